This design comes from an exercise in tuning for small area, a short achievable clock period and few clock cycles on the open sky130 flow, not from production work. At most, simulation tests tie the RTL to the original design; equivalence was not proved. Order is by start time. A run may have started before the one above it ended, and the first run may already hold edits. Some runs may be left out. An edit can pass the tests and still lose a function that they never use. For run 10, only the layout was checked, not whether the RTL still works. No activity file was given, so power comes from the tool's default toggle rates.

==> flow/design.v <==
package lcg_pkg;
	localparam int CNT_W = 7;
	localparam int REG_W = 5;
	localparam int VAL_W = 32;
	localparam int POS_W = 4;
	typedef logic [CNT_W-1:0] cnt_t;
	typedef logic [REG_W-1:0] reg_t;
	localparam logic CMD_LOAD = 1'b0;
	localparam logic CMD_NEXT = 1'b1;
	localparam logic REG_LIST_LEN = 1'b0;
	localparam logic REG_CHOOSE   = 1'b1;
	typedef enum logic [2:0] {
		OP_HOLD,
		OP_INIT,
		OP_START,
		OP_SEEK,
		OP_FILL,
		OP_ROT
	} cell_op_t;
	typedef struct packed {
		cell_op_t op;
		cnt_t     k;
		cnt_t     limit;
	} cell_ctl_t;
	typedef struct packed {
		logic hit;
		logic miss;
		logic busy;
	} cell_stat_t;
endpackage
module lcg_cell
#(
	parameter int IDX    = 0,
	parameter int SLOT_W = 4
) (
	input  logic              clk,
	input  logic              arst_n,
	input  lcg_pkg::cell_ctl_t ctl,
	input  logic [SLOT_W-1:0] head_slot,
	input  logic [SLOT_W-1:0] right_slot,
	input  logic [SLOT_W-1:0] left_slot,
	input  logic              seek_in,
	input  logic              fill_in,
	output logic [SLOT_W-1:0] slot,
	output logic [SLOT_W-1:0] slot_next,
	output logic              seek_out,
	output logic              fill_out,
	output lcg_pkg::cell_stat_t stat
);
	localparam logic [lcg_pkg::CNT_W-1:0] POS = lcg_pkg::CNT_W'(IDX);
	localparam logic FIRST = (IDX == 0);
	logic [SLOT_W-1:0] slot_q, slot_d;
	logic              seek_q, seek_d;
	logic              fill_q, fill_d;
	logic              act, is_last, at_max;
	assign act     = POS < ctl.k;
	assign is_last = (POS + lcg_pkg::CNT_W'(1)) == ctl.k;
	assign at_max  = lcg_pkg::CNT_W'(slot_q) == (ctl.limit + POS);
	always_comb begin
		slot_d    = slot_q;
		seek_d    = seek_q;
		fill_d    = fill_q;
		seek_out  = 1'b0;
		fill_out  = 1'b0;
		stat.hit  = 1'b0;
		stat.miss = 1'b0;
		stat.busy = fill_q;
		unique case (ctl.op)
			lcg_pkg::OP_HOLD: begin
			end
			lcg_pkg::OP_INIT: begin
				slot_d = SLOT_W'(IDX);
				seek_d = 1'b0;
				fill_d = 1'b0;
			end
			lcg_pkg::OP_START: begin
				seek_d = is_last;
				fill_d = 1'b0;
			end
			lcg_pkg::OP_SEEK: begin
				seek_d = seek_in;
				fill_d = fill_in;
				if (seek_q) begin
					if (!at_max) begin
						slot_d   = slot_q + SLOT_W'(1);
						stat.hit = 1'b1;
						fill_out = !is_last;
					end else if (FIRST) begin
						stat.miss = 1'b1;
					end else begin
						seek_out = 1'b1;
					end
				end
			end
			lcg_pkg::OP_FILL: begin
				fill_d = fill_in;
				if (fill_q) begin
					slot_d   = left_slot + SLOT_W'(1);
					fill_out = !is_last;
				end
			end
			lcg_pkg::OP_ROT: begin
				if (act) begin
					slot_d = is_last ? head_slot : right_slot;
				end
			end
			default: begin
			end
		endcase
	end
	always_ff @(posedge clk or negedge arst_n) begin
		if (!arst_n) begin
			slot_q <= '0;
			seek_q <= 1'b0;
			fill_q <= 1'b0;
		end else begin
			slot_q <= slot_d;
			seek_q <= seek_d;
			fill_q <= fill_d;
		end
	end
	assign slot      = slot_q;
	assign slot_next = slot_d;
endmodule
module lcg_ram #(
	parameter int WIDTH = 32,
	parameter int DEPTH = 16
) (
	input  logic                                       clk,
	input  logic                                       we,
	input  logic [((DEPTH > 1) ? $clog2(DEPTH) : 1)-1:0] waddr,
	input  logic [WIDTH-1:0]                           wdata,
	input  logic [((DEPTH > 1) ? $clog2(DEPTH) : 1)-1:0] raddr,
	output logic [WIDTH-1:0]                           rdata
);
	logic [WIDTH-1:0] mem_q [DEPTH];
	logic [WIDTH-1:0] rdata_q;
	always_ff @(posedge clk) begin
		if (we) begin
			mem_q[waddr] <= wdata;
		end
		rdata_q <= mem_q[raddr];
	end
	assign rdata = rdata_q;
endmodule
module lex_combination_generator_top
#(
	parameter int MAX_LIST   = 16,
	parameter int MAX_CHOOSE = 16
) (
	input  logic               clk,
	input  logic               arst_n,
	input  logic               psel,
	input  logic               penable,
	input  logic               pwrite,
	input  logic [2:0]         paddr,
	input  logic [31:0]        pwdata,
	output logic [31:0]        prdata,
	output logic               pready,
	input  logic               in_valid,
	output logic               in_stall,
	input  logic               command,
	input  logic [3:0]         load_index,
	input  logic signed [31:0] load_value,
	output logic               out_valid,
	input  logic               out_stall,
	output logic signed [31:0] elem_value,
	output logic [3:0]         elem_position,
	output logic               found,
	output logic               empty_comb,
	output logic               last
);
	localparam int SLOT_W = (MAX_LIST > 1) ? $clog2(MAX_LIST) : 1;
	typedef enum logic [2:0] {
		S_IDLE,
		S_SEEK,
		S_FILL,
		S_EMIT,
		S_ONE
	} state_t;
	state_t            state_q;
	lcg_pkg::reg_t              n_q;
	lcg_pkg::reg_t              k_q;
	logic              started_q, exhausted_q;
	logic              one_found_q, one_empty_q;
	lcg_pkg::cnt_t              cnt_q;
	logic              out_valid_q;
	logic [lcg_pkg::VAL_W-1:0]  elem_value_q;
	logic [lcg_pkg::POS_W-1:0]  elem_position_q;
	logic              found_q, empty_comb_q, last_q;
	lcg_pkg::cnt_t              n_eff;
	lcg_pkg::cnt_t              k_eff;
	logic              k_gt_n;
	logic              cfg_wr, in_take, out_load, ram_we;
	logic [lcg_pkg::VAL_W-1:0]  rd_data;
	lcg_pkg::cell_ctl_t         ctl;
	logic [SLOT_W-1:0] slot_w      [MAX_CHOOSE];
	logic [SLOT_W-1:0] slot_next_w [MAX_CHOOSE];
	logic              seek_w      [MAX_CHOOSE];
	logic              fill_w      [MAX_CHOOSE];
	logic [MAX_CHOOSE-1:0] hit_v, miss_v, busy_v;
	logic              hit_any, miss_any, fill_any;
	assign n_eff  = (lcg_pkg::CNT_W'(n_q) > lcg_pkg::CNT_W'(MAX_LIST)) ? lcg_pkg::CNT_W'(MAX_LIST) : lcg_pkg::CNT_W'(n_q);
	assign k_eff  = (lcg_pkg::CNT_W'(k_q) > lcg_pkg::CNT_W'(MAX_CHOOSE)) ? lcg_pkg::CNT_W'(MAX_CHOOSE) : lcg_pkg::CNT_W'(k_q);
	assign k_gt_n = k_eff > n_eff;
	assign pready   = 1'b1;
	assign cfg_wr   = psel & penable & pwrite;
	assign in_stall = state_q != S_IDLE;
	assign in_take  = in_valid && (state_q == S_IDLE);
	assign out_load = !out_valid_q || !out_stall;
	assign ram_we   = in_take && (command == lcg_pkg::CMD_LOAD) && (32'(load_index) < MAX_LIST);
	always_comb begin
		unique case (paddr[2])
			lcg_pkg::REG_LIST_LEN: prdata = 32'(n_q);
			lcg_pkg::REG_CHOOSE:   prdata = 32'(k_q);
			default:      prdata = '0;
		endcase
	end
	always_comb begin
		ctl.k     = k_eff;
		ctl.limit = n_eff - k_eff;
		ctl.op    = lcg_pkg::OP_HOLD;
		unique case (state_q)
			S_IDLE: begin
				if (in_take && (command == lcg_pkg::CMD_NEXT) && !exhausted_q) begin
					if (!started_q) begin
						if (!k_gt_n) begin
							ctl.op = lcg_pkg::OP_INIT;
						end
					end else if ((k_eff != '0) && !k_gt_n) begin
						ctl.op = lcg_pkg::OP_START;
					end
				end
			end
			S_SEEK: ctl.op = lcg_pkg::OP_SEEK;
			S_FILL: ctl.op = fill_any ? lcg_pkg::OP_FILL : lcg_pkg::OP_HOLD;
			S_EMIT: ctl.op = out_load ? lcg_pkg::OP_ROT : lcg_pkg::OP_HOLD;
			S_ONE:  ctl.op = lcg_pkg::OP_HOLD;
			default: ctl.op = lcg_pkg::OP_HOLD;
		endcase
	end
	for (genvar gi = 0; gi < MAX_CHOOSE; gi++) begin : g_cell
		logic [SLOT_W-1:0] right_slot, left_slot;
		logic              seek_in, fill_in;
		lcg_pkg::cell_stat_t stat;
		if (gi == MAX_CHOOSE - 1) begin : g_tail
			assign right_slot = '0;
			assign seek_in    = 1'b0;
		end else begin : g_body
			assign right_slot = slot_w[gi+1];
			assign seek_in    = seek_w[gi+1];
		end
		if (gi == 0) begin : g_head
			assign left_slot = '0;
			assign fill_in   = 1'b0;
		end else begin : g_rest
			assign left_slot = slot_w[gi-1];
			assign fill_in   = fill_w[gi-1];
		end
		lcg_cell #(
			.IDX    (gi),
			.SLOT_W (SLOT_W)
		) u_cell (
			.clk        (clk),
			.arst_n     (arst_n),
			.ctl        (ctl),
			.head_slot  (slot_w[0]),
			.right_slot (right_slot),
			.left_slot  (left_slot),
			.seek_in    (seek_in),
			.fill_in    (fill_in),
			.slot       (slot_w[gi]),
			.slot_next  (slot_next_w[gi]),
			.seek_out   (seek_w[gi]),
			.fill_out   (fill_w[gi]),
			.stat       (stat)
		);
		assign hit_v[gi]  = stat.hit;
		assign miss_v[gi] = stat.miss;
		assign busy_v[gi] = stat.busy;
	end
	assign hit_any  = |hit_v;
	assign miss_any = |miss_v;
	assign fill_any = |busy_v;
	lcg_ram #(
		.WIDTH (lcg_pkg::VAL_W),
		.DEPTH (MAX_LIST)
	) u_list (
		.clk   (clk),
		.we    (ram_we),
		.waddr (SLOT_W'(load_index)),
		.wdata (load_value),
		.raddr (slot_next_w[0]),
		.rdata (rd_data)
	);
	always_ff @(posedge clk or negedge arst_n) begin
		if (!arst_n) begin
			state_q         <= S_IDLE;
			n_q             <= '0;
			k_q             <= '0;
			started_q       <= 1'b0;
			exhausted_q     <= 1'b0;
			one_found_q     <= 1'b0;
			one_empty_q     <= 1'b0;
			cnt_q           <= '0;
			out_valid_q     <= 1'b0;
			elem_value_q    <= '0;
			elem_position_q <= '0;
			found_q         <= 1'b0;
			empty_comb_q    <= 1'b0;
			last_q          <= 1'b0;
		end else begin
			if (cfg_wr) begin
				unique case (paddr[2])
					lcg_pkg::REG_LIST_LEN: n_q <= pwdata[lcg_pkg::REG_W-1:0];
					lcg_pkg::REG_CHOOSE:   k_q <= pwdata[lcg_pkg::REG_W-1:0];
					default: begin
					end
				endcase
				started_q   <= 1'b0;
				exhausted_q <= 1'b0;
			end
			if (out_valid_q && !out_stall) begin
				out_valid_q <= 1'b0;
			end
			unique case (state_q)
				S_IDLE: begin
					if (in_take) begin
						if (command == lcg_pkg::CMD_LOAD) begin
							started_q   <= 1'b0;
							exhausted_q <= 1'b0;
						end else if (exhausted_q) begin
							one_found_q <= 1'b0;
							one_empty_q <= 1'b0;
							state_q     <= S_ONE;
						end else if (!started_q) begin
							started_q <= 1'b1;
							if (k_gt_n) begin
								exhausted_q <= 1'b1;
								one_found_q <= 1'b0;
								one_empty_q <= 1'b0;
								state_q     <= S_ONE;
							end else if (k_eff == '0) begin
								one_found_q <= 1'b1;
								one_empty_q <= 1'b1;
								state_q     <= S_ONE;
							end else begin
								cnt_q   <= k_eff;
								state_q <= S_EMIT;
							end
						end else if ((k_eff == '0) || k_gt_n) begin
							exhausted_q <= 1'b1;
							one_found_q <= 1'b0;
							one_empty_q <= 1'b0;
							state_q     <= S_ONE;
						end else begin
							state_q <= S_SEEK;
						end
					end
				end
				S_SEEK: begin
					if (miss_any) begin
						exhausted_q <= 1'b1;
						one_found_q <= 1'b0;
						one_empty_q <= 1'b0;
						state_q     <= S_ONE;
					end else if (hit_any) begin
						state_q <= S_FILL;
					end
				end
				S_FILL: begin
					if (!fill_any) begin
						cnt_q   <= k_eff;
						state_q <= S_EMIT;
					end
				end
				S_EMIT: begin
					if (out_load) begin
						out_valid_q     <= 1'b1;
						elem_value_q    <= rd_data;
						elem_position_q <= lcg_pkg::POS_W'(slot_w[0]);
						found_q         <= 1'b1;
						empty_comb_q    <= 1'b0;
						last_q          <= cnt_q == lcg_pkg::CNT_W'(1);
						cnt_q           <= cnt_q - lcg_pkg::CNT_W'(1);
						if (cnt_q == lcg_pkg::CNT_W'(1)) begin
							state_q <= S_IDLE;
						end
					end
				end
				S_ONE: begin
					if (out_load) begin
						out_valid_q     <= 1'b1;
						elem_value_q    <= '0;
						elem_position_q <= '0;
						found_q         <= one_found_q;
						empty_comb_q    <= one_empty_q;
						last_q          <= 1'b1;
						state_q         <= S_IDLE;
					end
				end
				default: state_q <= S_IDLE;
			endcase
		end
	end
	assign out_valid     = out_valid_q;
	assign elem_value    = elem_value_q;
	assign elem_position = elem_position_q;
	assign found         = found_q;
	assign empty_comb    = empty_comb_q;
	assign last          = last_q;
endmodule
==> flow/run.sh <==
#!/bin/bash
# synth_recipe.tcl (not shown) runs the flow's synth.tcl, then flattens the netlist and writes it again
# the make line also repeats each setting of config.mk as NAME=value (left out here)
make -C /OpenROAD-flow-scripts/flow DESIGN_CONFIG=/design/flow/config.mk WORK_HOME=/design/flow/orfs CLKGATE_MAP_FILE= SYNTH_SCRIPT=/design/flow/synth_recipe.tcl finish
==> flow/config.mk <==
export PLATFORM = sky130hd
export DESIGN_NAME = lex_combination_generator_top
export DESIGN_NICKNAME = lex_combination_generator_top
export VERILOG_FILES = /design/flow/design.v
export SDC_FILE = /design/flow/constraint.sdc
export NUM_CORES = 4
export LEC_CHECK = 0
export CAP_MARGIN = 20
export CORE_MARGIN = 2
export CORE_UTILIZATION = 40
export SLEW_MARGIN = 20
==> flow/constraint.sdc <==
create_clock -name core_clock -period 6.0 [get_ports {clk}]
set_input_delay 1.2000 -clock core_clock [delete_from_list [all_inputs] [get_ports {clk}]]
set_output_delay 1.2000 -clock core_clock [all_outputs]
set_load 0.01 [all_outputs]
==> out/qor.yml, run 1 <==
route:
  drcViolationCount: 0
  drt_iter0_drc: 1967
  via_count: 21411
  routed_via_density: 5.80
  routedWlPerCell_um: 24.9
  routed_wl_um: 92100
  final_antenna_net_count: 0
  dr.pass1.iters: 6
cts:
  cts.sinks: 702
  clk_pin_slew_worst_paths_ps: 60
  postCtsSetupBuffers: 0
  insertion_delay_ps: 620
  cts_resized: 0
  clock-root-buffer: "clkbuf_16"
  cts_max_level: 3
  holdBufCountCts: 0
  cts_tree: "done"
  clock_path_buffers: 3
  cts_made_buffers: 76
sta:
  rsz0062_at_grt: "false"
  setup_viol: 0
  period_minus_slack_ps: 5640
  clock_skew_ps: 31.3
  setup_tns_ps: 0
  slew_headroom_pct: 22.6
  fmax_mhz: 177
  drv_slew: 0
  worst_slack_ps: 356
  final_hold_viol_count: 0
  post-route-period-util_pct: 94.1
  tightest_slew_ps: 1150
layout:
  final_nets: 2681
  area_delta_synth_final_pct: 15.7
  layoutNonFillerInstCount: 3693
  drive_gt1_share_pct: 12.2
  diodes: 0
synthesis:
  synthTopCellsByCount: "512 x edfxtp_1, 278 x mux2i_1, 170 x o22ai_1"
  yosysSeqAreaShare_pct: 62.0
  synthMuxAreaShare_pct: 10.1
  synth_compound_area_share_pct: 12.3
  synth.cell_area_um2: 32200
  ys.flop_type: "edfxtp_1"
  synth_edf_count: 512
  synth_comb_area_leader: "compound AO/OA/AOI/OAI gates"
  ys_types: 93
  synth_top_cell_by_area: "edfxtp_1"
  synthSimpleGateAreaFrac_pct: 7.56
  synth-async-reset-ratio_pct: 22.5
  post-synth-top-count-cell: "edfxtp_1"
  synthCells: 2453
  synth_top_area_share_pct: 47.7
  synth_seq_cells: 702
  synthXorXnorAreaFrac_pct: 3.05
  synth_fa_ha_area_share_pct: 1.31
  synth_area_per_cell_um2: 13.1
  yosys_warnings: 22
  synth_area_leaders: "edfxtp_1 48%, dfrtp_1 12%, mux2i_1 8.6%"
worst_setup_path:
  startpoint_type: "flip-flop"
  endpoint: "u_list.rdata_q[29]"
  r2r_slack_ps: 360
  r2r-end: "u_list.rdata_q[29]"
  timing.critical_path.mode_cell: "buf_4"
  arrival_ps: 6110
  critPathCaptureType: "flip-flop"
  slowest_delay_ps: 590
  required_ps: 6470
  r2r-start: "k_q[4]"
  slowest_stage: "or4_1"
  path_class: "flip-flop to flip-flop"
  path_cells: "clkinv_1, nand2_1, inv_1, ha_1, fa_1, xnor2_2, xnor2_1, o2111ai_1, buf_4, o31ai_1, o221ai_1, o211ai_2, or3_2, buf_4, o22ai_1, or4_1"
  startpoint: "k_q[4]"
  r2r_cells: 16
  worstPathMaxFanout: 24
place:
  port_buffers: 95
  placed_cells: 3551
  dp_hpwl_um: 58600
  gp_congestion: 0.932
  post-place-ws_ps: 435
floorplanning:
  initial_core_util_pct: 40.2
  dieHeight_um: 288
  coreArea_um2: 80200
  row_count: 104
  dieArea_um2: 82800
  die_w_um: 288
  ios: 153
power_and_ir_drop:
  p_total_uw: 17000
  p_leak_uw: 0.0147
  ir_drop_uv: 233
  powerDensity_nw_per_um2: 457
grt:
  antenna_found_initial: 4
  grt-ovfl-total: 0
  track_usage_pct: 22.0
  grt_pass1_wl_um: 136000
  grt_max_degree: 67
  grt_pass1_vias: 21023
hold_path:
  min_path_type: "flip-flop to flip-flop"
  holdPathStages: 1
flow_run:
  max-cap-violations: 0
status:
  status: "timing/DRC/antenna clean"
[sequential cells by signal, indices dropped and copies added, names as in the netlist]
signal and count:
elem_value_q 32, exhausted_q 1, empty_comb_q 1, g_cell.u_cell.slot_q 64, g_cell.u_cell.seek_q 16, elem_position_q 4, state_q 3, u_list.mem_q 512
k_q 5, started_q 1, n_q 5, last_q 1, out_valid_q 1, u_list.rdata_q 32, cnt_q 7, found_q 1
g_cell.u_cell.fill_q 15, one_empty_q 1
[kinds of logic (layout without fill, tap and decap cells)]
logic type      count (synthesis)  in the layout
xor+xnor                      104            104
mux                           319            319
other cells                     2             28
simple gates                  490            490
flops                         702            702
compound gates                573            573
fa+ha+maj                      33             33
buf+inv                       230            384
[layout make-up]
type                       count  area, µm²
fill                        7121      42900
inverter                      37        139
sequential                   702      20000
timing repair buffer         205       1990
clock inverter                30        367
tap                         1060       1330
multi-input combinational   1547      11300
clock buffer                 112       2140
[how the worst min path moves through the flow]
stage	from	to	slack [ps]
after detailed placement	u_list.rdata_q[27]	elem_value_q[27]	440
after global placement	u_list.rdata_q[8]	elem_value_q[8]	440
after floorplan	u_list.rdata_q[0]	elem_value_q[0]	430
after CTS	u_list.rdata_q[8]	elem_value_q[8]	450
after global routing	u_list.rdata_q[8]	elem_value_q[8]	460
final	u_list.rdata_q[8]	elem_value_q[8]	450
[critical path, delay by kind of cell, from the launching register on]
family,cells,cell delay (ps)
simple gates,3,1000
flops,1,540
fa+ha+maj,2,770
buf+inv,4,910
compound gates,5,1540
xor+xnor,2,710
[cell usage in the layout, fill, tap and decap left out, types with 18 or more instances in the layout]
cell type and instances:
xor2_1 35, dfrtp_1 158, o21ai_0 69, nand3_1 79
dfxtp_1 32, nor2_1 122, buf_4 93, a22o_1 53
a21oi_1 91, clkdlybuf4s50_1 94, clkbuf_16 77, xnor2_1 62
edfxtp_1 512, mux2_2 41, nor3_1 39, conb_1 28
or4_1 36, o22ai_1 170, nand2_1 90, mux2i_1 278
a31oi_1 38, o211ai_1 18, clkbuf_1 27, ha_1 32
inv_1 34
[layer usage]
layer	GRT usage (%)	vias to the layer above	share of wire (%)
met5	0	-	0.054
met4	5.88	8	2.0
met3	3.65	127	5.5
met2	38.5	678	51
met1	28.1	10895	41
li1	-	9703	-
[power breakdown]
group | switching [µW] | leakage [µW] | total [µW] | internal (µW)
combinational | 3780 | 0.00663 | 6160 | 2380
clock | 1920 | 0.00121 | 4640 | 2720
sequential | 539 | 0.00686 | 6210 | 5670
total | 6240 | 0.0147 | 17000 | 10800
[stage by stage]
step | hold slack [ps] | instance area [µm²] | utilization [%]
5_1_grt | 465 | 37300 | 46.5
2_1_floorplan | 433 | 32300 | -
3_5_place_dp | 443 | 34700 | 43.3
6_report | 448 | 37300 | 46.5
4_1_cts | 454 | 37300 | 46.5
3_3_place_gp | 443 | 34700 | 43.3
Testbench counts, summed over its fixed seeds: cycles 28,578.
==> run 2, diff against run 1 <==
==> flow/design.v (replaced) <==
package lcg_pkg;
	localparam int REG_W = 5;
	localparam int VAL_W = 32;
	localparam int POS_W = 4;
	localparam int NPOS  = 16;
endpackage
module lcg_cell (
	input  logic [15:0] m,
	input  logic [15:0] vm,       
	input  logic [4:0]  ne,       
	output logic [15:0] nxt,
	output logic        has_next
);
	logic [15:0] ext, run, cand, so;
	logic [4:0]  p, zb, hi;
	always_comb begin
		ext = m | ~vm;
		run[15] = ext[15];
		for (int i = 14; i >= 0; i--) run[i] = ext[i] & run[i+1];
		cand = m & ~run;
		so[15] = cand[15];
		for (int i = 14; i >= 0; i--) so[i] = cand[i] | so[i+1];
		has_next = so[0];
		p  = '0;
		for (int i = 0; i < 16; i++) if (cand[i] && !(i < 15 && so[i+1])) p = 5'(i);
		zb = 5'd16;
		for (int i = 15; i >= 0; i--) if (run[i]) zb = 5'(i);
		hi = p + 5'd1 + (ne - zb);
		for (int i = 0; i < 16; i++) begin
			if (i < 15 && so[i+1])  nxt[i] = m[i];
			else if (so[i])         nxt[i] = 1'b0;
			else                    nxt[i] = (5'(i) <= hi);
		end
	end
endmodule
module lcg_ram (
	input  logic        clk,
	input  logic        we,
	input  logic [3:0]  waddr,
	input  logic [31:0] wdata,
	input  logic [15:0] rsel,
	output logic [31:0] rdata
);
	logic [31:0] mem_q [16];
	always_ff @(posedge clk) begin
		if (we) mem_q[waddr] <= wdata;
	end
	always_comb begin
		rdata = '0;
		for (int i = 0; i < 16; i++) rdata = rdata | (mem_q[i] & {32{rsel[i]}});
	end
endmodule
module lex_combination_generator_top
#(
	parameter int MAX_LIST   = 16,
	parameter int MAX_CHOOSE = 16
) (
	input  logic               clk,
	input  logic               arst_n,
	input  logic               psel,
	input  logic               penable,
	input  logic               pwrite,
	input  logic [2:0]         paddr,
	input  logic [31:0]        pwdata,
	output logic [31:0]        prdata,
	output logic               pready,
	input  logic               in_valid,
	output logic               in_stall,
	input  logic               command,
	input  logic [3:0]         load_index,
	input  logic signed [31:0] load_value,
	output logic               out_valid,
	input  logic               out_stall,
	output logic signed [31:0] elem_value,
	output logic [3:0]         elem_position,
	output logic               found,
	output logic               empty_comb,
	output logic               last
);
	logic [4:0]  n_q, k_q;
	logic [4:0]  n_eff, k_eff;
	logic [15:0] vm, kth;
	logic        k_gt_n, k_zero;
	logic        started_q, exh_q;
	logic        busy_q, jsp_q, jf_q;
	logic [15:0] jm_q, nm_q;
	logic        ov_q;
	logic [31:0] val_q;
	logic [3:0]  pos_q;
	logic        fnd_q, emp_q, last_q;
	logic        cfg_wr, acc, acc_ld, acc_nx, ol, normal, jm_ge2, spec_f;
	logic        emit_n;
	logic [15:0] low, rest, succ, wr_kth;
	logic        succ_ok;
	logic [31:0] rd_val;
	logic [3:0]  rd_pos;
	assign n_eff  = (n_q > 5'd16) ? 5'd16 : n_q;
	assign k_eff  = (k_q > 5'd16) ? 5'd16 : k_q;
	assign k_gt_n = k_eff > n_eff;
	assign k_zero = k_q == 5'd0;
	always_comb begin
		for (int i = 0; i < 16; i++) begin
			vm[i]     = 5'(i) < n_q;
			kth[i]    = 5'(i) < k_q;
			wr_kth[i] = 5'(i) < pwdata[4:0];
		end
	end
	assign pready = 1'b1;
	assign prdata = {27'd0, paddr[2] ? k_q : n_q};
	assign cfg_wr = psel & penable & pwrite;
	assign acc    = in_valid & ~busy_q;
	assign acc_ld = acc & ~command;
	assign acc_nx = acc & command;
	assign ol     = ~ov_q | ~out_stall;
	assign normal = ~exh_q & (started_q | (~k_gt_n & ~k_zero));
	assign spec_f = ~exh_q & ~started_q & k_zero;
	always_comb begin
		logic seen;
		seen = 1'b0;
		for (int i = 0; i < 16; i++) begin
			low[i] = jm_q[i] & ~seen;
			seen   = seen | jm_q[i];
		end
	end
	assign rest   = jm_q & ~low;
	assign jm_ge2 = |rest;
	always_comb begin
		rd_pos = '0;
		for (int i = 0; i < 16; i++) if (low[i]) rd_pos = rd_pos | 4'(i);
	end
	lcg_cell u_succ (
		.m        (jm_q),
		.vm       (vm),
		.ne       (n_eff),
		.nxt      (succ),
		.has_next (succ_ok)
	);
	lcg_ram u_list (
		.clk   (clk),
		.we    (acc_ld),
		.waddr (load_index),
		.wdata (load_value),
		.rsel  (low),
		.rdata (rd_val)
	);
	assign emit_n = busy_q ? ~jsp_q : (acc_nx & normal);
	always_ff @(posedge clk or negedge arst_n) begin
		if (!arst_n) begin
			ov_q <= 1'b0;
		end else if (ol) begin
			ov_q <= busy_q | acc_nx;
		end
	end
	always_ff @(posedge clk) begin
		if (ol) begin
			val_q  <= emit_n ? rd_val : 32'd0;
			pos_q  <= emit_n ? rd_pos : 4'd0;
			fnd_q  <= emit_n | (busy_q ? jf_q : spec_f);
			emp_q  <= ~emit_n & (busy_q ? jf_q : spec_f);
			last_q <= ~emit_n | ~jm_ge2;
		end
	end
	always_ff @(posedge clk or negedge arst_n) begin
		if (!arst_n) begin
			n_q       <= '0;
			k_q       <= '0;
			started_q <= 1'b0;
			exh_q     <= 1'b0;
			busy_q    <= 1'b0;
			jsp_q     <= 1'b0;
		end else begin
			if (cfg_wr) begin
				if (paddr[2]) k_q <= pwdata[4:0];
				else          n_q <= pwdata[4:0];
				started_q <= 1'b0;
				exh_q     <= 1'b0;
			end
			if (busy_q) begin
				if (ol && (jsp_q || !jm_ge2)) begin
					busy_q <= 1'b0;
					jsp_q  <= 1'b0;
				end
			end else if (acc_ld) begin
				started_q <= 1'b0;
				exh_q     <= 1'b0;
			end else if (acc_nx) begin
				started_q <= 1'b1;
				exh_q     <= ~normal | ~succ_ok;
				if (normal) begin
					busy_q <= ~ol | jm_ge2;
				end else begin
					busy_q <= ~ol;
					jsp_q  <= ~ol;
				end
			end
		end
	end
	always_ff @(posedge clk) begin
		if (!busy_q && acc_nx) begin
			jf_q <= spec_f;
			nm_q <= succ;
		end
		if (cfg_wr) begin
			jm_q <= paddr[2] ? wr_kth : kth;
		end else if (busy_q) begin
			if (ol && !jsp_q) jm_q <= jm_ge2 ? rest : nm_q;
		end else if (acc_ld) begin
			jm_q <= kth;
		end else if (acc_nx && normal && ol) begin
			jm_q <= jm_ge2 ? rest : {jm_q[14:0], 1'b0};
		end
	end
	assign in_stall      = busy_q;
	assign out_valid     = ov_q;
	assign elem_value    = val_q;
	assign elem_position = pos_q;
	assign found         = fnd_q;
	assign empty_comb    = emp_q;
	assign last          = last_q;
endmodule
==> run 2 against run 1 <==
Effect of this change:
- highest routed layer unchanged
- clock-buffer cell count down 38
- non-clock buffer count down 62
- wire length down 30%
- flip-flop and latch count down 103
- sequential power down 23%
- first-iteration DRC count up 4.6%
- fmax up 4.1%
- still clean on timing, DRC and antenna
- largest cell class unchanged
- synthesized cell count down 30%
- register-to-register slack better by 220 ps
- critical endpoint is now nm_q[3]
==> out/qor.yml, run 2 <==
power_and_ir_drop:
  ir_drop_uv: 224  # -3.9%
  powerDensity_nw_per_um2: 353  # -23%
  p_leak_uw: 0.00923  # -37%
synthesis:
  synthTopCellsByCount: "584 x edfxtp_1, 218 x nand2_1, 151 x a21oi_1"
  synthCells: 1723  # -30%
  synth_area_leaders: "edfxtp_1 72%, nand2_1 3.4%, a21oi_1 3.1%"
  synth.cell_area_um2: 24400  # -24%
  synth_area_per_cell_um2: 14.2  # +7.9%
  yosysSeqAreaShare_pct: 73.4  # +11 points
  ys_types: 81  # -13%
  synth-async-reset-ratio_pct: 2.50  # -20 points
  synth_top_area_share_pct: 71.9  # +24 points
  post-synth-top-count-cell: "edfxtp_1"
  synth_edf_count: 584  # +14%
  synth_seq_cells: 599  # -15%
  yosys_warnings: 5  # -77%
  synth_top_cell_by_area: "edfxtp_1"
  ys.flop_type: "edfxtp_1"
cts:
  clk_pin_slew_worst_paths_ps: 60  # about the same
  clock-root-buffer: "clkbuf_16"
  cts.sinks: 599  # -15%
  clock_path_buffers: 3  # unchanged
  holdBufCountCts: 0  # unchanged
  cts_tree: "done"
  cts_resized: 0  # unchanged
  insertion_delay_ps: 620  # about the same
  postCtsSetupBuffers: 0  # unchanged
  cts_made_buffers: 60  # -21%
  cts_max_level: 2  # -1
worst_setup_path:
  arrival_ps: 5790  # -320 ps
  worstPathMaxFanout: 14  # -42%
  startpoint_type: "flip-flop"
  slowest_delay_ps: 560  # -30 ps
  r2r-start: "n_q[1]"
  slowest_stage: "dfrtp_1"
  r2r_slack_ps: 580  # +220 ps
  endpoint: "nm_q[3]"
  required_ps: 6370  # -100 ps
  path_cells: "a41oi_1, a21oi_1, o31ai_1, nand4_1, or2_1, inv_2, nand3_2, o221ai_1, nand2_1, fa_1, fa_1, o21ai_0, a21oi_1, xnor2_1, buf_4, and2_1, o21ai_0, a221o_1"
  path_class: "flip-flop to flip-flop"
  r2r-end: "nm_q[3]"
  r2r_cells: 18  # +2
  critPathCaptureType: "flip-flop"
  startpoint: "n_q[1]"
sta:
  tightest_slew_ps: 1170  # +14.9 ps
  slew_headroom_pct: 22.1  # -0.54 points
  rsz0062_at_grt: "false"
  setup_tns_ps: 0  # unchanged
  post-route-period-util_pct: 90.3  # -3.7 points
  drv_slew: 0  # unchanged
  clock_skew_ps: 37.5  # +6.25 ps
  fmax_mhz: 184  # +4.1%
  final_hold_viol_count: 0  # unchanged
  setup_viol: 0  # unchanged
  hold_slack_ps: 520  # +71.9 ps
  period_minus_slack_ps: 5420  # -224 ps
floorplanning:
  initial_core_util_pct: 40.4  # +0.25 points
  dieArea_um2: 63000  # -24%
  dieHeight_um: 251  # -13%
  die_w_um: 251  # -13%
  row_count: 90  # -13%
  coreArea_um2: 60400  # -25%
  ios: 153  # unchanged
place:
  dp_hpwl_um: 36600  # -37%
  gp_congestion: 0.866  # -7.0%
  port_buffers: 95  # unchanged
layout:
  area_delta_synth_final_pct: 15.6  # about the same
  largestRegisters: "u_list.mem_q: 512 flops, val_q: 32 flops"
  largest_reg_flops: 512  # unchanged
  top_register: "u_list.mem_q"
  diodes: 0  # unchanged
  drive_gt1_share_pct: 9.99  # -2.2 points
  layout_common_cells: "584 x edfxtp_1, 217 x nand2_1, 150 x a21oi_1, 112 x nor2_1, 95 x clkdlybuf4s50_1"
  layout_commonest_cell: "edfxtp_1"
  final_nets: 1915  # -29%
route:
  routed_wl_um: 64900  # -30%
  via_count: 15509  # -28%
  routed_via_density: 5.84  # +0.79%
  routedWlPerCell_um: 24.4  # -2.0%
  drcViolationCount: 0  # unchanged
  dr.pass1.iters: 9  # +3
  drt_iter0_drc: 2058  # +4.6%
  final_antenna_net_count: 0  # unchanged
grt:
  antenna_found_initial: 2  # -2
  grt_pass1_wl_um: 96600  # -29%
  grt_max_degree: 74  # +10%
  grt-ovfl-total: 0  # unchanged
  track_usage_pct: 20.4  # -1.6 points
  grt_pass1_vias: 15177  # -28%
status:
  status: "timing/DRC/antenna clean"
flow_run:
  max-cap-violations: 0  # unchanged
hold_path:
  min_path_type: "flip-flop to flip-flop"
## run 2: cell count changes after synthesis, sizes merged, moves of 49 or more
cell    change
mux2i     -275
o22ai     -160
dfrtp     -143
nand2     +126
buf        -73
edfxtp     +72
xnor2      -64
nand3      -62
a21oi      +61
a222oi     +58
a221oi     +49
## run 2: worst min-delay path by stage
stage / from / end / slack [ps] / cells after the start
after floorplan: started_q / started_q / 470 / 2
after global placement: started_q / started_q / 490 / 2
after detailed placement: started_q / started_q / 510 / 2
after CTS: started_q / started_q / 520 / 2
after global routing: started_q / started_q / 580 / 2
final: started_q / started_q / 520 / 2
## run 2: metal layers
metal  up-vias  GRT usage (%)  wire, µm
met5         -              0        26
li1       6915              -         -
met3       110           3.79      5550
met1      7729           29.0     28000
met2       751           31.9     29500
met4         4           6.56      1730
## run 2: cell families (layout without fill, tap and decap cells)
family	after synthesis	count (layout)	synth area share, %
AOI/OAI and AO/OA	434	434	12.6
DFF	599	599	73.4
xor gates and xnor gates	3	3	0.108
muxes	14	14	0.631
other	2	28	0.0308
buffers and inverters	158	281	2.97
and+or+nand+nor	496	496	9.26
adders and majority gates	17	17	0.954
## run 2: cell type report
| class | instances | area (µm²) |
|---|---|---|
| repair buffers | 143 | 1320 |
| clock buffers | 74 | 1550 |
| well taps | 782 | 978 |
| flip-flops and latches | 599 | 17900 |
| clock inverters | 37 | 290 |
| inverters | 27 | 101 |
| multi-input cells | 992 | 6050 |
| fillers | 5274 | 32100 |
## run 2: critical path: cells and delay by family (launching register included)
family          cells  cell delay (ps)
flops               1              560
simple gates        5             1070
compound gates      8             2190
buf+inv             2              310
xor+xnor            1              160
fa+ha+maj           2              860
## run 2: stage by stage
step / total power [µW] / util (%) / cell area, µm² / cells / setup WS (ps)
global route: 10400 / 46.7 / 28200 / 2654 / 162
global placement: 6470 / 43.7 / 26400 / 2543 / 776
floorplan: 5970 / - / 24500 / 1749 / 1180
detailed placement: 6490 / 43.7 / 26400 / 2543 / 681
CTS: 10000 / 46.7 / 28200 / 2654 / 654
finish: 9970 / 46.7 / 28200 / 2654 / 580
## run 2: where the power goes
group          leakage, µW  switching (µW)  internal (µW)
sequential         0.00548            95.5           4700
combinational      0.00284             985            645
clock             0.000905            1540           2000
Testbench counts for the RTL of run 2, summed over its fixed seeds: cycles 16,535.
==> run 3, diff against run 2 <==
==> flow/design.v (replaced) <==
package lcg_pkg;
	localparam int REG_W = 5;
	localparam int VAL_W = 32;
	localparam int POS_W = 4;
	localparam int NPOS  = 16;
endpackage
module lcg_cell (
	input  logic [15:0] s,
	input  logic [3:0]  p,
	input  logic [3:0]  h,
	input  logic [3:0]  top,      
	output logic [15:0] nxt,
	output logic        has_next,  
	output logic        at_top,
	output logic [3:0]  p_nxt,
	output logic [3:0]  h_nxt
);
	logic [15:0] below, above, le, q;
	logic        q_any;
	logic [3:0]  qhi;
	always_comb begin
		for (int i = 0; i < 16; i++) begin
			below[i] = 4'(i) < p;
			above[i] = 4'(i) > p;
			le[i]    = 4'(i) <= h;
		end
		q   = s & below;
		nxt = q | (above & le);
		q_any = |q;
		qhi = '0;
		for (int i = 0; i < 16; i++) if (q[i]) qhi = 4'(i);
		at_top   = h == top;
		has_next = !(at_top && !q_any);
		p_nxt    = at_top ? qhi : h;
		h_nxt    = at_top ? (h + 4'd1 - p) : (h + 4'd1);
	end
endmodule
module lcg_ram (
	input  logic        clk,
	input  logic        arst_n,
	input  logic        we,       
	input  logic        ws,
	input  logic [31:0] wdata,
	output logic [3:0]  ph,
	input  logic [15:0] rsel,
	output logic [31:0] rdata
);
	logic [31:0] ring_q [16];
	logic [3:0]  ph_q;
	assign ph = ph_q;
	always_ff @(posedge clk or negedge arst_n) begin
		if (!arst_n) ph_q <= '0;
		else         ph_q <= ph_q + 4'd1;
	end
	always_ff @(posedge clk) begin
		for (int s = 0; s < 16; s++) begin
			if (s == 0 && we && !ws)      ring_q[s] <= wdata;
			else if (s == 8 && we && ws)  ring_q[s] <= wdata;
			else                          ring_q[s] <= ring_q[(s + 1) % 16];
		end
	end
	always_comb begin
		rdata = '0;
		for (int s = 0; s < 16; s++) rdata = rdata | (ring_q[s] & {32{rsel[s]}});
	end
endmodule
module lex_combination_generator_top
#(
	parameter int MAX_LIST   = 16,
	parameter int MAX_CHOOSE = 16
) (
	input  logic               clk,
	input  logic               arst_n,
	input  logic               psel,
	input  logic               penable,
	input  logic               pwrite,
	input  logic [2:0]         paddr,
	input  logic [31:0]        pwdata,
	output logic [31:0]        prdata,
	output logic               pready,
	input  logic               in_valid,
	output logic               in_stall,
	input  logic               command,
	input  logic [3:0]         load_index,
	input  logic signed [31:0] load_value,
	output logic               out_valid,
	input  logic               out_stall,
	output logic signed [31:0] elem_value,
	output logic [3:0]         elem_position,
	output logic               found,
	output logic               empty_comb,
	output logic               last
);
	logic [4:0]  n_q, k_q;
	logic [4:0]  n_eff, k_eff, wk_eff;
	logic [3:0]  n_top;
	logic [15:0] kth, wr_kth;
	logic        k_gt_n, k_zero, k_eq_n;
	logic        started_q, exh_q, has_q, fix_q;
	logic        busy_q, jsp_q, jf_q, stall_q;
	logic [15:0] jm_q, nm_q;
	logic [3:0]  p_q, h_q;
	logic        ov_q, shown_q;
	logic [15:0] sel_q;
	logic [3:0]  pos_q;
	logic        fnd_q, emp_q, last_q;
	logic        wp_q;
	logic [3:0]  wd_q;
	logic [31:0] wdat_q;
	logic        cfg_wr, acc, acc_ld, acc_nx, ol, normal, jm_ge2, spec_f, emit_n;
	logic        wr_now, busy_d, wp_d, ov_d;
	logic [3:0]  wd_d;
	logic [15:0] low, rest, succ;
	logic        succ_has, succ_top;
	logic [3:0]  succ_p, succ_h;
	logic [31:0] rd_val;
	logic [3:0]  rd_pos, ph, slot;
	assign n_eff  = (n_q > 5'd16) ? 5'd16 : n_q;
	assign k_eff  = (k_q > 5'd16) ? 5'd16 : k_q;
	assign wk_eff = (pwdata[4:0] > 5'd16) ? 5'd16 : pwdata[4:0];
	assign n_top  = 4'(n_eff - 5'd1);
	assign k_gt_n = k_eff > n_eff;
	assign k_eq_n = k_eff == n_eff;
	assign k_zero = k_q == 5'd0;
	always_comb begin
		for (int i = 0; i < 16; i++) begin
			kth[i]    = 5'(i) < k_q;
			wr_kth[i] = 5'(i) < pwdata[4:0];
		end
	end
	assign pready = 1'b1;
	assign prdata = {27'd0, paddr[2] ? k_q : n_q};
	assign cfg_wr = psel & penable & pwrite;
	assign acc    = in_valid & ~stall_q;
	assign acc_ld = acc & ~command;
	assign acc_nx = acc & command;
	assign ol     = ~ov_q | ~out_stall;
	assign normal = ~exh_q & (started_q | (~k_gt_n & ~k_zero));
	assign spec_f = ~exh_q & ~started_q & k_zero;
	always_comb begin
		logic seen;
		seen = 1'b0;
		for (int i = 0; i < 16; i++) begin
			low[i] = jm_q[i] & ~seen;
			seen   = seen | jm_q[i];
		end
	end
	assign rest   = jm_q & ~low;
	assign jm_ge2 = |rest;
	always_comb begin
		rd_pos = '0;
		for (int i = 0; i < 16; i++) if (low[i]) rd_pos = rd_pos | 4'(i);
	end
	lcg_cell u_succ (
		.s        (jm_q),
		.p        (p_q),
		.h        (h_q),
		.top      (n_top),
		.nxt      (succ),
		.has_next (succ_has),
		.at_top   (succ_top),
		.p_nxt    (succ_p),
		.h_nxt    (succ_h)
	);
	assign wr_now = wp_q & (wd_q[2:0] == 3'd0) & ~ov_q;
	lcg_ram u_list (
		.clk    (clk),
		.arst_n (arst_n),
		.we     (wr_now),
		.ws     (wd_q[3]),
		.wdata  (wdat_q),
		.ph     (ph),
		.rsel   (sel_q),
		.rdata  (rd_val)
	);
	assign slot   = rd_pos + ~ph;
	assign emit_n = busy_q ? ~jsp_q : (acc_nx & normal);
	assign wp_d = acc_ld | (wp_q & ~wr_now);
	assign wd_d = acc_ld ? (load_index - ph - 4'd2) : (wd_q - 4'd1);
	assign ov_d = ol ? (busy_q | acc_nx) : ov_q;
	always_comb begin
		busy_d = busy_q;
		if (busy_q) begin
			if (ol && (jsp_q || !jm_ge2)) busy_d = 1'b0;
		end else if (acc_nx) begin
			busy_d = normal ? (~ol | jm_ge2) : ~ol;
		end
	end
	always_ff @(posedge clk or negedge arst_n) begin
		if (!arst_n) begin
			ov_q    <= 1'b0;
			busy_q  <= 1'b0;
			stall_q <= 1'b0;
			wp_q    <= 1'b0;
		end else begin
			ov_q    <= ov_d;
			busy_q  <= busy_d;
			wp_q    <= wp_d;
			stall_q <= busy_d | (wp_d & ~((wd_d[2:0] == 3'd0) & ~ov_d));
		end
	end
	always_ff @(posedge clk) begin
		if (ol) begin
			sel_q   <= emit_n ? (16'd1 << slot) : 16'd0;
			shown_q <= emit_n;
			pos_q   <= emit_n ? rd_pos : 4'd0;
			fnd_q   <= emit_n | (busy_q ? jf_q : spec_f);
			emp_q   <= ~emit_n & (busy_q ? jf_q : spec_f);
			last_q  <= ~emit_n | ~jm_ge2;
		end else begin
			sel_q <= {sel_q[0], sel_q[15:1]};
		end
		wd_q <= wd_d;
		if (acc_ld) wdat_q <= load_value;
	end
	always_ff @(posedge clk or negedge arst_n) begin
		if (!arst_n) begin
			n_q       <= '0;
			k_q       <= '0;
			started_q <= 1'b0;
			exh_q     <= 1'b0;
			jsp_q     <= 1'b0;
			fix_q     <= 1'b0;
		end else begin
			fix_q <= 1'b0;
			if (cfg_wr) begin
				if (paddr[2]) k_q <= pwdata[4:0];
				else          n_q <= pwdata[4:0];
				started_q <= 1'b0;
				exh_q     <= 1'b0;
			end
			if (busy_q) begin
				if (ol && jsp_q) jsp_q <= 1'b0;
			end else if (acc_ld) begin
				started_q <= 1'b0;
				exh_q     <= 1'b0;
			end else if (acc_nx) begin
				started_q <= 1'b1;
				exh_q     <= ~normal | (started_q ? ~has_q : k_eq_n);
				if (normal) begin
					fix_q <= succ_top;
				end else begin
					jsp_q <= ~ol;
				end
			end
		end
	end
	always_ff @(posedge clk) begin
		if (!busy_q && acc_nx) begin
			jf_q  <= spec_f;
			nm_q  <= succ;
			has_q <= succ_has;
		end
		if (cfg_wr) begin
			jm_q <= paddr[2] ? wr_kth : kth;
		end else if (busy_q) begin
			if (ol && !jsp_q) jm_q <= jm_ge2 ? rest : nm_q;
		end else if (acc_ld) begin
			jm_q <= kth;
		end else if (acc_nx && normal && ol) begin
			jm_q <= jm_ge2 ? rest : {jm_q[14:0], 1'b0};
		end
		if (cfg_wr) begin
			p_q <= 4'(paddr[2] ? wk_eff - 5'd1 : k_eff - 5'd1);
			h_q <= 4'(paddr[2] ? wk_eff : k_eff);
		end else if (!busy_q && acc_ld) begin
			p_q <= 4'(k_eff - 5'd1);
			h_q <= 4'(k_eff);
		end else if (!busy_q && acc_nx && normal) begin
			p_q <= succ_p;
			h_q <= succ_h;
		end else if (fix_q) begin
			h_q <= h_q + p_q;
		end
	end
	assign in_stall      = stall_q;
	assign out_valid     = ov_q;
	assign elem_value    = rd_val;
	assign elem_position = pos_q;
	assign found         = fnd_q;
	assign empty_comb    = emp_q;
	assign last          = last_q;
endmodule
--- a/flow/config.mk
+++ b/flow/config.mk
@@ -8,4 +8,5 @@
 export CAP_MARGIN = 20
 export CORE_MARGIN = 2
-export CORE_UTILIZATION = 40
+export CORE_UTILIZATION = 55
+export SETUP_SLACK_MARGIN = 3.3
 export SLEW_MARGIN = 20
==> run 3 against run 2 <==
Effect of this change:
- power rose by 3.4%
- synthesized cell count fell by 0.35%
- via count rose by 1.3%
- still clean
- non-clock buffer count rose by 164
- sequential power rose by 4%
- flip-flop and latch count rose by 36
- wire length rose by 4.6%
- fmax rose by 65%
- highest routed layer is now met4
- area after synthesis fell by 13%
- first-iteration DRC count fell by 24%
- core utilization rose by 27 points
- critical path type is now flip-flop to primary output
- hold slack got worse by 180 ps
==> out/qor.yml, run 3 <==
hold_path:
  hp-start: "u_list.ring_q[5][6]"
  holdPathStages: 0  # -2
  holdPathEnd: "u_list.ring_q[4][6]"
  min_path_type: "flip-flop to flip-flop"
synthesis:
  synth_seq_cells: 635  # +6.0%
  synthCells: 1717  # -0.35%
  synthSimpleGateAreaFrac_pct: 7.01  # -2.3 points
  synthMuxAreaShare_pct: 4.27  # +3.6 points
  synthXorXnorAreaFrac_pct: 0.908  # +0.80 points
  yosys_warnings: 4  # -1
  synth_top_area_share_pct: 50.2  # -22 points
  yosysSeqAreaShare_pct: 64.2  # -9.2 points
  synth-async-reset-ratio_pct: 3.46  # +0.96 points
  synthTopCellsByCount: "532 x dfxtp_1, 141 x a22o_1, 131 x a221oi_1"
  ys_types: 86  # +6.2%
  synth_area_leaders: "dfxtp_1 50%, edfxtp_1 11%, a22o_1 5.8%"
  synth_comb_area_leader: "compound AO/OA/AOI/OAI gates"
  synth_area_per_cell_um2: 12.4  # -13%
  post-synth-top-count-cell: "dfxtp_1"
  ys.flop_type: "dfxtp_1"
  synth_compound_area_share_pct: 17.9  # +5.3 points
  synth_top_cell_by_area: "dfxtp_1"
  synth.cell_area_um2: 21200  # -13%
  synth_edf_count: 81  # -86%
  synth_fa_ha_area_share_pct: 1.96  # +1.0 points
place:
  placed_area_um2: 22500  # -15%
  gp_congestion: 0.913  # +5.4%
  dp_hpwl_um: 33000  # -10%
  port_buffers: 95  # unchanged
cts:
  cts_made_buffers: 59  # -1.7%
  clock_path_buffers: 3  # unchanged
  clock-root-buffer: "clkbuf_16"
  insertion_delay_ps: 630  # about the same
  cts.sinks: 635  # +6.0%
  cts_max_level: 2  # unchanged
  clk_pin_slew_worst_paths_ps: 60  # about the same
  cts_tree: "done"
layout:
  layout_commonest_cell: "dfxtp_1"
  largestRegisters: "u_list.ring_q: 512 flops, wdat_q: 32 flops"
  final_nets: 2076  # +8.4%
  largest_reg_flops: 512  # unchanged
  design_area_um2: 27900  # -1.1%
  diodes: 0  # unchanged
  postLayoutCoreUtil_pct: 73.7  # +27 points
  drive_gt1_share_pct: 31.3  # +21 points
  area_delta_synth_final_pct: 31.5
  top_register: "u_list.ring_q"
  layout_common_cells: "516 x dfxtp_1, 140 x a22o_1, 120 x buf_4, 99 x a221oi_2, 81 x edfxtp_1"
worst_setup_path:
  required_ps: 4800  # -1570 ps
  worstPathMaxFanout: 12  # -2
  r2r_slack_ps: 2870  # +2290 ps
  path_class: "flip-flop to primary output"
  startpoint_type: "flip-flop"
  arrival_ps: 2080  # -3710 ps
  r2r-end: "sel_q[12]"
  r2r_cells: 14  # -4
  r2r-start: "jm_q[1]"
  critPathCaptureType: "primary output"
floorplanning:
  dieArea_um2: 40200  # -36%
  die_w_um: 200  # -20%
  ios: 153  # unchanged
  row_count: 71  # -21%
  initial_core_util_pct: 56.1  # +16 points
  coreArea_um2: 37800  # -37%
  dieHeight_um: 200  # -20%
flow_run:
  max-cap-violations: 0  # unchanged
sta:
  rsz0062_at_grt: "true"
  setup_viol: 0  # unchanged
  tightest_slew_ps: 836  # -330 ps
  post-route-period-util_pct: 54.7  # -36 points
  setup_tns_ps: 0  # unchanged
  clock_skew_ps: 23.9  # -13.6 ps
  final_hold_viol_count: 0  # unchanged
  period_minus_slack_ps: 3280  # -2140 ps
  drv_slew: 0  # unchanged
  slew_headroom_pct: 44.3  # +22 points
  fmax_mhz: 305  # +65%
route:
  routed_via_density: 6.21  # +6.3%
  routedWlPerCell_um: 26.8  # +9.9%
  drt_iter0_drc: 1566  # -24%
  via_count: 15704  # +1.3%
  drcViolationCount: 0  # unchanged
  dr.pass1.iters: 6  # -3
  final_antenna_net_count: 0  # unchanged
  routed_wl_um: 67900  # +4.6%
power_and_ir_drop:
  p_leak_uw: 0.0112  # +21%
  p_total_uw: 10300  # +3.4%
  powerDensity_nw_per_um2: 370  # +4.5%
  ir_drop_uv: 255  # +14%
grt:
  grt_pass1_wl_um: 97600  # +1.0%
  grt_pass1_vias: 15548  # +2.4%
  track_usage_pct: 32.1  # +12 points
  grt-ovfl-total: 0  # unchanged
  grt_max_degree: 33  # -55%
  antenna_found_initial: 0  # -2
status:
  status: "timing/DRC/antenna clean"
==> run 3: changes by cell type in the layout (fill, tap and decap cells not counted), moves of 73 or more <==
cell,previous run,this run
edfxtp_1,584,81
buf_4,47,120
nand2_1,217,72
a21oi_1,150,43
a22o_1,8,140
a221oi_2,0,99
dfxtp_1,0,516
==> run 3: worst max-delay path by stage <==
stage               startpoint            end  slack, ps  cells after the start
finish                sel_q[5]  elem_value[7]       2720                      5
global route          sel_q[9]  elem_value[7]       2690                      5
CTS                   sel_q[9]  elem_value[3]       2760                      5
detailed placement    paddr[2]      prdata[1]       1580                      3
global placement      paddr[2]      prdata[0]       1560                      3
floorplan              jm_q[1]       sel_q[8]       2910                     13
==> run 3: area by class of cell <==
class	count	area, µm²
clock buffers	89	1780
clock inverters	22	199
fillers	2509	9940
inverters	31	139
multi-input cells	931	8020
flip-flops and latches	635	13700
well taps	511	639
repair buffers	307	3410
repair inverters	2	17.5
==> run 3: power breakdown <==
group / switching, µW / leakage, µW / internal (µW) / total [µW]
Sequential: 313 / 0.00533 / 4680 / 4990
Clock: 1650 / 0.000978 / 2110 / 3760
Combinational: 808 / 0.00487 / 749 / 1560
==> run 3: timing repair <==
item | CTS | global route
endpoints found under the setup margin | 124 | 96
setup buffers | 142 | 43
hold buffers | 0 | 0
cloned | 13 | 4
gates resized for setup | 338 | 95
pin swaps | 65 | 67
==> run 3: critical path, cell delays in order, from the launching register on <==
cell and delay, ps:
dfxtp_4 400, buf_16 180, a22o_1 230, a221oi_2 210
nand4_1 230, buf_2 210
==> run 3: metrics by stage <==
step | cells | hold slack, ps | worst slack (ps)
after floorplan | 1743 | 331 | 2910
after global placement | 2215 | 332 | 1560
after global routing | 2528 | 340 | 2690
after CTS | 2481 | 332 | 2760
after detailed placement | 2215 | 337 | 1580
final | 2528 | 343 | 2720
==> run 3: kinds of logic (layout without fill, tap and decap cells) <==
group | count (synthesis) | after routing
flops | 635 | 635
compound gates | 485 | 485
simple gates | 284 | 284
buf+inv | 177 | 451
mux | 81 | 81
fa+ha+maj | 31 | 31
xor+xnor | 22 | 22
other cells | 2 | 28
==> run 3: metal layers <==
| layer | vias to the layer above | routed length, µm | part of all wire, % | GRT usage, % |
|---|---|---|---|---|
| met1 | 7839 | 27800 | 41 | 41.0 |
| met4 | 0 | 3180 | 4.7 | 14.8 |
| met2 | 716 | 32900 | 48 | 54.2 |
| li1 | 6959 | - | - | - |
| met5 | - | 0 | 0 | 0 |
| met3 | 190 | 3970 | 5.8 | 4.37 |
Testbench counts for the RTL of run 3, summed over its fixed seeds: cycles 16,772.
==> run 4, diff against run 3 <==
--- a/flow/config.mk
+++ b/flow/config.mk
@@ -9,4 +9,6 @@
 export CORE_MARGIN = 2
 export CORE_UTILIZATION = 55
-export SETUP_SLACK_MARGIN = 3.3
+export CTS_BUF_LIST = sky130_fd_sc_hd__clkbuf_4 sky130_fd_sc_hd__clkbuf_8
+export CTS_CLUSTER_SIZE = 30
+export SETUP_SLACK_MARGIN = 2.8
 export SLEW_MARGIN = 20
==> run 4 against run 3 <==
Effect of this change:
- still clean on timing, DRC and antenna
- setup slack got worse by 120 ps
- area after synthesis stayed put
- global-route usage decreased by 0.31 points
- combinational power is 13% lower
- clock-buffer cell count up 66
- core utilization decreased by 1.5 points
- clock power grew 5.6%
- sequential power barely moved
- final area down 2.0%
- non-clock buffer count down 42
- flip-flop and latch count unchanged
- largest cell class unchanged
- highest routed layer unchanged
==> out/qor.yml, run 4 <==
status:
  status: "timing/DRC/antenna clean"
worst_setup_path:
  startpoint_type: "flip-flop"
  critPathCaptureType: "primary output"
  arrival_ps: 2210  # +130 ps
  r2r_slack_ps: 2710  # -160 ps
  required_ps: 4800  # about the same
  r2r_cells: 13  # -1
  worstPathMaxFanout: 6  # -6
  crit_cells: 6  # +1
  r2r-end: "sel_q[8]"
  path_class: "flip-flop to primary output"
  path_delay_family: "buffers and inverters"
  r2r-start: "jm_q[7]"
  slowest_delay_ps: 370  # -30 ps
  slowest_stage: "dfxtp_4"
  path_buf_inv: 3  # +1
  path_cells: "buf_8, buf_16, a22o_1, a221oi_2, nand4_1, buf_2"
grt:
  grt_pass1_wl_um: 96500  # -1.1%
  busiest_layer: "met2"
  grtUsageMet3_pct: 5.08  # +0.71 points
  grt-ovfl-total: 0  # unchanged
  gr-usage-met2_pct: 50.2  # -4.0 points
  grt_max_degree: 33  # unchanged
  antenna_found_initial: 0  # unchanged
  track_usage_pct: 31.7  # -0.31 points
  grt_pass1_vias: 15267  # -1.8%
  use_met1_pct: 43.9  # +2.9 points
synthesis:
  synth.cell_area_um2: 21200  # unchanged
  synth_area_per_cell_um2: 12.4  # unchanged
  synth_edf_count: 81  # unchanged
  yosysSeqAreaShare_pct: 64.2  # unchanged
  synth-async-reset-ratio_pct: 3.46  # unchanged
  synthCells: 1717  # unchanged
  synthTopCellsByCount: "532 x dfxtp_1, 141 x a22o_1, 131 x a221oi_1"
  ys_types: 86  # unchanged
  synth_top_cell_by_area: "dfxtp_1"
  post-synth-top-count-cell: "dfxtp_1"
  synth_top_area_share_pct: 50.2  # unchanged
  synth_seq_cells: 635  # unchanged
  yosys_warnings: 4  # unchanged
  ys.flop_type: "dfxtp_1"
  synth_area_leaders: "dfxtp_1 50%, edfxtp_1 11%, a22o_1 5.8%"
place:
  post-place-ws_ps: 1660  # +81.8 ps
  dp_hpwl_um: 32300  # -2.1%
  placed_area_um2: 22400  # -0.31%
  gp_congestion: 0.906  # -0.73%
  port_buffers: 95  # unchanged
layout:
  layout_commonest_cell: "dfxtp_1"
  final_nets: 2071  # -0.24%
  top_register: "u_list.ring_q"
  drive_gt1_share_pct: 29.8  # -1.5 points
  design_area_um2: 27400  # -2.0%
  fill_cells: 2553  # +1.8%
  diodes: 0  # unchanged
  area_delta_synth_final_pct: 28.9
  largestRegisters: "u_list.ring_q: 512 flops, wdat_q: 32 flops"
  layout_common_cells: "516 x dfxtp_1, 141 x a22o_1, 127 x clkbuf_8, 90 x a221oi_2, 89 x buf_4"
  largest_reg_flops: 512  # unchanged
sta:
  slew_headroom_pct: 41.7  # -2.6 points
  setup_viol: 0  # unchanged
  tightest_slew_ps: 874  # +38.4 ps
  final_hold_viol_count: 0  # unchanged
  fmax_mhz: 294  # -3.6%
  clock_skew_ps: 38.7  # +14.8 ps
  post-route-period-util_pct: 56.8  # +2.1 points
  period_minus_slack_ps: 3410  # +124 ps
  drv_slew: 0  # unchanged
  rsz0062_at_grt: "true"
  worst_slack_ps: 2590  # -124 ps
  setup_tns_ps: 0  # unchanged
power_and_ir_drop:
  p_sw_uw: 2760  # -0.63%
  ir_drop_uv: 286  # +12%
  p_leak_uw: 0.0110  # -1.4%
  intPower_uw: 7550  # +0.11%
  switching_share_pct: 26.7  # -0.15 points
  pwr-share-comb_pct: 13.1  # -2.0 points
  powerDensity_nw_per_um2: 377  # +1.9%
  sequentialPowerShare_pct: 48.4  # about the same
  p_clk_share_pct: 38.5  # +2.0 points
cts:
  cts.sinks: 635  # unchanged
  clock-root-buffer: "clkbuf_8"
  clock_path_buffers: 3  # unchanged
  cts_max_level: 3  # +1
  cts_made_buffers: 97  # +64%
  clk_pin_slew_worst_paths_ps: 60  # about the same
  cts_tree: "done"
  insertion_delay_ps: 690  # +60 ps
floorplanning:
  ios: 153  # unchanged
  dieArea_um2: 40200  # unchanged
  row_count: 71  # unchanged
  initial_core_util_pct: 56.1  # unchanged
  dieHeight_um: 200  # unchanged
  coreArea_um2: 37800  # unchanged
  die_w_um: 200  # unchanged
route:
  drcViolationCount: 0  # unchanged
  routed_wl_um: 66500  # -2.1%
  routedWlPerCell_um: 26.0  # -3.0%
  dr.pass1.iters: 7  # +1
  via_count: 15655  # -0.31%
  routed_via_density: 6.13  # -1.3%
  final_antenna_net_count: 0  # unchanged
  drt_iter0_drc: 1416  # -9.6%
hold_path:
  holdPathEnd: "u_list.ring_q[5][17]"
  holdPathStages: 0  # unchanged
  hp-start: "u_list.ring_q[6][17]"
  min_path_type: "flip-flop to flip-flop"
flow_run:
  max-cap-violations: 0  # unchanged
## run 4: worst register-to-register path: stages (launching register included)
cell and delay (ps):
edfxtp_1 590, nor2_2 320, nand3_4 120, or3_4 390, o211ai_1 190, buf_4 180, ha_4 200, a21o_1 160
a21oi_2 160, xor2_2 190, xnor2_2 110, or2_1 290, nor2_2 160, a22o_1 150
## run 4: timing repair
item                       4_1_cts  5_1_grt
setup buffers                   98       41
gates cloned                    11        4
setup endpoints to repair       78       53
gates resized for setup        286       79
pin swaps                       37       58
hold buffers                     0        0
## run 4: worst max-delay path by stage
| stage | slack, ps | from | to |
|---|---|---|---|
| floorplan | 2810 | command | jm_q[0] |
| global placement | 1650 | paddr[2] | prdata[1] |
| detailed placement | 1660 | paddr[2] | prdata[1] |
| CTS | 2580 | sel_q[5] | elem_value[0] |
| global route | 2530 | sel_q[11] | elem_value[0] |
| finish | 2590 | sel_q[11] | elem_value[0] |
## run 4: power by group through the flow
stage / Combinational (µW) / Sequential, µW / Clock (µW)
5_1_grt: 1420 / 5020 / 4190
6_report: 1350 / 4990 / 3970
2_1_floorplan: 629 / 4890 / 0
3_5_place_dp: 804 / 5120 / 0
4_1_cts: 1210 / 4960 / 3990
3_3_place_gp: 796 / 5120 / 0
## run 4: through the flow
step,instances,util (%),hold WS (ps),power (µW)
after detailed placement,2220,59.3,336,5930
after floorplan,1743,-,331,5520
final,2553,72.3,329,10300
after global placement,2220,59.3,333,5910
after CTS,2508,70.1,319,10200
after global routing,2553,72.3,342,10600
## run 4: final cells by class
type / instances / area, µm² / area share, %
inverter: 31 / 129 / 0.471
clock buffer: 155 / 1960 / 7.16
timing repair inverter: 1 / 8.76 / 0.0320
timing repair buffer: 265 / 2990 / 10.9
clock inverter: 24 / 262 / 0.956
sequential: 635 / 13700 / 50.1
tap: 511 / 639 / 2.34
multi-input combinational: 931 / 7670 / 28.0
## run 4: cell families (layout without fill, tap and decap cells)
| kind of cell | after synthesis | after routing | synth area share [%] |
|---|---|---|---|
| AND/OR/NAND/NOR | 284 | 284 | 7.01 |
| flip-flops | 635 | 635 | 64.2 |
| buffers and inverters | 177 | 476 | 3.71 |
| adder cells (fa/ha/maj) | 31 | 31 | 1.96 |
| AO/OA/AOI/OAI | 485 | 485 | 17.9 |
| other | 2 | 28 | 0.0354 |
| multiplexers | 81 | 81 | 4.27 |
| XOR/XNOR | 22 | 22 | 0.908 |
## run 4: layer usage
metal,up-vias,share of wire [%]
met5,-,0
met3,165,7.1
met1,7793,43
met2,726,46
met4,0,4.2
li1,6971,-
==> run 5, diff against run 4 <==
--- a/flow/config.mk
+++ b/flow/config.mk
@@ -9,6 +9,4 @@
 export CORE_MARGIN = 2
 export CORE_UTILIZATION = 55
-export CTS_BUF_LIST = sky130_fd_sc_hd__clkbuf_4 sky130_fd_sc_hd__clkbuf_8
-export CTS_CLUSTER_SIZE = 30
 export SETUP_SLACK_MARGIN = 2.8
 export SLEW_MARGIN = 20
==> run 5 against run 4 <==
Effect of this change:
- sequential power about the same
- clock skew decreased by 13 ps
- first-iteration DRC count increased by 2.2%
- register-to-register slack about the same
- via count decreased by 3.5%
- wire length decreased by 2.5%
- core utilization decreased by 2.1 points
- power decreased by 4.1%
- area after synthesis unchanged
- largest cell class unchanged
- still clean
==> out/qor.yml, run 5 <==
power_and_ir_drop:
  powerDensity_nw_per_um2: 372  # -1.2%
  p_clk_share_pct: 36.7  # -1.8 points
  sequentialPowerShare_pct: 50.5  # +2.1 points
  p_sw_uw: 2670  # -3.0%
  intPower_uw: 7210  # -4.5%
  pwr-share-comb_pct: 12.8  # -0.3 points
  p_leak_uw: 0.0106  # -4.2%
  ir_drop_uv: 241  # -16%
  switching_share_pct: 27.1  # +0.30 points
worst_setup_path:
  r2r_cells: 14  # +1
  slowest_delay_ps: 410  # +40 ps
  r2r-start: "jm_q[0]"
  r2r-end: "sel_q[8]"
  required_ps: 4800  # about the same
  slowest_stage: "dfxtp_4"
  critPathCaptureType: "primary output"
  r2r_slack_ps: 2700  # about the same
  arrival_ps: 2100  # -110 ps
  path_class: "flip-flop to primary output"
  startpoint_type: "flip-flop"
  worstPathMaxFanout: 12  # +6
  path_cells: "buf_16, a22o_1, a221oi_1, nand4_1, buf_2"
synthesis:
  yosys_warnings: 4  # unchanged
  synth_compound_area_share_pct: 17.9  # unchanged
  post-synth-top-count-cell: "dfxtp_1"
  synth_top_cell_by_area: "dfxtp_1"
  synth_area_leaders: "dfxtp_1 50%, edfxtp_1 11%, a22o_1 5.8%"
  synthTopCellsByCount: "532 x dfxtp_1, 141 x a22o_1, 131 x a221oi_1"
  synthMuxAreaShare_pct: 4.27  # unchanged
  synth-async-reset-ratio_pct: 3.46  # unchanged
  synthXorXnorAreaFrac_pct: 0.908  # unchanged
  synth.cell_area_um2: 21200  # unchanged
  synth_fa_ha_area_share_pct: 1.96  # unchanged
  ys.flop_type: "dfxtp_1"
  ys_types: 86  # unchanged
  synth_top_area_share_pct: 50.2  # unchanged
  synth_area_per_cell_um2: 12.4  # unchanged
  yosysSeqAreaShare_pct: 64.2  # unchanged
  synthCells: 1717  # unchanged
  synth_edf_count: 81  # unchanged
  synth_comb_area_leader: "compound AO/OA/AOI/OAI gates"
  synthSimpleGateAreaFrac_pct: 7.01  # unchanged
  synth_seq_cells: 635  # unchanged
layout:
  postLayoutCoreUtil_pct: 70.1  # -2.1 points
  drive_gt1_share_pct: 25.6  # -4.3 points
  final_nets: 2006  # -3.1%
  layout_common_cells: "516 x dfxtp_1, 140 x a22o_1, 85 x a221oi_2, 84 x buf_4, 81 x edfxtp_1"
  diodes: 0  # unchanged
  largest_reg_flops: 512  # unchanged
  largestRegisters: "u_list.ring_q: 512 flops, wdat_q: 32 flops"
  top_register: "u_list.ring_q"
  layoutNonFillerInstCount: 2456  # -3.8%
  layout_commonest_cell: "dfxtp_1"
  area_delta_synth_final_pct: 25.0
cts:
  clock-root-buffer: "clkbuf_16"
  cts.sinks: 635  # unchanged
  clk_pin_slew_worst_paths_ps: 70  # about the same
  insertion_delay_ps: 640  # -50 ps
  cts_max_level: 2  # -1
  cts_made_buffers: 58  # -40%
  holdBufCountCts: 0  # unchanged
  clock_path_buffers: 3  # unchanged
  cts_tree: "done"
hold_path:
  holdPathStages: 0  # unchanged
  hp-start: "u_list.ring_q[2][3]"
  min_path_type: "flip-flop to flip-flop"
  holdPathEnd: "u_list.ring_q[1][3]"
sta:
  clock_skew_ps: 25.3  # -13.4 ps
  slew_headroom_pct: 40.6  # -1.1 points
  final_hold_viol_count: 0  # unchanged
  post-route-period-util_pct: 55.0  # -1.8 points
  fmax_mhz: 303  # +3.2%
  drv_slew: 0  # unchanged
  worst_slack_ps: 2700  # +106 ps
  rsz0062_at_grt: "true"
  period_minus_slack_ps: 3300  # -106 ps
  setup_tns_ps: 0  # unchanged
  setup_viol: 0  # unchanged
  tightest_slew_ps: 890  # +15.6 ps
floorplanning:
  coreArea_um2: 37800  # unchanged
  dieArea_um2: 40200  # unchanged
  ios: 153  # unchanged
  die_w_um: 200  # unchanged
  row_count: 71  # unchanged
  initial_core_util_pct: 56.1  # unchanged
  dieHeight_um: 200  # unchanged
place:
  gp_congestion: 0.906  # unchanged
  placed_cells: 2220  # unchanged
  port_buffers: 95  # unchanged
  dp_hpwl_um: 32300  # unchanged
  post-place-ws_ps: 1660  # unchanged
route:
  drcViolationCount: 0  # unchanged
  final_antenna_net_count: 0  # unchanged
  routed_wl_um: 64800  # -2.5%
  drt_iter0_drc: 1447  # +2.2%
  dr.pass1.iters: 7  # unchanged
  routedWlPerCell_um: 26.4  # +1.3%
  via_count: 15113  # -3.5%
  routed_via_density: 6.15  # +0.35%
grt:
  busiest_layer: "met2"
  grt-ovfl-total: 0  # unchanged
  grt_max_degree: 34  # +3.0%
  gr-usage-met2_pct: 48.3  # -1.8 points
  grt_pass1_vias: 14712  # -3.6%
  grtUsageMet3_pct: 5.45  # +0.37 points
  track_usage_pct: 30.1  # -1.6 points
  grt_pass1_wl_um: 92000  # -4.7%
  antenna_found_initial: 0  # unchanged
  use_met1_pct: 41.0  # -2.9 points
status:
  status: "timing/DRC/antenna clean"
flow_run:
  max-cap-violations: 0  # unchanged
run 5: cell counts after synthesis:
Identical to the previous run, type by type.
run 5: cell type report:
class / count / area, µm²
flip-flops and latches: 635 / 13700
fillers: 2672 / 11300
multi-input cells: 931 / 7640
repair buffers: 239 / 2550
clock buffers: 82 / 1680
well taps: 511 / 639
clock inverters: 26 / 194
inverters: 31 / 129
repair inverters: 1 / 8.76
run 5: power by group through the flow:
stage	combinational (µW)	sequential [µW]	clock [µW]
6_report	1270	4990	3620
5_1_grt	1340	5020	3830
4_1_cts	1090	4960	3640
3_5_place_dp	804	5120	0
3_3_place_gp	796	5120	0
2_1_floorplan	629	4890	0
run 5: metrics by stage:
stage | power, µW | cell area (µm²) | hold WS (ps)
finish | 9880 | 26500 | 341
global placement | 5910 | 22400 | 333
global route | 10200 | 26500 | 353
CTS | 9690 | 25500 | 343
detailed placement | 5930 | 22400 | 336
floorplan | 5520 | 21400 | 331
run 5: kinds of logic (layout without fill, tap and decap cells):
kind of cell | Yosys count | count (layout)
xor gates and xnor gates | 22 | 22
and+or+nand+nor | 284 | 284
buffers and inverters | 177 | 379
other | 2 | 28
muxes | 81 | 81
AOI/OAI and AO/OA | 485 | 485
adders and majority gates | 31 | 31
DFF | 635 | 635
run 5: critical path, delay by kind of cell (launching register included):
family | cells | cell delay (ps)
DFF | 1 | 410
AOI/OAI and AO/OA | 2 | 490
buffers and inverters | 2 | 370
and+or+nand+nor | 1 | 200
run 5: timing repair:
action | in CTS | in global routing
pin swaps | 19 | 47
hold endpoints to repair | 0 | 0
setup endpoints to repair | 80 | 54
resized for setup | 235 | 94
gates cloned | 4 | 10
setup buffers | 72 | 42
run 5: how the worst max path moves through the flow:
stage | start | to | slack (ps) | cells past startpoint
floorplan | command | jm_q[0] | 2810 | 6
global placement | paddr[2] | prdata[1] | 1650 | 3
detailed placement | paddr[2] | prdata[1] | 1660 | 3
CTS | sel_q[4] | elem_value[0] | 2650 | 5
global route | jm_q[0] | sel_q[8] | 2600 | 14
finish | sel_q[12] | elem_value[22] | 2700 | 5
run 5: per-layer routing:
metal,wire [µm],vias to the layer above,part of all wire (%)
met2,30000,690,46
met3,5050,141,7.8
li1,-,6813,-
met4,2290,0,3.5
met1,27400,7469,42
met5,0,-,0
==> run 6, diff against run 5 <==
--- a/flow/config.mk
+++ b/flow/config.mk
@@ -9,4 +9,5 @@
 export CORE_MARGIN = 2
 export CORE_UTILIZATION = 55
-export SETUP_SLACK_MARGIN = 2.8
+export CTS_BUF_LIST = sky130_fd_sc_hd__clkbuf_8
+export SETUP_SLACK_MARGIN = 2.6
 export SLEW_MARGIN = 20
==> run 6 against run 5 <==
Effect of this change:
- largest power group unchanged
- synthesized cell count unchanged
- global-route usage is 0.32 points lower
- clock-buffer cell count increased by 41
- highest routed layer unchanged
- area after synthesis stayed put
- clock skew shrank 2.1 ps
- first-iteration DRC count down 11%
- critical path depth rose by 1
==> out/qor.yml, run 6 <==
route:
  routed_wl_um: 61300  # -5.4%
  drcViolationCount: 0  # unchanged
  via_count: 15004  # -0.72%
  drt_iter0_drc: 1293  # -11%
  final_antenna_net_count: 0  # unchanged
  routedWlPerCell_um: 24.7  # -6.2%
  routed_via_density: 6.05  # -1.6%
  dr.pass1.iters: 6  # -1
sta:
  fmax_mhz: 294  # -3.0%
  clock_skew_ps: 23.2  # -2.05 ps
  rsz0062_at_grt: "true"
  period_minus_slack_ps: 3400  # +101 ps
  setup_tns_ps: 0  # unchanged
  drv_slew: 0  # unchanged
  tightest_slew_ps: 1020  # +126 ps
  slew_headroom_pct: 32.3  # -8.3 points
  post-route-period-util_pct: 56.7  # +1.7 points
  hold_slack_ps: 336  # -5.91 ps
  setup_viol: 0  # unchanged
  final_hold_viol_count: 0  # unchanged
grt:
  grt_pass1_wl_um: 91000  # -1.1%
  track_usage_pct: 29.8  # -0.32 points
  grt_max_degree: 38  # +12%
  antenna_found_initial: 1  # +1
  grt_pass1_vias: 15117  # +2.8%
  grt-ovfl-total: 0  # unchanged
worst_setup_path:
  r2r-start: "jm_q[2]"
  path_buf_inv: 3  # +1
  path_cells: "buf_12, buf_16, a22o_1, a221oi_2, nand4_1, buf_2"
  arrival_ps: 2200  # +100 ps
  required_ps: 4800  # about the same
  slowest_delay_ps: 360  # -50 ps
  r2r-end: "sel_q[12]"
  path_class: "flip-flop to primary output"
  r2r_cells: 8  # -6
  r2r_slack_ps: 2660  # -40 ps
  startpoint: "sel_q[9]"
  critPathCaptureType: "primary output"
  worstPathMaxFanout: 16  # +4
  slowest_stage: "dfxtp_4"
  path_delay_family: "buffers and inverters"
  startpoint_type: "flip-flop"
synthesis:
  synth_top_cell_by_area: "dfxtp_1"
  yosys_warnings: 4  # unchanged
  synth_area_leaders: "dfxtp_1 50%, edfxtp_1 11%, a22o_1 5.8%"
  synth.cell_area_um2: 21200  # unchanged
  synth_edf_count: 81  # unchanged
  yosysSeqAreaShare_pct: 64.2  # unchanged
  synth_seq_cells: 635  # unchanged
  ys_types: 86  # unchanged
  post-synth-top-count-cell: "dfxtp_1"
  synthTopCellsByCount: "532 x dfxtp_1, 141 x a22o_1, 131 x a221oi_1"
  synth_top_area_share_pct: 50.2  # unchanged
  synthCells: 1717  # unchanged
  synth_area_per_cell_um2: 12.4  # unchanged
  synth-async-reset-ratio_pct: 3.46  # unchanged
  ys.flop_type: "dfxtp_1"
layout:
  drive_gt1_share_pct: 21.3  # -4.3 points
  largest_reg_flops: 512  # unchanged
  design_area_um2: 25700  # -3.2%
  layout_commonest_cell: "dfxtp_1"
  largestRegisters: "u_list.ring_q: 512 flops, wdat_q: 32 flops"
  layout_common_cells: "516 x dfxtp_1, 141 x a22o_1, 123 x clkbuf_8, 98 x a221oi_1, 81 x edfxtp_1"
  area_delta_synth_final_pct: 21.1
  top_register: "u_list.ring_q"
  final_nets: 1997  # -0.45%
floorplanning:
  dieHeight_um: 200  # unchanged
  ios: 153  # unchanged
  die_w_um: 200  # unchanged
  coreArea_um2: 37800  # unchanged
  initial_core_util_pct: 56.1  # unchanged
  row_count: 71  # unchanged
  dieArea_um2: 40200  # unchanged
hold_path:
  holdPathEnd: "u_list.ring_q[6][19]"
  min_path_type: "flip-flop to flip-flop"
  hp-start: "u_list.ring_q[7][19]"
  holdPathStages: 0  # unchanged
place:
  placed_area_um2: 22400  # about the same
  gp_congestion: 0.915  # +0.95%
  port_buffers: 95  # unchanged
  dp_hpwl_um: 33400  # +3.6%
power_and_ir_drop:
  p_leak_uw: 0.0103  # -2.1%
  ir_drop_uv: 245  # +1.5%
  powerDensity_nw_per_um2: 379  # +1.8%
cts:
  cts.sinks: 635  # unchanged
  cts_max_level: 3  # +1
  clk_pin_slew_worst_paths_ps: 60  # about the same
  cts_tree: "done"
  cts_made_buffers: 100  # +72%
  insertion_delay_ps: 660  # +20 ps
  clock_path_buffers: 3  # unchanged
  clock-root-buffer: "clkbuf_8"
flow_run:
  max-cap-violations: 0  # unchanged
status:
  status: "timing/DRC/antenna clean"
run 6: what timing repair did:
item | CTS | global route
setup endpoints to repair | 53 | 48
hold buffers | 0 | 0
pin swaps | 14 | 13
setup buffers | 44 | 25
hold endpoints to repair | 0 | 0
gates resized for setup | 149 | 61
gates cloned | 3 | 1
run 6: final cells by class:
cell class	instances	area [µm²]
Fill cell	2851	12100
Clock buffer	123	1690
Tap cell	511	639
Sequential cell	635	13700
Multi-Input combinational cell	931	7200
Inverter	31	119
Clock inverter	57	338
Antenna cell	1	2.50
Timing Repair Buffer	189	2020
run 6: stage by stage:
stage,instances,util [%],total power [µW],setup WS [ps]
2_1_floorplan,1743,-,5520,2620
3_3_place_gp,2224,59.3,5930,1650
3_5_place_dp,2224,59.3,5940,1670
4_1_cts,2451,66.8,9680,2520
5_1_grt,2478,67.9,10100,2530
6_report,2478,67.9,9730,2600
run 6: cell families after synthesis:
group / synth area share [%]
adder cells (fa/ha/maj): 1.96
flip-flops: 64.2
AO/OA/AOI/OAI: 17.9
buffers and inverters: 3.71
other: 0.0354
multiplexers: 4.27
AND/OR/NAND/NOR: 7.01
XOR/XNOR: 0.908
run 6: power breakdown:
| part | internal (µW) | switching [µW] |
|---|---|---|
| combinational | 474 | 647 |
| sequential | 4680 | 298 |
| clock | 1980 | 1650 |
| total | 7140 | 2600 |
run 6: worst max-delay path by stage:
stage / to / slack, ps / cells past startpoint
6_report: elem_value[19] / 2600 / 6
5_1_grt: sel_q[11] / 2530 / 13
4_1_cts: elem_value[23] / 2520 / 6
3_5_place_dp: prdata[0] / 1670 / 3
3_3_place_gp: prdata[0] / 1650 / 3
2_1_floorplan: prdata[2] / 2620 / 3
run 6: metal layers:
metal  share of wire (%)  track usage, %  vias to the layer above
met2                  47            47.7                      706
met5                   0               0                        -
met4                 2.9            11.4                        0
met1                  43            40.0                     7395
met3                 7.4            6.25                      107
li1                    -               -                     6796
==> run 7, diff against run 6 <==
==> flow/flow/run.sh (new file) <==
#!/bin/bash
# The standard layout, except that the clock tree is built from clkbuf_8 cells and
# without dummy load cells. Each tool's output goes to the ORFS logs under orfs/logs/; the
# make output goes to standard.log here.
set -euo pipefail
export CTS_ARGS="-sink_clustering_enable -repair_clock_nets -dont_use_dummy_load -buf_list sky130_fd_sc_hd__clkbuf_8"
bash standard.sh > standard.log 2>&1
==> flow/standard.sh (new file) <==
#!/bin/bash
# synth_recipe.tcl (not shown) runs the flow's synth.tcl, then flattens the netlist and writes it again
# the make line also repeats each setting of config.mk as NAME=value (left out here)
make -C /OpenROAD-flow-scripts/flow DESIGN_CONFIG=/design/flow/config.mk WORK_HOME=/design/flow/orfs CLKGATE_MAP_FILE= SYNTH_SCRIPT=/design/flow/synth_recipe.tcl "${@:-finish}"
--- a/flow/config.mk
+++ b/flow/config.mk
@@ -9,5 +9,4 @@
 export CORE_MARGIN = 2
 export CORE_UTILIZATION = 55
-export CTS_BUF_LIST = sky130_fd_sc_hd__clkbuf_8
-export SETUP_SLACK_MARGIN = 2.6
+export SETUP_SLACK_MARGIN = 2.7
 export SLEW_MARGIN = 20
removed: flow/run.sh
==> run 7 against run 6 <==
Effect of this change:
- flip-flop and latch count stayed put
- largest power group unchanged
- critical endpoint is now sel_q[15]
- critical path depth is 8 higher
- sequential share of layout area is 0.73 points higher
- register-to-register slack worse by 30 ps
- synthesized cell count stayed put
- wire length is 3.8% higher
- highest routed layer unchanged
- cell count is 2.4% lower
- global-route usage is 1.3 points higher
==> out/qor.yml, run 7 <==
status:
  status: "timing/DRC/antenna clean"
route:
  drt_iter0_drc: 1329  # +2.8%
  routedWlPerCell_um: 26.3  # +6.3%
  routed_via_density: 6.26  # +3.4%
  via_count: 15143  # +0.93%
  drcViolationCount: 0  # unchanged
  dr.pass1.iters: 6  # unchanged
  routed_wl_um: 63600  # +3.8%
  final_antenna_net_count: 0  # unchanged
sta:
  period_minus_slack_ps: 3370  # -31.1 ps
  post-route-period-util_pct: 56.2  # -0.52 points
  final_hold_viol_count: 0  # unchanged
  rsz0062_at_grt: "true"
  setup_viol: 0  # unchanged
  worst_slack_ps: 2630  # +31.1 ps
  clock_skew_ps: 58.2  # +35.0 ps
  tightest_slew_ps: 936  # -80.2 ps
  fmax_mhz: 297  # +0.92%
  drv_slew: 0  # unchanged
  slew_headroom_pct: 37.6  # +5.3 points
  setup_tns_ps: 0  # unchanged
place:
  placed_cells: 2216  # -0.36%
  post-place-ws_ps: 1670  # -4.34 ps
  placed_area_um2: 22400  # -0.15%
  gp_congestion: 0.940  # +2.8%
  port_buffers: 95  # unchanged
  dp_hpwl_um: 33200  # -0.62%
floorplanning:
  dieHeight_um: 200  # unchanged
  die_w_um: 200  # unchanged
  initial_core_util_pct: 56.1  # unchanged
  dieArea_um2: 40200  # unchanged
  row_count: 71  # unchanged
  ios: 153  # unchanged
  coreArea_um2: 37800  # unchanged
worst_setup_path:
  critPathCaptureType: "flip-flop"
  path_class: "flip-flop to flip-flop"
  worstPathMaxFanout: 3  # -13
  startpoint_type: "flip-flop"
  r2r-start: "jm_q[0]"
  required_ps: 6550  # +1750 ps
  startpoint: "jm_q[0]"
  timing.critical_path.mode_cell: "buf_4"
  path_buf_inv: 2  # -1
  endpoint: "sel_q[15]"
  r2r_cells: 14  # +6
  arrival_ps: 3920  # +1720 ps
  path_delay_family: "simple AND/OR/NAND/NOR gates"
  path_cells: "nor4_4, buf_4, nand3_4, or3_4, o211ai_1, buf_4, ha_4, a21o_1, a21oi_2, xor2_2, xnor2_2, or2_1, nor2_2, a22o_1"
  r2r-end: "sel_q[15]"
  r2r_slack_ps: 2630  # -30 ps
  slowest_stage: "edfxtp_1"
  crit_cells: 14  # +8
  slowest_delay_ps: 490  # +130 ps
layout:
  drive_gt1_share_pct: 22.9  # +1.6 points
  top_register: "u_list.ring_q"
  largest_reg_flops: 512  # unchanged
  multi_input_area_um2: 7390  # +2.6%
  design_area_um2: 25400  # -1.3%
  largestRegisters: "u_list.ring_q: 512 flops, wdat_q: 32 flops"
  layout_commonest_cell: "dfxtp_1"
  final_nets: 2019  # +1.1%
  fill_cells: 2893  # +1.5%
  layout_common_cells: "516 x dfxtp_1, 141 x a22o_1, 97 x clkbuf_8, 81 x edfxtp_1, 81 x buf_4"
  seq_area_um2: 13700  # about the same
  layoutNonFillerInstCount: 2419  # -2.4%
  diodes: 0  # -1
  area_delta_synth_final_pct: 19.5
synthesis:
  synth_comb_area_leader: "compound AO/OA/AOI/OAI gates"
  synthMuxAreaShare_pct: 4.27  # unchanged
  synth_edf_count: 81  # unchanged
  synth-async-reset-ratio_pct: 3.46  # unchanged
  ys_types: 86  # unchanged
  synthSimpleGateAreaFrac_pct: 7.01  # unchanged
  synth_fa_ha_area_share_pct: 1.96  # unchanged
  yosys_warnings: 4  # unchanged
  synthCells: 1717  # unchanged
  ys.flop_type: "dfxtp_1"
  synth_seq_cells: 635  # unchanged
  synth_top_cell_by_area: "dfxtp_1"
  yosysSeqAreaShare_pct: 64.2  # unchanged
  synth_area_per_cell_um2: 12.4  # unchanged
  synth_area_leaders: "dfxtp_1 50%, edfxtp_1 11%, a22o_1 5.8%"
  synth.cell_area_um2: 21200  # unchanged
  post-synth-top-count-cell: "dfxtp_1"
  synthTopCellsByCount: "532 x dfxtp_1, 141 x a22o_1, 131 x a221oi_1"
  synth_top_area_share_pct: 50.2  # unchanged
  synthXorXnorAreaFrac_pct: 0.908  # unchanged
  synth_compound_area_share_pct: 17.9  # unchanged
flow_run:
  max-cap-violations: 0  # unchanged
cts:
  cts_made_buffers: 97  # -3.0%
  cts.sinks: 635  # unchanged
  holdBufCountCts: 0  # unchanged
  insertion_delay_ps: 640  # -20 ps
  clk_pin_slew_worst_paths_ps: 60  # about the same
  cts_max_level: 3  # unchanged
  clock-root-buffer: "clkbuf_8"
  cts_tree: "done"
  clock_path_buffers: 3  # unchanged
power_and_ir_drop:
  p_total_uw: 9040  # -7.1%
  powerDensity_nw_per_um2: 357  # -5.8%
  ir_drop_uv: 188  # -23%
  p_leak_uw: 0.0100  # -3.2%
grt:
  grt_pass1_wl_um: 94100  # +3.4%
  antenna_found_initial: 0  # -1
  grt-ovfl-total: 0  # unchanged
  track_usage_pct: 31.1  # +1.3 points
  grt_max_degree: 42  # +11%
  grt_pass1_vias: 15256  # +0.92%
hold_path:
  min_path_type: "flip-flop to flip-flop"
run 7: report_power, final:
group	total, µW	internal, µW	leakage, µW	switching, µW
Combinational	1180	498	0.00398	681
Clock	2870	1420	0.000697	1450
Sequential	4990	4680	0.00533	310
run 7: metrics by stage:
stage	util [%]	hold WS (ps)
floorplan	-	331
global placement	59.2	333
detailed placement	59.2	336
CTS	65.8	290
global route	67.0	297
finish	67.0	290
run 7: final cells by class:
cell class                      instances  area share (%)
Sequential cell                       635            54.0
Multi-Input combinational cell        931            29.1
Timing Repair Buffer                  214            8.57
Clock buffer                           97            5.27
Tap cell                              511            2.52
Inverter                               31           0.508
run 7: kinds of logic after synthesis:
logic type,count (synthesis)
buf+inv,177
other cells,2
fa+ha+maj,31
flops,635
compound gates,485
mux,81
simple gates,284
xor+xnor,22
run 7: per-layer routing:
metal,global-route usage (%),share of wire (%),up-vias
met4,14.7,4.1,0
li1,-,-,6772
met1,41.6,43,7522
met2,48.5,45,705
met3,6.66,7.6,144
met5,0,0,-
run 7: repair_timing:
item,4_1_cts,5_1_grt
cloned,2,0
setup buffers,93,11
gates resized for setup,161,92
setup endpoints to repair,77,68
pin swaps,13,36
run 7: worst min-delay path by stage:
stage | startpoint | end | slack [ps] | cells past startpoint
3_3_place_gp | u_list.ring_q[12][2] | u_list.ring_q[11][2] | 330 | 0
4_1_cts | u_list.ring_q[10][20] | u_list.ring_q[9][20] | 290 | 0
6_report | u_list.ring_q[10][20] | u_list.ring_q[9][20] | 290 | 0
2_1_floorplan | u_list.ring_q[0][0] | u_list.ring_q[15][0] | 330 | 0
3_5_place_dp | u_list.ring_q[5][26] | u_list.ring_q[4][26] | 340 | 0
5_1_grt | u_list.ring_q[10][20] | u_list.ring_q[9][20] | 300 | 0
run 7: worst register-to-register path, cell delays in order (launching register included):
cell      delay, ps
edfxtp_1        490
nor4_4          390
buf_4           200
nand3_4          90
or3_4           410
o211ai_1        180
buf_4           180
ha_4            200
a21o_1          160
a21oi_2         170
xor2_2          200
xnor2_2         100
or2_1           290
nor2_2          140
a22o_1          130
==> run 8, diff against run 7 <==
==> flow/run.sh (new file) <==
#!/bin/bash
# synth_recipe.tcl (not shown) runs the flow's synth.tcl, then flattens the netlist and writes it again
# the make line also repeats each setting of config.mk as NAME=value (left out here)
make -C /OpenROAD-flow-scripts/flow DESIGN_CONFIG=/design/flow/config.mk WORK_HOME=/design/flow/orfs CLKGATE_MAP_FILE= SYNTH_SCRIPT=/design/flow/synth_recipe.tcl finish
--- a/flow/config.mk
+++ b/flow/config.mk
@@ -8,5 +8,6 @@
 export CAP_MARGIN = 20
 export CORE_MARGIN = 2
-export CORE_UTILIZATION = 55
+export CORE_UTILIZATION = 70
+export CTS_BUF_LIST = sky130_fd_sc_hd__clkbuf_8
 export SETUP_SLACK_MARGIN = 2.7
 export SLEW_MARGIN = 20
removed: flow/flow/run.sh
removed: flow/standard.sh
==> run 8 against run 7 <==
Effect of this change:
- critical path type unchanged
- largest cell class unchanged
- area after synthesis is the same
- fmax down 1.6%
- sequential share of layout area down 0.63 points
- global-route usage increased by 8.8 points
- sequential power increased by 0.8%
- largest power group unchanged
- register-to-register slack worse by 50 ps
- synthesized cell count unchanged
- critical path depth did not move
- clock power up about 20%
- wire length is 5.5% higher
==> out/qor.yml, run 8 <==
worst_setup_path:
  startpoint: "jm_q[0]"
  startpoint_type: "flip-flop"
  r2r-start: "jm_q[0]"
  critPathCaptureType: "flip-flop"
  required_ps: 6500  # -50 ps
  worstPathMaxFanout: 3  # unchanged
  path_class: "flip-flop to flip-flop"
  arrival_ps: 3920  # about the same
  timing.critical_path.mode_cell: "buf_4"
  slowest_delay_ps: 530  # +40 ps
  r2r_slack_ps: 2580  # -50 ps
  slowest_stage: "o22ai_1"
  path_cells: "nor4_4, buf_4, buf_4, buf_4, nand3_1, o22ai_1, ha_1, a21o_1, a21oi_2, xor2_2, xnor2_2, or2_1, nor2_2, a22o_1"
place:
  gp_congestion: 0.949  # +0.90%
  port_buffers: 95  # unchanged
  dp_hpwl_um: 31800  # -4.3%
layout:
  layout_common_cells: "516 x dfxtp_1, 141 x a22o_1, 115 x clkbuf_8, 81 x edfxtp_1, 77 x nand2_1"
  largestRegisters: "u_list.ring_q: 512 flops, wdat_q: 32 flops"
  seq_area_um2: 13700  # unchanged
  multi_input_area_um2: 7430  # +0.58%
  drive_gt1_share_pct: 23.6  # +0.65 points
  postLayoutCoreUtil_pct: 86.3  # +19 points
  fill_cells: 1408  # -51%
  diodes: 0  # unchanged
  final_nets: 1991  # -1.4%
  area_delta_synth_final_pct: 20.9
  top_register: "u_list.ring_q"
  largest_reg_flops: 512  # unchanged
  layout_commonest_cell: "dfxtp_1"
route:
  final_antenna_net_count: 0  # unchanged
  m1WireLength_um: 24800  # -9.8%
  routedWlPerCell_um: 28.6  # +8.7%
  via_count: 16439  # +8.6%
  wl_met3_um: 7750  # +60%
  routed_wl_um: 67100  # +5.5%
  dr.max_layer_used: "met4"
  drcViolationCount: 0  # unchanged
  drt_iter0_drc: 2330  # +75%
  routed_via_density: 7.00  # +12%
  dr.pass1.iters: 8  # +2
  wl_met2_um: 29900  # +4.0%
cts:
  cts_tree: "done"
  cts_made_buffers: 91  # -6.2%
  cts_max_level: 3  # unchanged
  clk_pin_slew_worst_paths_ps: 70  # about the same
  clock-root-buffer: "clkbuf_8"
  insertion_delay_ps: 640  # about the same
  holdBufCountCts: 0  # unchanged
  cts.sinks: 635  # unchanged
  clock_path_buffers: 3  # unchanged
hold_path:
  hp-start: "u_list.ring_q[13][15]"
  min_path_type: "flip-flop to flip-flop"
floorplanning:
  initial_core_util_pct: 71.4  # +15 points
  die_w_um: 178  # -11%
  coreArea_um2: 29700  # -21%
  row_count: 63  # -11%
  dieArea_um2: 31700  # -21%
  ios: 153  # unchanged
  dieHeight_um: 178  # -11%
synthesis:
  yosys_warnings: 4  # unchanged
  synth_top_cell_by_area: "dfxtp_1"
  ys.flop_type: "dfxtp_1"
  synth_area_leaders: "dfxtp_1 50%, edfxtp_1 11%, a22o_1 5.8%"
  synth_edf_count: 81  # unchanged
  synthCells: 1717  # unchanged
  synth_top_area_share_pct: 50.2  # unchanged
  synth_area_per_cell_um2: 12.4  # unchanged
  synth_seq_cells: 635  # unchanged
  synthTopCellsByCount: "532 x dfxtp_1, 141 x a22o_1, 131 x a221oi_1"
  yosysSeqAreaShare_pct: 64.2  # unchanged
  post-synth-top-count-cell: "dfxtp_1"
  ys_types: 86  # unchanged
  synth.cell_area_um2: 21200  # unchanged
  synth-async-reset-ratio_pct: 3.46  # unchanged
sta:
  post-route-period-util_pct: 57.1  # +0.89 points
  tightest_slew_ps: 987  # +51.1 ps
  setup_viol: 0  # unchanged
  fmax_mhz: 292  # -1.6%
  drv_slew: 0  # unchanged
  clock_skew_ps: 41.4  # -16.8 ps
  rsz0062_at_grt: "true"
  slew_headroom_pct: 34.2  # -3.4 points
  hold_slack_ps: 329  # +39.0 ps
  period_minus_slack_ps: 3420  # +53.5 ps
  setup_tns_ps: 0  # unchanged
  final_hold_viol_count: 0  # unchanged
power_and_ir_drop:
  p_total_uw: 9640  # +6.5%
  ir_drop_uv: 279  # +48%
  p_leak_uw: 0.0103  # +3.3%
  powerDensity_nw_per_um2: 376  # +5.3%
grt:
  grt_max_degree: 34  # -19%
  track_usage_pct: 40.0  # +8.8 points
  grt_pass1_vias: 15828  # +3.7%
  antenna_found_initial: 1  # +1
  grt-ovfl-total: 0  # unchanged
  grt_pass1_wl_um: 94500  # +0.39%
flow_run:
  max-cap-violations: 0  # unchanged
status:
  status: "timing/DRC/antenna clean"
==> run 8: cell counts after synthesis <==
No cell type changed its count.
==> run 8: report_power, final <==
part	switching (µW)	internal (µW)	leakage [µW]	total (µW)
registers	349	4680	0.00533	5030
clock network	1690	1750	0.00109	3440
logic	686	486	0.00392	1170
total	2720	6920	0.0103	9640
==> run 8: path summary, 6_finish.rpt <==
| kind | endpoint | depth (start not counted) |
|---|---|---|
| max | sel_q[8] | 14 |
| max reg2reg | sel_q[8] | 14 |
| min | u_list.ring_q[12][15] | 0 |
| min in group asynchronous | k_q[1] | 1 |
| max in group asynchronous | k_q[4] | 1 |
| min reg2reg | u_list.ring_q[12][15] | 0 |
==> run 8: kinds of logic after synthesis <==
family / Yosys count / synth area share (%)
AO/OA/AOI/OAI: 485 / 17.9
XOR/XNOR: 22 / 0.908
adder cells (fa/ha/maj): 31 / 1.96
buffers and inverters: 177 / 3.71
flip-flops: 635 / 64.2
multiplexers: 81 / 4.27
other: 2 / 0.0354
AND/OR/NAND/NOR: 284 / 7.01
==> run 8: per-stage QoR <==
| step | area (µm²) | setup WS, ps | cells |
|---|---|---|---|
| 2_1_floorplan | 21400 | 2730 | 1743 |
| 3_3_place_gp | 22200 | 1520 | 2090 |
| 3_5_place_dp | 22200 | 1490 | 2090 |
| 4_1_cts | 25200 | 2580 | 2330 |
| 5_1_grt | 25700 | 2550 | 2347 |
| 6_report | 25700 | 2580 | 2347 |
==> run 8: area by class of cell <==
cell class                      instances  share of cell area [%]
Clock inverter                         53                    1.07
Timing Repair inverter                  1                  0.0341
Multi-Input combinational cell        931                    29.0
Clock buffer                          115                    6.17
Timing Repair Buffer                  191                    7.99
Inverter                               31                   0.502
Tap cell                              390                    1.90
Sequential cell                       635                    53.4
==> run 8: critical path, delay by kind of cell, from the launching register on <==
family / cells / cell delay, ps
compound gates: 4 / 980
xor+xnor: 2 / 440
fa+ha+maj: 1 / 330
buf+inv: 3 / 390
flops: 1 / 470
simple gates: 4 / 710
==> run 8: per-layer routing <==
layer	track usage (%)	vias up
met4	23.2	0
li1	-	6799
met5	0	-
met2	61.8	1357
met3	10.6	334
met1	51.0	7949
==> run 8: repair_timing <==
item / 4_1_cts / 5_1_grt
pin swaps: 10 / 26
setup buffers: 70 / 17
endpoints found under the hold margin: 0 / 0
resized for setup: 147 / 94
cloned: 2 / 0
setup endpoints to repair: 83 / 68
==> run 9, diff against run 8 <==
==> flow/flow/run.sh (new file) <==
#!/bin/bash
# The standard layout, except that the clock tree is built from clkbuf_8 cells and
# without dummy load cells. Each tool's output goes to the ORFS logs under orfs/logs/; the
# make output goes to standard.log here.
set -euo pipefail
export CTS_ARGS="-sink_clustering_enable -repair_clock_nets -dont_use_dummy_load -buf_list sky130_fd_sc_hd__clkbuf_8"
bash standard.sh > standard.log 2>&1
==> flow/standard.sh (new file) <==
#!/bin/bash
# synth_recipe.tcl (not shown) runs the flow's synth.tcl, then flattens the netlist and writes it again
# the make line also repeats each setting of config.mk as NAME=value (left out here)
make -C /OpenROAD-flow-scripts/flow DESIGN_CONFIG=/design/flow/config.mk WORK_HOME=/design/flow/orfs CLKGATE_MAP_FILE= SYNTH_SCRIPT=/design/flow/synth_recipe.tcl "${@:-finish}"
--- a/flow/config.mk
+++ b/flow/config.mk
@@ -8,6 +8,5 @@
 export CAP_MARGIN = 20
 export CORE_MARGIN = 2
-export CORE_UTILIZATION = 70
-export CTS_BUF_LIST = sky130_fd_sc_hd__clkbuf_8
-export SETUP_SLACK_MARGIN = 2.7
+export CORE_UTILIZATION = 55
+export SETUP_SLACK_MARGIN = 2.9
 export SLEW_MARGIN = 20
removed: flow/run.sh
==> run 9 against run 8 <==
Effect of this change:
- still clean on timing, DRC and antenna
- fmax increased by 2.9%
- non-clock buffer count rose by 49
- wire length decreased by 3.0%
- highest routed layer unchanged
==> out/qor.yml, run 9 <==
layout:
  area_delta_synth_final_pct: 24.3
  largestRegisters: "u_list.ring_q: 512 flops, wdat_q: 32 flops"
  top_register: "u_list.ring_q"
  final_nets: 2047  # +2.8%
  drive_gt1_share_pct: 26.9  # +3.3 points
  diodes: 0  # unchanged
  largest_reg_flops: 512  # unchanged
  fill_cells: 2731  # +94%
  layout_common_cells: "516 x dfxtp_1, 141 x a22o_1, 98 x clkbuf_8, 92 x a221oi_2, 81 x edfxtp_1"
  layout_commonest_cell: "dfxtp_1"
route:
  via_count: 15327  # -6.8%
  dr.pass1.iters: 5  # -3
  drcViolationCount: 0  # unchanged
  routedWlPerCell_um: 26.6  # -7.0%
  final_antenna_net_count: 0  # unchanged
  drt_iter0_drc: 1497  # -36%
  routed_wl_um: 65100  # -3.0%
  routed_via_density: 6.26  # -11%
synthesis:
  synth_edf_count: 81  # unchanged
  synth_top_cell_by_area: "dfxtp_1"
  ys_types: 86  # unchanged
  yosys_warnings: 4  # unchanged
  synth_seq_cells: 635  # unchanged
  yosysSeqAreaShare_pct: 64.2  # unchanged
  synth-async-reset-ratio_pct: 3.46  # unchanged
  synth_top_area_share_pct: 50.2  # unchanged
  synthCells: 1717  # unchanged
  post-synth-top-count-cell: "dfxtp_1"
  synth.cell_area_um2: 21200  # unchanged
  synthTopCellsByCount: "532 x dfxtp_1, 141 x a22o_1, 131 x a221oi_1"
  synth_area_per_cell_um2: 12.4  # unchanged
  synth_area_leaders: "dfxtp_1 50%, edfxtp_1 11%, a22o_1 5.8%"
  ys.flop_type: "dfxtp_1"
floorplanning:
  dieHeight_um: 200  # +13%
  dieArea_um2: 40200  # +27%
  initial_core_util_pct: 56.1  # -15 points
  ios: 153  # unchanged
  coreArea_um2: 37800  # +27%
  row_count: 71  # +13%
  die_w_um: 200  # +13%
sta:
  setup_tns_ps: 0  # unchanged
  tightest_slew_ps: 883  # -104 ps
  rsz0062_at_grt: "true"
  slew_headroom_pct: 41.2  # +6.9 points
  final_hold_viol_count: 0  # unchanged
  fmax_mhz: 301  # +2.9%
  period_minus_slack_ps: 3330  # -95.7 ps
  hold_slack_ps: 297  # -32.3 ps
  clock_skew_ps: 75.2  # +33.9 ps
  setup_viol: 0  # unchanged
  post-route-period-util_pct: 55.5  # -1.6 points
  drv_slew: 0  # unchanged
cts:
  clk_pin_slew_worst_paths_ps: 60  # about the same
  clock-root-buffer: "clkbuf_8"
  cts_tree: "done"
  cts_max_level: 3  # unchanged
  cts.sinks: 635  # unchanged
  holdBufCountCts: 0  # unchanged
  insertion_delay_ps: 670  # +30 ps
  clock_path_buffers: 3  # unchanged
  cts_made_buffers: 98  # +7.7%
worst_setup_path:
  worstPathMaxFanout: 5  # +2
  required_ps: 4800  # -1700 ps
  path_class: "flip-flop to primary output"
  slowest_delay_ps: 390  # -140 ps
  slowest_stage: "dfxtp_4"
  path_delay_family: "buffers and inverters"
  critPathCaptureType: "primary output"
  startpoint_type: "flip-flop"
  path_buf_inv: 3  # unchanged
  arrival_ps: 2130  # -1790 ps
  path_cells: "buf_12, buf_16, a22o_1, a221oi_2, nand4_1, buf_2"
place:
  port_buffers: 95  # unchanged
  gp_congestion: 0.886  # -6.6%
  dp_hpwl_um: 33200  # +4.4%
grt:
  track_usage_pct: 31.0  # -9.0 points
  antenna_found_initial: 0  # -1
  grt-ovfl-total: 0  # unchanged
  grt_pass1_wl_um: 94500  # about the same
  grt_max_degree: 34  # unchanged
  grt_pass1_vias: 15210  # -3.9%
power_and_ir_drop:
  powerDensity_nw_per_um2: 349  # -7.1%
  ir_drop_uv: 217  # -22%
  p_leak_uw: 0.0104  # +0.90%
status:
  status: "timing/DRC/antenna clean"
hold_path:
  min_path_type: "flip-flop to flip-flop"
flow_run:
  max-cap-violations: 0  # unchanged
-- run 9: path summary, 6_finish.rpt --
path | end | slack [ps] | startpoint | cells past startpoint
setup / recovery | elem_value[11] | 2670 | sel_q[3] | 6
hold / removal | u_list.ring_q[7][20] | 300 | u_list.ring_q[8][20] | 0
setup reg to reg | sel_q[15] | 2850 | jm_q[3] | 15
hold reg to reg | u_list.ring_q[7][20] | 300 | u_list.ring_q[8][20] | 0
max in group asynchronous | k_q[4] | 5030 | arst_n | 1
min in group asynchronous | k_q[2] | 570 | arst_n | 1
-- run 9: final cells by class --
cell class / count / area (µm²) / share of cell area [%]
Multi-Input combinational cell: 931 / 7760 / 29.4
Inverter: 31 / 133 / 0.503
Timing Repair Buffer: 240 / 2800 / 10.6
Sequential cell: 635 / 13700 / 51.9
Clock buffer: 98 / 1350 / 5.11
Timing Repair inverter: 1 / 8.76 / 0.0332
Tap cell: 511 / 639 / 2.42
-- run 9: kinds of logic (layout without fill, tap and decap cells) --
kind of cell / Yosys count / count (layout) / share of synthesized area (%)
xor+xnor: 22 / 22 / 0.908
compound gates: 485 / 485 / 17.9
other cells: 2 / 28 / 0.0354
buf+inv: 177 / 370 / 3.71
flops: 635 / 635 / 64.2
simple gates: 284 / 284 / 7.01
mux: 81 / 81 / 4.27
fa+ha+maj: 31 / 31 / 1.96
-- run 9: stage by stage --
stage	utilization [%]	setup WS (ps)	power (µW)	instance area, µm²	cells
after floorplan	-	2910	5520	21400	1743
after global placement	59.4	1670	5920	22500	2221
after detailed placement	59.4	1690	5940	22500	2222
after CTS	67.5	2610	9050	25600	2410
after global routing	69.7	2600	9530	26400	2447
final	69.7	2670	9210	26400	2447
-- run 9: where the power goes --
group | internal, µW | total, µW | leakage [µW] | switching (µW)
Sequential | 4680 | 5000 | 0.00533 | 319
Combinational | 594 | 1320 | 0.00441 | 722
Clock | 1430 | 2890 | 0.000705 | 1450
Total | 6710 | 9210 | 0.0104 | 2500
-- run 9: worst reg2reg max path: stages (launching register included) --
cell	delay [ps]
edfxtp_1	460
nor4_4	370
buf_4	190
nand4_4	120
nor3_4	160
o21ai_1	90
o211ai_1	100
buf_4	180
ha_4	200
a21o_1	180
a21oi_2	140
xor2_1	230
xnor2_2	180
or2_1	180
nor2_2	60
a22o_1	210
-- run 9: repair_timing --
action                                  in CTS  in global routing
gates resized for setup                    297                 88
gates cloned                                15                  6
setup buffers                               75                 31
endpoints found under the setup margin      80                 57
pin swaps                                   32                 77
-- run 9: metal layers --
layer  GRT usage (%)  vias to the layer above  part of all wire [%]
li1                -                     6841                     -
met1            42.9                     7651                    44
met2            50.0                      690                    46
met3            4.59                      145                   7.1
met4            11.0                        0                   3.0
met5               0                        -                     0
==> run 10, diff against run 9 <==
--- a/flow/design.v
+++ b/flow/design.v
@@ -98,5 +98,5 @@
 	logic        k_gt_n, k_zero, k_eq_n;
 	logic        started_q, exh_q, has_q, fix_q;
-	logic        busy_q, jsp_q, jf_q, stall_q;
+	logic        busy_q, jsp_q, jf_q;
 	logic [15:0] jm_q, nm_q;
 	logic [3:0]  p_q, h_q;
@@ -105,10 +105,7 @@
 	logic [3:0]  pos_q;
 	logic        fnd_q, emp_q, last_q;
-	logic        wp_q;
-	logic [3:0]  wd_q;
-	logic [31:0] wdat_q;
-	logic        cfg_wr, acc, acc_ld, acc_nx, ol, normal, jm_ge2, spec_f, emit_n;
-	logic        wr_now, busy_d, wp_d, ov_d;
-	logic [3:0]  wd_d;
+	logic        cfg_wr, acc_ld, acc_nx, ol, normal, jm_ge2, spec_f, emit_n;
+	logic        ld_ok, busy_d, ov_d;
+	logic [3:0]  wd;
 	logic [15:0] low, rest, succ;
 	logic        succ_has, succ_top;
@@ -132,7 +129,9 @@
 	assign prdata = {27'd0, paddr[2] ? k_q : n_q};
 	assign cfg_wr = psel & penable & pwrite;
-	assign acc    = in_valid & ~stall_q;
-	assign acc_ld = acc & ~command;
-	assign acc_nx = acc & command;
+	assign wd     = load_index - ph - 4'd1;
+	assign ld_ok  = (wd[2:0] == 3'd0) & ~(ov_q & (wd[3] ? sel_q[9] : sel_q[1]));
+	assign in_stall = busy_q | (~command & ~ld_ok);
+	assign acc_ld = in_valid & ~command & ~busy_q & ld_ok;
+	assign acc_nx = in_valid & command & ~busy_q;
 	assign ol     = ~ov_q | ~out_stall;
 	assign normal = ~exh_q & (started_q | (~k_gt_n & ~k_zero));
@@ -163,11 +162,10 @@
 		.h_nxt    (succ_h)
 	);
-	assign wr_now = wp_q & (wd_q[2:0] == 3'd0) & ~ov_q;
 	lcg_ram u_list (
 		.clk    (clk),
 		.arst_n (arst_n),
-		.we     (wr_now),
-		.ws     (wd_q[3]),
-		.wdata  (wdat_q),
+		.we     (acc_ld),
+		.ws     (wd[3]),
+		.wdata  (load_value),
 		.ph     (ph),
 		.rsel   (sel_q),
@@ -176,6 +174,4 @@
 	assign slot   = rd_pos + ~ph;
 	assign emit_n = busy_q ? ~jsp_q : (acc_nx & normal);
-	assign wp_d = acc_ld | (wp_q & ~wr_now);
-	assign wd_d = acc_ld ? (load_index - ph - 4'd2) : (wd_q - 4'd1);
 	assign ov_d = ol ? (busy_q | acc_nx) : ov_q;
 	always_comb begin
@@ -191,11 +187,7 @@
 			ov_q    <= 1'b0;
 			busy_q  <= 1'b0;
-			stall_q <= 1'b0;
-			wp_q    <= 1'b0;
 		end else begin
 			ov_q    <= ov_d;
 			busy_q  <= busy_d;
-			wp_q    <= wp_d;
-			stall_q <= busy_d | (wp_d & ~((wd_d[2:0] == 3'd0) & ~ov_d));
 		end
 	end
@@ -211,6 +203,4 @@
 			sel_q <= {sel_q[0], sel_q[15:1]};
 		end
-		wd_q <= wd_d;
-		if (acc_ld) wdat_q <= load_value;
 	end
 	always_ff @(posedge clk or negedge arst_n) begin
@@ -274,5 +264,4 @@
 		end
 	end
-	assign in_stall      = stall_q;
 	assign out_valid     = ov_q;
 	assign elem_value    = rd_val;
--- a/flow/flow/run.sh
+++ b/flow/flow/run.sh
@@ -4,4 +4,4 @@
 # make output goes to standard.log here.
 set -euo pipefail
-export CTS_ARGS="-sink_clustering_enable -repair_clock_nets -dont_use_dummy_load -buf_list sky130_fd_sc_hd__clkbuf_8"
+export CTS_ARGS="-sink_clustering_enable -repair_clock_nets -dont_use_dummy_load -buf_list sky130_fd_sc_hd__clkbuf_4"
 bash standard.sh > standard.log 2>&1
--- a/flow/config.mk
+++ b/flow/config.mk
@@ -9,4 +9,4 @@
 export CORE_MARGIN = 2
 export CORE_UTILIZATION = 55
-export SETUP_SLACK_MARGIN = 2.9
+export SETUP_SLACK_MARGIN = 2.7
 export SLEW_MARGIN = 20
==> run 10 against run 9 <==
Effect of this change:
- sequential power down 14%
- final area down 3.2%
- critical path depth up 2
- clock power down 12%
- area after synthesis down 5.3%
- power down 12%
- largest power group unchanged
- clock skew up 15 ps
- core utilization up 0.72 points
- highest routed layer is now met5
- critical path type is now primary input to primary output
==> out/qor.yml, run 10 <==
synthesis:
  synth_fa_ha_area_share_pct: 1.98  # +0.022 points
  synth_top_area_share_pct: 52.6  # +2.4 points
  synthMuxAreaShare_pct: 4.77  # +0.50 points
  synthSimpleGateAreaFrac_pct: 6.99  # -0.019 points
  synth_comb_area_leader: "compound AO/OA/AOI/OAI gates"
  synth_area_per_cell_um2: 11.9  # -3.6%
  ys_types: 80  # -7.0%
  synthCells: 1686  # -1.8%
  synth_compound_area_share_pct: 18.8  # +0.89 points
  yosys_warnings: 4  # unchanged
  yosysSeqAreaShare_pct: 62.4  # -1.8 points
  synth_area_leaders: "dfxtp_1 53%, edfxtp_1 7.3%, a221oi_1 5.7%"
  ys.flop_type: "dfxtp_1"
  synth_edf_count: 49  # -40%
  synthTopCellsByCount: "528 x dfxtp_1, 131 x a221oi_1, 130 x a22o_1"
  synth_top_cell_by_area: "dfxtp_1"
  post-synth-top-count-cell: "dfxtp_1"
  synth-async-reset-ratio_pct: 3.35  # -0.11 points
  synth_seq_cells: 597  # -6.0%
  synthXorXnorAreaFrac_pct: 1.05  # +0.14 points
  synth.cell_area_um2: 20100  # -5.3%
sta:
  fmax_mhz: 272  # -9.4%
  rsz0062_at_grt: "true"
  slew_headroom_pct: 37.6  # -3.6 points
  clock_skew_ps: 90.0  # +14.8 ps
  period_minus_slack_ps: 3670  # +344 ps
  final_hold_viol_count: 0  # unchanged
  drv_slew: 0  # unchanged
  tightest_slew_ps: 936  # +53.0 ps
  setup_viol: 0  # unchanged
  hold_slack_ps: 271  # -26.5 ps
  post-route-period-util_pct: 61.2  # +5.7 points
  setup_tns_ps: 0  # unchanged
  worst_slack_ps: 2330  # -344 ps
cts:
  insertion_delay_ps: 820  # +150 ps
  cts_max_level: 4  # +1
  holdBufCountCts: 0  # unchanged
  clk_pin_slew_worst_paths_ps: 60  # about the same
  cts_tree: "done"
  clock_path_buffers: 3  # unchanged
  cts.sinks: 597  # -6.0%
  clock-root-buffer: "clkbuf_4"
  cts_made_buffers: 150  # +53%
layout:
  layout_common_cells: "512 x dfxtp_1, 150 x clkbuf_4, 130 x a22o_1, 106 x a221oi_2, 104 x buf_4"
  drive_gt1_share_pct: 32.0  # +5.2 points
  layout_commonest_cell: "dfxtp_1"
  fill_cells: 2611  # -4.4%
  top_register: "u_list.ring_q"
  largest_reg_flops: 512  # unchanged
  area_delta_synth_final_pct: 27.1
  final_nets: 2105  # +2.8%
status:
  status: "timing/DRC/antenna clean"
worst_setup_path:
  worstPathMaxFanout: 3  # -2
  arrival_ps: 2470  # +340 ps
  startpoint_type: "primary input"
  slowest_delay_ps: 290  # -100 ps
  critPathCaptureType: "primary output"
  path_cells: "buf_2, ha_4, a21oi_4, a21o_1, a21o_1, and3_4, o21bai_4, buf_6"
  timing.critical_path.mode_cell: "a21o_1"
  path_class: "primary input to primary output"
  required_ps: 4800  # about the same
  slowest_stage: "ha_4"
floorplanning:
  coreArea_um2: 36300  # -4.2%
  row_count: 70  # -1.4%
  ios: 153  # unchanged
  dieArea_um2: 38100  # -5.2%
  dieHeight_um: 195  # -2.6%
  initial_core_util_pct: 55.4  # -0.65 points
  die_w_um: 195  # -2.6%
place:
  port_buffers: 95  # unchanged
  post-place-ws_ps: 1220  # -471 ps
  dp_hpwl_um: 32200  # -3.1%
  gp_congestion: 0.904  # +1.9%
grt:
  grt_pass1_wl_um: 94300  # -0.22%
  grt_pass1_vias: 15572  # +2.4%
  grt-ovfl-total: 0  # unchanged
  grt_max_degree: 33  # -2.9%
  track_usage_pct: 33.2  # +2.2 points
  antenna_found_initial: 2  # +2
power_and_ir_drop:
  sequentialPowerShare_pct: 52.8  # -1.5 points
  p_sw_uw: 2260  # -9.3%
  p_leak_uw: 0.0104  # -0.49%
  powerDensity_nw_per_um2: 317  # -9.1%
  switching_share_pct: 27.9  # +0.82 points
  intPower_uw: 5840  # -13%
  p_clk_share_pct: 31.3  # about the same
  ir_drop_uv: 180  # -17%
  pwr-share-comb_pct: 15.9  # +1.6 points
route:
  drt_iter0_drc: 1532  # +2.3%
  routedWlPerCell_um: 26.7  # +0.44%
  dr.pass1.iters: 6  # +1
  final_antenna_net_count: 0  # unchanged
  drcViolationCount: 0  # unchanged
  routed_via_density: 6.31  # +0.70%
  via_count: 15554  # +1.5%
  routed_wl_um: 65900  # +1.2%
flow_run:
  max-cap-violations: 0  # unchanged
hold_path:
  min_path_type: "flip-flop to flip-flop"
run 10: cell count changes after synthesis, moves of 12 or more:
cell,before,now
edfxtp_1,81,49
mux2_1,0,32
mux2_2,76,46
o21ai_1,5,32
nor2_1,56,41
a22oi_1,13,1
run 10: worst max-delay path: cells and delay by family:
kind,cells,cell delay [ps]
adder cells (fa/ha/maj),1,290
buffers and inverters,2,220
AND/OR/NAND/NOR,1,180
AO/OA/AOI/OAI,4,570
run 10: final timing paths:
| path | cells past startpoint | slack [ps] | start | to |
|---|---|---|---|---|
| max in group asynchronous | 1 | 5220 | arst_n | u_list.ph_q[1] |
| max | 8 | 2330 | load_index[2] | in_stall |
| max reg2reg | 8 | 2740 | k_q[4] | jm_q[5] |
| min reg2reg | 0 | 270 | u_list.ring_q[0][14] | u_list.ring_q[15][14] |
| min in group asynchronous | 1 | 390 | arst_n | n_q[1] |
| min | 0 | 270 | u_list.ring_q[0][14] | u_list.ring_q[15][14] |
run 10: cell type report:
type / instances / area [µm²] / area share, %
sequential: 597 / 12600 / 49.4
tap: 468 / 586 / 2.29
antenna: 1 / 2.50 / 0.00980
inverter: 23 / 91.3 / 0.358
multi-input combinational: 937 / 7860 / 30.8
clock buffer: 150 / 1130 / 4.41
timing repair buffer: 290 / 3260 / 12.8
run 10: routing by layer:
| metal | vias up | global-route usage [%] | share of wire (%) |
|---|---|---|---|
| met5 | - | 0 | 0.021 |
| met4 | 2 | 16.7 | 5.1 |
| met3 | 181 | 7.94 | 7.2 |
| met2 | 782 | 54.4 | 47 |
| met1 | 7647 | 41.2 | 41 |
| li1 | 6942 | - | - |
run 10: timing repair:
action	4_1_cts	5_1_grt
setup buffers	100	64
setup endpoints to repair	137	72
pin swaps	48	74
gates resized for setup	327	81
gates cloned	12	5
run 10: logic make-up (layout without fill, tap and decap cells):
group / after synthesis / count (layout)
AOI/OAI and AO/OA: 494 / 494
xor gates and xnor gates: 24 / 24
adders and majority gates: 30 / 30
buffers and inverters: 178 / 463
DFF: 597 / 597
muxes: 86 / 86
other: 2 / 29
and+or+nand+nor: 275 / 275
run 10: power groups by stage:
stage,combinational (µW),sequential (µW),clock [µW]
floorplan,551,4240,0
global placement,636,4460,0
detailed placement,650,4460,0
CTS,1120,4270,2570
global route,1350,4290,2780
finish,1290,4280,2530
run 10: metrics by stage:
step / instance area, µm² / instances / total power [µW] / utilization (%)
global placement: 21300 / 2133 / 5100 / 58.7
detailed placement: 21300 / 2134 / 5110 / 58.8
floorplan: 20400 / 1712 / 4790 / -
finish: 25500 / 2466 / 8110 / 70.4
CTS: 24500 / 2396 / 7960 / 67.5
global route: 25500 / 2466 / 8410 / 70.4
==> run 11, diff against run 10 <==
--- a/flow/design.v
+++ b/flow/design.v
@@ -50,5 +50,5 @@
 	assign ph = ph_q;
 	always_ff @(posedge clk or negedge arst_n) begin
-		if (!arst_n) ph_q <= '0;
+		if (!arst_n) ph_q <= 4'd1;
 		else         ph_q <= ph_q + 4'd1;
 	end
@@ -129,6 +129,6 @@
 	assign prdata = {27'd0, paddr[2] ? k_q : n_q};
 	assign cfg_wr = psel & penable & pwrite;
-	assign wd     = load_index - ph - 4'd1;
-	assign ld_ok  = (wd[2:0] == 3'd0) & ~(ov_q & (wd[3] ? sel_q[9] : sel_q[1]));
+	assign wd     = {load_index[3] ^ ph[3], 3'd0};
+	assign ld_ok  = (load_index[2:0] == ph[2:0]) & ~(ov_q & (wd[3] ? sel_q[9] : sel_q[1]));
 	assign in_stall = busy_q | (~command & ~ld_ok);
 	assign acc_ld = in_valid & ~command & ~busy_q & ld_ok;
@@ -172,5 +172,5 @@
 		.rdata  (rd_val)
 	);
-	assign slot   = rd_pos + ~ph;
+	assign slot   = rd_pos - ph;
 	assign emit_n = busy_q ? ~jsp_q : (acc_nx & normal);
 	assign ov_d = ol ? (busy_q | acc_nx) : ov_q;
--- a/flow/flow/run.sh
+++ b/flow/flow/run.sh
@@ -4,4 +4,4 @@
 # make output goes to standard.log here.
 set -euo pipefail
-export CTS_ARGS="-sink_clustering_enable -repair_clock_nets -dont_use_dummy_load -buf_list sky130_fd_sc_hd__clkbuf_4"
+export CTS_ARGS="-sink_clustering_enable -repair_clock_nets -dont_use_dummy_load -buf_list sky130_fd_sc_hd__clkbuf_8"
 bash standard.sh > standard.log 2>&1
==> run 11 against run 10 <==
Effect of this change:
- wire length shrank 11%
- area after synthesis down 0.89%
- setup slack improved by 250 ps
- fmax is 7.3% higher
- die area down 0.87%
- global-route usage decreased by 2.6 points
- synthesized cell count is 2.4% lower
- clock-buffer cell count decreased by 59
- clock skew shrank 44 ps
- highest routed layer is now met4
==> out/qor.yml, run 11 <==
power_and_ir_drop:
  switching_share_pct: 26.1  # -1.8 points
  intPower_uw: 5920  # +1.3%
  p_sw_uw: 2090  # -7.8%
  ir_drop_uv: 191  # +6.0%
  p_clk_share_pct: 34.0  # +2.7 points
  powerDensity_nw_per_um2: 333  # +4.9%
  sequentialPowerShare_pct: 53.5  # +0.7 points
  p_leak_uw: 0.00965  # -7.1%
  pwr-share-comb_pct: 12.5  # -3.4 points
floorplanning:
  die_w_um: 194  # -0.44%
  ios: 153  # unchanged
  coreArea_um2: 35700  # -1.7%
  initial_core_util_pct: 55.9  # +0.44 points
  row_count: 69  # -1.4%
  dieHeight_um: 194  # -0.44%
  dieArea_um2: 37800  # -0.87%
route:
  drcViolationCount: 0  # unchanged
  final_antenna_net_count: 0  # unchanged
  drt_iter0_drc: 1099  # -28%
  routed_via_density: 6.30  # -0.13%
  via_count: 14431  # -7.2%
  routed_wl_um: 58700  # -11%
  routedWlPerCell_um: 25.6  # -4.2%
  dr.pass1.iters: 23  # +17
synthesis:
  synthMuxAreaShare_pct: 4.72  # -0.045 points
  synth_comb_area_leader: "compound AO/OA/AOI/OAI gates"
  synth_top_area_share_pct: 53.1  # +0.47 points
  synth_top_cell_by_area: "dfxtp_1"
  synth_area_per_cell_um2: 12.1  # +1.6%
  ys.flop_type: "dfxtp_1"
  synth_edf_count: 49  # unchanged
  synthCells: 1645  # -2.4%
  synth.cell_area_um2: 19900  # -0.89%
  yosys_warnings: 4  # unchanged
  synthSimpleGateAreaFrac_pct: 6.84  # -0.15 points
  synth_compound_area_share_pct: 18.7  # -0.039 points
  ys_types: 78  # -2.5%
  synth-async-reset-ratio_pct: 3.35  # unchanged
  synthXorXnorAreaFrac_pct: 0.967  # -0.079 points
  synth_fa_ha_area_share_pct: 1.71  # -0.26 points
  yosysSeqAreaShare_pct: 63.0  # +0.57 points
  synth_seq_cells: 597  # unchanged
  post-synth-top-count-cell: "dfxtp_1"
  synthTopCellsByCount: "528 x dfxtp_1, 145 x a22o_1, 129 x a221oi_1"
  synth_area_leaders: "dfxtp_1 53%, edfxtp_1 7.4%, a22o_1 6.4%"
sta:
  fmax_mhz: 292  # +7.3%
  slew_headroom_pct: 36.9  # -0.66 points
  setup_viol: 0  # unchanged
  tightest_slew_ps: 943  # +7.50 ps
  drv_slew: 0  # unchanged
  clock_skew_ps: 45.7  # -44.4 ps
  post-route-period-util_pct: 57.0  # -4.2 points
  final_hold_viol_count: 0  # unchanged
  period_minus_slack_ps: 3420  # -250 ps
  rsz0062_at_grt: "true"
  setup_tns_ps: 0  # unchanged
layout:
  layout_common_cells: "512 x dfxtp_1, 145 x a22o_1, 91 x clkbuf_8, 83 x buf_4, 73 x mux2_2"
  layout_commonest_cell: "dfxtp_1"
  largest_reg_flops: 512  # unchanged
  layoutNonFillerInstCount: 2291  # -7.1%
  top_register: "u_list.ring_q"
  area_delta_synth_final_pct: 20.7
  seq_area_um2: 12600  # about the same
  drive_gt1_share_pct: 24.0  # -8.1 points
  final_nets: 1934  # -8.1%
  multi_input_area_um2: 7190  # -8.6%
  fill_cells: 2712  # +3.9%
  diodes: 0  # -1
grt:
  grt-ovfl-total: 0  # unchanged
  grt_pass1_vias: 14281  # -8.3%
  track_usage_pct: 30.6  # -2.6 points
  grt_max_degree: 50  # +52%
  grt_pass1_wl_um: 87400  # -7.3%
  antenna_found_initial: 0  # -2
flow_run:
  max-cap-violations: 0  # unchanged
status:
  status: "timing/DRC/antenna clean"
place:
  gp_congestion: 0.872  # -3.5%
  port_buffers: 95  # unchanged
  placed_cells: 2087  # -2.2%
  dp_hpwl_um: 30300  # -5.9%
cts:
  clock-root-buffer: "clkbuf_8"
  clock_path_buffers: 3  # unchanged
  clk_pin_slew_worst_paths_ps: 60  # about the same
  cts_tree: "done"
  cts.sinks: 597  # unchanged
  cts_max_level: 3  # -1
  cts_made_buffers: 91  # -39%
  insertion_delay_ps: 650  # -170 ps
worst_setup_path:
  startpoint_type: "primary input"
  arrival_ps: 2220  # -250 ps
  critPathCaptureType: "primary output"
  required_ps: 4800  # about the same
  worstPathMaxFanout: 2  # -1
  path_class: "primary input to primary output"
hold_path:
  min_path_type: "flip-flop to flip-flop"
## run 11: cell count changes after synthesis, sizes merged, moves of 9 or more
cell / delta
a22o: +15
buf: +9
nand2: -21
and3: +11
o21ai: -19
clkbuf: -11
a31oi: -10
## run 11: worst max-delay path: stages
cell	delay, ps
buf_8	100
xor2_4	160
mux2i_2	250
nor2_1	80
nor4_2	170
o21ai_1	100
buf_2	160
## run 11: what timing repair did
item                       in CTS  in global routing
resized for setup             202                 77
gates cloned                    6                  0
hold buffers                    0                  0
pin swaps                      17                 24
setup endpoints to repair     121                112
setup buffers                  83                 24
## run 11: path summary, 6_finish.rpt
kind | depth (start not counted) | slack (ps) | to | start
setup / recovery | 7 | 2580 | in_stall | load_index[3]
hold / removal | 0 | 330 | u_list.ring_q[14][24] | u_list.ring_q[15][24]
hold reg to reg | 0 | 330 | u_list.ring_q[14][24] | u_list.ring_q[15][24]
setup reg to reg | 8 | 2820 | jm_q[0] | jm_q[0]
max in group asynchronous | 1 | 4260 | k_q[2] | arst_n
min in group asynchronous | 1 | 1110 | n_q[1] | arst_n
## run 11: final cells by class
class	instances	share of cell area [%]
repair buffers	221	9.67
inverters	24	0.375
flip-flops and latches	597	52.4
well taps	461	2.40
multi-input cells	897	29.9
clock buffers	91	5.21
## run 11: cells by family (layout without fill, tap and decap cells)
kind of cell | after synthesis | count (layout)
AO/OA/AOI/OAI | 478 | 478
XOR/XNOR | 22 | 22
adder cells (fa/ha/maj) | 26 | 26
buffers and inverters | 177 | 336
flip-flops | 597 | 597
multiplexers | 84 | 84
other | 2 | 28
AND/OR/NAND/NOR | 259 | 259
## run 11: power by group through the flow
stage | registers, µW | logic [µW] | clock network (µW)
after detailed placement | 4460 | 579 | 0
final | 4280 | 1000 | 2720
after global routing | 4290 | 1060 | 2910
after floorplan | 4250 | 511 | 0
after global placement | 4460 | 573 | 0
after CTS | 4280 | 919 | 2750
## run 11: layer usage
layer  vias to the layer above  global-route usage [%]  wire length, µm
met5                         -                       0                0
met1                      7193                    42.3            25700
met4                         0                    9.12             1550
li1                       6490                       -                -
met3                       127                    5.43             4320
met2                       621                    49.4            27000
## run 11: through the flow
| stage | utilization, % | setup slack, ps | power [µW] | cell area, µm² | hold WS, ps |
|---|---|---|---|---|---|
| 4_1_cts | 65.9 | 2550 | 7950 | 23500 | 313 |
| 2_1_floorplan | - | 2710 | 4760 | 20000 | 331 |
| 3_5_place_dp | 58.8 | 1560 | 5040 | 21000 | 337 |
| 6_report | 67.4 | 2580 | 8000 | 24000 | 327 |
| 3_3_place_gp | 58.8 | 1600 | 5040 | 21000 | 332 |
| 5_1_grt | 67.4 | 2450 | 8270 | 24000 | 326 |
Testbench counts for the RTL of run 11, summed over its fixed seeds: cycles 17,050.
==> run 12, diff against run 11 <==
--- a/flow/design.v
+++ b/flow/design.v
@@ -130,5 +130,5 @@
 	assign cfg_wr = psel & penable & pwrite;
 	assign wd     = {load_index[3] ^ ph[3], 3'd0};
-	assign ld_ok  = (load_index[2:0] == ph[2:0]) & ~(ov_q & (wd[3] ? sel_q[9] : sel_q[1]));
+	assign ld_ok  = (load_index[2:0] == ph[2:0]) & ~(ov_q & (sel_q[9] | sel_q[1]));
 	assign in_stall = busy_q | (~command & ~ld_ok);
 	assign acc_ld = in_valid & ~command & ~busy_q & ld_ok;
--- a/flow/config.mk
+++ b/flow/config.mk
@@ -6,7 +6,8 @@
 export NUM_CORES = 4
 export LEC_CHECK = 0
+export ABC_AREA = 1
 export CAP_MARGIN = 20
 export CORE_MARGIN = 2
 export CORE_UTILIZATION = 55
-export SETUP_SLACK_MARGIN = 2.7
+export SETUP_SLACK_MARGIN = 2.75
 export SLEW_MARGIN = 20
==> run 12 against run 11 <==
Effect of this change:
- clock power about the same
- highest routed layer unchanged
- hold slack got worse by 11 ps
- combinational power about the same
- wire length decreased by 2.0%
- cell count increased by 22%
- sequential share of layout area decreased by 0.32 points
- still clean
- die area increased by 1.1%
- non-clock buffer count decreased by 25
==> out/qor.yml, run 12 <==
status:
  status: "timing/DRC/antenna clean"
worst_setup_path:
  path_class: "flip-flop to primary output"
  arrival_ps: 2200  # -20 ps
  path_buf_inv: 2  # unchanged
  required_ps: 4800  # about the same
  path_delay_family: "simple AND/OR/NAND/NOR gates"
  timing.critical_path.mode_cell: "nand4_1"
  worstPathMaxFanout: 5  # +3
  r2r_cells: 15  # +7
  slowest_delay_ps: 390  # +140 ps
  startpoint_type: "flip-flop"
  path_cells: "buf_12, nand2_2, nand4_1, a21oi_2, nand4_1, a21oi_2, nand4_1, a21oi_2, nand4_1, buf_2"
  crit_cells: 10  # +3
  slowest_stage: "dfxtp_4"
  critPathCaptureType: "primary output"
synthesis:
  synth_top_cell_by_area: "dfxtp_1"
  yosys_warnings: 4  # unchanged
  synth-async-reset-ratio_pct: 3.35  # unchanged
  post-synth-top-count-cell: "nand2_1"
  synth_area_leaders: "dfxtp_1 52%, nand2_1 11%, edfxtp_1 7.3%"
  synthCells: 2124  # +29%
  synth_seq_cells: 597  # unchanged
  yosysSeqAreaShare_pct: 62.3  # -0.70 points
  ys_types: 56  # -28%
  synth_top_area_share_pct: 52.5  # -0.59 points
  synthTopCellsByCount: "593 x nand2_1, 528 x dfxtp_1, 140 x o21ai_0"
  synth_area_per_cell_um2: 9.48  # -22%
  synth_edf_count: 49  # unchanged
  ys.flop_type: "dfxtp_1"
  synth.cell_area_um2: 20100  # +1.1%
floorplanning:
  row_count: 70  # +1.4%
  die_w_um: 195  # +0.55%
  ios: 153  # unchanged
  initial_core_util_pct: 55.4  # -0.45 points
  dieArea_um2: 38200  # +1.1%
  dieHeight_um: 195  # +0.55%
  coreArea_um2: 36300  # +1.9%
sta:
  post-route-period-util_pct: 56.7  # -0.35 points
  tightest_slew_ps: 1100  # +155 ps
  slew_headroom_pct: 26.8  # -10 points
  setup_viol: 0  # unchanged
  fmax_mhz: 294  # +0.61%
  clock_skew_ps: 55.8  # +10.2 ps
  setup_tns_ps: 0  # unchanged
  period_minus_slack_ps: 3400  # -20.8 ps
  rsz0062_at_grt: "true"
  final_hold_viol_count: 0  # unchanged
  drv_slew: 0  # unchanged
layout:
  drive_gt1_share_pct: 16.9  # -7.1 points
  area_delta_synth_final_pct: 20.0
  fill_cells: 3010  # +11%
  seq_area_um2: 12600  # about the same
  diodes: 0  # unchanged
  layout_common_cells: "580 x nand2_1, 512 x dfxtp_1, 133 x o21ai_0, 129 x inv_1, 91 x clkbuf_8"
  layout_commonest_cell: "nand2_1"
  top_register: "u_list.ring_q"
  postLayoutCoreUtil_pct: 66.5  # -0.88 points
  largest_reg_flops: 512  # unchanged
  final_nets: 2423  # +25%
  multi_input_area_um2: 7140  # -0.63%
route:
  drt_iter0_drc: 1183  # +7.6%
  drcViolationCount: 0  # unchanged
  final_antenna_net_count: 0  # unchanged
  routedWlPerCell_um: 20.6  # -19%
  routed_via_density: 5.59  # -11%
  dr.pass1.iters: 5  # -78%
  routed_wl_um: 57500  # -2.0%
  via_count: 15572  # +7.9%
power_and_ir_drop:
  powerDensity_nw_per_um2: 327  # -1.9%
  ir_drop_uv: 226  # +19%
  p_leak_uw: 0.0104  # +7.4%
cts:
  cts.sinks: 597  # unchanged
  holdBufCountCts: 0  # unchanged
  clock_path_buffers: 3  # unchanged
  clock-root-buffer: "clkbuf_8"
  cts_tree: "done"
  cts_made_buffers: 91  # unchanged
  clk_pin_slew_worst_paths_ps: 60  # about the same
  insertion_delay_ps: 660  # about the same
  cts_max_level: 3  # unchanged
grt:
  track_usage_pct: 29.9  # -0.67 points
  grt_max_degree: 48  # -4.0%
  antenna_found_initial: 0  # unchanged
  grt-ovfl-total: 0  # unchanged
  grt_pass1_wl_um: 87400  # about the same
  grt_pass1_vias: 15374  # +7.7%
hold_path:
  holdPathStages: 0  # unchanged
  min_path_type: "flip-flop to flip-flop"
flow_run:
  max-cap-violations: 0  # unchanged
place:
  dp_hpwl_um: 31100  # +2.8%
  gp_congestion: 0.935  # +7.2%
  port_buffers: 95  # unchanged
## run 12: changes by cell type after synthesis, moves of 67 or more
cell / before / now
o21ai_0: 45 / 140
nand3_1: 22 / 89
inv_1: 24 / 133
a22o_1: 145 / 29
nand2_1: 62 / 593
mux2_2: 73 / 0
## run 12: cell type report
| type | count | area share (%) |
|---|---|---|
| flip-flops and latches | 597 | 52.1 |
| multi-input cells | 1296 | 29.5 |
| repair buffers | 196 | 8.55 |
| clock buffers | 91 | 5.18 |
| well taps | 468 | 2.42 |
| inverters | 139 | 2.19 |
## run 12: kinds of logic (layout without fill, tap and decap cells)
family / Yosys count / in the layout / share of synthesized area (%)
buffers and inverters: 257 / 426 / 5.55
xor gates and xnor gates: 19 / 19 / 0.826
and+or+nand+nor: 859 / 859 / 18.1
muxes: 1 / 1 / 0.0497
adders and majority gates: 23 / 23 / 1.54
DFF: 597 / 597 / 62.3
other: 2 / 28 / 0.0373
AOI/OAI and AO/OA: 366 / 366 / 11.6
## run 12: power breakdown
group,total [µW],internal [µW],switching [µW]
registers,4220,4120,108
logic,971,386,586
clock network,2710,1330,1370
## run 12: timing repair
action / 4_1_cts / 5_1_grt
endpoints found under the setup margin: 98 / 81
setup buffers: 68 / 23
gates resized for setup: 221 / 101
pin swaps: 30 / 45
cloned: 1 / 1
## run 12: through the flow
stage               total power, µW  std cells  area (µm²)  setup slack, ps  hold slack, ps
floorplan                      4700       2150       20200             2960             327
global placement               4960       2603       21300             2070             330
detailed placement             4970       2603       21300             2090             335
CTS                            7840       2763       23600             2580             308
global route                   8180       2787       24200             2470             308
finish                         7900       2787       24200             2600             316
## run 12: path summary, 6_finish.rpt
kind	startpoint	end	slack, ps
max	sel_q[2]	elem_value[31]	2600
min	u_list.ring_q[11][15]	u_list.ring_q[10][15]	320
min in group asynchronous	arst_n	u_list.ph_q[3]	930
min reg2reg	u_list.ring_q[11][15]	u_list.ring_q[10][15]	320
max in group asynchronous	arst_n	u_list.ph_q[0]	4780
max reg2reg	jm_q[4]	sel_q[2]	2920
## run 12: per-layer routing
layer  vias to the layer above  wire, µm  GRT usage (%)
li1                       7411         -              -
met1                      7507     25600           40.5
met2                       532     26800           48.7
met3                       122      3230           4.80
met4                         0      1790           11.1
met5                         -         0              0
Testbench counts for the RTL of run 12, summed over its fixed seeds: cycles 17,050.
==> run 13, diff against run 12 <==
--- a/flow/config.mk
+++ b/flow/config.mk
@@ -6,5 +6,4 @@
 export NUM_CORES = 4
 export LEC_CHECK = 0
-export ABC_AREA = 1
 export CAP_MARGIN = 20
 export CORE_MARGIN = 2
==> run 13 against run 12 <==
Effect of this change:
- sequential power rose by 1%
- fmax rose by 3.0%
- core utilization up 2.4 points
- via count is 3.5% lower
- register-to-register slack worse by 140 ps
==> out/qor.yml, run 13 <==
status:
  status: "timing/DRC/antenna clean"
route:
  drcViolationCount: 0  # unchanged
  drt_iter0_drc: 1527  # +29%
  final_antenna_net_count: 0  # unchanged
  via_count: 15029  # -3.5%
  dr.pass1.iters: 25  # +20
  routedWlPerCell_um: 26.7  # +29%
  routed_wl_um: 62600  # +8.9%
  routed_via_density: 6.40  # +15%
worst_setup_path:
  path_class: "flip-flop to primary output"
  timing.critical_path.mode_cell: "buf_6"
  slowest_delay_ps: 370  # -20 ps
  r2r_cells: 10  # -5
  critPathCaptureType: "primary output"
  required_ps: 4800  # about the same
  crit_cells: 6  # -4
  path_buf_inv: 3  # +1
  worstPathMaxFanout: 5  # unchanged
  arrival_ps: 2100  # -100 ps
  startpoint_type: "flip-flop"
  slowest_stage: "dfxtp_4"
  path_cells: "buf_6, buf_6, a22o_1, a221oi_2, nand4_1, buf_2"
  path_delay_family: "buffers and inverters"
grt:
  antenna_found_initial: 0  # unchanged
  track_usage_pct: 31.7  # +1.7 points
  grt-ovfl-total: 0  # unchanged
  grt_max_degree: 33  # -31%
  grt_pass1_wl_um: 89900  # +2.8%
  grt_pass1_vias: 14543  # -5.4%
place:
  post-place-ws_ps: 1600  # -487 ps
  dp_hpwl_um: 31100  # -0.20%
  port_buffers: 95  # unchanged
  gp_congestion: 0.936  # about the same
  placed_area_um2: 20900  # -1.6%
synthesis:
  yosysSeqAreaShare_pct: 62.9  # +0.64 points
  synth.cell_area_um2: 19900  # -1.0%
  synth_area_per_cell_um2: 12.0  # +27%
  post-synth-top-count-cell: "dfxtp_1"
  yosys_warnings: 4  # unchanged
  synth_fa_ha_area_share_pct: 1.61  # +0.066 points
  ys_types: 74  # +32%
  ys.flop_type: "dfxtp_1"
  synthMuxAreaShare_pct: 4.60  # +4.5 points
  synthCells: 1659  # -22%
  synthSimpleGateAreaFrac_pct: 6.58  # -12 points
  synth_compound_area_share_pct: 19.1  # +7.4 points
  synth_top_cell_by_area: "dfxtp_1"
  synth_seq_cells: 597  # unchanged
  synth_edf_count: 49  # unchanged
  synth_area_leaders: "dfxtp_1 53%, edfxtp_1 7.4%, a221oi_1 5.7%"
  synthTopCellsByCount: "528 x dfxtp_1, 130 x a221oi_1, 128 x a22o_1"
  synthXorXnorAreaFrac_pct: 1.10  # +0.27 points
  synth_comb_area_leader: "compound AO/OA/AOI/OAI gates"
  synth-async-reset-ratio_pct: 3.35  # unchanged
  synth_top_area_share_pct: 53.0  # +0.54 points
sta:
  drv_slew: 0  # unchanged
  slew_headroom_pct: 34.1  # +7.3 points
  tightest_slew_ps: 985  # -113 ps
  setup_tns_ps: 0  # unchanged
  post-route-period-util_pct: 55.1  # -1.6 points
  final_hold_viol_count: 0  # unchanged
  fmax_mhz: 303  # +3.0%
  period_minus_slack_ps: 3300  # -97.5 ps
  rsz0062_at_grt: "true"
  worst_slack_ps: 2700  # +97.5 ps
  setup_viol: 0  # unchanged
  clock_skew_ps: 62.0  # +6.13 ps
hold_path:
  holdPathStages: 0  # unchanged
  min_path_type: "flip-flop to flip-flop"
power_and_ir_drop:
  switching_share_pct: 26.4  # +0.28 points
  p_leak_uw: 0.00993  # -4.2%
  sequentialPowerShare_pct: 53.4  # about the same
  powerDensity_nw_per_um2: 326  # -0.38%
  p_sw_uw: 2120  # +2.4%
  ir_drop_uv: 174  # -23%
  intPower_uw: 5890  # +0.94%
  p_clk_share_pct: 33.3  # -0.9 points
  pwr-share-comb_pct: 13.3  # +1.0 points
layout:
  layout_commonest_cell: "dfxtp_1"
  layout_common_cells: "512 x dfxtp_1, 128 x a22o_1, 106 x buf_4, 89 x clkbuf_8, 77 x a221oi_2"
  final_nets: 1990  # -18%
  postLayoutCoreUtil_pct: 69.0  # +2.4 points
  area_delta_synth_final_pct: 23.3
  top_register: "u_list.ring_q"
  drive_gt1_share_pct: 26.9  # +10 points
  largest_reg_flops: 512  # unchanged
  design_area_um2: 24600  # +1.7%
cts:
  clock-root-buffer: "clkbuf_8"
  cts_max_level: 3  # unchanged
  cts.sinks: 597  # unchanged
  insertion_delay_ps: 660  # about the same
  clk_pin_slew_worst_paths_ps: 70  # about the same
  cts_made_buffers: 89  # -2.2%
  clock_path_buffers: 3  # unchanged
  cts_tree: "done"
  holdBufCountCts: 0  # unchanged
floorplanning:
  row_count: 69  # -1.4%
  dieArea_um2: 37800  # -0.99%
  initial_core_util_pct: 55.9  # +0.50 points
  dieHeight_um: 194  # -0.50%
  die_w_um: 194  # -0.50%
  ios: 153  # unchanged
  coreArea_um2: 35700  # -1.9%
flow_run:
  max-cap-violations: 0  # unchanged
[run 13: power by group through the flow]
stage | clock network [µW] | registers (µW) | logic, µW
2_1_floorplan | 0 | 4240 | 524
3_3_place_gp | 0 | 4490 | 540
3_5_place_dp | 0 | 4490 | 546
4_1_cts | 2690 | 4290 | 893
5_1_grt | 2870 | 4280 | 1120
6_report | 2670 | 4280 | 1060
[run 13: worst paths after layout]
check                           slack [ps]                     to                   from
worst max-delay path                  2700          elem_value[5]               sel_q[1]
worst min-delay path                   320  u_list.ring_q[12][27]  u_list.ring_q[13][27]
worst min register to register         320  u_list.ring_q[12][27]  u_list.ring_q[13][27]
max in group asynchronous             4190                 k_q[3]                 arst_n
worst max register to register        2780               sel_q[5]               jm_q[10]
min in group asynchronous             1140                  jsp_q                 arst_n
[run 13: area by class of cell]
type / instances / area (µm²)
Timing Repair Buffer: 263 / 2720
Clock buffer: 89 / 1220
Fill cell: 2597 / 11100
Inverter: 32 / 120
Antenna cell: 1 / 2.50
Multi-Input combinational cell: 905 / 7350
Tap cell: 461 / 577
Sequential cell: 597 / 12600
[run 13: repair_timing]
action,4_1_cts,5_1_grt
setup endpoints to repair,83,86
pin swaps,10,33
gates resized for setup,133,152
gates cloned,1,0
setup buffers,96,64
[run 13: through the flow]
stage,total power (µW),hold slack (ps),instances
after global routing,8270,315,2347
after CTS,7870,319,2283
after detailed placement,5040,337,2097
after floorplan,4760,331,1685
after global placement,5030,333,2097
final,8010,322,2348
[run 13: cell families (layout without fill, tap and decap cells)]
logic type	after synthesis	in the layout
AND/OR/NAND/NOR	260	260
other	2	29
XOR/XNOR	25	25
adder cells (fa/ha/maj)	24	24
multiplexers	82	82
AO/OA/AOI/OAI	486	486
buffers and inverters	183	384
flip-flops	597	597
[run 13: metal layers]
metal | global-route usage, % | routed length, µm | up-vias
li1 | - | - | 6643
met1 | 45.3 | 27900 | 7455
met2 | 48.2 | 27900 | 781
met3 | 4.65 | 4700 | 150
met4 | 13.4 | 2140 | 0
met5 | 0 | 0 | -
==> run 14, diff against run 13 <==
==> flow/flow/run.sh (replaced) <==
#!/bin/bash
# The standard layout, except that the clock tree is built from clkbuf_8 cells and
# without dummy load cells, and the ports are buffered with buf_2 cells. Each tool's output
# goes to the ORFS logs under orfs/logs/; the make output goes to standard.log here.
set -euo pipefail
export CTS_ARGS="-sink_clustering_enable -repair_clock_nets -dont_use_dummy_load -buf_list sky130_fd_sc_hd__clkbuf_8"
export BUFFER_PORTS_ARGS="-buffer_cell sky130_fd_sc_hd__buf_2"
bash standard.sh > standard.log 2>&1
==> run 14 against run 13 <==
Effect of this change:
- critical path depth down 2
- final area down 5.6%
- sequential power about the same
- hold slack worse by 6.9 ps
- die area unchanged
- clock-buffer cell count up 2
==> out/qor.yml, run 14 <==
layout:
  drive_gt1_share_pct: 24.9  # -2.1 points
  area_delta_synth_final_pct: 16.5
  postLayoutCoreUtil_pct: 65.1  # -3.8 points
  fill_cells: 2829  # +8.9%
  layout_commonest_cell: "dfxtp_1"
  design_area_um2: 23200  # -5.6%
  layoutNonFillerInstCount: 2284  # -2.7%
  final_nets: 1926  # -3.2%
  largest_reg_flops: 512  # unchanged
  top_register: "u_list.ring_q"
  layout_common_cells: "512 x dfxtp_1, 128 x a22o_1, 101 x a221oi_1, 94 x buf_2, 91 x clkbuf_8"
grt:
  grt_max_degree: 34  # +3.0%
  grt_pass1_vias: 14207  # -2.3%
  antenna_found_initial: 2  # +2
  track_usage_pct: 31.0  # -0.63 points
  grt_pass1_wl_um: 87600  # -2.6%
  grt-ovfl-total: 0  # unchanged
synthesis:
  synth_area_per_cell_um2: 12.0  # unchanged
  synthTopCellsByCount: "528 x dfxtp_1, 130 x a221oi_1, 128 x a22o_1"
  synthCells: 1659  # unchanged
  synth.cell_area_um2: 19900  # unchanged
  post-synth-top-count-cell: "dfxtp_1"
  ys.flop_type: "dfxtp_1"
  synth_seq_cells: 597  # unchanged
  ys_types: 74  # unchanged
  synth_top_area_share_pct: 53.0  # unchanged
  yosys_warnings: 4  # unchanged
  yosysSeqAreaShare_pct: 62.9  # unchanged
  synth_edf_count: 49  # unchanged
  synth_area_leaders: "dfxtp_1 53%, edfxtp_1 7.4%, a221oi_1 5.7%"
  synth-async-reset-ratio_pct: 3.35  # unchanged
  synth_top_cell_by_area: "dfxtp_1"
floorplanning:
  row_count: 69  # unchanged
  dieArea_um2: 37800  # unchanged
  dieHeight_um: 194  # unchanged
  coreArea_um2: 35700  # unchanged
  die_w_um: 194  # unchanged
  initial_core_util_pct: 55.9  # unchanged
  ios: 153  # unchanged
worst_setup_path:
  worstPathMaxFanout: 18  # +13
  arrival_ps: 2020  # -80 ps
  path_delay_family: "compound AO/OA/AOI/OAI gates"
  required_ps: 4800  # about the same
  slowest_stage: "dfxtp_4"
  critPathCaptureType: "primary output"
  path_buf_inv: 1  # -2
  path_class: "flip-flop to primary output"
  slowest_delay_ps: 480  # +110 ps
  startpoint_type: "flip-flop"
  r2r_slack_ps: 2810  # +30 ps
  path_cells: "a22o_1, a221oi_1, nand4_1, buf_2"
sta:
  setup_tns_ps: 0  # unchanged
  rsz0062_at_grt: "true"
  setup_viol: 0  # unchanged
  period_minus_slack_ps: 3220  # -78.4 ps
  post-route-period-util_pct: 53.7  # -1.3 points
  worst_slack_ps: 2780  # +78.4 ps
  fmax_mhz: 310  # +2.4%
  tightest_slew_ps: 882  # -104 ps
  slew_headroom_pct: 41.2  # +7.1 points
  final_hold_viol_count: 0  # unchanged
  clock_skew_ps: 45.6  # -16.3 ps
  drv_slew: 0  # unchanged
route:
  drt_iter0_drc: 1331  # -13%
  final_antenna_net_count: 0  # unchanged
  drcViolationCount: 0  # unchanged
  routed_wl_um: 60000  # -4.1%
  routedWlPerCell_um: 26.3  # -1.4%
  routed_via_density: 6.37  # -0.43%
  via_count: 14557  # -3.1%
  dr.pass1.iters: 21  # -16%
cts:
  cts.sinks: 597  # unchanged
  cts_made_buffers: 91  # +2.2%
  clock-root-buffer: "clkbuf_8"
  insertion_delay_ps: 640  # -20 ps
  clk_pin_slew_worst_paths_ps: 60  # about the same
  holdBufCountCts: 0  # unchanged
  cts_max_level: 3  # unchanged
  cts_tree: "done"
  clock_path_buffers: 3  # unchanged
place:
  placed_cells: 2098  # +0.048%
  post-place-ws_ps: 1800  # +198 ps
  placed_area_um2: 20500  # -2.2%
  dp_hpwl_um: 31600  # +1.8%
  gp_congestion: 0.957  # +2.2%
  port_buffers: 95  # unchanged
flow_run:
  max-cap-violations: 0  # unchanged
status:
  status: "timing/DRC/antenna clean"
power_and_ir_drop:
  powerDensity_nw_per_um2: 339  # +4.1%
  ir_drop_uv: 191  # +9.8%
  p_leak_uw: 0.00937  # -5.6%
hold_path:
  min_path_type: "flip-flop to flip-flop"
[run 14: cell types whose count changed in the layout (fill, tap and decap cells not counted), moves of 2 or more]
cell and change:
buf_2 +73, clkdlybuf4s50_1 -53, a221oi_1 +49, a221oi_2 -48
buf_4 -34, buf_12 -20, buf_6 -12, clkbuf_2 -12
dlygate4sd2_1 -9, clkbuf_8 +2, o21ai_2 -2
[run 14: timing repair]
item | in CTS | in global routing
endpoints found under the setup margin | 107 | 76
endpoints found under the hold margin | 0 | 0
gates resized for setup | 42 | 43
setup buffers | 48 | 42
pin swaps | 3 | 15
gates cloned | 3 | 1
[run 14: through the flow]
stage	hold slack, ps	total power (µW)
floorplan	331	4760
global placement	333	5000
detailed placement	336	5010
CTS	301	7820
global route	323	8130
finish	315	7870
[run 14: worst register-to-register path: stages (launching register included)]
cell and delay (ps):
edfxtp_1 490, or4_4 590, buf_4 190, or4_4 540
o221a_1 260, or4_4 630, nand2b_4 210, o21ai_1 140
[run 14: logic make-up after synthesis]
logic type                 count (synthesis)  share of synthesized area [%]
AOI/OAI and AO/OA                        486                           19.1
xor gates and xnor gates                  25                           1.10
adders and majority gates                 24                           1.61
buffers and inverters                    183                           4.12
DFF                                      597                           62.9
muxes                                     82                           4.60
other                                      2                         0.0377
and+or+nand+nor                          260                           6.58
[run 14: report_power, final]
group | switching, µW | leakage [µW] | internal, µW
logic | 522 | 0.00375 | 356
clock network | 1360 | 0.000654 | 1330
registers | 179 | 0.00497 | 4120
[run 14: cell type report]
class,count,area [µm²],share of cell area (%)
well taps,461,577,2.48
inverters,32,120,0.517
clock buffers,91,1250,5.39
multi-input cells,905,7010,30.2
diodes,1,2.50,0.0108
repair buffers,197,1660,7.14
flip-flops and latches,597,12600,54.3
[run 14: path summary, 6_finish.rpt]
| kind | startpoint | endpoint | depth (start not counted) |
|---|---|---|---|
| worst max-delay path | sel_q[2] | elem_value[31] | 4 |
| worst min-delay path | u_list.ring_q[12][5] | u_list.ring_q[11][5] | 0 |
| worst max register to register | jm_q[0] | jm_q[10] | 7 |
| worst min register to register | u_list.ring_q[12][5] | u_list.ring_q[11][5] | 0 |
| max in group asynchronous | arst_n | k_q[4] | 1 |
| min in group asynchronous | arst_n | ov_q | 1 |
[run 14: routing by layer]
layer  share of wire [%]  vias to the layer above  global-route usage [%]
met3                 8.8                      162                    6.68
met4                 4.2                        0                    14.9
li1                    -                     6509                       -
met2                  43                      760                    46.2
met1                  44                     7126                    43.2
met5                   0                        -                       0
==> run 15, diff against run 14 <==
==> flow/flow/run.sh (replaced) <==
#!/bin/bash
# The standard layout, except that the clock tree is built from clkbuf_8 cells and
# without dummy load cells, and the ports are buffered with buf_1 cells. Each tool's output
# goes to the ORFS logs under orfs/logs/; the make output goes to standard.log here.
set -euo pipefail
export CTS_ARGS="-sink_clustering_enable -repair_clock_nets -dont_use_dummy_load -buf_list sky130_fd_sc_hd__clkbuf_8"
export BUFFER_PORTS_ARGS="-buffer_cell sky130_fd_sc_hd__buf_1"
bash standard.sh > standard.log 2>&1
--- a/flow/config.mk
+++ b/flow/config.mk
@@ -9,4 +9,4 @@
 export CORE_MARGIN = 2
 export CORE_UTILIZATION = 55
-export SETUP_SLACK_MARGIN = 2.75
+export SETUP_SLACK_MARGIN = 2.8
 export SLEW_MARGIN = 20
==> run 15 against run 14 <==
Effect of this change:
- still clean
- register-to-register slack gained 20 ps
- non-clock buffer count grew 30
- clock-buffer cell count grew 2
- hold slack lost 0.54 ps
- setup slack gained 17 ps
- first-iteration DRC count grew 20%
- combinational power grew 14%
- global-route usage grew 0.65 points
- sequential power is essentially flat
- largest cell class unchanged
==> out/qor.yml, run 15 <==
status:
  status: "timing/DRC/antenna clean"
synthesis:
  ys_types: 74  # unchanged
  synth_area_per_cell_um2: 12.0  # unchanged
  post-synth-top-count-cell: "dfxtp_1"
  synth_top_area_share_pct: 53.0  # unchanged
  synth_top_cell_by_area: "dfxtp_1"
  yosys_warnings: 4  # unchanged
  synth-async-reset-ratio_pct: 3.35  # unchanged
  yosysSeqAreaShare_pct: 62.9  # unchanged
  synth_edf_count: 49  # unchanged
  synth_seq_cells: 597  # unchanged
  ys.flop_type: "dfxtp_1"
  synth_area_leaders: "dfxtp_1 53%, edfxtp_1 7.4%, a221oi_1 5.7%"
  synthCells: 1659  # unchanged
  synth.cell_area_um2: 19900  # unchanged
  synthTopCellsByCount: "528 x dfxtp_1, 130 x a221oi_1, 128 x a22o_1"
worst_setup_path:
  slowest_stage: "dfxtp_4"
  path_delay_family: "buffers and inverters"
  worstPathMaxFanout: 8  # -10
  path_cells: "buf_6, buf_12, a221oi_1, nand4_1, clkbuf_2"
  path_buf_inv: 3  # +2
  path_class: "flip-flop to primary output"
  required_ps: 4800  # about the same
  critPathCaptureType: "primary output"
  slowest_delay_ps: 410  # -70 ps
  arrival_ps: 2010  # about the same
  startpoint_type: "flip-flop"
sta:
  hold_slack_ps: 315  # -0.540 ps
  slew_headroom_pct: 40.4  # -0.81 points
  drv_slew: 0  # unchanged
  period_minus_slack_ps: 3210  # -17.2 ps
  setup_viol: 0  # unchanged
  tightest_slew_ps: 890  # +7.93 ps
  rsz0062_at_grt: "true"
  clock_skew_ps: 72.4  # +26.8 ps
  setup_tns_ps: 0  # unchanged
  final_hold_viol_count: 0  # unchanged
  fmax_mhz: 312  # +0.54%
  post-route-period-util_pct: 53.5  # -0.29 points
floorplanning:
  ios: 153  # unchanged
  die_w_um: 194  # unchanged
  dieHeight_um: 194  # unchanged
  dieArea_um2: 37800  # unchanged
  coreArea_um2: 35700  # unchanged
  initial_core_util_pct: 55.9  # unchanged
  row_count: 69  # unchanged
route:
  drcViolationCount: 0  # unchanged
  via_count: 15080  # +3.6%
  routed_wl_um: 63400  # +5.6%
  drt_iter0_drc: 1601  # +20%
  dr.pass1.iters: 21  # unchanged
  final_antenna_net_count: 0  # unchanged
  routed_via_density: 6.51  # +2.2%
  routedWlPerCell_um: 27.4  # +4.2%
layout:
  final_nets: 1958  # +1.7%
  fill_cells: 2700  # -4.6%
  drive_gt1_share_pct: 25.8  # +0.97 points
  top_register: "u_list.ring_q"
  layout_commonest_cell: "dfxtp_1"
  layout_common_cells: "512 x dfxtp_1, 128 x a22o_1, 93 x clkbuf_8, 81 x a221oi_2, 80 x buf_4"
  layoutNonFillerInstCount: 2316  # +1.4%
  area_delta_synth_final_pct: 20.5
  largest_reg_flops: 512  # unchanged
cts:
  clk_pin_slew_worst_paths_ps: 60  # about the same
  cts.sinks: 597  # unchanged
  cts_tree: "done"
  cts_made_buffers: 93  # +2.2%
  insertion_delay_ps: 660  # +20 ps
  clock_path_buffers: 3  # unchanged
  cts_max_level: 3  # unchanged
  holdBufCountCts: 0  # unchanged
  clock-root-buffer: "clkbuf_8"
grt:
  grt_max_degree: 33  # -2.9%
  track_usage_pct: 31.7  # +0.65 points
  grt_pass1_wl_um: 89700  # +2.4%
  grt-ovfl-total: 0  # unchanged
  antenna_found_initial: 1  # -1
  grt_pass1_vias: 14510  # +2.1%
power_and_ir_drop:
  p_sw_uw: 2150  # +4.3%
  intPower_uw: 5890  # +1.5%
  p_clk_share_pct: 34.2  # about the same
  p_leak_uw: 0.00957  # +2.1%
  ir_drop_uv: 180  # -5.5%
  sequentialPowerShare_pct: 53.3  # -1.3 points
  pwr-share-comb_pct: 12.5  # +1.3 points
  powerDensity_nw_per_um2: 335  # -1.2%
  switching_share_pct: 26.7  # +0.54 points
place:
  dp_hpwl_um: 31600  # -0.18%
  placed_cells: 2100  # +0.095%
  gp_congestion: 0.938  # -1.9%
  port_buffers: 95  # unchanged
flow_run:
  max-cap-violations: 0  # unchanged
hold_path:
  min_path_type: "flip-flop to flip-flop"
run 15: metal layers:
| layer | part of all wire [%] | up-vias | track usage (%) | wire length, µm |
|---|---|---|---|---|
| met5 | 0.025 | - | 0 | 16 |
| met2 | 44 | 807 | 47.9 | 28000 |
| met4 | 3.9 | 2 | 12.5 | 2490 |
| met1 | 43 | 7510 | 44.5 | 27500 |
| li1 | - | 6586 | - | - |
| met3 | 8.4 | 175 | 6.99 | 5360 |
run 15: cell type report:
type / count / area [µm²] / area share [%]
tap: 461 / 577 / 2.40
timing repair buffer: 227 / 2020 / 8.39
multi-input combinational: 905 / 7430 / 30.9
antenna: 1 / 2.50 / 0.0104
clock buffer: 93 / 1280 / 5.33
inverter: 32 / 120 / 0.500
sequential: 597 / 12600 / 52.5
run 15: path summary, 6_finish.rpt:
| kind | startpoint | end | slack (ps) | cells past startpoint |
|---|---|---|---|---|
| max | sel_q[0] | elem_value[21] | 2790 | 5 |
| min | u_list.ring_q[7][11] | u_list.ring_q[6][11] | 310 | 0 |
| max reg2reg | jm_q[5] | jm_q[5] | 2830 | 7 |
| min reg2reg | u_list.ring_q[7][11] | u_list.ring_q[6][11] | 310 | 0 |
| max in group asynchronous | arst_n | u_list.ph_q[3] | 5210 | 2 |
| min in group asynchronous | arst_n | jsp_q | 510 | 2 |
run 15: metrics by stage:
step	worst slack, ps	power, µW	util (%)	area, µm²
2_1_floorplan	2830	4760	-	20100
3_3_place_gp	1910	4990	57.1	20400
3_5_place_dp	1860	5000	57.1	20400
4_1_cts	2770	7910	64.2	22900
5_1_grt	2710	8300	67.4	24000
6_report	2790	8040	67.4	24000
run 15: kinds of logic (layout without fill, tap and decap cells):
logic type	count (synthesis)	after routing	share of synthesized area [%]
AO/OA/AOI/OAI	486	486	19.1
XOR/XNOR	25	25	1.10
AND/OR/NAND/NOR	260	260	6.58
adder cells (fa/ha/maj)	24	24	1.61
multiplexers	82	82	4.60
flip-flops	597	597	62.9
buffers and inverters	183	352	4.12
other	2	29	0.0377
run 15: repair_timing:
| action | 4_1_cts | 5_1_grt |
|---|---|---|
| endpoints found under the setup margin | 89 | 82 |
| gates cloned | 4 | 4 |
| resized for setup | 75 | 123 |
| pin swaps | 10 | 39 |
| setup buffers | 71 | 43 |
run 15: power by group through the flow:
stage | Clock, µW | Combinational [µW] | Sequential, µW
finish | 2750 | 1000 | 4290
global placement | 0 | 531 | 4460
CTS | 2780 | 833 | 4290
global route | 2950 | 1060 | 4290
floorplan | 0 | 525 | 4240
detailed placement | 0 | 534 | 4460
==> run 16, diff against run 15 <==
==> flow/flow/run.sh (replaced) <==
#!/bin/bash
# The standard layout, except that the clock tree is built from clkbuf_8 cells and
# without dummy load cells, and the ports are buffered with buf_2 cells. Each tool's output
# goes to the ORFS logs under orfs/logs/; the make output goes to standard.log here.
set -euo pipefail
export CTS_ARGS="-sink_clustering_enable -repair_clock_nets -dont_use_dummy_load -buf_list sky130_fd_sc_hd__clkbuf_8"
export BUFFER_PORTS_ARGS="-buffer_cell sky130_fd_sc_hd__buf_2"
bash standard.sh > standard.log 2>&1
--- a/flow/config.mk
+++ b/flow/config.mk
@@ -9,4 +9,4 @@
 export CORE_MARGIN = 2
 export CORE_UTILIZATION = 55
-export SETUP_SLACK_MARGIN = 2.8
+export SETUP_SLACK_MARGIN = 2.85
 export SLEW_MARGIN = 20
==> run 16 against run 15 <==
Effect of this change:
- combinational power about the same
- clock skew shrank 31 ps
- hold slack better by 15 ps
- non-clock buffer count rose by 22
- still clean on timing, DRC and antenna
- final area grew 1.3%
- first-iteration DRC count is 14% lower
- core utilization is 0.87 points higher
- largest cell class unchanged
- clock power barely moved
- critical path type unchanged
==> out/qor.yml, run 16 <==
worst_setup_path:
  startpoint: "sel_q[9]"
  r2r-end: "jm_q[6]"
  r2r_cells: 7  # unchanged
  critPathCaptureType: "primary output"
  r2r-start: "jm_q[0]"
  arrival_ps: 2020  # about the same
  worstPathMaxFanout: 9  # +1
  r2r_slack_ps: 2840  # about the same
  startpoint_type: "flip-flop"
  required_ps: 4800  # about the same
  path_class: "flip-flop to primary output"
cts:
  clk_pin_slew_worst_paths_ps: 60  # about the same
  cts_made_buffers: 93  # unchanged
  insertion_delay_ps: 650  # about the same
  clock-root-buffer: "clkbuf_8"
  holdBufCountCts: 0  # unchanged
  cts_max_level: 3  # unchanged
  clock_path_buffers: 3  # unchanged
  cts.sinks: 597  # unchanged
  cts_tree: "done"
synthesis:
  yosys_warnings: 4  # unchanged
  synth-async-reset-ratio_pct: 3.35  # unchanged
  synth_area_per_cell_um2: 12.0  # unchanged
  synth_seq_cells: 597  # unchanged
  synth_area_leaders: "dfxtp_1 53%, edfxtp_1 7.4%, a221oi_1 5.7%"
  ys_types: 74  # unchanged
  synthCells: 1659  # unchanged
  synth.cell_area_um2: 19900  # unchanged
  synth_top_area_share_pct: 53.0  # unchanged
  synth_top_cell_by_area: "dfxtp_1"
  synthTopCellsByCount: "528 x dfxtp_1, 130 x a221oi_1, 128 x a22o_1"
  yosysSeqAreaShare_pct: 62.9  # unchanged
  ys.flop_type: "dfxtp_1"
  post-synth-top-count-cell: "dfxtp_1"
  synth_edf_count: 49  # unchanged
flow_run:
  max-cap-violations: 0  # unchanged
grt:
  track_usage_pct: 31.8  # +0.15 points
  grt_pass1_vias: 14623  # +0.78%
  grt_max_degree: 33  # unchanged
  antenna_found_initial: 1  # unchanged
  grt_pass1_wl_um: 89800  # about the same
  grt-ovfl-total: 0  # unchanged
layout:
  final_nets: 1980  # +1.1%
  area_delta_synth_final_pct: 22.1
  design_area_um2: 24300  # +1.3%
  multi_input_area_um2: 7470  # +0.59%
  largest_reg_flops: 512  # unchanged
  layout_commonest_cell: "dfxtp_1"
  fill_cells: 2621  # -2.9%
  top_register: "u_list.ring_q"
  layout_common_cells: "512 x dfxtp_1, 127 x a22o_1, 96 x buf_4, 93 x clkbuf_8, 92 x buf_2"
  seq_area_um2: 12600  # about the same
  drive_gt1_share_pct: 30.5  # +4.7 points
sta:
  post-route-period-util_pct: 53.7  # +0.21 points
  setup_tns_ps: 0  # unchanged
  period_minus_slack_ps: 3220  # +12.5 ps
  tightest_slew_ps: 911  # +21.0 ps
  hold_slack_ps: 330  # +14.9 ps
  final_hold_viol_count: 0  # unchanged
  slew_headroom_pct: 39.0  # -1.4 points
  setup_viol: 0  # unchanged
  rsz0062_at_grt: "true"
  fmax_mhz: 311  # -0.39%
  clock_skew_ps: 41.7  # -30.8 ps
  drv_slew: 0  # unchanged
power_and_ir_drop:
  p_leak_uw: 0.00990  # +3.5%
  powerDensity_nw_per_um2: 330  # -1.3%
  ir_drop_uv: 249  # +38%
hold_path:
  hp-start: "u_list.ring_q[4][13]"
  holdPathStages: 0  # unchanged
  min_path_type: "flip-flop to flip-flop"
  holdPathEnd: "u_list.ring_q[3][13]"
route:
  routed_wl_um: 62700  # -1.1%
  routed_via_density: 6.34  # -2.6%
  drcViolationCount: 0  # unchanged
  drt_iter0_drc: 1370  # -14%
  dr.pass1.iters: 21  # unchanged
  final_antenna_net_count: 0  # unchanged
  via_count: 14820  # -1.7%
  routedWlPerCell_um: 26.8  # -2.1%
floorplanning:
  dieHeight_um: 194  # unchanged
  coreArea_um2: 35700  # unchanged
  die_w_um: 194  # unchanged
  ios: 153  # unchanged
  row_count: 69  # unchanged
  initial_core_util_pct: 55.9  # unchanged
  dieArea_um2: 37800  # unchanged
status:
  status: "timing/DRC/antenna clean"
place:
  port_buffers: 95  # unchanged
  dp_hpwl_um: 31200  # -1.1%
  gp_congestion: 0.927  # -1.2%
  placed_area_um2: 20500  # +0.51%
==> run 16: cell counts after synthesis <==
Identical to the previous run, type by type.
==> run 16: power by group <==
group / switching [µW] / internal [µW] / total (µW)
Clock: 1390 / 1360 / 2750
Combinational: 581 / 422 / 1000
Sequential: 163 / 4120 / 4280
==> run 16: cell families after synthesis <==
kind of cell	count (synthesis)	share of synthesized area [%]
AOI/OAI and AO/OA	486	19.1
xor gates and xnor gates	25	1.10
adders and majority gates	24	1.61
buffers and inverters	183	4.12
DFF	597	62.9
muxes	82	4.60
other	2	0.0377
and+or+nand+nor	260	6.58
==> run 16: final cells by class <==
class / instances / share of cell area (%)
Tap cell: 461 / 2.37
Clock buffer: 93 / 5.26
Multi-Input combinational cell: 905 / 30.7
Timing Repair Buffer: 249 / 9.39
Sequential cell: 597 / 51.8
Antenna cell: 1 / 0.0103
Inverter: 32 / 0.493
==> run 16: metal layers <==
layer	vias up	track usage, %	share of wire (%)
met3	164	7.18	8.1
met5	-	0	0
li1	6628	-	-
met2	742	47.8	45
met1	7286	44.3	44
met4	0	13.7	3.6
==> run 16: stage by stage <==
stage          power (µW)  setup WS, ps  std cells  utilization [%]
6_report             8040          2780       2338             68.3
5_1_grt              8300          2720       2337             68.3
4_1_cts              7910          2760       2276             64.8
2_1_floorplan        4760          2830       1685                -
3_3_place_gp         5000          1940       2098             57.4
3_5_place_dp         5000          1880       2098             57.4
==> run 16: worst max-delay path: stages, from the launching register on <==
cell and delay (ps):
dfxtp_4 400, clkbuf_16 190, a22o_1 250, a221oi_2 220
nand4_1 130, buf_2 180
==> run 16: how the worst max path moves through the flow <==
stage                     endpoint  slack [ps]
global placement           jm_q[0]        1940
detailed placement         jm_q[5]        1880
CTS                 elem_value[13]        2760
global route        elem_value[29]        2720
floorplan                prdata[2]        2830
finish              elem_value[11]        2780
==> run 16: repair_timing <==
action	CTS	global route
hold endpoints to repair	0	0
setup endpoints to repair	72	80
gates cloned	2	5
resized for setup	78	113
pin swaps	12	44
setup buffers	83	55
==> run 17, diff against run 16 <==
--- a/flow/config.mk
+++ b/flow/config.mk
@@ -9,4 +9,4 @@
 export CORE_MARGIN = 2
 export CORE_UTILIZATION = 55
-export SETUP_SLACK_MARGIN = 2.85
+export SETUP_SLACK_MARGIN = 2.65
 export SLEW_MARGIN = 20
==> run 17 against run 16 <==
Effect of this change:
- still clean on timing, DRC and antenna
- cell count shrank 4.4%
- setup slack lost 60 ps
- clock power shrank 2%
- flip-flop and latch count is the same
- first-iteration DRC count shrank 20%
- die area is the same
- final area shrank 7.8%
- largest power group unchanged
==> out/qor.yml, run 17 <==
status:
  status: "timing/DRC/antenna clean"
grt:
  track_usage_pct: 28.6  # -3.3 points
  grt_pass1_wl_um: 82900  # -7.7%
  antenna_found_initial: 1  # unchanged
  grt_pass1_vias: 14201  # -2.9%
  grt-ovfl-total: 0  # unchanged
  grt_max_degree: 34  # +3.0%
floorplanning:
  die_w_um: 194  # unchanged
  row_count: 69  # unchanged
  dieArea_um2: 37800  # unchanged
  dieHeight_um: 194  # unchanged
  ios: 153  # unchanged
  initial_core_util_pct: 55.9  # unchanged
  coreArea_um2: 35700  # unchanged
power_and_ir_drop:
  p_leak_uw: 0.00899  # -9.3%
  pwr-share-comb_pct: 9.8  # -2.7 points
  switching_share_pct: 25.8  # -0.77 points
  p_sw_uw: 2010  # -6.0%
  p_clk_share_pct: 34.7  # +0.4 points
  sequentialPowerShare_pct: 55.5  # +2.2 points
  powerDensity_nw_per_um2: 347  # +4.9%
  p_total_uw: 7780  # -3.2%
  ir_drop_uv: 207  # -17%
  intPower_uw: 5770  # -2.2%
place:
  gp_congestion: 0.989  # +6.7%
  dp_hpwl_um: 31800  # +1.8%
  port_buffers: 95  # unchanged
cts:
  clk_pin_slew_worst_paths_ps: 60  # about the same
  cts_tree: "done"
  cts.sinks: 597  # unchanged
  clock-root-buffer: "clkbuf_8"
  clock_path_buffers: 3  # unchanged
  holdBufCountCts: 0  # unchanged
  cts_made_buffers: 92  # -1.1%
  cts_max_level: 3  # unchanged
  insertion_delay_ps: 660  # about the same
layout:
  drive_gt1_share_pct: 21.1  # -9.5 points
  postLayoutCoreUtil_pct: 63.0  # -5.3 points
  final_nets: 1878  # -5.2%
  diodes: 0  # -1
  top_register: "u_list.ring_q"
  largest_reg_flops: 512  # unchanged
  layout_commonest_cell: "dfxtp_1"
  layout_common_cells: "512 x dfxtp_1, 128 x a22o_1, 127 x a221oi_1, 94 x buf_2, 92 x clkbuf_8"
  area_delta_synth_final_pct: 12.6
worst_setup_path:
  slowest_delay_ps: 330  # -70 ps
  startpoint_type: "primary input"
  timing.critical_path.mode_cell: "buf_2"
  path_cells: "buf_2, xnor2_1, and4_4, o21ai_0, buf_2"
  slowest_stage: "and4_4"
  path_buf_inv: 2  # unchanged
  required_ps: 4800  # about the same
  path_class: "primary input to primary output"
  critPathCaptureType: "primary output"
  path_delay_family: "simple AND/OR/NAND/NOR gates"
  arrival_ps: 2080  # +60 ps
  worstPathMaxFanout: 7  # -2
sta:
  tightest_slew_ps: 1060  # +149 ps
  drv_slew: 0  # unchanged
  rsz0062_at_grt: "true"
  fmax_mhz: 305  # -1.8%
  slew_headroom_pct: 29.2  # -9.8 points
  final_hold_viol_count: 0  # unchanged
  clock_skew_ps: 57.9  # +16.2 ps
  setup_tns_ps: 0  # unchanged
  post-route-period-util_pct: 54.7  # +1.0 points
  period_minus_slack_ps: 3280  # +60.0 ps
  setup_viol: 0  # unchanged
synthesis:
  synth_area_leaders: "dfxtp_1 53%, edfxtp_1 7.4%, a221oi_1 5.7%"
  synth_top_cell_by_area: "dfxtp_1"
  synth_area_per_cell_um2: 12.0  # unchanged
  ys_types: 74  # unchanged
  synth_edf_count: 49  # unchanged
  synth.cell_area_um2: 19900  # unchanged
  yosysSeqAreaShare_pct: 62.9  # unchanged
  synthTopCellsByCount: "528 x dfxtp_1, 130 x a221oi_1, 128 x a22o_1"
  ys.flop_type: "dfxtp_1"
  synthCells: 1659  # unchanged
  synth_top_area_share_pct: 53.0  # unchanged
  post-synth-top-count-cell: "dfxtp_1"
  yosys_warnings: 4  # unchanged
  synth_seq_cells: 597  # unchanged
  synth-async-reset-ratio_pct: 3.35  # unchanged
route:
  dr.pass1.iters: 21  # unchanged
  final_antenna_net_count: 0  # unchanged
  routed_wl_um: 56800  # -9.5%
  drt_iter0_drc: 1093  # -20%
  via_count: 14192  # -4.2%
  routedWlPerCell_um: 25.4  # -5.3%
  routed_via_density: 6.35  # +0.18%
  drcViolationCount: 0  # unchanged
hold_path:
  min_path_type: "flip-flop to flip-flop"
flow_run:
  max-cap-violations: 0  # unchanged
[run 17: cell counts after synthesis]
Identical to the previous run, type by type.
[run 17: power groups by stage]
stage	Combinational [µW]	Clock [µW]	Sequential (µW)
after floorplan	524	0	4240
after global placement	555	0	4450
after detailed placement	560	0	4450
after CTS	596	2760	4360
after global routing	826	2920	4320
final	763	2700	4320
[run 17: worst paths after layout]
check / to / cells after the start / startpoint / slack [ps]
min reg2reg: u_list.ring_q[13][25] / 0 / u_list.ring_q[14][25] / 320
max reg2reg: sel_q[7] / 14 / jm_q[8] / 2740
min in group asynchronous: n_q[0] / 1 / arst_n / 550
min: u_list.ring_q[13][25] / 0 / u_list.ring_q[14][25] / 320
max in group asynchronous: k_q[4] / 1 / arst_n / 5040
max: in_stall / 5 / load_index[0] / 2720
[run 17: per-stage QoR]
stage	area, µm²	setup WS (ps)	hold slack [ps]	std cells
floorplan	20100	2730	331	1685
global placement	20500	2020	333	2100
detailed placement	20500	1830	337	2100
CTS	21900	2650	306	2197
global route	22500	2560	309	2235
finish	22500	2720	316	2235
[run 17: layer usage]
metal,global-route usage (%),vias to the layer above,wire [µm]
met5,0,-,11
li1,-,6417,-
met4,10.8,2,1750
met1,39.1,6980,25000
met3,5.73,132,4450
met2,45.0,661,25500
[run 17: cell families after synthesis]
group	share of synthesized area, %
compound gates	19.1
xor+xnor	1.10
fa+ha+maj	1.61
buf+inv	4.12
flops	62.9
mux	4.60
other cells	0.0377
simple gates	6.58
[run 17: what timing repair did]
action | 4_1_cts | 5_1_grt
endpoints found under the setup margin | 66 | 48
resized for setup | 33 | 24
setup buffers | 5 | 38
pin swaps | 1 | 7
[run 17: layout make-up]
| type | count | area, µm² |
|---|---|---|
| fill | 2932 | 13200 |
| sequential | 597 | 12600 |
| multi-input combinational | 905 | 6830 |
| clock buffer | 92 | 1270 |
| timing repair buffer | 148 | 1060 |
| tap | 461 | 577 |
| inverter | 32 | 120 |
==> run 18, diff against run 17 <==
--- a/flow/config.mk
+++ b/flow/config.mk
@@ -9,4 +9,4 @@
 export CORE_MARGIN = 2
 export CORE_UTILIZATION = 55
-export SETUP_SLACK_MARGIN = 2.65
+export SETUP_SLACK_MARGIN = 2.58
 export SLEW_MARGIN = 20
==> run 18 against run 17 <==
Effect of this change:
- still clean
- power is 0.78% lower
- area after synthesis did not move
- final area decreased by 1.5%
- setup slack worse by 140 ps
==> out/qor.yml, run 18 <==
route:
  dr.pass1.iters: 18  # -14%
  routed_via_density: 6.37  # +0.38%
  routedWlPerCell_um: 25.4  # about the same
  via_count: 14055  # -0.97%
  final_antenna_net_count: 0  # unchanged
  drcViolationCount: 0  # unchanged
  routed_wl_um: 56000  # -1.4%
  drt_iter0_drc: 1145  # +4.8%
flow_run:
  max-cap-violations: 0  # unchanged
layout:
  postLayoutCoreUtil_pct: 62.0  # -0.95 points
  final_nets: 1847  # -1.7%
  largest_reg_flops: 512  # unchanged
  design_area_um2: 22100  # -1.5%
  drive_gt1_share_pct: 19.4  # -1.6 points
  layout_common_cells: "512 x dfxtp_1, 130 x a221oi_1, 128 x a22o_1, 95 x buf_2, 92 x clkbuf_8"
  layout_commonest_cell: "dfxtp_1"
  area_delta_synth_final_pct: 10.9
  fill_cells: 2969  # +1.3%
  top_register: "u_list.ring_q"
  multi_input_area_um2: 6810  # -0.22%
  seq_area_um2: 12600  # about the same
synthesis:
  synth_seq_cells: 597  # unchanged
  synth_fa_ha_area_share_pct: 1.61  # unchanged
  synth_edf_count: 49  # unchanged
  synth_top_area_share_pct: 53.0  # unchanged
  synthCells: 1659  # unchanged
  post-synth-top-count-cell: "dfxtp_1"
  yosys_warnings: 4  # unchanged
  synth_top_cell_by_area: "dfxtp_1"
  synth.cell_area_um2: 19900  # unchanged
  synth-async-reset-ratio_pct: 3.35  # unchanged
  synth_comb_area_leader: "compound AO/OA/AOI/OAI gates"
  synth_area_leaders: "dfxtp_1 53%, edfxtp_1 7.4%, a221oi_1 5.7%"
  synth_area_per_cell_um2: 12.0  # unchanged
  ys.flop_type: "dfxtp_1"
  synth_compound_area_share_pct: 19.1  # unchanged
  synthMuxAreaShare_pct: 4.60  # unchanged
  yosysSeqAreaShare_pct: 62.9  # unchanged
  synthSimpleGateAreaFrac_pct: 6.58  # unchanged
  synthTopCellsByCount: "528 x dfxtp_1, 130 x a221oi_1, 128 x a22o_1"
  ys_types: 74  # unchanged
  synthXorXnorAreaFrac_pct: 1.10  # unchanged
floorplanning:
  initial_core_util_pct: 55.9  # unchanged
  ios: 153  # unchanged
  row_count: 69  # unchanged
  dieHeight_um: 194  # unchanged
  dieArea_um2: 37800  # unchanged
  die_w_um: 194  # unchanged
  coreArea_um2: 35700  # unchanged
grt:
  track_usage_pct: 28.5  # -0.091 points
  grt-ovfl-total: 0  # unchanged
  grt_pass1_vias: 14164  # -0.26%
  grt_pass1_wl_um: 82800  # about the same
  grt_max_degree: 34  # unchanged
  antenna_found_initial: 2  # +1
sta:
  drv_slew: 0  # unchanged
  period_minus_slack_ps: 3420  # +138 ps
  post-route-period-util_pct: 57.0  # +2.3 points
  clock_skew_ps: 62.6  # +4.72 ps
  final_hold_viol_count: 0  # unchanged
  worst_slack_ps: 2580  # -138 ps
  rsz0062_at_grt: "true"
  slew_headroom_pct: 30.1  # +0.91 points
  fmax_mhz: 293  # -4.0%
  setup_tns_ps: 0  # unchanged
  tightest_slew_ps: 1050  # -11.3 ps
  setup_viol: 0  # unchanged
worst_setup_path:
  critPathCaptureType: "primary output"
  arrival_ps: 2220  # +140 ps
  r2r_slack_ps: 2640  # -100 ps
  r2r_cells: 10  # -4
  startpoint_type: "flip-flop"
  r2r-start: "jm_q[1]"
  required_ps: 4800  # about the same
  worstPathMaxFanout: 33  # +26
  path_class: "flip-flop to primary output"
  r2r-end: "sel_q[9]"
cts:
  cts_max_level: 3  # unchanged
  clock-root-buffer: "clkbuf_8"
  clock_path_buffers: 3  # unchanged
  clk_pin_slew_worst_paths_ps: 60  # about the same
  cts_tree: "done"
  insertion_delay_ps: 650  # about the same
  holdBufCountCts: 0  # unchanged
  cts.sinks: 597  # unchanged
  cts_made_buffers: 92  # unchanged
place:
  post-place-ws_ps: 1810  # -18.6 ps
  gp_congestion: 0.932  # -5.8%
  port_buffers: 95  # unchanged
  dp_hpwl_um: 31600  # -0.46%
  placed_area_um2: 20500  # -0.13%
power_and_ir_drop:
  powerDensity_nw_per_um2: 349  # +0.74%
  ir_drop_uv: 215  # +3.9%
  p_leak_uw: 0.00880  # -2.1%
  p_total_uw: 7720  # -0.78%
hold_path:
  holdPathEnd: "u_list.ring_q[4][31]"
  holdPathStages: 0  # unchanged
  min_path_type: "flip-flop to flip-flop"
  hp-start: "u_list.ring_q[5][31]"
status:
  status: "timing/DRC/antenna clean"
==> run 18: changes by cell type in the layout (fill, tap and decap cells not counted), sizes merged <==
cell | previous run | this run
diode | 0 | 1
buf | 148 | 117
==> run 18: layout make-up <==
| type | count | share of cell area [%] |
|---|---|---|
| flip-flops and latches | 597 | 57.0 |
| diodes | 1 | 0.0113 |
| repair buffers | 117 | 3.33 |
| multi-input cells | 905 | 30.8 |
| well taps | 461 | 2.61 |
| clock buffers | 92 | 5.73 |
| inverters | 32 | 0.543 |
==> run 18: what timing repair did <==
item | in CTS | in global routing
gates resized for setup | 27 | 11
pin swaps | 0 | 0
setup endpoints to repair | 64 | 55
setup buffers | 0 | 16
==> run 18: critical path, cell delays in order (launching register included) <==
cell	delay, ps
dfxtp_4	540
a22o_1	290
a221oi_1	270
nand4_1	230
buf_2	210
==> run 18: layer usage <==
layer | routed length, µm | vias up | GRT usage, %
li1 | - | 6344 | -
met1 | 24300 | 6922 | 38.0
met2 | 25400 | 652 | 45.5
met3 | 4530 | 135 | 6.11
met4 | 1720 | 2 | 11.1
met5 | 13 | - | 0
==> run 18: metrics by stage <==
step / std cells / hold slack [ps]
floorplan: 1685 / 331
global placement: 2096 / 333
detailed placement: 2096 / 337
CTS: 2188 / 319
global route: 2204 / 331
finish: 2205 / 321
==> run 18: worst max path at each step <==
| stage | from | to | slack [ps] |
|---|---|---|---|
| floorplan | paddr[2] | prdata[2] | 2580 |
| global placement | k_q[4] | jm_q[12] | 1890 |
| detailed placement | k_q[4] | jm_q[8] | 1810 |
| CTS | busy_q | u_list.ring_q[8][7] | 2590 |
| global route | jm_q[1] | sel_q[1] | 2550 |
| finish | sel_q[2] | elem_value[24] | 2580 |
==> run 18: cell families after synthesis <==
family / count (synthesis)
DFF: 597
adders and majority gates: 24
AOI/OAI and AO/OA: 486
other: 2
xor gates and xnor gates: 25
buffers and inverters: 183
muxes: 82
and+or+nand+nor: 260
==> run 18: where the power goes <==
part / switching (µW) / leakage [µW] / internal [µW]
Combinational: 381 / 0.00316 / 252
Sequential: 250 / 0.00497 / 4120
Clock: 1370 / 0.000661 / 1350
Total: 2000 / 0.00880 / 5720
==> run 19, diff against run 18 <==
--- a/flow/config.mk
+++ b/flow/config.mk
@@ -9,4 +9,4 @@
 export CORE_MARGIN = 2
 export CORE_UTILIZATION = 55
-export SETUP_SLACK_MARGIN = 2.58
+export SETUP_SLACK_MARGIN = 2.5
 export SLEW_MARGIN = 20
==> run 19 against run 18 <==
Effect of this change:
- global-route usage is essentially flat
- still clean on timing, DRC and antenna
- largest power group unchanged
- synthesized cell count is the same
- first-iteration DRC count fell by 4.5%
- fmax decreased by 0.27%
==> out/qor.yml, run 19 <==
sta:
  period_minus_slack_ps: 3430  # +9.12 ps
  tightest_slew_ps: 1030  # -15.2 ps
  post-route-period-util_pct: 57.1  # +0.15 points
  setup_tns_ps: 0  # unchanged
  setup_viol: 0  # unchanged
  hold_slack_ps: 322  # +1.61 ps
  fmax_mhz: 292  # -0.27%
  rsz0062_at_grt: "false"
  final_hold_viol_count: 0  # unchanged
  slew_headroom_pct: 31.1  # +1.0 points
  clock_skew_ps: 60.3  # -2.30 ps
  drv_slew: 0  # unchanged
route:
  routedWlPerCell_um: 24.7  # -2.6%
  routed_wl_um: 54200  # -3.1%
  final_antenna_net_count: 0  # unchanged
  drt_iter0_drc: 1093  # -4.5%
  drcViolationCount: 0  # unchanged
  dr.pass1.iters: 19  # +1
  via_count: 13865  # -1.4%
  routed_via_density: 6.33  # -0.77%
worst_setup_path:
  path_class: "primary input to primary output"
  timing.critical_path.mode_cell: "buf_2"
  path_buf_inv: 2  # +1
  slowest_stage: "and4_1"
  critPathCaptureType: "primary output"
  worstPathMaxFanout: 7  # -79%
  required_ps: 4800  # about the same
  path_cells: "buf_2, xnor2_1, and4_1, o21ai_0, buf_2"
  startpoint_type: "primary input"
  slowest_delay_ps: 500  # -40 ps
  arrival_ps: 2230  # about the same
  path_delay_family: "simple AND/OR/NAND/NOR gates"
floorplanning:
  dieArea_um2: 37800  # unchanged
  coreArea_um2: 35700  # unchanged
  initial_core_util_pct: 55.9  # unchanged
  dieHeight_um: 194  # unchanged
  ios: 153  # unchanged
  row_count: 69  # unchanged
  die_w_um: 194  # unchanged
hold_path:
  min_path_type: "flip-flop to flip-flop"
synthesis:
  ys.flop_type: "dfxtp_1"
  synth_area_per_cell_um2: 12.0  # unchanged
  yosysSeqAreaShare_pct: 62.9  # unchanged
  post-synth-top-count-cell: "dfxtp_1"
  yosys_warnings: 4  # unchanged
  synth_top_area_share_pct: 53.0  # unchanged
  synth_area_leaders: "dfxtp_1 53%, edfxtp_1 7.4%, a221oi_1 5.7%"
  synth_top_cell_by_area: "dfxtp_1"
  ys_types: 74  # unchanged
  synth_seq_cells: 597  # unchanged
  synthCells: 1659  # unchanged
  synthTopCellsByCount: "528 x dfxtp_1, 130 x a221oi_1, 128 x a22o_1"
  synth_edf_count: 49  # unchanged
  synth-async-reset-ratio_pct: 3.35  # unchanged
  synth.cell_area_um2: 19900  # unchanged
layout:
  layout_commonest_cell: "dfxtp_1"
  multi_input_area_um2: 6770  # -0.53%
  area_delta_synth_final_pct: 9.76
  final_nets: 1834  # -0.70%
  largest_reg_flops: 512  # unchanged
  seq_area_um2: 12600  # unchanged
  layout_common_cells: "512 x dfxtp_1, 130 x a221oi_1, 128 x a22o_1, 95 x buf_2, 92 x clkbuf_8"
  fill_cells: 2989  # +0.67%
  postLayoutCoreUtil_pct: 61.4  # -0.63 points
  top_register: "u_list.ring_q"
  drive_gt1_share_pct: 18.7  # -0.72 points
place:
  port_buffers: 95  # unchanged
  dp_hpwl_um: 31600  # unchanged
  gp_congestion: 0.932  # unchanged
grt:
  track_usage_pct: 28.5  # about the same
  grt_pass1_vias: 14164  # unchanged
  grt_max_degree: 34  # unchanged
  grt-ovfl-total: 0  # unchanged
  antenna_found_initial: 2  # unchanged
  grt_pass1_wl_um: 82800  # about the same
cts:
  cts_made_buffers: 92  # unchanged
  clock_path_buffers: 3  # unchanged
  cts.sinks: 597  # unchanged
  cts_max_level: 3  # unchanged
  cts_tree: "done"
  clock-root-buffer: "clkbuf_8"
  clk_pin_slew_worst_paths_ps: 60  # about the same
  holdBufCountCts: 0  # unchanged
  insertion_delay_ps: 640  # about the same
power_and_ir_drop:
  ir_drop_uv: 215  # about the same
  powerDensity_nw_per_um2: 350  # +0.40%
  p_leak_uw: 0.00871  # -1.1%
status:
  status: "timing/DRC/antenna clean"
flow_run:
  max-cap-violations: 0  # unchanged
==> run 19: area by class of cell <==
class / instances / area share [%]
Sequential cell: 597 / 57.6
Multi-Input combinational cell: 905 / 30.9
Timing Repair Buffer: 104 / 2.50
Inverter: 32 / 0.549
Antenna cell: 1 / 0.0114
Clock buffer: 92 / 5.78
Tap cell: 461 / 2.64
==> run 19: timing repair <==
| item | in CTS | in global routing |
|---|---|---|
| gates cloned | 0 | 0 |
| setup buffers | 0 | 3 |
| gates resized for setup | 24 | 9 |
| endpoints found under the setup margin | 64 | 41 |
==> run 19: where the power goes <==
part / internal [µW] / switching, µW
Clock: 1350 / 1360
Sequential: 4120 / 270
Combinational: 230 / 341
==> run 19: worst register-to-register path: cells and delay by family, from the launching register on <==
kind | cells | cell delay [ps]
AND/OR/NAND/NOR | 4 | 1400
adder cells (fa/ha/maj) | 2 | 890
AO/OA/AOI/OAI | 3 | 440
flip-flops | 1 | 560
==> run 19: final timing paths <==
check	from	endpoint	slack (ps)	cells after the start
min in group asynchronous	arst_n	started_q	530	1
min	u_list.ring_q[5][31]	u_list.ring_q[4][31]	320	0
max reg2reg	jm_q[0]	sel_q[9]	2630	9
max in group asynchronous	arst_n	k_q[4]	5070	1
max	load_index[2]	in_stall	2570	5
min reg2reg	u_list.ring_q[5][31]	u_list.ring_q[4][31]	320	0
==> run 19: logic make-up after synthesis <==
kind of cell	share of synthesized area (%)
buffers and inverters	4.12
other	0.0377
adder cells (fa/ha/maj)	1.61
multiplexers	4.60
AND/OR/NAND/NOR	6.58
flip-flops	62.9
AO/OA/AOI/OAI	19.1
XOR/XNOR	1.10
==> run 19: per-stage QoR <==
step | power (µW) | worst slack, ps | instance area (µm²) | std cells
3_5_place_dp | 5010 | 1810 | 20500 | 2096
4_1_cts | 7720 | 2490 | 21800 | 2188
2_1_floorplan | 4760 | 2580 | 20000 | 1685
3_3_place_gp | 5010 | 1890 | 20500 | 2096
6_report | 7670 | 2570 | 21900 | 2192
5_1_grt | 7970 | 2520 | 21900 | 2191
==> run 19: routing by layer <==
metal	wire [µm]	global-route usage [%]
met5	13	0
met4	1720	11.1
met3	4260	6.11
met2	24800	45.5
met1	23400	38.0

what the ideal ports hide:
In the flow no input, the clock included, has a driving cell. The finished layouts below were timed again as built, in two steps.
Step 1: set_driving_cell puts a clkbuf_16 on clk and a buf_2 on each other input, an assumption about the parent block.
Step 2 adds t to the input delays and takes it off the output delays; t is the mean of the earliest and latest rising clock arrival at the registers after step 1. Input paths then give back, and output paths get back, about the clock's delay inside the block.
Three values: ideal, step 1, step 2; two values: the first two.
run | t, ns | slack for setup (ns) | worst hold slack (ns) | slew at the worst register clock pin (ns)
run 1 | 0.675 | 0.356 / 0.356 / 0.356 | 0.448 / 0.448 / 0.448 | 0.07 / 0.07
run 2 | 0.663 | 0.580 / 0.580 / 0.580 | 0.520 / 0.520 / 0.520 | 0.07 / 0.07
run 3 | 0.673 | 2.719 / 2.661 / 2.668 | 0.343 / 0.343 / 0.343 | 0.07 / 0.07
run 4 | 0.722 | 2.595 / 2.543 / 2.234 | 0.329 / 0.329 / 0.329 | 0.08 / 0.08
run 5 | 0.679 | 2.700 / 2.645 / 2.230 | 0.341 / 0.341 / 0.341 | 0.07 / 0.07
run 6 | 0.700 | 2.599 / 2.549 / 1.978 | 0.336 / 0.336 / 0.336 | 0.07 / 0.07
run 7 | 0.679 | 2.630 / 2.613 / 2.188 | 0.290 / 0.290 / 0.290 | 0.07 / 0.07
run 8 | 0.677 | 2.577 / 2.568 / 2.189 | 0.329 / 0.329 / 0.329 | 0.07 / 0.07
run 9 | 0.680 | 2.672 / 2.619 / 2.335 | 0.297 / 0.297 / 0.297 | 0.07 / 0.07
run 10 | 0.825 | 2.329 / 2.308 / 1.953 | 0.271 / 0.271 / 0.271 | 0.07 / 0.07
run 11 | 0.681 | 2.579 / 2.529 / 2.188 | 0.327 / 0.327 / 0.327 | 0.07 / 0.07
run 12 | 0.681 | 2.600 / 2.548 / 2.246 | 0.316 / 0.316 / 0.316 | 0.07 / 0.07
run 13 | 0.685 | 2.697 / 2.641 / 2.151 | 0.322 / 0.322 / 0.322 | 0.07 / 0.07
run 14 | 0.671 | 2.775 / 2.723 / 2.316 | 0.315 / 0.315 / 0.315 | 0.06 / 0.06
run 15 | 0.678 | 2.793 / 2.738 / 2.369 | 0.315 / 0.315 / 0.315 | 0.07 / 0.07
run 16 | 0.687 | 2.780 / 2.723 / 2.243 | 0.330 / 0.330 / 0.330 | 0.07 / 0.07
run 17 | 0.678 | 2.720 / 2.686 / 2.087 | 0.316 / 0.316 / 0.316 | 0.06 / 0.06
run 18 | 0.670 | 2.582 / 2.531 / 2.078 | 0.321 / 0.321 / 0.321 | 0.06 / 0.06
run 19 | 0.668 | 2.573 / 2.549 / 2.081 | 0.322 / 0.322 / 0.322 | 0.06 / 0.06
After both steps setup and hold are still met in every run listed. The setup slack of run 17, which loses most, moves by -0.034 ns with the drivers and by -0.633 ns with both steps.
